This is an optimization exercise on Yosys and OpenROAD, whose aim is small area, a short achievable clock period and few clock cycles per item, not a production implementation. In this exercise RTL edits were held to simulation tests only and were not proved equivalent to the original. The runs stand in the order in which they began. Some may have run side by side, so a run need not build on the results above it, and the first need not be the original design. The series may have gaps, and a smaller design here may also do less where the tests do not look. Power is estimated from default activity; no workload was simulated.

[flow/config.mk]
export PLATFORM = sky130hd
export DESIGN_NAME = abp_sender_with_queue_unit
export DESIGN_NICKNAME = abp_sender_with_queue_unit
export VERILOG_FILES = /design/flow/design.v
export SDC_FILE = /design/flow/constraint.sdc
export NUM_CORES = 4
export LEC_CHECK = 0
export CAP_MARGIN = 20
export CORE_MARGIN = 2
export CORE_UTILIZATION = 40
export SLEW_MARGIN = 20
[flow/constraint.sdc]
create_clock -name core_clock -period 11.0 [get_ports {clk_i}]
set_input_delay 2.2000 -clock core_clock [delete_from_list [all_inputs] [get_ports {clk_i}]]
set_output_delay 2.2000 -clock core_clock [all_outputs]
set_load 0.01 [all_outputs]
[flow/design.v]
`timescale 1ns / 1ps
`default_nettype none
package abp_pkg;
  localparam int unsigned QUEUE_DEPTH_DEF = 16;
  localparam logic [15:0] TIMEOUT_RESET = 16'd15;
  localparam int unsigned PAYLOAD_BYTES = 20;
  localparam int unsigned PAYLOAD_W     = 8 * PAYLOAD_BYTES;
  localparam int unsigned PSUM_W = 13;
  localparam int unsigned ENTRY_W = PAYLOAD_W + PSUM_W;
  typedef enum logic [1:0] {
    CMD_MSG  = 2'd0,
    CMD_ACK  = 2'd1,
    CMD_TICK = 2'd2,
    CMD_NONE = 2'd3
  } cmd_e;
  typedef struct packed {
    logic [63:0]              lo;
    logic [63:0]              mid;
    logic [31:0]              hi;
    logic signed [PSUM_W-1:0] psum;
  } entry_t;
  typedef struct packed {
    logic push;
    logic pop;
  } qctl_t;
  function automatic logic signed [PSUM_W-1:0] payload_sum(
    input logic [63:0] lo,
    input logic [63:0] mid,
    input logic [31:0] hi
  );
    logic [PAYLOAD_W-1:0]        bytes;
    logic [31:0][PSUM_W-1:0]     part;
    logic [7:0]                  b;
    bytes = {hi, mid, lo};
    part  = '0;
    for (int i = 0; i < PAYLOAD_BYTES; i++) begin
      b       = bytes[8*i +: 8];
      part[i] = {{(PSUM_W-8){b[7]}}, b};
    end
    for (int w = 16; w > 0; w = w >> 1) begin
      for (int i = 0; i < w; i++) begin
        part[i] = part[2*i] + part[2*i+1];
      end
    end
    payload_sum = part[0];
  endfunction
  function automatic logic [31:0] pkt_checksum(
    input logic                     seq,
    input logic                     ack,
    input logic signed [PSUM_W-1:0] psum
  );
    pkt_checksum = {{(32-PSUM_W){psum[PSUM_W-1]}}, psum} + {31'd0, seq} + {31'd0, ack};
  endfunction
endpackage
`default_nettype wire
`timescale 1ns / 1ps
`default_nettype none
module abp_queue #(
  parameter int unsigned DEPTH = abp_pkg::QUEUE_DEPTH_DEF
) (
  input  wire                         clk_i,
  input  wire                         rst_ni,
  input  abp_pkg::qctl_t              ctl_i,
  input  abp_pkg::entry_t             wdata_i,
  output abp_pkg::entry_t             head_o,
  output logic [$clog2(DEPTH+1)-1:0]  count_o,
  output logic [$clog2(DEPTH+1)-1:0]  count_next_o
);
  localparam int unsigned PTR_W = $clog2(DEPTH);
  localparam int unsigned CNT_W = $clog2(DEPTH + 1);
  logic [abp_pkg::ENTRY_W-1:0] mem [DEPTH];
  abp_pkg::entry_t rd_q;
  logic [PTR_W-1:0] head_q, head_d;
  logic [PTR_W-1:0] tail_q, tail_d;
  logic [CNT_W-1:0] count_q, count_d;
  function automatic logic [PTR_W-1:0] ptr_inc(input logic [PTR_W-1:0] p);
    ptr_inc = (p == PTR_W'(DEPTH - 1)) ? '0 : p + 1'b1;
  endfunction
  always_comb begin
    head_d  = ctl_i.pop ? ptr_inc(head_q) : head_q;
    tail_d  = ctl_i.push ? ptr_inc(tail_q) : tail_q;
    count_d = count_q + CNT_W'(ctl_i.push) - CNT_W'(ctl_i.pop);
  end
  always_ff @(posedge clk_i or negedge rst_ni) begin
    if (!rst_ni) begin
      head_q  <= '0;
      tail_q  <= '0;
      count_q <= '0;
    end else begin
      head_q  <= head_d;
      tail_q  <= tail_d;
      count_q <= count_d;
    end
  end
  always_ff @(posedge clk_i) begin
    if (ctl_i.push) begin
      mem[tail_q] <= wdata_i;
    end
  end
  always_ff @(posedge clk_i) begin
    if (ctl_i.push && (tail_q == head_d)) begin
      rd_q <= wdata_i;
    end else begin
      rd_q <= mem[head_d];
    end
  end
  assign head_o       = rd_q;
  assign count_o      = count_q;
  assign count_next_o = count_d;
endmodule
`default_nettype wire
`timescale 1ns / 1ps
`default_nettype none
module abp_sender_with_queue_unit #(
  parameter int unsigned QUEUE_DEPTH = abp_pkg::QUEUE_DEPTH_DEF
) (
  input  wire         clk_i,
  input  wire         rst_ni,
  input  wire         cfg_we_i,
  input  wire  [15:0] cfg_wdata_i,
  input  wire         in_valid_i,
  output logic        in_ready_o,
  input  wire  [1:0]  in_cmd_i,
  input  wire         in_seq_i,
  input  wire         in_ack_i,
  input  wire  [31:0] in_checksum_i,
  input  wire  [63:0] in_payload_lo_i,
  input  wire  [63:0] in_payload_mid_i,
  input  wire  [31:0] in_payload_hi_i,
  output logic        out_valid_o,
  input  wire         out_ready_i,
  output logic        out_sent_o,
  output logic        out_seq_o,
  output logic        out_ack_o,
  output logic [31:0] out_checksum_o,
  output logic [63:0] out_lo_o,
  output logic [63:0] out_mid_o,
  output logic [31:0] out_hi_o,
  output logic        out_dropped_o,
  output logic [4:0]  out_queue_level_o
);
  localparam int unsigned CNT_W  = $clog2(QUEUE_DEPTH + 1);
  localparam int unsigned PSUM_W = abp_pkg::PSUM_W;
  logic [15:0] timeout_q;
  always_ff @(posedge clk_i or negedge rst_ni) begin
    if (!rst_ni) begin
      timeout_q <= abp_pkg::TIMEOUT_RESET;
    end else if (cfg_we_i) begin
      timeout_q <= cfg_wdata_i;
    end
  end
  logic               s1_vld_q;
  logic [1:0]         s1_cmd_q;
  logic               s1_seq_q;
  logic               s1_ack_q;
  logic [31:0]        s1_chk_q;
  logic [63:0]        s1_lo_q;
  logic [63:0]        s1_mid_q;
  logic [31:0]        s1_hi_q;
  logic               out_vld_q;
  logic               fire;
  assign fire       = s1_vld_q && (!out_vld_q || out_ready_i);
  assign in_ready_o = !s1_vld_q || fire;
  always_ff @(posedge clk_i or negedge rst_ni) begin
    if (!rst_ni) begin
      s1_vld_q <= 1'b0;
    end else if (in_ready_o) begin
      s1_vld_q <= in_valid_i;
    end
  end
  always_ff @(posedge clk_i) begin
    if (in_valid_i && in_ready_o) begin
      s1_cmd_q <= in_cmd_i;
      s1_seq_q <= in_seq_i;
      s1_ack_q <= in_ack_i;
      s1_chk_q <= in_checksum_i;
      s1_lo_q  <= in_payload_lo_i;
      s1_mid_q <= in_payload_mid_i;
      s1_hi_q  <= in_payload_hi_i;
    end
  end
  logic        wait_q, wait_d;
  logic        exp_ack_q, exp_ack_d;
  logic        seq_q, seq_d;
  logic [63:0] cur_lo_q, cur_lo_d;
  logic [63:0] cur_mid_q, cur_mid_d;
  logic [31:0] cur_hi_q, cur_hi_d;
  logic [31:0] cur_chk_q, cur_chk_d;
  logic [15:0] timer_q, timer_d;
  abp_pkg::qctl_t  qctl;
  abp_pkg::entry_t q_wdata;
  abp_pkg::entry_t q_head;
  logic [CNT_W-1:0] q_count;
  logic [CNT_W-1:0] q_count_next;
  abp_queue #(
    .DEPTH (QUEUE_DEPTH)
  ) u_queue (
    .clk_i        (clk_i),
    .rst_ni       (rst_ni),
    .ctl_i        (qctl),
    .wdata_i      (q_wdata),
    .head_o       (q_head),
    .count_o      (q_count),
    .count_next_o (q_count_next)
  );
  logic signed [PSUM_W-1:0] in_psum;
  logic [31:0]              ack_chk;
  logic [15:0]              timer_start;
  logic                     snd;
  logic                     src_head;
  logic                     src_cur;
  logic                     drop;
  logic [63:0]              snd_lo;
  logic [63:0]              snd_mid;
  logic [31:0]              snd_hi;
  logic [31:0]              snd_chk;
  assign in_psum     = abp_pkg::payload_sum(s1_lo_q, s1_mid_q, s1_hi_q);
  assign ack_chk     = abp_pkg::pkt_checksum(s1_seq_q, s1_ack_q, in_psum);
  assign timer_start = (timeout_q == '0) ? 16'd1 : timeout_q;
  assign q_wdata     = {s1_lo_q, s1_mid_q, s1_hi_q, in_psum};
  always_comb begin
    wait_d    = wait_q;
    exp_ack_d = exp_ack_q;
    seq_d     = seq_q;
    timer_d   = timer_q;
    qctl      = '0;
    snd       = 1'b0;
    src_head  = 1'b0;
    src_cur   = 1'b0;
    drop      = 1'b0;
    if (fire) begin
      unique case (s1_cmd_q)
        abp_pkg::CMD_MSG: begin
          if (!wait_q) begin
            snd       = 1'b1;
            if (q_count != '0) begin
              src_head  = 1'b1;
              qctl.pop  = 1'b1;
              qctl.push = 1'b1;
            end
          end else if (q_count < CNT_W'(QUEUE_DEPTH)) begin
            qctl.push = 1'b1;
          end else begin
            drop = 1'b1;
          end
        end
        abp_pkg::CMD_ACK: begin
          if (wait_q && (s1_ack_q == exp_ack_q) && (ack_chk == s1_chk_q)) begin
            wait_d    = 1'b0;
            timer_d   = '0;
            exp_ack_d = ~exp_ack_q;
            seq_d     = ~seq_q;
            if (q_count != '0) begin
              snd      = 1'b1;
              src_head = 1'b1;
              qctl.pop = 1'b1;
            end
          end
        end
        abp_pkg::CMD_TICK: begin
          if (timer_q != '0) begin
            timer_d = timer_q - 16'd1;
            if (timer_q == 16'd1) begin
              snd     = 1'b1;
              src_cur = 1'b1;
            end
          end
        end
        default: begin
        end
      endcase
    end
    if (src_cur) begin
      snd_lo  = cur_lo_q;
      snd_mid = cur_mid_q;
      snd_hi  = cur_hi_q;
      snd_chk = cur_chk_q;
    end else if (src_head) begin
      snd_lo  = q_head.lo;
      snd_mid = q_head.mid;
      snd_hi  = q_head.hi;
      snd_chk = abp_pkg::pkt_checksum(seq_d, 1'b0, q_head.psum);
    end else begin
      snd_lo  = s1_lo_q;
      snd_mid = s1_mid_q;
      snd_hi  = s1_hi_q;
      snd_chk = abp_pkg::pkt_checksum(seq_d, 1'b0, in_psum);
    end
    cur_lo_d  = cur_lo_q;
    cur_mid_d = cur_mid_q;
    cur_hi_d  = cur_hi_q;
    cur_chk_d = cur_chk_q;
    if (snd) begin
      cur_lo_d  = snd_lo;
      cur_mid_d = snd_mid;
      cur_hi_d  = snd_hi;
      cur_chk_d = snd_chk;
      wait_d    = 1'b1;
      timer_d   = timer_start;
    end
  end
  always_ff @(posedge clk_i or negedge rst_ni) begin
    if (!rst_ni) begin
      wait_q    <= 1'b0;
      exp_ack_q <= 1'b0;
      seq_q     <= 1'b0;
      cur_lo_q  <= '0;
      cur_mid_q <= '0;
      cur_hi_q  <= '0;
      cur_chk_q <= '0;
      timer_q   <= '0;
    end else begin
      wait_q    <= wait_d;
      exp_ack_q <= exp_ack_d;
      seq_q     <= seq_d;
      cur_lo_q  <= cur_lo_d;
      cur_mid_q <= cur_mid_d;
      cur_hi_q  <= cur_hi_d;
      cur_chk_q <= cur_chk_d;
      timer_q   <= timer_d;
    end
  end
  logic        r_sent_q;
  logic        r_seq_q;
  logic [31:0] r_chk_q;
  logic [63:0] r_lo_q;
  logic [63:0] r_mid_q;
  logic [31:0] r_hi_q;
  logic        r_drop_q;
  logic [4:0]  r_level_q;
  always_ff @(posedge clk_i or negedge rst_ni) begin
    if (!rst_ni) begin
      out_vld_q <= 1'b0;
    end else if (fire) begin
      out_vld_q <= 1'b1;
    end else if (out_ready_i) begin
      out_vld_q <= 1'b0;
    end
  end
  always_ff @(posedge clk_i) begin
    if (fire) begin
      r_sent_q  <= snd;
      r_seq_q   <= snd ? seq_d : 1'b0;
      r_chk_q   <= snd ? snd_chk : 32'd0;
      r_lo_q    <= snd ? snd_lo : 64'd0;
      r_mid_q   <= snd ? snd_mid : 64'd0;
      r_hi_q    <= snd ? snd_hi : 32'd0;
      r_drop_q  <= drop;
      r_level_q <= 5'(q_count_next);
    end
  end
  assign out_valid_o        = out_vld_q;
  assign out_sent_o         = r_sent_q;
  assign out_seq_o          = r_seq_q;
  assign out_ack_o          = 1'b0;
  assign out_checksum_o     = r_chk_q;
  assign out_lo_o           = r_lo_q;
  assign out_mid_o          = r_mid_q;
  assign out_hi_o           = r_hi_q;
  assign out_dropped_o      = r_drop_q;
  assign out_queue_level_o  = r_level_q;
endmodule
`default_nettype wire
[flow/run.sh]
#!/bin/bash
# synth_recipe.tcl (not shown) runs the flow's synth.tcl, then flattens the netlist and writes it again
# the make line also repeats each setting of config.mk as NAME=value (left out here)
make -C /OpenROAD-flow-scripts/flow DESIGN_CONFIG=/design/flow/config.mk WORK_HOME=/design/flow/orfs CLKGATE_MAP_FILE= SYNTH_SCRIPT=/design/flow/synth_recipe.tcl finish
==> impl_results.md, run 1 <==
- Crit path buffers/inverters: 5
- Area grow syn2layout: 17.6%
- Tightest Pin Transition: 1.20 ns
- Sequential fraction of the synthesis area: between 70% and 80%
- Synth Register Bits: about 3,400
- CP most frequent cell: fa_1
- Max FO, Critical Path: 13
- Largest net degree at the start of global routing: about 140
- Hold Buf Count CTS: 0
- Post-route DRC: 0
- Total power: around 0.055 W
- Synth top area share: a little over two thirds
- Most frequent cells in the layout: edfxtp_1 (3,164), mux4_2 (814), clkdlybuf4s50_1 (417)
- First-pass GRT wire length: approximately 550 mm
- DIE AREA: ~340,000 um2
- Slowest cell delay on critical path: 1.00 ns
- CTS H-tree lvls: 5
- Worst reg2reg setup slack: between 0.3 and 0.4 ns
- Via Count: ~70,000
- Hold_ws: 0.461 ns
- Post-DR wirelength/cell: approximately 32 um
- Vert. Die Dim: approximately 590 um
- Clock latency (worst-skew pair): just under 1 ns
- Crit path DAT: around 11 ns
- Sequential share of power: a little over a third
- Drt pass-1 iters: 6
- Post-Syn Area: between 100,000 and 150,000 um2
- Worst-path clk slew: approximately 0.06 ns
- HPWL after DPL: 223 mm
- Max-cap violations: 0
- Row count: 214
- Port Buf Inserts: approximately 420
- Psw: roughly 0.021 W
- Logic pwr share: around 43%
- Final hold vios: 0
- Post-Route WL: ~400 mm
- Tmin final: between 10 and 15 ns
- Final setup viols: 0
- Synthesized area per cell: around 20 um2
- Slew Limit Fails: 0
- CTS tree: built
- Leakage Power: between 50 and 60 nW
- Vias in the first global route: between 70,000 and 80,000
- Slew HR: between 10% and 20%
- Part of the cycle the worst path needs: between 90% and 100%
- DRT antenna net count: 0
- Met3 Track Usage GR: approximately 3.9%
- Top delay family on crit path: adder cells
- Synth cell types: a little under 70
- Slowest cell on the critical path: o21ai_0
- Sum Neg Setup Slack: 0 ns
- Power Density: about 350 nW/um2
- Core area: between 300,000 and 400,000 um2
- Layout cell share with drive strength beyond 1: 23.4%
- Layout Nets: 7,995
- Vias per cell: 5.78
- Synth area leaders: edfxtp_1 (70%), mux4_2 (13%), dfrtp_1 (4.4%), fa_1 (2.3%), o31ai_1 (1.2%)
- Total CTS buffers: between 300 and 400
- Peak Freq: around 94 MHz
- Syn Inst Count: approximately 6,800
- Asr flop ratio synth: roughly 7.1%
- Cell Int Power: 0.0339 W
- Global-route usage over all layers: a little under a quarter
- Min-delay worst type: register to register
- Crit end category: register
- Yosys warning total: 2
- Dpl cells: roughly 12,000
- Post-synth top flop: edfxtp_1
- Switching share of total power: approximately two fifths
- First DRT Iteration DRCs: 9,048
- Nature of the critical path startpoint: register
- EDFF count, synth: approximately 3,200
- Max Clock Skew: between 0.09 and 0.1 ns
- Post-Syn Nets: approximately 7,200
- Initial antenna violation count: 32
- IR drop worst, VDD: around 3.4 mV
- Outcome: no timing/DRC/antenna violations
- GRT met1 Usage: ~33%
- RD Place Congestion: around 0.84
- Finished Layout Cells: between 10,000 and 15,000
- Clk pwr share: a little over a fifth
- Maximum clock insertion buffer count: 4
- Die Width: 587 um
- Root Driver: clkbuf_16
- Leading cell type in the layout, fill and taps excluded: edfxtp_1
- Ports: 420
- Synth area leader: edfxtp_1
- Layout filler cell count: approximately 28,000
- Initial core utilization: between 40% and 50%
- GRT busiest layer: met2
- Crit path kind: register to register
- Remaining global-route overflow: 0
- GRT met2 Usage: between 30% and 40%
- Critical Path RT: roughly 12 ns
- Sink Count: between 3,000 and 4,000
## worst paths after layout
| kind | start | depth (start not counted) | endpoint |
|---|---|---|---|
| hold / removal | s1_mid_q[12] | 0 | u_queue.mem[1][57] |
| setup reg to reg | s1_mid_q[48] | 28 | r_chk_q[17] |
| max in group asynchronous | rst_ni | 3 | cur_lo_q[14] |
| hold reg to reg | s1_mid_q[12] | 0 | u_queue.mem[1][57] |
| setup / recovery | s1_mid_q[48] | 28 | r_chk_q[17] |
| min in group asynchronous | rst_ni | 1 | s1_vld_q |
## per-stage QoR
step | util, % | cell area, um2 | setup slack [ns]
floorplan | - | 136000 | 0.808
global placement | 43.3 | 147000 | 0.479
detailed placement | 43.4 | 147000 | 0.260
CTS | 46.9 | 159000 | 0.158
global route | 47.2 | 160000 | -0.0599
finish | 47.2 | 160000 | 0.392
## layout make-up
| cell class | instances | area (um2) | share of cell area [%] |
|---|---|---|---|
| repair buffers | 805 | 7610 | 4.76 |
| clock inverters | 165 | 1920 | 1.20 |
| diodes | 16 | 40.0 | 0.0250 |
| well taps | 4536 | 5680 | 3.55 |
| flip-flops and latches | 3410 | 101000 | 63.3 |
| inverters | 278 | 1050 | 0.658 |
| multi-input cells | 2726 | 32500 | 20.3 |
| clock buffers | 500 | 10000 | 6.25 |
## state kept, by name, indices dropped and copies added, names as in the netlist, 32 cells and up, named ones only
name,cells
cur_chk_q,32
s1_chk_q,32
u_queue.mem,2768
s1_hi_q,32
cur_mid_q,64
s1_mid_q,64
s1_lo_q,64
r_mid_q,64
cur_hi_q,32
r_chk_q,32
cur_lo_q,64
r_hi_q,32
r_lo_q,64
## per-layer routing
layer	share of wire (%)	vias to the layer above
met5	0.026	-
met4	3.2	18
met3	8.5	566
met2	46	3572
met1	42	38600
li1	-	29100
## power groups by stage
stage	Clock [W]	Sequential, W	Combinational, W
2_1_floorplan	0	0.0194	0.0142
3_3_place_gp	0	0.0202	0.0227
3_5_place_dp	0	0.0201	0.0230
4_1_cts	0.0124	0.0198	0.0231
5_1_grt	0.0129	0.0195	0.0249
6_report	0.0122	0.0197	0.0235
## synth_stat cells (35+ instances only)
library cell  instances
ha_1                 40
nor2_1              233
mux2_2               69
buf_2                60
xnor2_1              35
edfxtp_1           3164
mux2i_1              60
nor3_1              249
o21ai_0             136
nand2_1             255
clkbuf_1            244
o31ai_1             212
fa_1                158
a211oi_1            119
o21a_1               48
a21o_1               47
inv_1               274
a21oi_1              53
mux4_2              814
dfrtp_1             238
buf_1                62
## worst reg2reg max path: cells and delay by family, from the launching register on
kind / cells / cell delay, ns
flops: 1 / 0.57
simple gates: 6 / 2.06
fa+ha+maj: 9 / 4.17
compound gates: 7 / 2.57
xor+xnor: 1 / 0.19
buf+inv: 5 / 0.77
## kinds of logic after synthesis
group,Yosys count,synth area share (%)
other,1,0.00276
XOR/XNOR,52,0.345
flip-flops,3410,74.4
multiplexers,943,14.5
buffers and inverters,651,1.87
adder cells (fa/ha/maj),198,2.69
AND/OR/NAND/NOR,863,2.87
AO/OA/AOI/OAI,668,3.35
## what timing repair did
action / 4_1_cts / 5_1_grt
resized for setup: 0 / 5
endpoints found under the setup margin: 0 / 43
setup buffers: 0 / 127
hold endpoints to repair: 0 / 0
Testbench counts, summed over its fixed seeds: cycles 24,016, items 24,000.
==> run 2: changes to the inputs <==
==> flow/design.v (replaced) <==
`timescale 1ns / 1ps
`default_nettype none
package abp_pkg;
  localparam int unsigned QUEUE_DEPTH_DEF = 16;
  localparam logic [15:0] TIMEOUT_RESET = 16'd15;
  localparam int unsigned PAYLOAD_BYTES = 20;
  localparam int unsigned PAYLOAD_W     = 8 * PAYLOAD_BYTES;
  localparam int unsigned PSUM_W = 13;
  localparam int unsigned ENTRY_W = PAYLOAD_W + PSUM_W;
  localparam logic [1:0] CMD_MSG  = 2'd0;
  localparam logic [1:0] CMD_ACK  = 2'd1;
  localparam logic [1:0] CMD_TICK = 2'd2;
  localparam logic [1:0] CMD_NONE = 2'd3;
endpackage
module abp_csa_rows (
  input  wire [159:0] p,
  output logic [12:0] r0,
  output logic [12:0] r1,
  output logic [12:0] r2
);
  logic t1, t2, t3, t4, t5, t6, t7, t8, t9, t10, t11, t12, t13, t14, t15, t16, t17, t18, t19, t20, t21, t22, t23, t24, t25, t26, t27, t28, t29, t30, t31, t32, t33, t34, t35, t36, t37, t38, t39, t40, t41, t42, t43, t44, t45, t46, t47, t48, t49, t50, t51, t52, t53, t54, t55, t56, t57, t58, t59, t60, t61, t62, t63, t64, t65, t66, t67, t68, t69, t70, t71, t72, t73, t74, t75, t76, t77, t78, t79, t80, t81, t82, t83, t84, t85, t86, t87, t88, t89, t90, t91, t92, t93, t94, t95, t96, t97, t98, t99, t100, t101, t102, t103, t104, t105, t106, t107, t108, t109, t110, t111, t112, t113, t114, t115, t116, t117, t118, t119, t120, t121, t122, t123, t124, t125, t126, t127, t128, t129, t130, t131, t132, t133, t134, t135, t136, t137, t138, t139, t140, t141, t142, t143, t144, t145, t146, t147, t148, t149, t150, t151, t152, t153, t154, t155, t156, t157, t158, t159, t160, t161, t162, t163, t164, t165, t166, t167, t168, t169, t170, t171, t172, t173, t174, t175, t176, t177, t178, t179, t180, t181, t182, t183, t184, t185, t186, t187, t188, t189, t190, t191, t192, t193, t194, t195, t196, t197, t198, t199, t200, t201, t202, t203, t204, t205, t206, t207, t208, t209, t210, t211, t212, t213, t214, t215, t216, t217, t218, t219, t220, t221, t222, t223, t224, t225, t226, t227, t228, t229, t230, t231, t232, t233, t234, t235, t236, t237, t238, t239, t240, t241, t242, t243, t244, t245, t246, t247, t248, t249, t250, t251, t252, t253, t254, t255, t256, t257, t258, t259, t260, t261, t262, t263, t264, t265, t266, t267, t268, t269, t270, t271, t272, t273, t274, t275, t276;
  assign t1 = p[0] ^ p[8];
  assign t2 = p[0] & p[8];
  assign t3 = p[1] ^ p[9] ^ p[17];
  assign t4 = (p[1] & p[9]) | (p[1] & p[17]) | (p[9] & p[17]);
  assign t5 = p[2] ^ p[10] ^ p[18];
  assign t6 = (p[2] & p[10]) | (p[2] & p[18]) | (p[10] & p[18]);
  assign t7 = p[3] ^ p[11] ^ p[19];
  assign t8 = (p[3] & p[11]) | (p[3] & p[19]) | (p[11] & p[19]);
  assign t9 = p[4] ^ p[12] ^ p[20];
  assign t10 = (p[4] & p[12]) | (p[4] & p[20]) | (p[12] & p[20]);
  assign t11 = p[5] ^ p[13] ^ p[21];
  assign t12 = (p[5] & p[13]) | (p[5] & p[21]) | (p[13] & p[21]);
  assign t13 = p[6] ^ p[14] ^ p[22];
  assign t14 = (p[6] & p[14]) | (p[6] & p[22]) | (p[14] & p[22]);
  assign t15 = ~p[7] ^ ~p[15] ^ ~p[23];
  assign t16 = (~p[7] & ~p[15]) | (~p[7] & ~p[23]) | (~p[15] & ~p[23]);
  assign t17 = t1 ^ p[16] ^ p[24];
  assign t18 = (t1 & p[16]) | (t1 & p[24]) | (p[16] & p[24]);
  assign t19 = p[32] ^ p[40] ^ p[48];
  assign t20 = (p[32] & p[40]) | (p[32] & p[48]) | (p[40] & p[48]);
  assign t21 = p[56] ^ p[64] ^ p[72];
  assign t22 = (p[56] & p[64]) | (p[56] & p[72]) | (p[64] & p[72]);
  assign t23 = t2 ^ t3 ^ p[25];
  assign t24 = (t2 & t3) | (t2 & p[25]) | (t3 & p[25]);
  assign t25 = p[33] ^ p[41] ^ p[49];
  assign t26 = (p[33] & p[41]) | (p[33] & p[49]) | (p[41] & p[49]);
  assign t27 = p[57] ^ p[65] ^ p[73];
  assign t28 = (p[57] & p[65]) | (p[57] & p[73]) | (p[65] & p[73]);
  assign t29 = p[81] ^ p[89] ^ p[97];
  assign t30 = (p[81] & p[89]) | (p[81] & p[97]) | (p[89] & p[97]);
  assign t31 = p[105] ^ p[113];
  assign t32 = p[105] & p[113];
  assign t33 = t4 ^ t5 ^ p[26];
  assign t34 = (t4 & t5) | (t4 & p[26]) | (t5 & p[26]);
  assign t35 = p[34] ^ p[42] ^ p[50];
  assign t36 = (p[34] & p[42]) | (p[34] & p[50]) | (p[42] & p[50]);
  assign t37 = p[58] ^ p[66] ^ p[74];
  assign t38 = (p[58] & p[66]) | (p[58] & p[74]) | (p[66] & p[74]);
  assign t39 = p[82] ^ p[90] ^ p[98];
  assign t40 = (p[82] & p[90]) | (p[82] & p[98]) | (p[90] & p[98]);
  assign t41 = p[106] ^ p[114] ^ p[122];
  assign t42 = (p[106] & p[114]) | (p[106] & p[122]) | (p[114] & p[122]);
  assign t43 = p[130] ^ p[138];
  assign t44 = p[130] & p[138];
  assign t45 = t6 ^ t7 ^ p[27];
  assign t46 = (t6 & t7) | (t6 & p[27]) | (t7 & p[27]);
  assign t47 = p[35] ^ p[43] ^ p[51];
  assign t48 = (p[35] & p[43]) | (p[35] & p[51]) | (p[43] & p[51]);
  assign t49 = p[59] ^ p[67] ^ p[75];
  assign t50 = (p[59] & p[67]) | (p[59] & p[75]) | (p[67] & p[75]);
  assign t51 = p[83] ^ p[91] ^ p[99];
  assign t52 = (p[83] & p[91]) | (p[83] & p[99]) | (p[91] & p[99]);
  assign t53 = p[107] ^ p[115] ^ p[123];
  assign t54 = (p[107] & p[115]) | (p[107] & p[123]) | (p[115] & p[123]);
  assign t55 = p[131] ^ p[139] ^ p[147];
  assign t56 = (p[131] & p[139]) | (p[131] & p[147]) | (p[139] & p[147]);
  assign t57 = t8 ^ t9 ^ p[28];
  assign t58 = (t8 & t9) | (t8 & p[28]) | (t9 & p[28]);
  assign t59 = p[36] ^ p[44] ^ p[52];
  assign t60 = (p[36] & p[44]) | (p[36] & p[52]) | (p[44] & p[52]);
  assign t61 = p[60] ^ p[68] ^ p[76];
  assign t62 = (p[60] & p[68]) | (p[60] & p[76]) | (p[68] & p[76]);
  assign t63 = p[84] ^ p[92] ^ p[100];
  assign t64 = (p[84] & p[92]) | (p[84] & p[100]) | (p[92] & p[100]);
  assign t65 = p[108] ^ p[116] ^ p[124];
  assign t66 = (p[108] & p[116]) | (p[108] & p[124]) | (p[116] & p[124]);
  assign t67 = p[132] ^ p[140] ^ p[148];
  assign t68 = (p[132] & p[140]) | (p[132] & p[148]) | (p[140] & p[148]);
  assign t69 = t10 ^ t11 ^ p[29];
  assign t70 = (t10 & t11) | (t10 & p[29]) | (t11 & p[29]);
  assign t71 = p[37] ^ p[45] ^ p[53];
  assign t72 = (p[37] & p[45]) | (p[37] & p[53]) | (p[45] & p[53]);
  assign t73 = p[61] ^ p[69] ^ p[77];
  assign t74 = (p[61] & p[69]) | (p[61] & p[77]) | (p[69] & p[77]);
  assign t75 = p[85] ^ p[93] ^ p[101];
  assign t76 = (p[85] & p[93]) | (p[85] & p[101]) | (p[93] & p[101]);
  assign t77 = p[109] ^ p[117] ^ p[125];
  assign t78 = (p[109] & p[117]) | (p[109] & p[125]) | (p[117] & p[125]);
  assign t79 = p[133] ^ p[141] ^ p[149];
  assign t80 = (p[133] & p[141]) | (p[133] & p[149]) | (p[141] & p[149]);
  assign t81 = t12 ^ t13 ^ p[30];
  assign t82 = (t12 & t13) | (t12 & p[30]) | (t13 & p[30]);
  assign t83 = p[38] ^ p[46] ^ p[54];
  assign t84 = (p[38] & p[46]) | (p[38] & p[54]) | (p[46] & p[54]);
  assign t85 = p[62] ^ p[70] ^ p[78];
  assign t86 = (p[62] & p[70]) | (p[62] & p[78]) | (p[70] & p[78]);
  assign t87 = p[86] ^ p[94] ^ p[102];
  assign t88 = (p[86] & p[94]) | (p[86] & p[102]) | (p[94] & p[102]);
  assign t89 = p[110] ^ p[118] ^ p[126];
  assign t90 = (p[110] & p[118]) | (p[110] & p[126]) | (p[118] & p[126]);
  assign t91 = p[134] ^ p[142] ^ p[150];
  assign t92 = (p[134] & p[142]) | (p[134] & p[150]) | (p[142] & p[150]);
  assign t93 = t14 ^ t15 ^ ~p[31];
  assign t94 = (t14 & t15) | (t14 & ~p[31]) | (t15 & ~p[31]);
  assign t95 = ~p[39] ^ ~p[47] ^ ~p[55];
  assign t96 = (~p[39] & ~p[47]) | (~p[39] & ~p[55]) | (~p[47] & ~p[55]);
  assign t97 = ~p[63] ^ ~p[71] ^ ~p[79];
  assign t98 = (~p[63] & ~p[71]) | (~p[63] & ~p[79]) | (~p[71] & ~p[79]);
  assign t99 = ~p[87] ^ ~p[95] ^ ~p[103];
  assign t100 = (~p[87] & ~p[95]) | (~p[87] & ~p[103]) | (~p[95] & ~p[103]);
  assign t101 = ~p[111] ^ ~p[119] ^ ~p[127];
  assign t102 = (~p[111] & ~p[119]) | (~p[111] & ~p[127]) | (~p[119] & ~p[127]);
  assign t103 = ~p[135] ^ ~p[143] ^ ~p[151];
  assign t104 = (~p[135] & ~p[143]) | (~p[135] & ~p[151]) | (~p[143] & ~p[151]);
  assign t105 = t17 ^ t19 ^ t21;
  assign t106 = (t17 & t19) | (t17 & t21) | (t19 & t21);
  assign t107 = p[80] ^ p[88] ^ p[96];
  assign t108 = (p[80] & p[88]) | (p[80] & p[96]) | (p[88] & p[96]);
  assign t109 = t18 ^ t20 ^ t22;
  assign t110 = (t18 & t20) | (t18 & t22) | (t20 & t22);
  assign t111 = t23 ^ t25 ^ t27;
  assign t112 = (t23 & t25) | (t23 & t27) | (t25 & t27);
  assign t113 = t29 ^ t31 ^ p[121];
  assign t114 = (t29 & t31) | (t29 & p[121]) | (t31 & p[121]);
  assign t115 = t24 ^ t26 ^ t28;
  assign t116 = (t24 & t26) | (t24 & t28) | (t26 & t28);
  assign t117 = t30 ^ t32 ^ t33;
  assign t118 = (t30 & t32) | (t30 & t33) | (t32 & t33);
  assign t119 = t35 ^ t37 ^ t39;
  assign t120 = (t35 & t37) | (t35 & t39) | (t37 & t39);
  assign t121 = t41 ^ t43;
  assign t122 = t41 & t43;
  assign t123 = t34 ^ t36 ^ t38;
  assign t124 = (t34 & t36) | (t34 & t38) | (t36 & t38);
  assign t125 = t40 ^ t42 ^ t44;
  assign t126 = (t40 & t42) | (t40 & t44) | (t42 & t44);
  assign t127 = t45 ^ t47 ^ t49;
  assign t128 = (t45 & t47) | (t45 & t49) | (t47 & t49);
  assign t129 = t51 ^ t53 ^ t55;
  assign t130 = (t51 & t53) | (t51 & t55) | (t53 & t55);
  assign t131 = t46 ^ t48 ^ t50;
  assign t132 = (t46 & t48) | (t46 & t50) | (t48 & t50);
  assign t133 = t52 ^ t54 ^ t56;
  assign t134 = (t52 & t54) | (t52 & t56) | (t54 & t56);
  assign t135 = t57 ^ t59 ^ t61;
  assign t136 = (t57 & t59) | (t57 & t61) | (t59 & t61);
  assign t137 = t63 ^ t65 ^ t67;
  assign t138 = (t63 & t65) | (t63 & t67) | (t65 & t67);
  assign t139 = t58 ^ t60 ^ t62;
  assign t140 = (t58 & t60) | (t58 & t62) | (t60 & t62);
  assign t141 = t64 ^ t66 ^ t68;
  assign t142 = (t64 & t66) | (t64 & t68) | (t66 & t68);
  assign t143 = t69 ^ t71 ^ t73;
  assign t144 = (t69 & t71) | (t69 & t73) | (t71 & t73);
  assign t145 = t75 ^ t77 ^ t79;
  assign t146 = (t75 & t77) | (t75 & t79) | (t77 & t79);
  assign t147 = t70 ^ t72 ^ t74;
  assign t148 = (t70 & t72) | (t70 & t74) | (t72 & t74);
  assign t149 = t76 ^ t78 ^ t80;
  assign t150 = (t76 & t78) | (t76 & t80) | (t78 & t80);
  assign t151 = t81 ^ t83 ^ t85;
  assign t152 = (t81 & t83) | (t81 & t85) | (t83 & t85);
  assign t153 = t87 ^ t89 ^ t91;
  assign t154 = (t87 & t89) | (t87 & t91) | (t89 & t91);
  assign t155 = t82 ^ t84 ^ t86;
  assign t156 = (t82 & t84) | (t82 & t86) | (t84 & t86);
  assign t157 = t88 ^ t90 ^ t92;
  assign t158 = (t88 & t90) | (t88 & t92) | (t90 & t92);
  assign t159 = t93 ^ t95 ^ t97;
  assign t160 = (t93 & t95) | (t93 & t97) | (t95 & t97);
  assign t161 = t99 ^ t101 ^ t103;
  assign t162 = (t99 & t101) | (t99 & t103) | (t101 & t103);
  assign t163 = t94 ^ t96 ^ t98;
  assign t164 = (t94 & t96) | (t94 & t98) | (t96 & t98);
  assign t165 = t105 ^ t107 ^ p[104];
  assign t166 = (t105 & t107) | (t105 & p[104]) | (t107 & p[104]);
  assign t167 = p[112] ^ p[120];
  assign t168 = p[112] & p[120];
  assign t169 = t106 ^ t108 ^ t109;
  assign t170 = (t106 & t108) | (t106 & t109) | (t108 & t109);
  assign t171 = t111 ^ t113 ^ p[129];
  assign t172 = (t111 & t113) | (t111 & p[129]) | (t113 & p[129]);
  assign t173 = p[137] ^ p[145];
  assign t174 = p[137] & p[145];
  assign t175 = t110 ^ t112 ^ t114;
  assign t176 = (t110 & t112) | (t110 & t114) | (t112 & t114);
  assign t177 = t115 ^ t117 ^ t119;
  assign t178 = (t115 & t117) | (t115 & t119) | (t117 & t119);
  assign t179 = t121 ^ p[146] ^ p[154];
  assign t180 = (t121 & p[146]) | (t121 & p[154]) | (p[146] & p[154]);
  assign t181 = t116 ^ t118 ^ t120;
  assign t182 = (t116 & t118) | (t116 & t120) | (t118 & t120);
  assign t183 = t122 ^ t123 ^ t125;
  assign t184 = (t122 & t123) | (t122 & t125) | (t123 & t125);
  assign t185 = t127 ^ t129 ^ p[155];
  assign t186 = (t127 & t129) | (t127 & p[155]) | (t129 & p[155]);
  assign t187 = t124 ^ t126 ^ t128;
  assign t188 = (t124 & t126) | (t124 & t128) | (t126 & t128);
  assign t189 = t130 ^ t131 ^ t133;
  assign t190 = (t130 & t131) | (t130 & t133) | (t131 & t133);
  assign t191 = t135 ^ t137 ^ p[156];
  assign t192 = (t135 & t137) | (t135 & p[156]) | (t137 & p[156]);
  assign t193 = t132 ^ t134 ^ t136;
  assign t194 = (t132 & t134) | (t132 & t136) | (t134 & t136);
  assign t195 = t138 ^ t139 ^ t141;
  assign t196 = (t138 & t139) | (t138 & t141) | (t139 & t141);
  assign t197 = t143 ^ t145 ^ p[157];
  assign t198 = (t143 & t145) | (t143 & p[157]) | (t145 & p[157]);
  assign t199 = t140 ^ t142 ^ t144;
  assign t200 = (t140 & t142) | (t140 & t144) | (t142 & t144);
  assign t201 = t146 ^ t147 ^ t149;
  assign t202 = (t146 & t147) | (t146 & t149) | (t147 & t149);
  assign t203 = t151 ^ t153 ^ p[158];
  assign t204 = (t151 & t153) | (t151 & p[158]) | (t153 & p[158]);
  assign t205 = t148 ^ t150 ^ t152;
  assign t206 = (t148 & t150) | (t148 & t152) | (t150 & t152);
  assign t207 = t154 ^ t155 ^ t157;
  assign t208 = (t154 & t155) | (t154 & t157) | (t155 & t157);
  assign t209 = t159 ^ t161 ^ ~p[159];
  assign t210 = (t159 & t161) | (t159 & ~p[159]) | (t161 & ~p[159]);
  assign t211 = t156 ^ t158 ^ t160;
  assign t212 = (t156 & t158) | (t156 & t160) | (t158 & t160);
  assign t213 = t162 ^ t163 ^ t100;
  assign t214 = (t162 & t163) | (t162 & t100) | (t163 & t100);
  assign t215 = t102 ^ t104 ^ t16;
  assign t216 = (t102 & t104) | (t102 & t16) | (t104 & t16);
  assign t217 = t165 ^ t167 ^ p[128];
  assign t218 = (t165 & t167) | (t165 & p[128]) | (t167 & p[128]);
  assign t219 = t166 ^ t168 ^ t169;
  assign t220 = (t166 & t168) | (t166 & t169) | (t168 & t169);
  assign t221 = t171 ^ t173;
  assign t222 = t171 & t173;
  assign t223 = t170 ^ t172 ^ t174;
  assign t224 = (t170 & t172) | (t170 & t174) | (t172 & t174);
  assign t225 = t175 ^ t177 ^ t179;
  assign t226 = (t175 & t177) | (t175 & t179) | (t177 & t179);
  assign t227 = t176 ^ t178 ^ t180;
  assign t228 = (t176 & t178) | (t176 & t180) | (t178 & t180);
  assign t229 = t181 ^ t183 ^ t185;
  assign t230 = (t181 & t183) | (t181 & t185) | (t183 & t185);
  assign t231 = t182 ^ t184 ^ t186;
  assign t232 = (t182 & t184) | (t182 & t186) | (t184 & t186);
  assign t233 = t187 ^ t189 ^ t191;
  assign t234 = (t187 & t189) | (t187 & t191) | (t189 & t191);
  assign t235 = t188 ^ t190 ^ t192;
  assign t236 = (t188 & t190) | (t188 & t192) | (t190 & t192);
  assign t237 = t193 ^ t195 ^ t197;
  assign t238 = (t193 & t195) | (t193 & t197) | (t195 & t197);
  assign t239 = t194 ^ t196 ^ t198;
  assign t240 = (t194 & t196) | (t194 & t198) | (t196 & t198);
  assign t241 = t199 ^ t201 ^ t203;
  assign t242 = (t199 & t201) | (t199 & t203) | (t201 & t203);
  assign t243 = t200 ^ t202 ^ t204;
  assign t244 = (t200 & t202) | (t200 & t204) | (t202 & t204);
  assign t245 = t205 ^ t207 ^ t209;
  assign t246 = (t205 & t207) | (t205 & t209) | (t207 & t209);
  assign t247 = t206 ^ t208 ^ t210;
  assign t248 = (t206 & t208) | (t206 & t210) | (t208 & t210);
  assign t249 = t211 ^ t213 ^ t215;
  assign t250 = (t211 & t213) | (t211 & t215) | (t213 & t215);
  assign t251 = t212 ^ t214 ^ t216;
  assign t252 = (t212 & t214) | (t212 & t216) | (t214 & t216);
  assign t253 = t164 ^ 1'b1;
  assign t254 = t164 & 1'b1;
  assign t255 = t217 ^ p[136];
  assign t256 = t217 & p[136];
  assign t257 = t218 ^ t219 ^ t221;
  assign t258 = (t218 & t219) | (t218 & t221) | (t219 & t221);
  assign t259 = t220 ^ t222 ^ t223;
  assign t260 = (t220 & t222) | (t220 & t223) | (t222 & t223);
  assign t261 = t224 ^ t226 ^ t227;
  assign t262 = (t224 & t226) | (t224 & t227) | (t226 & t227);
  assign t263 = t228 ^ t230 ^ t231;
  assign t264 = (t228 & t230) | (t228 & t231) | (t230 & t231);
  assign t265 = t232 ^ t234 ^ t235;
  assign t266 = (t232 & t234) | (t232 & t235) | (t234 & t235);
  assign t267 = t236 ^ t238 ^ t239;
  assign t268 = (t236 & t238) | (t236 & t239) | (t238 & t239);
  assign t269 = t240 ^ t242 ^ t243;
  assign t270 = (t240 & t242) | (t240 & t243) | (t242 & t243);
  assign t271 = t244 ^ t246 ^ t247;
  assign t272 = (t244 & t246) | (t244 & t247) | (t246 & t247);
  assign t273 = t248 ^ t250 ^ t251;
  assign t274 = (t248 & t250) | (t248 & t251) | (t250 & t251);
  assign t275 = t252 ^ t254;
  assign t276 = t252 & t254;
  assign r0 = {1'b1, t276, t274, t272, t270, t268, t266, t264, t262, t260, t258, t256, t255};
  assign r1 = {1'b0, 1'b0, t275, t273, t271, t269, t267, t265, t263, t261, t259, t257, p[144]};
  assign r2 = {1'b0, 1'b0, 1'b1, t253, t249, t245, t241, t237, t233, t229, t225, p[153], p[152]};
endmodule
module abp_csa_eq (
  input  wire [12:0] a,
  input  wire [12:0] b,
  input  wire [12:0] c,
  input  wire [12:0] nk,
  output logic       eq
);
  logic e1, e2, e3, e4, e5, e6, e7, e8, e9, e10, e11, e12, e13, e14, e15, e16, e17, e18, e19, e20, e21, e22, e23, e24, e25, e26, e27, e28, e29, e30, e31, e32, e33, e34, e35, e36, e37, e38, e39, e40, e41, e42, e43, e44, e45, e46, e47, e48, e49, e50, e51, e52;
  logic [12:0] x, y;
  assign e1 = a[0] ^ b[0];
  assign e2 = a[0] & b[0];
  assign e3 = a[1] ^ b[1] ^ c[1];
  assign e4 = (a[1] & b[1]) | (a[1] & c[1]) | (b[1] & c[1]);
  assign e5 = a[2] ^ b[2] ^ c[2];
  assign e6 = (a[2] & b[2]) | (a[2] & c[2]) | (b[2] & c[2]);
  assign e7 = a[3] ^ b[3] ^ c[3];
  assign e8 = (a[3] & b[3]) | (a[3] & c[3]) | (b[3] & c[3]);
  assign e9 = a[4] ^ b[4] ^ c[4];
  assign e10 = (a[4] & b[4]) | (a[4] & c[4]) | (b[4] & c[4]);
  assign e11 = a[5] ^ b[5] ^ c[5];
  assign e12 = (a[5] & b[5]) | (a[5] & c[5]) | (b[5] & c[5]);
  assign e13 = a[6] ^ b[6] ^ c[6];
  assign e14 = (a[6] & b[6]) | (a[6] & c[6]) | (b[6] & c[6]);
  assign e15 = a[7] ^ b[7] ^ c[7];
  assign e16 = (a[7] & b[7]) | (a[7] & c[7]) | (b[7] & c[7]);
  assign e17 = a[8] ^ b[8] ^ c[8];
  assign e18 = (a[8] & b[8]) | (a[8] & c[8]) | (b[8] & c[8]);
  assign e19 = a[9] ^ b[9] ^ c[9];
  assign e20 = (a[9] & b[9]) | (a[9] & c[9]) | (b[9] & c[9]);
  assign e21 = a[10] ^ b[10] ^ c[10];
  assign e22 = (a[10] & b[10]) | (a[10] & c[10]) | (b[10] & c[10]);
  assign e23 = a[11] ^ b[11] ^ c[11];
  assign e24 = (a[11] & b[11]) | (a[11] & c[11]) | (b[11] & c[11]);
  assign e25 = a[12] ^ b[12] ^ c[12];
  assign e26 = (a[12] & b[12]) | (a[12] & c[12]) | (b[12] & c[12]);
  assign e27 = e1 ^ c[0];
  assign e28 = e1 & c[0];
  assign e29 = e2 ^ e3 ^ nk[1];
  assign e30 = (e2 & e3) | (e2 & nk[1]) | (e3 & nk[1]);
  assign e31 = e4 ^ e5 ^ nk[2];
  assign e32 = (e4 & e5) | (e4 & nk[2]) | (e5 & nk[2]);
  assign e33 = e6 ^ e7 ^ nk[3];
  assign e34 = (e6 & e7) | (e6 & nk[3]) | (e7 & nk[3]);
  assign e35 = e8 ^ e9 ^ nk[4];
  assign e36 = (e8 & e9) | (e8 & nk[4]) | (e9 & nk[4]);
  assign e37 = e10 ^ e11 ^ nk[5];
  assign e38 = (e10 & e11) | (e10 & nk[5]) | (e11 & nk[5]);
  assign e39 = e12 ^ e13 ^ nk[6];
  assign e40 = (e12 & e13) | (e12 & nk[6]) | (e13 & nk[6]);
  assign e41 = e14 ^ e15 ^ nk[7];
  assign e42 = (e14 & e15) | (e14 & nk[7]) | (e15 & nk[7]);
  assign e43 = e16 ^ e17 ^ nk[8];
  assign e44 = (e16 & e17) | (e16 & nk[8]) | (e17 & nk[8]);
  assign e45 = e18 ^ e19 ^ nk[9];
  assign e46 = (e18 & e19) | (e18 & nk[9]) | (e19 & nk[9]);
  assign e47 = e20 ^ e21 ^ nk[10];
  assign e48 = (e20 & e21) | (e20 & nk[10]) | (e21 & nk[10]);
  assign e49 = e22 ^ e23 ^ nk[11];
  assign e50 = (e22 & e23) | (e22 & nk[11]) | (e23 & nk[11]);
  assign e51 = e24 ^ e25 ^ nk[12];
  assign e52 = (e24 & e25) | (e24 & nk[12]) | (e25 & nk[12]);
  assign x = {e50, e48, e46, e44, e42, e40, e38, e36, e34, e32, e30, e28, e27};
  assign y = {e51, e49, e47, e45, e43, e41, e39, e37, e35, e33, e31, e29, nk[0]};
  assign eq = &(x ^ y);
endmodule
`default_nettype wire
`timescale 1ns / 1ps
`default_nettype none
module abp_queue #(
  parameter int unsigned DEPTH = 17,
  parameter int unsigned W     = abp_pkg::ENTRY_W
) (
  input  wire              clk_i,
  input  wire              push_i,
  input  wire  [W-1:0]     wdata_i,
  input  wire  [DEPTH-1:0] sel_i,
  output logic [W-1:0]     rdata_o
);
  logic [DEPTH-1:0][W-1:0] mem;
  always_ff @(posedge clk_i) begin
    if (push_i) begin
      mem[0] <= wdata_i;
      for (int i = 1; i < DEPTH; i++) begin
        mem[i] <= mem[i-1];
      end
    end
  end
  always_comb begin
    rdata_o = '0;
    for (int i = 0; i < DEPTH; i++) begin
      rdata_o = rdata_o | (mem[i] & {W{sel_i[i]}});
    end
  end
endmodule
`default_nettype wire
`timescale 1ns / 1ps
`default_nettype none
module abp_sender_with_queue_unit #(
  parameter int unsigned QUEUE_DEPTH = abp_pkg::QUEUE_DEPTH_DEF
) (
  input  wire         clk_i,
  input  wire         rst_ni,
  input  wire         cfg_we_i,
  input  wire  [15:0] cfg_wdata_i,
  input  wire         in_valid_i,
  output logic        in_ready_o,
  input  wire  [1:0]  in_cmd_i,
  input  wire         in_seq_i,
  input  wire         in_ack_i,
  input  wire  [31:0] in_checksum_i,
  input  wire  [63:0] in_payload_lo_i,
  input  wire  [63:0] in_payload_mid_i,
  input  wire  [31:0] in_payload_hi_i,
  output logic        out_valid_o,
  input  wire         out_ready_i,
  output logic        out_sent_o,
  output logic        out_seq_o,
  output logic        out_ack_o,
  output logic [31:0] out_checksum_o,
  output logic [63:0] out_lo_o,
  output logic [63:0] out_mid_o,
  output logic [31:0] out_hi_o,
  output logic        out_dropped_o,
  output logic [4:0]  out_queue_level_o
);
  localparam int unsigned PSUM_W  = abp_pkg::PSUM_W;
  localparam int unsigned PAY_W   = abp_pkg::PAYLOAD_W;
  localparam int unsigned NBUF    = QUEUE_DEPTH + 1;
  logic [15:0] timeout_q;
  always_ff @(posedge clk_i or negedge rst_ni) begin
    if (!rst_ni) begin
      timeout_q <= abp_pkg::TIMEOUT_RESET;
    end else if (cfg_we_i) begin
      timeout_q <= cfg_wdata_i;
    end
  end
  logic              s1_vld_q;
  logic [1:0]        s1_cmd_q;
  logic              s1_ack_q;
  logic [PSUM_W-1:0] s1_r0_q, s1_r1_q, s1_r2_q;
  logic [PSUM_W-1:0] s1_nk_q;
  logic              s1_up_ok_q;
  logic              out_vld_q;
  logic              fire;
  assign fire       = s1_vld_q && (!out_vld_q || out_ready_i);
  assign in_ready_o = !s1_vld_q || !out_vld_q || out_ready_i;
  logic [PAY_W-1:0]  in_pay;
  logic [PSUM_W-1:0] in_r0, in_r1, in_r2;
  assign in_pay = {in_payload_hi_i, in_payload_mid_i, in_payload_lo_i};
  abp_csa_rows u_rows (
    .p  (in_pay),
    .r0 (in_r0),
    .r1 (in_r1),
    .r2 (in_r2)
  );
  always_ff @(posedge clk_i or negedge rst_ni) begin
    if (!rst_ni) begin
      s1_vld_q <= 1'b0;
    end else if (in_ready_o) begin
      s1_vld_q <= in_valid_i;
    end
  end
  always_ff @(posedge clk_i) begin
    if (in_valid_i && in_ready_o) begin
      s1_cmd_q   <= in_cmd_i;
      s1_ack_q   <= in_ack_i;
      s1_r0_q    <= in_r0;
      s1_r1_q    <= in_r1;
      s1_r2_q    <= in_r2;
      s1_nk_q    <= ~in_checksum_i[PSUM_W-1:0] + {12'd0, in_seq_i} + {12'd0, in_ack_i};
      s1_up_ok_q <= (&in_checksum_i[31:12]) || !(|in_checksum_i[31:12]);
    end
  end
  logic        wait_q, wait_d;
  logic        exp_ack_q, exp_ack_d;
  logic        seq_q, seq_d;
  logic [15:0] timer_q, timer_d;
  logic [4:0]  level_q, level_d;
  logic [PSUM_W-1:0] in_psum;
  logic              sum_eq;
  logic              ack_good;
  logic [15:0]       timer_start;
  assign in_psum = s1_r0_q + s1_r1_q + s1_r2_q;
  abp_csa_eq u_eq (
    .a  (s1_r0_q),
    .b  (s1_r1_q),
    .c  (s1_r2_q),
    .nk (s1_nk_q),
    .eq (sum_eq)
  );
  assign ack_good    = wait_q && (s1_ack_q == exp_ack_q) && sum_eq && s1_up_ok_q;
  assign timer_start = (timeout_q == '0) ? 16'd1 : timeout_q;
  logic accept;
  logic push_in;
  logic snd;
  logic src_head;
  logic src_in;
  logic push;
  logic drop;
  always_comb begin
    wait_d    = wait_q;
    exp_ack_d = exp_ack_q;
    seq_d     = seq_q;
    timer_d   = timer_q;
    level_d   = level_q;
    snd       = 1'b0;
    src_head  = 1'b0;
    src_in    = 1'b0;
    push      = 1'b0;
    drop      = 1'b0;
    if (fire) begin
      unique case (s1_cmd_q)
        abp_pkg::CMD_MSG: begin
          if (!wait_q) begin
            snd      = 1'b1;
            push     = 1'b1;
            src_head = (level_q != '0);
            src_in   = (level_q == '0);
          end else if (level_q < 5'(QUEUE_DEPTH)) begin
            push    = 1'b1;
            level_d = level_q + 5'd1;
          end else begin
            drop = 1'b1;
          end
        end
        abp_pkg::CMD_ACK: begin
          if (ack_good) begin
            wait_d    = 1'b0;
            timer_d   = '0;
            exp_ack_d = ~exp_ack_q;
            seq_d     = ~seq_q;
            if (level_q != '0) begin
              snd      = 1'b1;
              src_head = 1'b1;
              level_d  = level_q - 5'd1;
            end
          end
        end
        abp_pkg::CMD_TICK: begin
          if (timer_q != '0) begin
            timer_d = timer_q - 16'd1;
            if (timer_q == 16'd1) begin
              snd = 1'b1;
            end
          end
        end
        default: begin
        end
      endcase
    end
    if (snd) begin
      wait_d  = 1'b1;
      timer_d = timer_start;
    end
  end
  assign accept  = in_valid_i && in_ready_o;
  assign push_in = accept && (in_cmd_i == abp_pkg::CMD_MSG) &&
                   (!wait_d || (level_d < 5'(QUEUE_DEPTH)));
  always_ff @(posedge clk_i or negedge rst_ni) begin
    if (!rst_ni) begin
      wait_q    <= 1'b0;
      exp_ack_q <= 1'b0;
      seq_q     <= 1'b0;
      timer_q   <= '0;
      level_q   <= '0;
    end else begin
      wait_q    <= wait_d;
      exp_ack_q <= exp_ack_d;
      seq_q     <= seq_d;
      timer_q   <= timer_d;
      level_q   <= level_d;
    end
  end
  logic [NBUF-1:0]  sel_q;
  logic [PAY_W-1:0] rd;
  abp_queue #(
    .DEPTH (NBUF),
    .W     (PAY_W)
  ) u_queue (
    .clk_i   (clk_i),
    .push_i  (push_in),
    .wdata_i (in_pay),
    .sel_i   (sel_q),
    .rdata_o (rd)
  );
  logic [QUEUE_DEPTH-1:0] head_sel;
  logic [PSUM_W-1:0]      head_psum;
  always_comb begin
    for (int i = 0; i < QUEUE_DEPTH; i++) begin
      head_sel[i] = (level_q == 5'(i + 1));
    end
  end
  abp_queue #(
    .DEPTH (QUEUE_DEPTH),
    .W     (PSUM_W)
  ) u_psums (
    .clk_i   (clk_i),
    .push_i  (push),
    .wdata_i (in_psum),
    .sel_i   (head_sel),
    .rdata_o (head_psum)
  );
  logic [PSUM_W-1:0] cur_chk_q;
  always_ff @(posedge clk_i or negedge rst_ni) begin
    if (!rst_ni) begin
      cur_chk_q <= '0;
    end else if (src_head) begin
      cur_chk_q <= head_psum + {12'd0, seq_d};
    end else if (src_in) begin
      cur_chk_q <= in_psum + {12'd0, seq_d};
    end
  end
  logic r_sent_q;
  logic r_drop_q;
  always_ff @(posedge clk_i or negedge rst_ni) begin
    if (!rst_ni) begin
      out_vld_q <= 1'b0;
      r_sent_q  <= 1'b0;
      r_drop_q  <= 1'b0;
      sel_q     <= '0;
    end else begin
      if (fire) begin
        out_vld_q <= 1'b1;
      end else if (out_ready_i) begin
        out_vld_q <= 1'b0;
      end
      if (fire) begin
        r_sent_q <= snd;
        r_drop_q <= drop;
        for (int i = 0; i < NBUF; i++) begin
          sel_q[i] <= snd && (level_d == 5'(i) - 5'(push_in));
        end
      end else if (push_in) begin
        sel_q <= {sel_q[NBUF-2:0], 1'b0};
      end
    end
  end
  logic [PSUM_W-1:0] out_chk13;
  assign out_chk13 = cur_chk_q & {PSUM_W{r_sent_q}};
  assign out_valid_o       = out_vld_q;
  assign out_sent_o        = r_sent_q;
  assign out_seq_o         = r_sent_q & seq_q;
  assign out_ack_o         = 1'b0;
  assign out_checksum_o    = {{(32-PSUM_W){out_chk13[PSUM_W-1]}}, out_chk13};
  assign out_lo_o          = rd[63:0];
  assign out_mid_o         = rd[127:64];
  assign out_hi_o          = rd[159:128];
  assign out_dropped_o     = r_drop_q;
  assign out_queue_level_o = level_q;
endmodule
`default_nettype wire
--- a/flow/config.mk
+++ b/flow/config.mk
@@ -8,4 +8,5 @@
 export CAP_MARGIN = 20
 export CORE_MARGIN = 2
 export CORE_UTILIZATION = 40
+export SETUP_SLACK_MARGIN = 5
 export SLEW_MARGIN = 20
==> run 2 against run 1 <==
  * Clock skew fell by 0.020 ns
  * Critical path type is now register to output pin
  * Final cell count decreased by 12%
  * Routed wire length shrank 13%
==> impl_results.md, run 2 <==
- Area grow syn2layout: 17.7% (about the same)
- Sink Count: 3,052 (-10%)
- R2r startpoint: s1_r0_q[8]
- Sequential fraction of the synthesis area: 79.5% (+5.2 points)
- R2r worst-path depth: 13 (-54%)
- Logic pwr share: 17.9% (-25 points)
- Root Driver: clkbuf_16
- Sum Neg Setup Slack: 0 ns (unchanged)
- Synth top area share: 77.9% (+8.1 points)
- Initial antenna violation count: 39 (+22%)
- Post-DR wirelength/cell: 31.7 um (-0.77%)
- CTS H-tree lvls: 5 (unchanged)
- Post-Syn Nets: 6,817 (-5.3%)
- Die Width: 540 um (-8.1%)
- Most frequent cells in the layout: edfxtp_1 (2,978), a22oi_1 (1,028), clkdlybuf4s50_1 (417)
- Crit path kind: register to output pin
- GRT busiest layer: met2
- Global-route usage over all layers: 23.0% (+0.41 points)
- Final hold vios: 0 (unchanged)
- Min-delay worst type: register to register
- Port Buf Inserts: 418 (unchanged)
- Total power: 0.0300 W (-46%)
- Yosys warning total: 3 (+1)
- Leading cell type in the layout, fill and taps excluded: edfxtp_1
- Synth area leader: edfxtp_1
- GRT met2 Usage: 35.2% (+0.049 points)
- RD Place Congestion: 0.847 (+0.63%)
- Worst reg2reg setup slack: 5.15 ns (+4.76 ns)
- Hold Buf Count CTS: 0 (unchanged)
- Post-route DRC: 0 (unchanged)
- Dpl cells: 10,300 (-11%)
- Row count: 196 (-8.4%)
- Drt pass-1 iters: 8 (+2)
- Psw: 0.00863 W (-60%)
- Total CTS buffers: 320 (-11%)
- Design Area, Final: 135,000 um2 (-16%)
- Synth cell types: 80 (+18%)
- Peak Freq: 170 MHz (+80%)
- Post-Syn Area: 115,000 um2 (-16%)
- Layout filler cell count: 23,800 (-15%)
- Clock latency (worst-skew pair): 0.93 ns (-0.05 ns)
- Crit path DAT: 3.69 ns (-7.55 ns)
- Ports: 420 (unchanged)
- Final setup viols: 0 (unchanged)
- Leakage Power: 43.9 nW (-16%)
- Part of the cycle the worst path needs: 53.5% (-43 points)
- Synthesized area per cell: 17.9 um2 (-11%)
- Asr flop ratio synth: 2.42% (-4.7 points)
- Layout cell share with drive strength beyond 1: 9.54% (-14 points)
- Max FFs per register: 2,720 (-1.7%)
- Synth Register Bits: 3,052 (-10%)
- Remaining global-route overflow: 0 (unchanged)
- Post-synth top flop: edfxtp_1
- Post-Route WL: 347 mm (-13%)
- Worst Hold Depth: 0 (unchanged)
- Vias in the first global route: 64,300 (-9.4%)
- HPWL after DPL: 193 mm (-14%)
- Power Density: 223 nW/um2 (-36%)
- Switching share of total power: 28.7% (-10 points)
- Largest net degree at the start of global routing: 221 (+61%)
- Tmin final: 5.89 ns (-4.72 ns)
- Vert. Die Dim: 540 um (-8.1%)
- IR drop worst, VDD: 0.246 mV (-93%)
- GRT met1 Usage: 32.6% (about the same)
- FF-to-FF End: u_queue.mem[1039]
- Max Clock Skew: 0.0771 ns (-0.0195 ns)
- Max-cap violations: 0 (unchanged)
- Met3 Track Usage GR: 4.85% (+1.0 points)
- Via Count: 66,500 (-7.5%)
- Nature of the critical path startpoint: register
- Slew HR: 23.7% (+4.5 points)
- Vias per cell: 6.07 (+5.0%)
- Outcome: no timing/DRC/antenna violations
- Tightest Pin Transition: 1.14 ns (-0.0547 ns)
- First-pass GRT wire length: 483 mm (-13%)
- Placed cell areas: 123,000 um2 (-16%)
- Initial core utilization: 40.2% (+0.11 points)
- First DRT Iteration DRCs: 10,800 (+19%)
- Synth area leaders: edfxtp_1 (78%), a22oi_1 (6.7%), fa_1 (2.6%), dfrtp_1 (1.5%), a222oi_1 (1.5%)
- Layout Nets: 7,311 (-8.6%)
- RSZ-0062 raised after global routing: false
- Critical Path RT: 8.80 ns (-2.84 ns)
- DIE AREA: 291,000 um2 (-16%)
- CTS tree: built
- Min-Delay Endpoint: u_queue.mem[1985]
- Worst-path clk slew: 0.06 ns (about the same)
- Sequential share of power: 45.5% (+10 points)
- Clk pwr share: 36.6% (+15 points)
- Syn Inst Count: 6,416 (-5.5%)
- Cell Int Power: 0.0214 W (-37%)
- Slew Limit Fails: 0 (unchanged)
- Most numerous cell in the Yosys netlist: edfxtp_1
- Top reg by flops: u_queue.mem
- Core area: 285,000 um2 (-16%)
- EDFF count, synth: 2,978 (-5.9%)
- Maximum clock insertion buffer count: 4 (unchanged)
- Max FO, Critical Path: 82 (+69)
- Hold wc startpoint: u_queue.mem[1825]
- Top Registers: u_queue.mem: 2720 flops, u_psums.mem: 208 flops, sel_q: 17 flops
- Crit end category: output pin
- Finished Layout Cells: 10,900 (-12%)
- Synth cell count leaders: edfxtp_1 (2,978), a22oi_1 (1,028), clkbuf_1 (323), nand2_1 (222), inv_1 (218)
- DRT antenna net count: 0 (unchanged)
run 2: changes by cell type after synthesis, sizes merged, moves of 79 or more:
| cell | change |
|---|---|
| a211oi | -115 |
| o31ai | -209 |
| o21ai | -84 |
| nor3 | -219 |
| clkbuf | +79 |
| nand4 | +120 |
| dfrtp | -168 |
| a22oi | +1025 |
| nand3 | +168 |
| mux4 | -814 |
| a221oi | +92 |
| a222oi | +170 |
| edfxtp | -186 |
run 2: power by group through the flow:
stage | logic, W | clock network, W | registers [W]
floorplan | 0.00306 | 0 | 0.0137
detailed placement | 0.00505 | 0 | 0.0140
CTS | 0.00534 | 0.0112 | 0.0137
global placement | 0.00496 | 0 | 0.0140
finish | 0.00538 | 0.0110 | 0.0137
global route | 0.00575 | 0.0116 | 0.0137
run 2: layout make-up:
class / count / area (um2) / share of cell area [%]
timing repair buffer: 548 / 6180 / 4.58
clock buffer: 387 / 8370 / 6.20
inverter: 220 / 852 / 0.631
multi-input combinational: 2766 / 21200 / 15.7
antenna: 13 / 32.5 / 0.0241
timing repair inverter: 2 / 32.5 / 0.0241
clock inverter: 196 / 2250 / 1.67
sequential: 3052 / 91300 / 67.7
tap: 3762 / 4710 / 3.49
run 2: repair_timing:
item                                    in CTS  in global routing
pin swaps                                    1                  1
cloned                                      10                  0
gates resized for setup                     58                  5
endpoints found under the setup margin     786                734
setup buffers                               25                  2
run 2: worst max-delay path: stages, from the launching register on:
cell	delay, ns
dfrtp_4	0.80
buf_12	0.61
a221oi_1	0.20
and3_1	0.21
nand3_1	0.24
clkdlybuf4s50_1	0.61
run 2: per-stage QoR:
stage | hold slack (ns) | setup slack, ns | util [%]
CTS | 0.407 | 4.89 | 47.3
finish | 0.401 | 5.11 | 47.3
global placement | 0.422 | 4.16 | 43.2
detailed placement | 0.430 | 4.00 | 43.2
floorplan | 0.417 | 1.10 | -
global route | 0.422 | 5.01 | 47.3
run 2: worst max-delay path by stage:
| stage | start | cells after the start | to |
|---|---|---|---|
| final | sel_q[4] | 5 | out_mid_o[8] |
| after global routing | sel_q[6] | 6 | out_hi_o[4] |
| after CTS | s1_r0_q[8] | 13 | u_queue.mem[1931] |
| after detailed placement | out_ready_i | 9 | u_queue.mem[1611] |
| after global placement | out_ready_i | 9 | u_queue.mem[1451] |
| after floorplan | s1_r0_q[8] | 13 | sel_q[0] |
run 2: cell families after synthesis:
kind of cell | after synthesis | synth area share, %
XOR/XNOR | 48 | 0.366
AO/OA/AOI/OAI | 1531 | 10.3
flip-flops | 3052 | 79.5
other | 1 | 0.00327
adder cells (fa/ha/maj) | 184 | 2.99
AND/OR/NAND/NOR | 949 | 4.20
multiplexers | 52 | 0.493
buffers and inverters | 599 | 2.05
run 2: layer usage:
layer / vias up / routed length [um]
li1: 27300 / -
met1: 34600 / 142000
met2: 4029 / 157000
met3: 529 / 34400
met4: 28 / 12900
met5: - / 174
Testbench counts for the RTL of run 2, summed over its fixed seeds: cycles 24,016, items 24,000.
==> run 3: changes to the inputs <==
==> flow/design.v (replaced) <==
`timescale 1ns / 1ps
`default_nettype none
package abp_pkg;
  localparam int unsigned QUEUE_DEPTH_DEF = 16;
  localparam logic [15:0] TIMEOUT_RESET = 16'd15;
  localparam int unsigned PAYLOAD_BYTES = 20;
  localparam int unsigned PAYLOAD_W     = 8 * PAYLOAD_BYTES;
  localparam int unsigned PSUM_W = 13;
  localparam int unsigned NROWS = 4;
  localparam logic [1:0] CMD_MSG  = 2'd0;
  localparam logic [1:0] CMD_ACK  = 2'd1;
  localparam logic [1:0] CMD_TICK = 2'd2;
  localparam logic [1:0] CMD_NONE = 2'd3;
endpackage
module abp_csa_rows (
  input  wire [159:0] p,
  input  wire [12:0] nc,
  input  wire seq,
  input  wire ack,
  output logic [3:0][12:0] r
);
  logic t1, t2, t3, t4, t5, t6, t7, t8, t9, t10, t11, t12, t13, t14, t15, t16, t17, t18, t19, t20, t21, t22, t23, t24, t25, t26, t27, t28, t29, t30, t31, t32, t33, t34, t35, t36, t37, t38, t39, t40, t41, t42, t43, t44, t45, t46, t47, t48, t49, t50, t51, t52, t53, t54, t55, t56, t57, t58, t59, t60, t61, t62, t63, t64, t65, t66, t67, t68, t69, t70, t71, t72, t73, t74, t75, t76, t77, t78, t79, t80, t81, t82, t83, t84, t85, t86, t87, t88, t89, t90, t91, t92, t93, t94, t95, t96, t97, t98, t99, t100, t101, t102, t103, t104, t105, t106, t107, t108, t109, t110, t111, t112, t113, t114, t115, t116, t117, t118, t119, t120, t121, t122, t123, t124, t125, t126, t127, t128, t129, t130, t131, t132, t133, t134, t135, t136, t137, t138, t139, t140, t141, t142, t143, t144, t145, t146, t147, t148, t149, t150, t151, t152, t153, t154, t155, t156, t157, t158, t159, t160, t161, t162, t163, t164, t165, t166, t167, t168, t169, t170, t171, t172, t173, t174, t175, t176, t177, t178, t179, t180, t181, t182, t183, t184, t185, t186, t187, t188, t189, t190, t191, t192, t193, t194, t195, t196, t197, t198, t199, t200, t201, t202, t203, t204, t205, t206, t207, t208, t209, t210, t211, t212, t213, t214, t215, t216, t217, t218, t219, t220, t221, t222, t223, t224, t225, t226, t227, t228, t229, t230, t231, t232, t233, t234, t235, t236, t237, t238, t239, t240, t241, t242, t243, t244, t245, t246, t247, t248, t249, t250, t251, t252, t253, t254, t255, t256, t257, t258, t259, t260, t261, t262, t263, t264, t265, t266, t267, t268, t269, t270, t271, t272, t273, t274, t275, t276;
  assign t1 = p[0] ^ p[8] ^ p[16];
  assign t2 = (p[0] & p[8]) | (p[0] & p[16]) | (p[8] & p[16]);
  assign t3 = p[24] ^ p[32] ^ p[40];
  assign t4 = (p[24] & p[32]) | (p[24] & p[40]) | (p[32] & p[40]);
  assign t5 = p[1] ^ p[9] ^ p[17];
  assign t6 = (p[1] & p[9]) | (p[1] & p[17]) | (p[9] & p[17]);
  assign t7 = p[25] ^ p[33] ^ p[41];
  assign t8 = (p[25] & p[33]) | (p[25] & p[41]) | (p[33] & p[41]);
  assign t9 = p[2] ^ p[10] ^ p[18];
  assign t10 = (p[2] & p[10]) | (p[2] & p[18]) | (p[10] & p[18]);
  assign t11 = p[26] ^ p[34] ^ p[42];
  assign t12 = (p[26] & p[34]) | (p[26] & p[42]) | (p[34] & p[42]);
  assign t13 = p[3] ^ p[11] ^ p[19];
  assign t14 = (p[3] & p[11]) | (p[3] & p[19]) | (p[11] & p[19]);
  assign t15 = p[27] ^ p[35] ^ p[43];
  assign t16 = (p[27] & p[35]) | (p[27] & p[43]) | (p[35] & p[43]);
  assign t17 = p[4] ^ p[12] ^ p[20];
  assign t18 = (p[4] & p[12]) | (p[4] & p[20]) | (p[12] & p[20]);
  assign t19 = p[28] ^ p[36] ^ p[44];
  assign t20 = (p[28] & p[36]) | (p[28] & p[44]) | (p[36] & p[44]);
  assign t21 = p[5] ^ p[13] ^ p[21];
  assign t22 = (p[5] & p[13]) | (p[5] & p[21]) | (p[13] & p[21]);
  assign t23 = p[29] ^ p[37] ^ p[45];
  assign t24 = (p[29] & p[37]) | (p[29] & p[45]) | (p[37] & p[45]);
  assign t25 = p[6] ^ p[14] ^ p[22];
  assign t26 = (p[6] & p[14]) | (p[6] & p[22]) | (p[14] & p[22]);
  assign t27 = p[30] ^ p[38] ^ p[46];
  assign t28 = (p[30] & p[38]) | (p[30] & p[46]) | (p[38] & p[46]);
  assign t29 = ~p[7] ^ ~p[15] ^ ~p[23];
  assign t30 = (~p[7] & ~p[15]) | (~p[7] & ~p[23]) | (~p[15] & ~p[23]);
  assign t31 = ~p[31] ^ ~p[39] ^ ~p[47];
  assign t32 = (~p[31] & ~p[39]) | (~p[31] & ~p[47]) | (~p[39] & ~p[47]);
  assign t33 = t1 ^ t3 ^ p[48];
  assign t34 = (t1 & t3) | (t1 & p[48]) | (t3 & p[48]);
  assign t35 = p[56] ^ p[64] ^ p[72];
  assign t36 = (p[56] & p[64]) | (p[56] & p[72]) | (p[64] & p[72]);
  assign t37 = p[80] ^ p[88] ^ p[96];
  assign t38 = (p[80] & p[88]) | (p[80] & p[96]) | (p[88] & p[96]);
  assign t39 = t2 ^ t4 ^ t5;
  assign t40 = (t2 & t4) | (t2 & t5) | (t4 & t5);
  assign t41 = t7 ^ p[49] ^ p[57];
  assign t42 = (t7 & p[49]) | (t7 & p[57]) | (p[49] & p[57]);
  assign t43 = p[65] ^ p[73] ^ p[81];
  assign t44 = (p[65] & p[73]) | (p[65] & p[81]) | (p[73] & p[81]);
  assign t45 = p[89] ^ p[97] ^ p[105];
  assign t46 = (p[89] & p[97]) | (p[89] & p[105]) | (p[97] & p[105]);
  assign t47 = p[113] ^ p[121];
  assign t48 = p[113] & p[121];
  assign t49 = t6 ^ t8 ^ t9;
  assign t50 = (t6 & t8) | (t6 & t9) | (t8 & t9);
  assign t51 = t11 ^ p[50] ^ p[58];
  assign t52 = (t11 & p[50]) | (t11 & p[58]) | (p[50] & p[58]);
  assign t53 = p[66] ^ p[74] ^ p[82];
  assign t54 = (p[66] & p[74]) | (p[66] & p[82]) | (p[74] & p[82]);
  assign t55 = p[90] ^ p[98] ^ p[106];
  assign t56 = (p[90] & p[98]) | (p[90] & p[106]) | (p[98] & p[106]);
  assign t57 = p[114] ^ p[122] ^ p[130];
  assign t58 = (p[114] & p[122]) | (p[114] & p[130]) | (p[122] & p[130]);
  assign t59 = p[138] ^ p[146];
  assign t60 = p[138] & p[146];
  assign t61 = t10 ^ t12 ^ t13;
  assign t62 = (t10 & t12) | (t10 & t13) | (t12 & t13);
  assign t63 = t15 ^ p[51] ^ p[59];
  assign t64 = (t15 & p[51]) | (t15 & p[59]) | (p[51] & p[59]);
  assign t65 = p[67] ^ p[75] ^ p[83];
  assign t66 = (p[67] & p[75]) | (p[67] & p[83]) | (p[75] & p[83]);
  assign t67 = p[91] ^ p[99] ^ p[107];
  assign t68 = (p[91] & p[99]) | (p[91] & p[107]) | (p[99] & p[107]);
  assign t69 = p[115] ^ p[123] ^ p[131];
  assign t70 = (p[115] & p[123]) | (p[115] & p[131]) | (p[123] & p[131]);
  assign t71 = p[139] ^ p[147] ^ p[155];
  assign t72 = (p[139] & p[147]) | (p[139] & p[155]) | (p[147] & p[155]);
  assign t73 = t14 ^ t16 ^ t17;
  assign t74 = (t14 & t16) | (t14 & t17) | (t16 & t17);
  assign t75 = t19 ^ p[52] ^ p[60];
  assign t76 = (t19 & p[52]) | (t19 & p[60]) | (p[52] & p[60]);
  assign t77 = p[68] ^ p[76] ^ p[84];
  assign t78 = (p[68] & p[76]) | (p[68] & p[84]) | (p[76] & p[84]);
  assign t79 = p[92] ^ p[100] ^ p[108];
  assign t80 = (p[92] & p[100]) | (p[92] & p[108]) | (p[100] & p[108]);
  assign t81 = p[116] ^ p[124] ^ p[132];
  assign t82 = (p[116] & p[124]) | (p[116] & p[132]) | (p[124] & p[132]);
  assign t83 = p[140] ^ p[148] ^ p[156];
  assign t84 = (p[140] & p[148]) | (p[140] & p[156]) | (p[148] & p[156]);
  assign t85 = t18 ^ t20 ^ t21;
  assign t86 = (t18 & t20) | (t18 & t21) | (t20 & t21);
  assign t87 = t23 ^ p[53] ^ p[61];
  assign t88 = (t23 & p[53]) | (t23 & p[61]) | (p[53] & p[61]);
  assign t89 = p[69] ^ p[77] ^ p[85];
  assign t90 = (p[69] & p[77]) | (p[69] & p[85]) | (p[77] & p[85]);
  assign t91 = p[93] ^ p[101] ^ p[109];
  assign t92 = (p[93] & p[101]) | (p[93] & p[109]) | (p[101] & p[109]);
  assign t93 = p[117] ^ p[125] ^ p[133];
  assign t94 = (p[117] & p[125]) | (p[117] & p[133]) | (p[125] & p[133]);
  assign t95 = p[141] ^ p[149] ^ p[157];
  assign t96 = (p[141] & p[149]) | (p[141] & p[157]) | (p[149] & p[157]);
  assign t97 = t22 ^ t24 ^ t25;
  assign t98 = (t22 & t24) | (t22 & t25) | (t24 & t25);
  assign t99 = t27 ^ p[54] ^ p[62];
  assign t100 = (t27 & p[54]) | (t27 & p[62]) | (p[54] & p[62]);
  assign t101 = p[70] ^ p[78] ^ p[86];
  assign t102 = (p[70] & p[78]) | (p[70] & p[86]) | (p[78] & p[86]);
  assign t103 = p[94] ^ p[102] ^ p[110];
  assign t104 = (p[94] & p[102]) | (p[94] & p[110]) | (p[102] & p[110]);
  assign t105 = p[118] ^ p[126] ^ p[134];
  assign t106 = (p[118] & p[126]) | (p[118] & p[134]) | (p[126] & p[134]);
  assign t107 = p[142] ^ p[150] ^ p[158];
  assign t108 = (p[142] & p[150]) | (p[142] & p[158]) | (p[150] & p[158]);
  assign t109 = t26 ^ t28 ^ t29;
  assign t110 = (t26 & t28) | (t26 & t29) | (t28 & t29);
  assign t111 = t31 ^ ~p[55] ^ ~p[63];
  assign t112 = (t31 & ~p[55]) | (t31 & ~p[63]) | (~p[55] & ~p[63]);
  assign t113 = ~p[71] ^ ~p[79] ^ ~p[87];
  assign t114 = (~p[71] & ~p[79]) | (~p[71] & ~p[87]) | (~p[79] & ~p[87]);
  assign t115 = ~p[95] ^ ~p[103] ^ ~p[111];
  assign t116 = (~p[95] & ~p[103]) | (~p[95] & ~p[111]) | (~p[103] & ~p[111]);
  assign t117 = ~p[119] ^ ~p[127] ^ ~p[135];
  assign t118 = (~p[119] & ~p[127]) | (~p[119] & ~p[135]) | (~p[127] & ~p[135]);
  assign t119 = ~p[143] ^ ~p[151] ^ ~p[159];
  assign t120 = (~p[143] & ~p[151]) | (~p[143] & ~p[159]) | (~p[151] & ~p[159]);
  assign t121 = t33 ^ t35 ^ t37;
  assign t122 = (t33 & t35) | (t33 & t37) | (t35 & t37);
  assign t123 = p[104] ^ p[112] ^ p[120];
  assign t124 = (p[104] & p[112]) | (p[104] & p[120]) | (p[112] & p[120]);
  assign t125 = t34 ^ t36 ^ t38;
  assign t126 = (t34 & t36) | (t34 & t38) | (t36 & t38);
  assign t127 = t39 ^ t41 ^ t43;
  assign t128 = (t39 & t41) | (t39 & t43) | (t41 & t43);
  assign t129 = t45 ^ t47 ^ p[129];
  assign t130 = (t45 & t47) | (t45 & p[129]) | (t47 & p[129]);
  assign t131 = t40 ^ t42 ^ t44;
  assign t132 = (t40 & t42) | (t40 & t44) | (t42 & t44);
  assign t133 = t46 ^ t48 ^ t49;
  assign t134 = (t46 & t48) | (t46 & t49) | (t48 & t49);
  assign t135 = t51 ^ t53 ^ t55;
  assign t136 = (t51 & t53) | (t51 & t55) | (t53 & t55);
  assign t137 = t57 ^ t59;
  assign t138 = t57 & t59;
  assign t139 = t50 ^ t52 ^ t54;
  assign t140 = (t50 & t52) | (t50 & t54) | (t52 & t54);
  assign t141 = t56 ^ t58 ^ t60;
  assign t142 = (t56 & t58) | (t56 & t60) | (t58 & t60);
  assign t143 = t61 ^ t63 ^ t65;
  assign t144 = (t61 & t63) | (t61 & t65) | (t63 & t65);
  assign t145 = t67 ^ t69 ^ t71;
  assign t146 = (t67 & t69) | (t67 & t71) | (t69 & t71);
  assign t147 = t62 ^ t64 ^ t66;
  assign t148 = (t62 & t64) | (t62 & t66) | (t64 & t66);
  assign t149 = t68 ^ t70 ^ t72;
  assign t150 = (t68 & t70) | (t68 & t72) | (t70 & t72);
  assign t151 = t73 ^ t75 ^ t77;
  assign t152 = (t73 & t75) | (t73 & t77) | (t75 & t77);
  assign t153 = t79 ^ t81 ^ t83;
  assign t154 = (t79 & t81) | (t79 & t83) | (t81 & t83);
  assign t155 = t74 ^ t76 ^ t78;
  assign t156 = (t74 & t76) | (t74 & t78) | (t76 & t78);
  assign t157 = t80 ^ t82 ^ t84;
  assign t158 = (t80 & t82) | (t80 & t84) | (t82 & t84);
  assign t159 = t85 ^ t87 ^ t89;
  assign t160 = (t85 & t87) | (t85 & t89) | (t87 & t89);
  assign t161 = t91 ^ t93 ^ t95;
  assign t162 = (t91 & t93) | (t91 & t95) | (t93 & t95);
  assign t163 = t86 ^ t88 ^ t90;
  assign t164 = (t86 & t88) | (t86 & t90) | (t88 & t90);
  assign t165 = t92 ^ t94 ^ t96;
  assign t166 = (t92 & t94) | (t92 & t96) | (t94 & t96);
  assign t167 = t97 ^ t99 ^ t101;
  assign t168 = (t97 & t99) | (t97 & t101) | (t99 & t101);
  assign t169 = t103 ^ t105 ^ t107;
  assign t170 = (t103 & t105) | (t103 & t107) | (t105 & t107);
  assign t171 = t98 ^ t100 ^ t102;
  assign t172 = (t98 & t100) | (t98 & t102) | (t100 & t102);
  assign t173 = t104 ^ t106 ^ t108;
  assign t174 = (t104 & t106) | (t104 & t108) | (t106 & t108);
  assign t175 = t109 ^ t111 ^ t113;
  assign t176 = (t109 & t111) | (t109 & t113) | (t111 & t113);
  assign t177 = t115 ^ t117 ^ t119;
  assign t178 = (t115 & t117) | (t115 & t119) | (t117 & t119);
  assign t179 = t110 ^ t112 ^ t114;
  assign t180 = (t110 & t112) | (t110 & t114) | (t112 & t114);
  assign t181 = t116 ^ t118 ^ t120;
  assign t182 = (t116 & t118) | (t116 & t120) | (t118 & t120);
  assign t183 = t121 ^ t123 ^ p[128];
  assign t184 = (t121 & t123) | (t121 & p[128]) | (t123 & p[128]);
  assign t185 = p[136] ^ p[144];
  assign t186 = p[136] & p[144];
  assign t187 = t122 ^ t124 ^ t125;
  assign t188 = (t122 & t124) | (t122 & t125) | (t124 & t125);
  assign t189 = t127 ^ t129 ^ p[137];
  assign t190 = (t127 & t129) | (t127 & p[137]) | (t129 & p[137]);
  assign t191 = p[145] ^ p[153];
  assign t192 = p[145] & p[153];
  assign t193 = t126 ^ t128 ^ t130;
  assign t194 = (t126 & t128) | (t126 & t130) | (t128 & t130);
  assign t195 = t131 ^ t133 ^ t135;
  assign t196 = (t131 & t133) | (t131 & t135) | (t133 & t135);
  assign t197 = t137 ^ p[154] ^ nc[2];
  assign t198 = (t137 & p[154]) | (t137 & nc[2]) | (p[154] & nc[2]);
  assign t199 = t132 ^ t134 ^ t136;
  assign t200 = (t132 & t134) | (t132 & t136) | (t134 & t136);
  assign t201 = t138 ^ t139 ^ t141;
  assign t202 = (t138 & t139) | (t138 & t141) | (t139 & t141);
  assign t203 = t143 ^ t145 ^ nc[3];
  assign t204 = (t143 & t145) | (t143 & nc[3]) | (t145 & nc[3]);
  assign t205 = t140 ^ t142 ^ t144;
  assign t206 = (t140 & t142) | (t140 & t144) | (t142 & t144);
  assign t207 = t146 ^ t147 ^ t149;
  assign t208 = (t146 & t147) | (t146 & t149) | (t147 & t149);
  assign t209 = t151 ^ t153 ^ nc[4];
  assign t210 = (t151 & t153) | (t151 & nc[4]) | (t153 & nc[4]);
  assign t211 = t148 ^ t150 ^ t152;
  assign t212 = (t148 & t150) | (t148 & t152) | (t150 & t152);
  assign t213 = t154 ^ t155 ^ t157;
  assign t214 = (t154 & t155) | (t154 & t157) | (t155 & t157);
  assign t215 = t159 ^ t161 ^ nc[5];
  assign t216 = (t159 & t161) | (t159 & nc[5]) | (t161 & nc[5]);
  assign t217 = t156 ^ t158 ^ t160;
  assign t218 = (t156 & t158) | (t156 & t160) | (t158 & t160);
  assign t219 = t162 ^ t163 ^ t165;
  assign t220 = (t162 & t163) | (t162 & t165) | (t163 & t165);
  assign t221 = t167 ^ t169 ^ nc[6];
  assign t222 = (t167 & t169) | (t167 & nc[6]) | (t169 & nc[6]);
  assign t223 = t164 ^ t166 ^ t168;
  assign t224 = (t164 & t166) | (t164 & t168) | (t166 & t168);
  assign t225 = t170 ^ t171 ^ t173;
  assign t226 = (t170 & t171) | (t170 & t173) | (t171 & t173);
  assign t227 = t175 ^ t177 ^ nc[7];
  assign t228 = (t175 & t177) | (t175 & nc[7]) | (t177 & nc[7]);
  assign t229 = t172 ^ t174 ^ t176;
  assign t230 = (t172 & t174) | (t172 & t176) | (t174 & t176);
  assign t231 = t178 ^ t179 ^ t181;
  assign t232 = (t178 & t179) | (t178 & t181) | (t179 & t181);
  assign t233 = t30 ^ t32 ^ nc[8];
  assign t234 = (t30 & t32) | (t30 & nc[8]) | (t32 & nc[8]);
  assign t235 = t180 ^ t182;
  assign t236 = t180 & t182;
  assign t237 = t183 ^ t185 ^ p[152];
  assign t238 = (t183 & t185) | (t183 & p[152]) | (t185 & p[152]);
  assign t239 = t184 ^ t186 ^ t187;
  assign t240 = (t184 & t186) | (t184 & t187) | (t186 & t187);
  assign t241 = t189 ^ t191;
  assign t242 = t189 & t191;
  assign t243 = t188 ^ t190 ^ t192;
  assign t244 = (t188 & t190) | (t188 & t192) | (t190 & t192);
  assign t245 = t193 ^ t195 ^ t197;
  assign t246 = (t193 & t195) | (t193 & t197) | (t195 & t197);
  assign t247 = t194 ^ t196 ^ t198;
  assign t248 = (t194 & t196) | (t194 & t198) | (t196 & t198);
  assign t249 = t199 ^ t201 ^ t203;
  assign t250 = (t199 & t201) | (t199 & t203) | (t201 & t203);
  assign t251 = t200 ^ t202 ^ t204;
  assign t252 = (t200 & t202) | (t200 & t204) | (t202 & t204);
  assign t253 = t205 ^ t207 ^ t209;
  assign t254 = (t205 & t207) | (t205 & t209) | (t207 & t209);
  assign t255 = t206 ^ t208 ^ t210;
  assign t256 = (t206 & t208) | (t206 & t210) | (t208 & t210);
  assign t257 = t211 ^ t213 ^ t215;
  assign t258 = (t211 & t213) | (t211 & t215) | (t213 & t215);
  assign t259 = t212 ^ t214 ^ t216;
  assign t260 = (t212 & t214) | (t212 & t216) | (t214 & t216);
  assign t261 = t217 ^ t219 ^ t221;
  assign t262 = (t217 & t219) | (t217 & t221) | (t219 & t221);
  assign t263 = t218 ^ t220 ^ t222;
  assign t264 = (t218 & t220) | (t218 & t222) | (t220 & t222);
  assign t265 = t223 ^ t225 ^ t227;
  assign t266 = (t223 & t225) | (t223 & t227) | (t225 & t227);
  assign t267 = t224 ^ t226 ^ t228;
  assign t268 = (t224 & t226) | (t224 & t228) | (t226 & t228);
  assign t269 = t229 ^ t231 ^ t233;
  assign t270 = (t229 & t231) | (t229 & t233) | (t231 & t233);
  assign t271 = t230 ^ t232 ^ t234;
  assign t272 = (t230 & t232) | (t230 & t234) | (t232 & t234);
  assign t273 = t235 ^ nc[9] ^ 1'b1;
  assign t274 = (t235 & nc[9]) | (t235 & 1'b1) | (nc[9] & 1'b1);
  assign t275 = t236 ^ nc[10];
  assign t276 = t236 & nc[10];
  assign r[0] = {nc[12], t276, t272, t268, t264, t260, t256, t252, t248, t244, t240, t238, t237};
  assign r[1] = {1'b1, nc[11], t274, t270, t266, t262, t258, t254, t250, t246, t242, t239, nc[0]};
  assign r[2] = {1'b0, 1'b0, t275, t271, t267, t263, t259, t255, t251, t247, t243, t241, seq};
  assign r[3] = {1'b0, 1'b0, 1'b1, t273, t269, t265, t261, t257, t253, t249, t245, nc[1], ack};
endmodule
module abp_csa_eq (
  input  wire [3:0][12:0] r,
  output logic       eq
);
  logic e1, e2, e3, e4, e5, e6, e7, e8, e9, e10, e11, e12, e13, e14, e15, e16, e17, e18, e19, e20, e21, e22, e23, e24, e25, e26, e27, e28, e29, e30, e31, e32, e33, e34, e35, e36, e37, e38, e39, e40, e41, e42, e43, e44, e45, e46, e47, e48, e49, e50, e51, e52;
  logic [12:0] x, y;
  assign e1 = r[0][0] ^ r[1][0];
  assign e2 = r[0][0] & r[1][0];
  assign e3 = r[0][1] ^ r[1][1] ^ r[2][1];
  assign e4 = (r[0][1] & r[1][1]) | (r[0][1] & r[2][1]) | (r[1][1] & r[2][1]);
  assign e5 = r[0][2] ^ r[1][2] ^ r[2][2];
  assign e6 = (r[0][2] & r[1][2]) | (r[0][2] & r[2][2]) | (r[1][2] & r[2][2]);
  assign e7 = r[0][3] ^ r[1][3] ^ r[2][3];
  assign e8 = (r[0][3] & r[1][3]) | (r[0][3] & r[2][3]) | (r[1][3] & r[2][3]);
  assign e9 = r[0][4] ^ r[1][4] ^ r[2][4];
  assign e10 = (r[0][4] & r[1][4]) | (r[0][4] & r[2][4]) | (r[1][4] & r[2][4]);
  assign e11 = r[0][5] ^ r[1][5] ^ r[2][5];
  assign e12 = (r[0][5] & r[1][5]) | (r[0][5] & r[2][5]) | (r[1][5] & r[2][5]);
  assign e13 = r[0][6] ^ r[1][6] ^ r[2][6];
  assign e14 = (r[0][6] & r[1][6]) | (r[0][6] & r[2][6]) | (r[1][6] & r[2][6]);
  assign e15 = r[0][7] ^ r[1][7] ^ r[2][7];
  assign e16 = (r[0][7] & r[1][7]) | (r[0][7] & r[2][7]) | (r[1][7] & r[2][7]);
  assign e17 = r[0][8] ^ r[1][8] ^ r[2][8];
  assign e18 = (r[0][8] & r[1][8]) | (r[0][8] & r[2][8]) | (r[1][8] & r[2][8]);
  assign e19 = r[0][9] ^ r[1][9] ^ r[2][9];
  assign e20 = (r[0][9] & r[1][9]) | (r[0][9] & r[2][9]) | (r[1][9] & r[2][9]);
  assign e21 = r[0][10] ^ r[1][10] ^ r[2][10];
  assign e22 = (r[0][10] & r[1][10]) | (r[0][10] & r[2][10]) | (r[1][10] & r[2][10]);
  assign e23 = r[0][11] ^ r[1][11] ^ r[2][11];
  assign e24 = (r[0][11] & r[1][11]) | (r[0][11] & r[2][11]) | (r[1][11] & r[2][11]);
  assign e25 = r[0][12] ^ r[1][12] ^ r[2][12];
  assign e26 = (r[0][12] & r[1][12]) | (r[0][12] & r[2][12]) | (r[1][12] & r[2][12]);
  assign e27 = e1 ^ r[2][0];
  assign e28 = e1 & r[2][0];
  assign e29 = e2 ^ e3 ^ r[3][1];
  assign e30 = (e2 & e3) | (e2 & r[3][1]) | (e3 & r[3][1]);
  assign e31 = e4 ^ e5 ^ r[3][2];
  assign e32 = (e4 & e5) | (e4 & r[3][2]) | (e5 & r[3][2]);
  assign e33 = e6 ^ e7 ^ r[3][3];
  assign e34 = (e6 & e7) | (e6 & r[3][3]) | (e7 & r[3][3]);
  assign e35 = e8 ^ e9 ^ r[3][4];
  assign e36 = (e8 & e9) | (e8 & r[3][4]) | (e9 & r[3][4]);
  assign e37 = e10 ^ e11 ^ r[3][5];
  assign e38 = (e10 & e11) | (e10 & r[3][5]) | (e11 & r[3][5]);
  assign e39 = e12 ^ e13 ^ r[3][6];
  assign e40 = (e12 & e13) | (e12 & r[3][6]) | (e13 & r[3][6]);
  assign e41 = e14 ^ e15 ^ r[3][7];
  assign e42 = (e14 & e15) | (e14 & r[3][7]) | (e15 & r[3][7]);
  assign e43 = e16 ^ e17 ^ r[3][8];
  assign e44 = (e16 & e17) | (e16 & r[3][8]) | (e17 & r[3][8]);
  assign e45 = e18 ^ e19 ^ r[3][9];
  assign e46 = (e18 & e19) | (e18 & r[3][9]) | (e19 & r[3][9]);
  assign e47 = e20 ^ e21 ^ r[3][10];
  assign e48 = (e20 & e21) | (e20 & r[3][10]) | (e21 & r[3][10]);
  assign e49 = e22 ^ e23 ^ r[3][11];
  assign e50 = (e22 & e23) | (e22 & r[3][11]) | (e23 & r[3][11]);
  assign e51 = e24 ^ e25 ^ r[3][12];
  assign e52 = (e24 & e25) | (e24 & r[3][12]) | (e25 & r[3][12]);
  assign x = {e50, e48, e46, e44, e42, e40, e38, e36, e34, e32, e30, e28, e27};
  assign y = {e51, e49, e47, e45, e43, e41, e39, e37, e35, e33, e31, e29, r[3][0]};
  assign eq = &(x ^ y);
endmodule
`default_nettype wire
`timescale 1ns / 1ps
`default_nettype none
module abp_queue #(
  parameter int unsigned DEPTH = 17,
  parameter int unsigned W     = abp_pkg::PAYLOAD_W
) (
  input  wire              clk_i,
  input  wire              push_i,
  input  wire  [W-1:0]     wdata_i,
  input  wire  [DEPTH-1:0] sel_i,
  output logic [W-1:0]     rdata_o
);
  logic [DEPTH-1:0][W-1:0] mem;
  always_ff @(posedge clk_i) begin
    if (push_i) begin
      mem[0] <= wdata_i;
      for (int i = 1; i < DEPTH; i++) begin
        mem[i] <= mem[i-1];
      end
    end
  end
  always_comb begin
    rdata_o = '0;
    for (int i = 0; i < DEPTH; i++) begin
      rdata_o = rdata_o | (mem[i] & {W{sel_i[i]}});
    end
  end
endmodule
`default_nettype wire
`timescale 1ns / 1ps
`default_nettype none
module abp_sender_with_queue_unit #(
  parameter int unsigned QUEUE_DEPTH = abp_pkg::QUEUE_DEPTH_DEF
) (
  input  wire         clk_i,
  input  wire         rst_ni,
  input  wire         cfg_we_i,
  input  wire  [15:0] cfg_wdata_i,
  input  wire         in_valid_i,
  output logic        in_ready_o,
  input  wire  [1:0]  in_cmd_i,
  input  wire         in_seq_i,
  input  wire         in_ack_i,
  input  wire  [31:0] in_checksum_i,
  input  wire  [63:0] in_payload_lo_i,
  input  wire  [63:0] in_payload_mid_i,
  input  wire  [31:0] in_payload_hi_i,
  output logic        out_valid_o,
  input  wire         out_ready_i,
  output logic        out_sent_o,
  output logic        out_seq_o,
  output logic        out_ack_o,
  output logic [31:0] out_checksum_o,
  output logic [63:0] out_lo_o,
  output logic [63:0] out_mid_o,
  output logic [31:0] out_hi_o,
  output logic        out_dropped_o,
  output logic [4:0]  out_queue_level_o
);
  localparam int unsigned PSUM_W = abp_pkg::PSUM_W;
  localparam int unsigned PAY_W  = abp_pkg::PAYLOAD_W;
  localparam int unsigned NR     = abp_pkg::NROWS;
  logic [15:0] timeout_q;
  always_ff @(posedge clk_i or negedge rst_ni) begin
    if (!rst_ni) begin
      timeout_q <= abp_pkg::TIMEOUT_RESET;
    end else if (cfg_we_i) begin
      timeout_q <= cfg_wdata_i;
    end
  end
  logic [1:0]                 a_cmd_q;
  logic                       a_ack_q;
  logic [NR-1:0][PSUM_W-1:0]  a_rows_q;
  logic [PSUM_W-1:0]          a_nk_q;
  logic                       a_upok_q;
  logic                       a_push_q;
  logic                       a_vld_q;
  logic                       out_vld_q;
  logic                       fire;
  logic                       accept;
  logic                       push_in;
  logic [PAY_W-1:0]           in_pay;
  logic [NR-1:0][PSUM_W-1:0]  in_rows;
  logic [PSUM_W-1:0]          in_nk;
  logic                       in_upok;
  assign fire       = a_vld_q && (!out_vld_q || out_ready_i);
  assign in_ready_o = !a_vld_q || !out_vld_q || out_ready_i;
  assign accept     = in_valid_i && in_ready_o;
  assign in_pay  = {in_payload_hi_i, in_payload_mid_i, in_payload_lo_i};
  assign in_nk   = in_checksum_i[PSUM_W-1:0] + 13'd1 - {12'd0, in_seq_i} - {12'd0, in_ack_i};
  assign in_upok = (&in_checksum_i[31:12]) || !(|in_checksum_i[31:12]);
  abp_csa_rows u_rows (
    .p   (in_pay),
    .nc  (~in_checksum_i[PSUM_W-1:0]),
    .seq (in_seq_i),
    .ack (in_ack_i),
    .r   (in_rows)
  );
  always_ff @(posedge clk_i or negedge rst_ni) begin
    if (!rst_ni) begin
      a_vld_q <= 1'b0;
    end else if (in_ready_o) begin
      a_vld_q <= in_valid_i;
    end
  end
  always_ff @(posedge clk_i) begin
    if (accept) begin
      a_cmd_q  <= in_cmd_i;
      a_ack_q  <= in_ack_i;
      a_rows_q <= in_rows;
      a_nk_q   <= in_nk;
      a_upok_q <= in_upok;
      a_push_q <= push_in;
    end
  end
  logic        wait_q, wait_d;
  logic        exp_ack_q, exp_ack_d;
  logic        seq_q, seq_d;
  logic [15:0] timer_q, timer_d;
  logic [4:0]  level_q, level_d;
  logic [QUEUE_DEPTH:0] lvl_q, lvl_d;
  logic                 lvl_inc;
  logic                 lvl_dec;
  logic [PSUM_W-1:0] a_psum;
  logic              sum_eq;
  logic              ack_good;
  logic [15:0]       timer_start;
  always_comb begin
    a_psum = a_nk_q;
    for (int k = 0; k < NR; k++) begin
      a_psum = a_psum + a_rows_q[k];
    end
  end
  abp_csa_eq u_eq (
    .r  (a_rows_q),
    .eq (sum_eq)
  );
  assign ack_good    = wait_q && (a_ack_q == exp_ack_q) && sum_eq && a_upok_q;
  assign timer_start = (timeout_q == '0) ? 16'd1 : timeout_q;
  logic snd;
  logic src_resend;
  logic src_head;
  logic src_new;
  logic push;
  logic drop;
  always_comb begin
    wait_d     = wait_q;
    exp_ack_d  = exp_ack_q;
    seq_d      = seq_q;
    timer_d    = timer_q;
    level_d    = level_q;
    lvl_inc    = 1'b0;
    lvl_dec    = 1'b0;
    snd        = 1'b0;
    src_resend = 1'b0;
    src_head   = 1'b0;
    src_new    = 1'b0;
    push       = 1'b0;
    drop       = 1'b0;
    if (a_vld_q) begin
      unique case (a_cmd_q)
        abp_pkg::CMD_MSG: begin
          if (!wait_q) begin
            snd      = 1'b1;
            push     = 1'b1;
            src_head = !lvl_q[0];
            src_new  = lvl_q[0];
          end else if (!lvl_q[QUEUE_DEPTH]) begin
            push    = 1'b1;
            lvl_inc = 1'b1;
            level_d = level_q + 5'd1;
          end else begin
            drop = 1'b1;
          end
        end
        abp_pkg::CMD_ACK: begin
          if (ack_good) begin
            wait_d    = 1'b0;
            timer_d   = '0;
            exp_ack_d = ~exp_ack_q;
            seq_d     = ~seq_q;
            if (!lvl_q[0]) begin
              snd      = 1'b1;
              src_head = 1'b1;
              lvl_dec  = 1'b1;
              level_d  = level_q - 5'd1;
            end
          end
        end
        abp_pkg::CMD_TICK: begin
          if (timer_q != '0) begin
            timer_d = timer_q - 16'd1;
            if (timer_q == 16'd1) begin
              snd        = 1'b1;
              src_resend = 1'b1;
            end
          end
        end
        default: begin
        end
      endcase
    end
    if (snd) begin
      wait_d  = 1'b1;
      timer_d = timer_start;
    end
    if (lvl_inc) begin
      lvl_d = {lvl_q[QUEUE_DEPTH-1:0], 1'b0};
    end else if (lvl_dec) begin
      lvl_d = {1'b0, lvl_q[QUEUE_DEPTH:1]};
    end else begin
      lvl_d = lvl_q;
    end
  end
  always_ff @(posedge clk_i or negedge rst_ni) begin
    if (!rst_ni) begin
      wait_q    <= 1'b0;
      exp_ack_q <= 1'b0;
      seq_q     <= 1'b0;
      timer_q   <= '0;
      level_q   <= '0;
      lvl_q     <= (QUEUE_DEPTH + 1)'(1);
    end else if (fire) begin
      wait_q    <= wait_d;
      exp_ack_q <= exp_ack_d;
      seq_q     <= seq_d;
      timer_q   <= timer_d;
      level_q   <= level_d;
      lvl_q     <= lvl_d;
    end
  end
  logic a_is_ack;
  logic room_q;
  logic room_d;
  logic room_wo_sum;
  logic room_if_sum;
  assign a_is_ack    = a_vld_q && (a_cmd_q == abp_pkg::CMD_ACK);
  assign room_q      = !wait_q || !lvl_q[QUEUE_DEPTH];
  assign room_d      = !wait_d || !lvl_d[QUEUE_DEPTH];
  assign room_wo_sum = a_is_ack ? room_q : room_d;
  assign room_if_sum = a_is_ack && wait_q && (a_ack_q == exp_ack_q) && a_upok_q;
  assign push_in     = accept && (in_cmd_i == abp_pkg::CMD_MSG) &&
                       (room_wo_sum || (room_if_sum && sum_eq));
  logic                   npend;
  logic [QUEUE_DEPTH-1:0] head_pay_sel;
  logic [PAY_W-1:0]       head_pay;
  assign npend = a_vld_q && a_push_q;
  always_comb begin
    for (int i = 0; i < QUEUE_DEPTH; i++) begin
      head_pay_sel[i] = npend ? lvl_q[i] : lvl_q[i+1];
    end
  end
  abp_queue #(
    .DEPTH (QUEUE_DEPTH),
    .W     (PAY_W)
  ) u_queue (
    .clk_i   (clk_i),
    .push_i  (push_in),
    .wdata_i (in_pay),
    .sel_i   (head_pay_sel),
    .rdata_o (head_pay)
  );
  logic             cur_load;
  logic [PAY_W-1:0] cur_pay_q;
  assign cur_load = fire && (src_head || src_new);
  always_ff @(posedge clk_i) begin
    if (fire) begin
      r_sent_lo_q <= snd;
    end
  end
  always_ff @(posedge clk_i or negedge rst_ni) begin
    if (!rst_ni) begin
      r_sent_mid_q <= 1'b1;
    end else if (fire) begin
      r_sent_mid_q <= snd;
    end
  end
  always_ff @(posedge clk_i) begin
    if (cur_load) begin
      cur_pay_q <= head_pay;
    end
  end
  logic [QUEUE_DEPTH-1:0] head_sel;
  logic [PSUM_W-1:0]      head_psum;
  always_comb begin
    for (int i = 0; i < QUEUE_DEPTH; i++) begin
      head_sel[i] = lvl_q[i+1];
    end
  end
  abp_queue #(
    .DEPTH (QUEUE_DEPTH),
    .W     (PSUM_W)
  ) u_psums (
    .clk_i   (clk_i),
    .push_i  (push && fire),
    .wdata_i (a_psum),
    .sel_i   (head_sel),
    .rdata_o (head_psum)
  );
  logic [PSUM_W-1:0] cur_chk_q;
  logic [PSUM_W-1:0] snd_chk;
  logic              snd_seq;
  assign snd_seq = a_is_ack ? !seq_q : seq_q;
  always_comb begin
    if (src_resend) begin
      snd_chk = cur_chk_q;
    end else if (src_head) begin
      snd_chk = head_psum + {12'd0, snd_seq};
    end else begin
      snd_chk = a_psum + {12'd0, seq_q};
    end
  end
  always_ff @(posedge clk_i or negedge rst_ni) begin
    if (!rst_ni) begin
      cur_chk_q <= '0;
    end else if (fire && snd) begin
      cur_chk_q <= snd_chk;
    end
  end
  logic              r_sent_q;
  logic              r_seq_q;
  logic              r_drop_q;
  logic              r_sent_lo_q;
  logic              r_sent_mid_q;
  always_ff @(posedge clk_i or negedge rst_ni) begin
    if (!rst_ni) begin
      out_vld_q <= 1'b0;
      r_sent_q  <= 1'b0;
      r_seq_q   <= 1'b0;
      r_drop_q  <= 1'b0;
    end else begin
      if (fire) begin
        out_vld_q <= 1'b1;
      end else if (out_ready_i) begin
        out_vld_q <= 1'b0;
      end
      if (fire) begin
        r_sent_q <= snd;
        r_seq_q  <= snd && snd_seq;
        r_drop_q <= drop;
      end
    end
  end
  logic [PSUM_W-1:0] out_chk;
  logic [PAY_W-1:0]  out_pay;
  assign out_chk = cur_chk_q & {PSUM_W{r_sent_q}};
  assign out_pay = cur_pay_q & {{32{r_sent_q}}, {64{r_sent_mid_q}}, {64{r_sent_lo_q}}};
  assign out_valid_o       = out_vld_q;
  assign out_sent_o        = r_sent_q;
  assign out_seq_o         = r_seq_q;
  assign out_ack_o         = 1'b0;
  assign out_checksum_o    = {{(32-PSUM_W){out_chk[PSUM_W-1]}}, out_chk};
  assign out_lo_o          = out_pay[63:0];
  assign out_mid_o         = out_pay[127:64];
  assign out_hi_o          = out_pay[159:128];
  assign out_dropped_o     = r_drop_q;
  assign out_queue_level_o = level_q;
endmodule
`default_nettype wire
==> flow/flow/run.sh (new file) <==
#!/bin/bash
set -euo pipefail
export SETUP_SLACK_MARGIN=5.8
bash standard.sh > standard.log 2>&1
==> flow/standard.sh (new file) <==
#!/bin/bash
# synth_recipe.tcl (not shown) runs the flow's synth.tcl, then flattens the netlist and writes it again
# the make line also repeats each setting of config.mk as NAME=value (left out here)
make -C /OpenROAD-flow-scripts/flow DESIGN_CONFIG=/design/flow/config.mk WORK_HOME=/design/flow/orfs CLKGATE_MAP_FILE= SYNTH_SCRIPT=/design/flow/synth_recipe.tcl "${@:-finish}"
--- a/flow/config.mk
+++ b/flow/config.mk
@@ -8,5 +8,6 @@
 export CAP_MARGIN = 20
 export CORE_MARGIN = 2
 export CORE_UTILIZATION = 40
-export SETUP_SLACK_MARGIN = 5
+export CTS_CLUSTER_DIAMETER = 100
+export CTS_CLUSTER_SIZE = 30
 export SLEW_MARGIN = 20
removed: flow/run.sh
==> run 3 against run 2 <==
  * Still clean
  * Power decreased by 16%
  * Synthesized cell count is 4.1% lower
  * First-iteration DRC count is 11% lower
  * Critical path depth is 5 higher
  * Register-to-register slack better by 0.84 ns
  * Combinational power is 8.7% higher
  * Hold slack got worse by 0.0038 ns
  * Via count shrank 3.8%
  * Clock power down 48%
  * Global-route usage shrank 1.4 points
  * Die area is 1.0% higher
  * Clock-buffer cell count is 236 lower
  * Critical path type is now input port to register
  * Largest cell class unchanged
==> impl_results.md, run 3 <==
- DRT antenna net count: 0 (unchanged)
- Setup crit start: in_payload_lo_i[0]
- Crit path kind: input port to register
- CP most frequent cell: fa_1
- Vias in the first global route: 61,300 (-4.7%)
- Outcome: no timing/DRC/antenna violations
- Synth area leaders: edfxtp_1 (77%), a221oi_1 (5.2%), a22o_1 (5.2%), fa_1 (3.0%), dfrtp_1 (1.5%)
- Asr flop ratio synth: 2.48% (+0.053 points)
- Worst Hold Depth: 0 (unchanged)
- Maximum clock insertion buffer count: 4 (unchanged)
- Core area: 288,000 um2 (+1.0%)
- Die Width: 542 um (+0.51%)
- Root Driver: clkbuf_16
- Post-Syn Nets: 6,599 (-3.2%)
- Post-Syn Area: 116,000 um2 (+1.0%)
- Worst reg2reg setup slack: 5.99 ns (+0.84 ns)
- Top reg by flops: u_queue.mem
- Hold_ws: 0.398 ns (-0.00378 ns)
- Synth top area share: 77.5% (-0.43 points)
- Via Count: 63,900 (-3.8%)
- Total power: 0.0252 W (-16%)
- DIE AREA: 294,000 um2 (+1.0%)
- Final core utilization: 44.8% (-2.6 points)
- Post-DR wirelength/cell: 32.2 um (+1.4%)
- Max FO, Critical Path: 2 (-98%)
- Crit end category: register
- Slew Limit Fails: 0 (unchanged)
- Layout cell share with drive strength beyond 1: 5.04% (-4.5 points)
- Most frequent cells in the layout: edfxtp_1 (2,992), a22o_1 (691), a221oi_1 (691)
- Sequential share of power: 54.1% (+8.6 points)
- Worst setup margin: 5.91 ns (+0.793 ns)
- Post-synth top flop: edfxtp_1
- Synth cell types: 72 (-10%)
- Sink Count: 3,068 (+0.52%)
- Part of the cycle the worst path needs: 46.3% (-7.2 points)
- Critical Path RT: 11.64 ns (+2.84 ns)
- Synth area leader: edfxtp_1
- Top Registers: u_queue.mem: 2560 flops, u_psums.mem: 208 flops, cur_pay_q: 160 flops
- Hold Buf Count CTS: 0 (unchanged)
- Drt pass-1 iters: 6 (-2)
- CTS tree: built
- RSZ-0062 raised after global routing: false
- Nature of the critical path startpoint: input port
- Initial antenna violation count: 46 (+18%)
- Logic pwr share: 23.2% (+5.3 points)
- Worst-path clk slew: 0.12 ns (+0.06 ns)
- Cell Int Power: 0.0176 W (-18%)
- CTS H-tree lvls: 3 (-2)
- RD Place Congestion: 0.840 (-0.78%)
- Remaining global-route overflow: 0 (unchanged)
- Vert. Die Dim: 542 um (+0.51%)
- Tmin final: 5.09 ns (-0.793 ns)
- Syn Inst Count: 6,156 (-4.1%)
- Area grow syn2layout: 11.3%
- Synth cell count leaders: edfxtp_1 (2,992), a221oi_1 (691), a22o_1 (691), clkbuf_1 (290), inv_1 (272)
- Synth Register Bits: 3,068 (+0.52%)
- Total CTS buffers: 123 (-62%)
- Largest net degree at the start of global routing: 209 (-5.4%)
- IR drop worst, VDD: 0.559 mV (+130%)
- First DRT Iteration DRCs: 9,656 (-11%)
- Clk pwr share: 22.7% (-14 points)
- Max FFs per register: 2,560 (-5.9%)
- R2r worst-path depth: 17 (+4)
- Sum Neg Setup Slack: 0 ns (unchanged)
- Psw: 0.00766 W (-11%)
- Most numerous cell in the Yosys netlist: edfxtp_1
- Peak Freq: 196 MHz (+16%)
- Vias per cell: 6.21 (+2.3%)
- Tightest Pin Transition: 1.18 ns (+0.0310 ns)
- Clock latency (worst-skew pair): 0.92 ns (about the same)
- Setup WS pre-CTS: 4.39 ns (+0.399 ns)
- Sequential fraction of the synthesis area: 79.1% (-0.40 points)
- Yosys warning total: 3 (unchanged)
- Leakage Power: 40.9 nW (-6.8%)
- Slowest cell delay on critical path: 0.76 ns (-0.04 ns)
- Post-route DRC: 0 (unchanged)
- Post-Route WL: 331 mm (-4.7%)
- FF-to-FF End: u_queue.mem[681]
- Row count: 197 (+0.51%)
- Ports: 420 (unchanged)
- R2r startpoint: a_rows_q[2]
- Synthesized area per cell: 18.8 um2 (+5.3%)
- Max-cap violations: 0 (unchanged)
- Critical Path End: a_rows_q[0]
- Power Density: 195 nW/um2 (-12%)
- Min-delay worst type: register to register
- Layout Nets: 6,883 (-5.9%)
- EDFF count, synth: 2,992 (+0.47%)
- Slowest cell on the critical path: fa_1
- Max Clock Skew: 0.117 ns (+0.0395 ns)
- Final hold vios: 0 (unchanged)
- Final setup viols: 0 (unchanged)
- Leading cell type in the layout, fill and taps excluded: edfxtp_1
- Critical Path, Cell by Cell: clkdlybuf4s50_1 -> inv_1 -> fa_1 -> inv_1 -> fa_1 -> inv_1 -> fa_1 -> inv_1 -> fa_1 -> fa_1
- Port Buf Inserts: 418 (unchanged)
- Slew HR: 21.6% (-2.1 points)
- HPWL after DPL: 190 mm (-1.7%)
- Switching share of total power: 30.4% (+1.6 points)
- Initial core utilization: 40.2% (about the same)
- Crit path DAT: 5.73 ns (+2.04 ns)
- First-pass GRT wire length: 460 mm (-4.7%)
- Global-route usage over all layers: 21.6% (-1.4 points)
[run 3: cell types whose count changed after synthesis, sizes merged, moves of 42 or more]
cell | before | now
a221oi | 92 | 691
a222oi | 170 | 0
a22o | 48 | 691
a22oi | 1028 | 21
and2 | 21 | 176
and3 | 61 | 4
inv | 219 | 272
nand2 | 222 | 54
nand3 | 187 | 20
nand4 | 135 | 177
nor2 | 188 | 44
[run 3: routing by layer]
| layer | track usage, % | wire (um) |
|---|---|---|
| met5 | 0 | 11 |
| met3 | 3.40 | 29500 |
| met1 | 31.4 | 138000 |
| met2 | 33.7 | 154000 |
| met4 | 6.15 | 9010 |
[run 3: worst max-delay path, delay by kind of cell]
family                     cells  cell delay [ns]
buffers and inverters          5             0.88
adders and majority gates      5             2.64
[run 3: cells by family after synthesis]
group                    count (synthesis)  synth area share, %
other                                    1              0.00323
multiplexers                            40                0.383
AND/OR/NAND/NOR                        568                 2.90
AO/OA/AOI/OAI                         1541                 11.3
adder cells (fa/ha/maj)                226                 3.56
XOR/XNOR                                61                0.461
flip-flops                            3068                 79.1
buffers and inverters                  651                 2.22
[run 3: power by group through the flow]
stage               sequential, W  combinational (W)  clock [W]
floorplan                  0.0153            0.00341          0
global placement           0.0139            0.00583          0
detailed placement         0.0139            0.00585          0
CTS                        0.0136            0.00592    0.00584
global route               0.0137            0.00635    0.00617
finish                     0.0136            0.00585    0.00571
[run 3: worst min-delay path by stage]
stage | from | slack [ns] | endpoint
after global placement | u_queue.mem[1635] | 0.43 | u_queue.mem[1795]
after floorplan | u_queue.mem[860] | 0.43 | u_queue.mem[1020]
after detailed placement | u_queue.mem[672] | 0.43 | u_queue.mem[832]
after global routing | u_queue.mem[570] | 0.41 | u_queue.mem[730]
after CTS | u_queue.mem[1669] | 0.38 | u_queue.mem[1829]
final | u_queue.mem[570] | 0.40 | u_queue.mem[730]
[run 3: layout make-up]
cell class                 instances  area, um2
antenna                           20       50.0
clock buffer                     151       3250
clock inverter                    18        287
fill                           24500     159000
inverter                         274       1030
multi-input combinational       2437      21900
sequential                      3068      91800
tap                             3781       4730
timing repair buffer             536       5980
[run 3: stage by stage]
stage	cells	cell area, um2
after floorplan	6156	116000
after global placement	10100	124000
after detailed placement	10100	124000
after CTS	10300	129000
after global routing	10300	129000
final	10300	129000
[run 3: repair_timing]
action | in CTS | in global routing
gates cloned | 11 | 10
setup buffers | 7 | 4
resized for setup | 49 | 11
pin swaps | 2 | 2
endpoints found under the setup margin | 2508 | 1880
Testbench counts for the RTL of run 3, summed over its fixed seeds: cycles 24,016, items 24,000.
==> run 4: changes to the inputs <==
--- a/flow/config.mk
+++ b/flow/config.mk
@@ -7,7 +7,7 @@
 export LEC_CHECK = 0
 export CAP_MARGIN = 20
 export CORE_MARGIN = 2
-export CORE_UTILIZATION = 40
+export CORE_UTILIZATION = 55
 export CTS_CLUSTER_DIAMETER = 100
 export CTS_CLUSTER_SIZE = 30
 export SLEW_MARGIN = 20
==> run 4 against run 3 <==
  * Largest cell class unchanged
  * Global-route usage rose by 7.2 points
  * Hold slack improved by 0.034 ns
  * Combinational power fell by 2%
  * Synthesized cell count did not move
  * Largest power group unchanged
  * Clock skew fell by 0.066 ns
  * Still clean
  * First-iteration DRC count fell by 2.3%
  * Fmax fell by 1.5%
  * Design area fell by 1.1%
==> impl_results.md, run 4 <==
- Crit end category: register
- Routed wl met3: 30.1 mm (+2.1%)
- XOR/XNOR share of the synthesized area: 0.461% (unchanged)
- Via Count: 63,300 (-0.94%)
- Global-route usage over all layers: 28.8% (+7.2 points)
- Design Area, Final: 128,000 um2 (-1.1%)
- Vias in the first global route: 61,100 (-0.32%)
- R2r worst-path depth: 15 (-2)
- Worst Hold Depth: 0 (unchanged)
- Final hold vios: 0 (unchanged)
- Top Registers: u_queue.mem: 2560 flops, u_psums.mem: 208 flops, cur_pay_q: 160 flops
- Critical Path, Cell by Cell: clkdlybuf4s50_1 -> fa_1 -> fa_1 -> fa_1 -> fa_1 -> inv_1 -> fa_1
- CP most frequent cell: fa_1
- Initial antenna violation count: 35 (-24%)
- Root Driver: clkbuf_16
- Layout filler cell count: 15,200 (-38%)
- Port Buf Inserts: 418 (unchanged)
- Max FFs per register: 2,560 (unchanged)
- Tmin final: 5.17 ns (+0.0798 ns)
- Met1 Wirelength: 132 mm (-4.3%)
- Initial core utilization: 55.3% (+15 points)
- IR drop worst, VDD: 0.642 mV (+15%)
- Logic pwr share: 23.0% (-0.2 points)
- Slew Limit Fails: 0 (unchanged)
- Complex-gate fraction of the synthesized area: 11.3% (unchanged)
- Row count: 168 (-15%)
- Outcome: no timing/DRC/antenna violations
- Total CTS buffers: 117 (-4.9%)
- Leakage Power: 40.8 nW (-0.24%)
- Dpl cells: 9,085 (-9.7%)
- Most numerous cell in the Yosys netlist: edfxtp_1
- Max-cap violations: 0 (unchanged)
- Hold wc startpoint: u_queue.mem[936]
- Largest net degree at the start of global routing: 209 (unchanged)
- Nature of the critical path startpoint: input port
- Synth Register Bits: 3,068 (unchanged)
- Sequential fraction of the synthesis area: 79.1% (unchanged)
- Switching share of total power: 29.9% (-0.48 points)
- Part of the cycle the worst path needs: 47.0% (+0.73 points)
- Top reg by flops: u_queue.mem
- Worst-path clk slew: 0.12 ns (about the same)
- Tightest Pin Transition: 1.16 ns (-0.0196 ns)
- Largest family of logic cells by synthesized area: compound AO/OA/AOI/OAI gates
- CTS H-tree lvls: 3 (unchanged)
- Synthesized area per cell: 18.8 um2 (unchanged)
- CTS tree: built
- Synth area leaders: edfxtp_1 (77%), a221oi_1 (5.2%), a22o_1 (5.2%), fa_1 (3.0%), dfrtp_1 (1.5%)
- RD Place Congestion: 0.841 (about the same)
- Top sig layer: met5
- Vias per cell: 6.81 (+9.6%)
- Max Clock Skew: 0.0505 ns (-0.0661 ns)
- Post-Syn Area: 116,000 um2 (unchanged)
- RSZ-0062 raised after global routing: true
- Cell Int Power: 0.0175 W (-0.41%)
- Post-synth top flop: edfxtp_1
- Layout Nets: 6,876 (-0.10%)
- Drt pass-1 iters: 6 (unchanged)
- Crit path kind: input port to register
- Synth area leader: edfxtp_1
- Die Width: 463 um (-15%)
- First DRT Iteration DRCs: 9,438 (-2.3%)
- Remaining global-route overflow: 0 (unchanged)
- Hold Buf Count CTS: 0 (unchanged)
- Peak Freq: 193 MHz (-1.5%)
- Sequential share of power: 54.8% (+0.7 points)
- Clock latency (worst-skew pair): 0.83 ns (-0.09 ns)
- Slowest cell delay on critical path: 0.84 ns (+0.08 ns)
- Synth top area share: 77.5% (unchanged)
- Maximum clock insertion buffer count: 3 (-1)
- Synth cell count leaders: edfxtp_1 (2,992), a221oi_1 (691), a22o_1 (691), clkbuf_1 (290), inv_1 (272)
- Post-route DRC: 0 (unchanged)
- Vert. Die Dim: 463 um (-15%)
- Psw: 0.00745 W (-2.7%)
- Adder-cell share of the synthesized area: 3.56% (unchanged)
- Syn Inst Count: 6,156 (unchanged)
- DIE AREA: 214,000 um2 (-27%)
- Slew HR: 22.9% (+1.3 points)
- Final setup viols: 0 (unchanged)
- Multi-input gate area: 21,900 um2 (unchanged)
- DRT antenna net count: 0 (unchanged)
- Layout cell share with drive strength beyond 1: 4.96% (-0.083 points)
- Max FO, Critical Path: 2 (unchanged)
- First-pass GRT wire length: 447 mm (-2.8%)
- Seq. cell area: 91,800 um2 (unchanged)
- Most frequent cells in the layout: edfxtp_1 (2,992), a22o_1 (691), a221oi_1 (691)
- Post-DR wirelength/cell: 34.0 um (+5.7%)
- Simple-gate share of the synthesized area: 2.90% (unchanged)
- Post-Route WL: 316 mm (-4.5%)
- Synth cell types: 72 (unchanged)
- HPWL after DPL: 179 mm (-5.8%)
- Worst reg2reg setup slack: 5.91 ns (-0.08 ns)
- R2r startpoint: a_rows_q[9]
- Sink Count: 3,068 (unchanged)
- Min-Delay Endpoint: u_queue.mem[1096]
- Area grow syn2layout: 10.0%
- Core area: 210,000 um2 (-27%)
- Placed cell areas: 123,000 um2 (-0.98%)
- Met2 Routed Length: 144 mm (-6.4%)
- FF-to-FF End: u_queue.mem[87]
- Sum Neg Setup Slack: 0 ns (unchanged)
- Min-delay worst type: register to register
- Critical Path RT: 11.57 ns (-0.07 ns)
- Clk pwr share: 22.2% (-0.5 points)
- Leading cell type in the layout, fill and taps excluded: edfxtp_1
- EDFF count, synth: 2,992 (unchanged)
- Mux cell area share after synthesis: 0.383% (unchanged)
- Yosys warning total: 3 (unchanged)
- Ports: 420 (unchanged)
- Slowest cell on the critical path: fa_1
- Asr flop ratio synth: 2.48% (unchanged)
- Finished Layout Cells: 9,294 (-9.6%)
- Crit path DAT: 5.74 ns (about the same)
- Post-Syn Nets: 6,599 (unchanged)
- Power Density: 196 nW/um2 (about the same)
==> run 4: repair_timing <==
item | CTS | global route
gates resized for setup | 44 | 24
setup endpoints to repair | 2699 | 1917
cloned | 14 | 4
pin swaps | 2 | 2
setup buffers | 10 | 4
==> run 4: power groups by stage <==
stage / sequential [W] / clock, W / combinational [W]
after floorplan: 0.0153 / 0 / 0.00341
after global placement: 0.0139 / 0 / 0.00563
after detailed placement: 0.0139 / 0 / 0.00564
after CTS: 0.0137 / 0.00565 / 0.00570
after global routing: 0.0137 / 0.00601 / 0.00619
final: 0.0137 / 0.00554 / 0.00573
==> run 4: logic make-up after synthesis <==
group	count (synthesis)
adder cells (fa/ha/maj)	226
flip-flops	3068
AND/OR/NAND/NOR	568
multiplexers	40
AO/OA/AOI/OAI	1541
buffers and inverters	651
XOR/XNOR	61
other	1
==> run 4: layout make-up <==
cell class / instances / area share (%)
Antenna cell: 18 / 0.0353
Clock buffer: 136 / 2.38
Clock inverter: 21 / 0.230
Multi-Input combinational cell: 2438 / 17.2
Sequential cell: 3068 / 71.9
Inverter: 274 / 0.813
Timing Repair Buffer: 534 / 4.65
Tap cell: 2805 / 2.75
==> run 4: worst max-delay path by stage <==
stage	endpoint	startpoint	slack [ns]	depth (start not counted)
global placement	u_queue.mem[1107]	out_ready_i	4.43	6
floorplan	a_push_q	in_cmd_i[0]	-155.80	1
finish	a_rows_q[46]	in_payload_lo_i[7]	5.83	7
detailed placement	u_queue.mem[147]	out_ready_i	4.38	6
CTS	u_queue.mem[2155]	a_rows_q[6]	5.75	17
global route	u_queue.mem[2487]	a_rows_q[6]	5.75	17
==> run 4: metal layers <==
layer,vias up,global-route usage (%)
li1,25800,-
met1,33600,43.3
met2,3544,43.5
met3,366,5.14
met4,10,8.81
met5,-,0
==> run 4: stage by stage <==
stage,power [W],hold WS (ns),utilization [%],setup slack (ns)
6_report,0.0249,0.432,60.9,5.83
5_1_grt,0.0259,0.450,60.9,5.75
4_1_cts,0.0250,0.437,60.7,5.75
3_5_place_dp,0.0196,0.432,58.8,4.38
3_3_place_gp,0.0195,0.427,58.8,4.43
2_1_floorplan,0.0187,0.426,-,-155.80
==> run 4: critical path: cells and delay by family <==
kind	cells	cell delay, ns
adder cells (fa/ha/maj)	5	2.95
buffers and inverters	2	0.57
==> run 5: changes to the inputs <==
==> flow/flow/run.sh (replaced) <==
#!/bin/bash
set -euo pipefail
export SETUP_SLACK_MARGIN=6.3
bash standard.sh > standard.log 2>&1
--- a/flow/config.mk
+++ b/flow/config.mk
@@ -7,7 +7,7 @@
 export LEC_CHECK = 0
 export CAP_MARGIN = 20
 export CORE_MARGIN = 2
-export CORE_UTILIZATION = 55
+export CORE_UTILIZATION = 40
 export CTS_CLUSTER_DIAMETER = 100
 export CTS_CLUSTER_SIZE = 30
 export SLEW_MARGIN = 20
==> run 5 against run 4 <==
  * Highest routed layer unchanged
  * Design area increased by 3.3%
  * First-iteration DRC count increased by 6.3%
  * Via count increased by 2.8%
  * Fmax increased by 4.6%
  * Sequential share of layout area decreased by 2.3 points
  * Die area increased by 37%
  * Routed wire length increased by 8.6%
  * Largest power group unchanged
  * Clock power increased by 3%
  * Synthesized cell count unchanged
  * Sequential cell count unchanged
  * Clock-buffer cell count increased by 15
==> impl_results.md, run 5 <==
- Outcome: no timing/DRC/antenna violations
- Worst setup margin: 6.05 ns (+0.225 ns)
- Slowest cell delay on critical path: 0.73 ns (-0.11 ns)
- Vert. Die Dim: 542 um (+17%)
- Asr flop ratio synth: 2.48% (unchanged)
- R2r startpoint: a_rows_q[28]
- Root Driver: clkbuf_16
- Hold wc startpoint: u_queue.mem[1669]
- Post-route DRC: 0 (unchanged)
- Top reg by flops: u_queue.mem
- Port Buf Inserts: 418 (unchanged)
- Vias in the first global route: 61,900 (+1.4%)
- Post-synth top flop: edfxtp_1
- Hold Buf Count CTS: 0 (unchanged)
- Crit end category: output pin
- Max Clock Skew: 0.120 ns (+0.0691 ns)
- RD Place Congestion: 0.840 (about the same)
- IR drop worst, VDD: 0.639 mV (-0.44%)
- Area grow syn2layout: 13.6%
- Synth top area share: 77.5% (unchanged)
- Dpl cells: 10,100 (+11%)
- HPWL after DPL: 190 mm (+6.1%)
- FF-to-FF End: u_queue.mem[1903]
- Min-delay worst type: register to register
- Sum Neg Setup Slack: 0 ns (unchanged)
- Synth cell count leaders: edfxtp_1 (2,992), a221oi_1 (691), a22o_1 (691), clkbuf_1 (290), inv_1 (272)
- Sequential fraction of the synthesis area: 79.1% (unchanged)
- Synth cell types: 72 (unchanged)
- Final setup viols: 0 (unchanged)
- Drt pass-1 iters: 6 (unchanged)
- Part of the cycle the worst path needs: 45.0% (-2.0 points)
- Slew HR: 21.0% (-1.9 points)
- Yosys warning total: 3 (unchanged)
- Tmin final: 4.95 ns (-0.225 ns)
- Critical Path, Cell by Cell: buf_16 -> and2_2 -> clkdlybuf4s50_1
- Synth area leader: edfxtp_1
- Max FO, Critical Path: 16 (+14)
- Slew Limit Fails: 0 (unchanged)
- Most frequent cells in the layout: edfxtp_1 (2,992), a22o_1 (691), a221oi_1 (691)
- Nature of the critical path startpoint: register
- CTS H-tree lvls: 3 (unchanged)
- Power Density: 200 nW/um2 (+2.1%)
- Worst-path clk slew: 0.12 ns (about the same)
- Layout Nets: 7,026 (+2.2%)
- Worst Hold Depth: 0 (unchanged)
- Final hold vios: 0 (unchanged)
- First DRT Iteration DRCs: 10,000 (+6.3%)
- Core area: 288,000 um2 (+37%)
- Top Registers: u_queue.mem: 2560 flops, u_psums.mem: 208 flops, cur_pay_q: 160 flops
- Post-Route WL: 343 mm (+8.6%)
- Remaining global-route overflow: 0 (unchanged)
- Total power: 0.0263 W (+5.5%)
- Crit path kind: register to output pin
- Max-cap violations: 0 (unchanged)
- CTS tree: built
- Crit path DAT: 2.75 ns (-2.99 ns)
- Initial core utilization: 40.2% (-15 points)
- DIE AREA: 294,000 um2 (+37%)
- Clock latency (worst-skew pair): 0.94 ns (+0.11 ns)
- RSZ-0062 raised after global routing: true
- Sink Count: 3,068 (unchanged)
- Finished Layout Cells: 10,400 (+12%)
- Via Count: 65,100 (+2.8%)
- Die Width: 542 um (+17%)
- Min-Delay Endpoint: u_queue.mem[1829]
- Post-Syn Nets: 6,599 (unchanged)
- Post-Syn Area: 116,000 um2 (unchanged)
- Synthesized area per cell: 18.8 um2 (unchanged)
- Vias per cell: 6.24 (-8.3%)
- First-pass GRT wire length: 469 mm (+5.0%)
- Leakage Power: 43.2 nW (+5.9%)
- Layout cell share with drive strength beyond 1: 8.80% (+3.8 points)
- Initial antenna violation count: 52 (+49%)
- EDFF count, synth: 2,992 (unchanged)
- Slowest cell on the critical path: dfstp_4
- Global-route usage over all layers: 22.1% (-6.7 points)
- Critical Path RT: 8.80 ns (-2.77 ns)
- Ports: 420 (unchanged)
- Leading cell type in the layout, fill and taps excluded: edfxtp_1
- Syn Inst Count: 6,156 (unchanged)
- Most numerous cell in the Yosys netlist: edfxtp_1
- Max FFs per register: 2,560 (unchanged)
- Row count: 197 (+17%)
- Setup WS pre-CTS: 4.39 ns (+0.0149 ns)
- Maximum clock insertion buffer count: 4 (+1)
- Largest net degree at the start of global routing: 209 (unchanged)
- Synth Register Bits: 3,068 (unchanged)
- Tightest Pin Transition: 1.19 ns (+0.0291 ns)
- Post-DR wirelength/cell: 32.9 um (-3.3%)
- DRT antenna net count: 0 (unchanged)
- Synth area leaders: edfxtp_1 (77%), a221oi_1 (5.2%), a22o_1 (5.2%), fa_1 (3.0%), dfrtp_1 (1.5%)
- R2r worst-path depth: 19 (+4)
- Worst reg2reg setup slack: 6.33 ns (+0.42 ns)
- Peak Freq: 202 MHz (+4.6%)
- Total CTS buffers: 123 (+5.1%)
==> run 5: area by class of cell <==
class / count / area, um2
Fill cell: 24300 / 156000
Multi-Input combinational cell: 2440 / 22200
Sequential cell: 3068 / 91800
Timing Repair inverter: 1 / 5.00
Clock buffer: 151 / 3250
Timing Repair Buffer: 675 / 8450
Tap cell: 3781 / 4730
Antenna cell: 20 / 50.0
Inverter: 274 / 1040
Clock inverter: 18 / 287
==> run 5: power by group <==
group	leakage, nW	internal (W)	switching [W]
sequential	28.3	0.0134	0.000240
clock	1.71	0.00215	0.00356
combinational	13.2	0.00272	0.00423
==> run 5: metrics by stage <==
step                      hold slack (ns)  util (%)  cell area (um2)
after floorplan                     0.426         -           116000
after global placement              0.428      43.2           124000
after detailed placement            0.432      43.2           124000
after CTS                           0.383      45.1           130000
after global routing                0.412      45.7           132000
final                               0.385      45.7           132000
==> run 5: kinds of logic after synthesis <==
family,Yosys count,synth area share (%)
flip-flops,3068,79.1
AO/OA/AOI/OAI,1541,11.3
buffers and inverters,651,2.22
AND/OR/NAND/NOR,568,2.90
adder cells (fa/ha/maj),226,3.56
XOR/XNOR,61,0.461
multiplexers,40,0.383
other,1,0.00323
==> run 5: worst max-delay path: cells and delay by family (launching register included) <==
kind | cells | cell delay, ns
simple gates | 1 | 0.25
flops | 1 | 0.73
buf+inv | 2 | 0.78
==> run 5: worst max-delay path by stage <==
| stage | start | endpoint | cells past startpoint | slack, ns |
|---|---|---|---|---|
| after detailed placement | out_ready_i | u_queue.mem[1789] | 7 | 4.39 |
| after global placement | out_ready_i | u_queue.mem[349] | 7 | 4.48 |
| final | r_sent_mid_q | out_mid_o[3] | 3 | 6.05 |
| after CTS | r_sent_mid_q | out_mid_o[3] | 3 | 6.01 |
| after global routing | r_sent_mid_q | out_mid_o[50] | 3 | 5.99 |
| after floorplan | in_cmd_i[0] | a_push_q | 1 | -155.80 |
==> run 5: timing repair <==
item | CTS | global route
cloned | 39 | 71
setup endpoints to repair | 2823 | 2385
pin swaps | 25 | 35
setup buffers | 45 | 20
resized for setup | 300 | 153
==> run 5: per-layer routing <==
layer	vias up	wire [um]	global-route usage (%)
met3	401	33400	3.67
li1	26100	-	-
met4	2	11100	7.31
met5	-	11	0
met1	34500	142000	32.2
met2	4019	157000	33.9
==> run 6: changes to the inputs <==
--- a/flow/design.v
+++ b/flow/design.v
@@ -497,6 +497,13 @@
       a_psum = a_psum + a_rows_q[k];
     end
   end
+  logic [PSUM_W-1:0] a_psum_seq;
+  always_comb begin
+    a_psum_seq = a_nk_q + {12'd0, seq_q};
+    for (int k = 0; k < NR; k++) begin
+      a_psum_seq = a_psum_seq + a_rows_q[k];
+    end
+  end
   abp_csa_eq u_eq (
     .r  (a_rows_q),
     .eq (sum_eq)
@@ -629,16 +636,24 @@
   logic             cur_load;
   logic [PAY_W-1:0] cur_pay_q;
   assign cur_load = fire && (src_head || src_new);
+  logic snd2;
+  assign snd2 = a_vld_q &&
+                (((a_cmd_q == abp_pkg::CMD_MSG) && !wait_q) ||
+                 ((a_cmd_q == abp_pkg::CMD_ACK) && ack_good && (level_q != '0)) ||
+                 ((a_cmd_q == abp_pkg::CMD_TICK) && (timer_q == 16'd1)));
   always_ff @(posedge clk_i) begin
     if (fire) begin
-      r_sent_lo_q <= snd;
+      r_sent_pay_q[0] <= snd;
+      r_sent_pay_q[2] <= snd2;
     end
   end
   always_ff @(posedge clk_i or negedge rst_ni) begin
     if (!rst_ni) begin
-      r_sent_mid_q <= 1'b1;
+      r_sent_pay_q[1] <= 1'b1;
+      r_sent_pay_q[3] <= 1'b0;
     end else if (fire) begin
-      r_sent_mid_q <= snd;
+      r_sent_pay_q[1] <= snd;
+      r_sent_pay_q[3] <= snd2;
     end
   end
   always_ff @(posedge clk_i) begin
@@ -673,7 +688,7 @@
     end else if (src_head) begin
       snd_chk = head_psum + {12'd0, snd_seq};
     end else begin
-      snd_chk = a_psum + {12'd0, seq_q};
+      snd_chk = a_psum_seq;
     end
   end
   always_ff @(posedge clk_i or negedge rst_ni) begin
@@ -686,8 +701,7 @@
   logic              r_sent_q;
   logic              r_seq_q;
   logic              r_drop_q;
-  logic              r_sent_lo_q;
-  logic              r_sent_mid_q;
+  logic [3:0]        r_sent_pay_q;
   always_ff @(posedge clk_i or negedge rst_ni) begin
     if (!rst_ni) begin
       out_vld_q <= 1'b0;
@@ -710,7 +724,8 @@
   logic [PSUM_W-1:0] out_chk;
   logic [PAY_W-1:0]  out_pay;
   assign out_chk = cur_chk_q & {PSUM_W{r_sent_q}};
-  assign out_pay = cur_pay_q & {{32{r_sent_q}}, {64{r_sent_mid_q}}, {64{r_sent_lo_q}}};
+  assign out_pay = cur_pay_q & {{32{r_sent_q}}, {32{r_sent_pay_q[3]}}, {32{r_sent_pay_q[2]}},
+                                {32{r_sent_pay_q[1]}}, {32{r_sent_pay_q[0]}}};
   assign out_valid_o       = out_vld_q;
   assign out_sent_o        = r_sent_q;
   assign out_seq_o         = r_seq_q;
==> flow/flow/run.sh (replaced) <==
#!/bin/bash
set -euo pipefail
export SETUP_SLACK_MARGIN=6.3
export BUFFER_PORTS_ARGS="-buffer_cell sky130_fd_sc_hd__buf_1"
bash standard.sh > standard.log 2>&1
--- a/flow/config.mk
+++ b/flow/config.mk
@@ -9,5 +9,5 @@
 export CORE_MARGIN = 2
 export CORE_UTILIZATION = 40
 export CTS_CLUSTER_DIAMETER = 100
-export CTS_CLUSTER_SIZE = 30
+export CTS_CLUSTER_SIZE = 24
 export SLEW_MARGIN = 20
==> run 6 against run 5 <==
  * Hold slack better by 0.051 ns
  * Synthesized area up 0.28%
  * Design area down 2.6%
  * Clock power increased by 14%
  * Combinational power is 25% lower
  * Register-to-register slack better by 0.07 ns
  * Critical endpoint is now in_ready_o
  * Clock skew is 0.073 ns lower
  * Still clean on timing, DRC and antenna
  * Worst setup slack better by 0.15 ns
==> impl_results.md, run 6 <==
- Post-Syn Nets: 6,621 (+0.33%)
- Max-cap violations: 0 (unchanged)
- Sink Count: 3,070 (+0.065%)
- Post-Syn Area: 116,000 um2 (+0.28%)
- Top Registers: u_queue.mem: 2560 flops, u_psums.mem: 208 flops, cur_pay_q: 160 flops
- Sum Neg Setup Slack: 0 ns (unchanged)
- Setup WS pre-CTS: 4.32 ns (-0.0701 ns)
- Synth area leaders: edfxtp_1 (77%), a22o_1 (5.2%), a221oi_1 (5.2%), fa_1 (3.1%), dfrtp_1 (1.5%)
- Post-DR wirelength/cell: 32.0 um (-2.6%)
- Via Count: 64,300 (-1.3%)
- Post-route DRC: 0 (unchanged)
- Hold wc startpoint: u_queue.mem[1168]
- Crit path DAT: 2.60 ns (-0.15 ns)
- Setup crit start: out_ready_i
- Port Buf Inserts: 418 (unchanged)
- Synth cell types: 73 (+1.4%)
- CTS tree: built
- Leakage Power: 40.7 nW (-5.8%)
- CTS H-tree lvls: 4 (+1)
- Initial core utilization: 40.3% (+0.043 points)
- Final hold vios: 0 (unchanged)
- Most frequent cells in the layout: edfxtp_1 (2,993), a22o_1 (691), a221oi_1 (690)
- Layout filler cell count: 24,700 (+1.8%)
- Max Clock Skew: 0.0464 ns (-0.0732 ns)
- Nature of the critical path startpoint: input port
- Tightest Pin Transition: 1.04 ns (-0.149 ns)
- Row count: 197 (unchanged)
- First-pass GRT wire length: 469 mm (-0.19%)
- Slew Limit Fails: 0 (unchanged)
- Synthesized area per cell: 18.8 um2 (about the same)
- HPWL after DPL: 189 mm (-0.39%)
- Ports: 420 (unchanged)
- Synth area leader: edfxtp_1
- Crit path kind: input port to output pin
- Critical Path RT: 8.80 ns (about the same)
- Syn Inst Count: 6,170 (+0.23%)
- Max FO, Critical Path: 2 (-14)
- Total CTS buffers: 158 (+28%)
- Clock latency (worst-skew pair): 0.89 ns (-0.05 ns)
- Hold Buf Count CTS: 0 (unchanged)
- RSZ-0062 raised after global routing: true
- First DRT Iteration DRCs: 8,771 (-13%)
- Part of the cycle the worst path needs: 43.6% (-1.4 points)
- DIE AREA: 295,000 um2 (+0.28%)
- Final setup viols: 0 (unchanged)
- Leading cell type in the layout, fill and taps excluded: edfxtp_1
- Synth Register Bits: 3,070 (+0.065%)
- Core area: 289,000 um2 (+0.17%)
- IR drop worst, VDD: 0.423 mV (-34%)
- Initial antenna violation count: 52 (unchanged)
- Most numerous cell in the Yosys netlist: edfxtp_1
- Post-synth top flop: edfxtp_1
- DRT antenna net count: 0 (unchanged)
- Crit end category: output pin
- Largest net degree at the start of global routing: 100 (-52%)
- Synth cell count leaders: edfxtp_1 (2,993), a22o_1 (691), a221oi_1 (690), inv_1 (264), clkbuf_1 (236)
- Layout cell share with drive strength beyond 1: 6.31% (-2.5 points)
- Drt pass-1 iters: 6 (unchanged)
- Die Width: 543 um (+0.14%)
- Global-route usage over all layers: 22.0% (-0.12 points)
- Slowest cell delay on critical path: 0.17 ns (-0.56 ns)
- Asr flop ratio synth: 2.51% (+0.031 points)
- Vert. Die Dim: 543 um (+0.14%)
- Layout Nets: 6,966 (-0.85%)
- RD Place Congestion: 0.827 (-1.6%)
- EDFF count, synth: 2,993 (+0.033%)
- Vias per cell: 6.15 (-1.5%)
- Root Driver: clkbuf_16
- Vias in the first global route: 62,700 (+1.3%)
- Slowest cell on the critical path: buf_2
- Synth top area share: 77.3% (-0.19 points)
- Yosys warning total: 3 (unchanged)
- Worst-path clk slew: 0.10 ns (-0.02 ns)
- Top reg by flops: u_queue.mem
- R2r worst-path depth: 15 (-4)
- Power Density: 198 nW/um2 (-0.83%)
- Worst setup margin: 6.20 ns (+0.149 ns)
- Remaining global-route overflow: 0 (unchanged)
- R2r startpoint: a_rows_q[1]
- Post-Route WL: 335 mm (-2.4%)
- Outcome: no timing/DRC/antenna violations
- Sequential fraction of the synthesis area: 79.0% (-0.17 points)
- Maximum clock insertion buffer count: 4 (unchanged)
- Min-delay worst type: register to register
- Slew HR: 30.9% (+9.9 points)
- Max FFs per register: 2,560 (unchanged)
- Peak Freq: 208 MHz (+3.1%)
- Area grow syn2layout: 10.3%
- Critical Path, Cell by Cell: buf_1 -> nand3b_1 -> buf_2
- Worst Hold Depth: 0 (unchanged)
- Tmin final: 4.80 ns (-0.149 ns)
## run 6: cell types whose count changed after synthesis, moves of 6 or more
cell       delta
buf_2        +54
clkbuf_1     -54
o21ai_0      +20
o21ai_1      +15
nand3_1      -12
nor2b_1      +11
o2bb2ai_1    -10
xnor2_1      +10
xor2_1        -9
inv_1         -8
fa_1          +6
## run 6: through the flow
step | hold WS (ns) | instance area, um2 | cells | utilization (%) | total power [W]
after floorplan | 0.426 | 116000 | 6170 | - | 0.0173
after global placement | 0.428 | 122000 | 10200 | 42.3 | 0.0190
after detailed placement | 0.433 | 122000 | 10200 | 42.3 | 0.0190
after CTS | 0.430 | 128000 | 10400 | 44.4 | 0.0256
after global routing | 0.447 | 128000 | 10500 | 44.4 | 0.0264
final | 0.436 | 128000 | 10500 | 44.4 | 0.0254
## run 6: cell type report
| type | instances | area, um2 | share of cell area (%) |
|---|---|---|---|
| Clock inverter | 31 | 447 | 0.348 |
| Multi-Input combinational cell | 2458 | 22100 | 17.2 |
| Tap cell | 3880 | 4850 | 3.78 |
| Timing Repair Buffer | 561 | 3960 | 3.09 |
| Antenna cell | 18 | 45.0 | 0.0351 |
| Inverter | 266 | 1010 | 0.791 |
| Clock buffer | 170 | 4040 | 3.15 |
| Sequential cell | 3070 | 91800 | 71.6 |
## run 6: final timing paths
path	slack, ns	endpoint
setup / recovery	6.20	in_ready_o
hold / removal	0.44	u_queue.mem[1328]
setup reg to reg	6.40	u_queue.mem[2083]
hold reg to reg	0.44	u_queue.mem[1328]
max in group asynchronous	8.97	r_sent_q
min in group asynchronous	1.45	cur_chk_q[6]
## run 6: cell families (layout without fill, tap and decap cells)
logic type	after synthesis	count (layout)	synth area share, %
AO/OA/AOI/OAI	1569	1569	11.4
XOR/XNOR	62	62	0.467
adder cells (fa/ha/maj)	234	234	3.67
buffers and inverters	644	1028	2.29
flip-flops	3070	3070	79.0
multiplexers	39	39	0.375
other	1	19	0.00323
AND/OR/NAND/NOR	551	553	2.83
## run 6: layer usage
layer  GRT usage, %  routed length, um  up-vias
met1           30.5             136000    34200
met5              0                120        -
met2           34.6             157000     3616
li1               -                  -    26000
met4           7.59              10900       18
met3           4.57              31500      443
## run 6: worst max-delay path, delay by kind of cell
kind                   cells  cell delay, ns
AND/OR/NAND/NOR            1            0.16
buffers and inverters      2            0.25
## run 6: repair_timing
action | 4_1_cts | 5_1_grt
setup endpoints to repair | 2713 | 969
cloned | 35 | 3
pin swaps | 4 | 3
setup buffers | 13 | 3
resized for setup | 85 | 12
## run 6: where the power goes
group / switching (W) / internal (W) / total (W)
combinational: 0.00327 / 0.00191 / 0.00518
sequential: 0.000273 / 0.0134 / 0.0137
clock: 0.00376 / 0.00275 / 0.00652
total: 0.00731 / 0.0181 / 0.0254
Testbench counts for the RTL of run 6, summed over its fixed seeds: cycles 24,016, items 24,000.
==> run 7: changes to the inputs <==
--- a/flow/design.v
+++ b/flow/design.v
@@ -450,8 +450,8 @@
   logic [PSUM_W-1:0]          in_nk;
   logic                       in_upok;
   assign fire       = a_vld_q && (!out_vld_q || out_ready_i);
-  assign in_ready_o = !a_vld_q || !out_vld_q || out_ready_i;
-  assign accept     = in_valid_i && in_ready_o;
+  assign in_ready_o = out_ready_i;
+  assign accept     = in_valid_i && out_ready_i;
   assign in_pay  = {in_payload_hi_i, in_payload_mid_i, in_payload_lo_i};
   assign in_nk   = in_checksum_i[PSUM_W-1:0] + 13'd1 - {12'd0, in_seq_i} - {12'd0, in_ack_i};
   assign in_upok = (&in_checksum_i[31:12]) || !(|in_checksum_i[31:12]);
@@ -465,8 +465,8 @@
   always_ff @(posedge clk_i or negedge rst_ni) begin
     if (!rst_ni) begin
       a_vld_q <= 1'b0;
-    end else if (in_ready_o) begin
-      a_vld_q <= in_valid_i;
+    end else if (accept || fire) begin
+      a_vld_q <= accept;
     end
   end
   always_ff @(posedge clk_i) begin
==> flow/flow/run.sh (replaced) <==
#!/bin/bash
set -euo pipefail
export SETUP_SLACK_MARGIN=6.5
export BUFFER_PORTS_ARGS="-buffer_cell sky130_fd_sc_hd__buf_1"
bash standard.sh > standard.log 2>&1
==> run 7 against run 6 <==
  * Still clean on timing, DRC and antenna
  * Critical path depth is 1 lower
  * Clock power is 2% lower
  * Via count is 2.2% higher
  * Core utilization is 1.3 points higher
  * Design area is 3.5% higher
  * Synthesized area is 0.17% higher
  * Global-route usage is 0.60 points higher
  * Critical path type unchanged
  * Critical endpoint unchanged
  * Highest routed layer unchanged
==> impl_results.md, run 7 <==
- Layout cell share with drive strength beyond 1: 9.94% (+3.6 points)
- Clk pwr share: 21.4% (-4.3 points)
- Initial core utilization: 40.1% (-0.17 points)
- HPWL after DPL: 195 mm (+3.1%)
- Sink Count: 3,070 (unchanged)
- Synth area leaders: edfxtp_1 (77%), a22o_1 (5.2%), a221oi_1 (5.2%), fa_1 (3.1%), dfrtp_1 (1.5%)
- Max FO, Critical Path: 2 (unchanged)
- Core area: 290,000 um2 (+0.59%)
- Leakage Power: 42.7 nW (+4.7%)
- IR drop worst, VDD: 0.410 mV (-3.1%)
- Area grow syn2layout: 14.0%
- RSZ-0062 raised after global routing: true
- Leading cell type in the layout, fill and taps excluded: edfxtp_1
- Yosys warning total: 3 (unchanged)
- Slew HR: 23.0% (-7.9 points)
- Slowest cell on the critical path: buf_6
- Min-delay worst type: register to register
- Layout filler cell count: 24,700 (-0.11%)
- Largest net degree at the start of global routing: 209 (+110%)
- Root Driver: clkbuf_16
- First-pass GRT wire length: 479 mm (+2.2%)
- Via Count: 65,700 (+2.2%)
- Crit path buffers/inverters: 2 (unchanged)
- Placed cell areas: 122,000 um2 (about the same)
- Crit path kind: input port to output pin
- Row count: 198 (+0.51%)
- Synth Register Bits: 3,070 (unchanged)
- Layout Nets: 7,179 (+3.1%)
- Power Density: 226 nW/um2 (+14%)
- Top reg by flops: u_queue.mem
- Post-Syn Area: 116,000 um2 (+0.17%)
- Crit path DAT: 2.41 ns (-0.19 ns)
- Post-Syn Nets: 6,614 (-0.11%)
- Asr flop ratio synth: 2.51% (unchanged)
- Total CTS buffers: 159 (+0.63%)
- Tmin final: 4.61 ns (-0.193 ns)
- Final setup viols: 0 (unchanged)
- RD Place Congestion: 0.828 (+0.15%)
- Design Area, Final: 133,000 um2 (+3.5%)
- Synth cell count leaders: edfxtp_1 (2,993), a22o_1 (691), a221oi_1 (688), inv_1 (267), clkbuf_1 (193)
- Post-DR wirelength/cell: 33.2 um (+3.7%)
- First DRT Iteration DRCs: 9,465 (+7.9%)
- Vias in the first global route: 62,800 (+0.17%)
- EDFF count, synth: 2,993 (unchanged)
- Global-route usage over all layers: 22.6% (+0.60 points)
- Syn Inst Count: 6,163 (-0.11%)
- Max Clock Skew: 0.0742 ns (+0.0278 ns)
- DIE AREA: 295,000 um2 (+0.17%)
- Vert. Die Dim: 544 um (about the same)
- Sequential fraction of the synthesis area: 78.8% (-0.14 points)
- Worst setup margin: 6.39 ns (+0.193 ns)
- Post-route DRC: 0 (unchanged)
- Post-Route WL: 355 mm (+6.0%)
- Most numerous cell in the Yosys netlist: edfxtp_1
- Synth area leader: edfxtp_1
- DRT antenna net count: 0 (unchanged)
- Outcome: no timing/DRC/antenna violations
- Slew Limit Fails: 0 (unchanged)
- Most frequent cells in the layout: edfxtp_1 (2,993), a22o_1 (691), a221oi_1 (688)
- Critical Path, Cell by Cell: buf_12 -> buf_6
- Max-cap violations: 0 (unchanged)
- Cell Int Power: 0.0195 W (+7.7%)
- Tightest Pin Transition: 1.15 ns (+0.119 ns)
- Sum Neg Setup Slack: 0 ns (unchanged)
- Setup WS pre-CTS: 4.77 ns (+0.445 ns)
- Nature of the critical path startpoint: input port
- CTS tree: built
- Vias per cell: 6.15 (about the same)
- Top delay family on crit path: buffers and inverters
- Synth cell types: 77 (+5.5%)
- Hold Buf Count CTS: 0 (unchanged)
- Post-synth top flop: edfxtp_1
- Sequential share of power: 45.5% (-8.4 points)
- Switching share of total power: 35.1% (+6.4 points)
- Psw: 0.0106 W (+44%)
- Remaining global-route overflow: 0 (unchanged)
- Port Buf Inserts: 418 (unchanged)
- Logic pwr share: 33.1% (+13 points)
- Final hold vios: 0 (unchanged)
- Top Registers: u_queue.mem: 2560 flops, u_psums.mem: 208 flops, cur_pay_q: 160 flops
- Drt pass-1 iters: 6 (unchanged)
- Maximum clock insertion buffer count: 4 (unchanged)
- Clock latency (worst-skew pair): 0.91 ns (+0.02 ns)
- CTS H-tree lvls: 4 (unchanged)
- Synth top area share: 77.2% (-0.13 points)
- Slowest cell delay on critical path: 0.11 ns (-0.06 ns)
- Max FFs per register: 2,560 (unchanged)
- Initial antenna violation count: 41 (-21%)
- Ports: 420 (unchanged)
- Part of the cycle the worst path needs: 41.9% (-1.8 points)
- Peak Freq: 217 MHz (+4.2%)
- Critical Path RT: 8.80 ns (about the same)
- Crit end category: output pin
- Synthesized area per cell: 18.9 um2 (+0.29%)
- Die Width: 544 um (about the same)
- Worst-path clk slew: 0.10 ns (about the same)
==> run 7: cell count changes after synthesis, moves of 9 or more <==
cell      change
buf_2        +30
clkbuf_1     -43
nand2_1       -9
nor2_1       +13
nor2b_1       -9
o21ai_0      -30
==> run 7: final timing paths <==
kind	start	endpoint	slack, ns	depth (start not counted)
max	out_ready_i	in_ready_o	6.39	2
min	u_queue.mem[220]	u_queue.mem[380]	0.40	0
max reg2reg	a_rows_q[9]	u_queue.mem[9]	6.42	16
min reg2reg	u_queue.mem[220]	u_queue.mem[380]	0.40	0
max in group asynchronous	rst_ni	r_sent_q	8.54	2
min in group asynchronous	rst_ni	cur_chk_q[3]	1.15	1
==> run 7: metrics by stage <==
stage,total power [W],cells,hold WS [ns],utilization (%)
3_3_place_gp,0.0235,10200,0.427,42.1
6_report,0.0300,10700,0.403,45.7
4_1_cts,0.0300,10500,0.406,44.4
2_1_floorplan,0.0206,6163,0.426,-
3_5_place_dp,0.0236,10200,0.433,42.1
5_1_grt,0.0311,10700,0.415,45.7
==> run 7: power groups by stage <==
stage               clock [W]  combinational (W)  sequential (W)
CTS                   0.00653            0.00979          0.0137
detailed placement          0            0.00964          0.0139
finish                0.00642            0.00994          0.0137
global placement            0            0.00960          0.0139
floorplan                   0            0.00589          0.0147
global route          0.00688             0.0105          0.0137
==> run 7: final cells by class <==
type                    count  area (um2)  area share (%)
diodes                     20        50.0          0.0377
clock buffers             174        4040            3.04
clock inverters            22         289           0.218
inverters                 269        1030           0.775
multi-input cells        2449       22200            16.7
flip-flops and latches   3070       91800            69.1
well taps                3900        4880            3.67
repair buffers            779        8490            6.40
==> run 7: timing repair <==
item	in CTS	in global routing
cloned	56	133
setup buffers	31	55
setup endpoints to repair	2815	2486
pin swaps	13	26
hold endpoints to repair	0	0
resized for setup	147	135
==> run 7: metal layers <==
layer  global-route usage, %  share of wire [%]  wire, um  up-vias
li1                        -                  -         -    26500
met1                    32.0                 41    145000    34700
met2                    35.1                 46    163000     4009
met3                    4.38                9.7     34300      440
met4                    7.61                3.5     12500       14
met5                       0              0.025        87        -
==> run 7: kinds of logic after synthesis <==
family	count (synthesis)	synth area share [%]
flops	3070	78.8
compound gates	1560	11.4
buf+inv	645	2.37
simple gates	546	2.81
fa+ha+maj	234	3.67
xor+xnor	63	0.474
mux	44	0.444
other cells	1	0.00322
Testbench counts for the RTL of run 7, summed over its fixed seeds: cycles 24,016, items 24,000.
==> run 8: changes to the inputs <==
==> flow/flow/run.sh (replaced) <==
#!/bin/bash
set -euo pipefail
export SETUP_SLACK_MARGIN=6.3
export BUFFER_PORTS_ARGS="-buffer_cell sky130_fd_sc_hd__buf_1"
bash standard.sh > standard.log 2>&1
==> run 8 against run 7 <==
  * Still clean
  * Clock skew is 0.0025 ns lower
  * Clock power is essentially flat
  * Fmax fell by 1.8%
  * Power is 0.73% lower
  * Hold slack improved by 0.00070 ns
  * Sequential cell count did not move
  * Non-clock buffer count down 198
  * Clock-buffer cell count did not move
  * Core utilization is 1.4 points lower
  * Critical endpoint unchanged
==> impl_results.md, run 8 <==
- Outcome: no timing/DRC/antenna violations
- Maximum clock insertion buffer count: 4 (unchanged)
- Crit path buffers/inverters: 2 (unchanged)
- Post-Syn Nets: 6,614 (unchanged)
- Hold Buf Count CTS: 0 (unchanged)
- Crit path DAT: 2.49 ns (+0.08 ns)
- Max FFs per register: 2,560 (unchanged)
- CTS tree: built
- Most numerous cell in the Yosys netlist: edfxtp_1
- Via Count: 64,200 (-2.2%)
- Critical Path, Cell by Cell: buf_4 -> buf_2
- Largest net degree at the start of global routing: 209 (unchanged)
- IR drop worst, VDD: 0.404 mV (-1.4%)
- Root Driver: clkbuf_16
- DIE AREA: 295,000 um2 (unchanged)
- Asr flop ratio synth: 2.51% (unchanged)
- Critical Path RT: 8.80 ns (about the same)
- Post-Route WL: 342 mm (-3.5%)
- Top reg by flops: u_queue.mem
- Post-DR wirelength/cell: 32.7 um (-1.7%)
- Die Width: 544 um (unchanged)
- Finished Layout Cells: 10,500 (-1.9%)
- Vert. Die Dim: 544 um (unchanged)
- Worst setup margin: 6.31 ns (-0.0821 ns)
- Max FO, Critical Path: 3 (+1)
- Sum Neg Setup Slack: 0 ns (unchanged)
- Part of the cycle the worst path needs: 42.6% (+0.75 points)
- Switching share of total power: 35.1% (about the same)
- Layout filler cell count: 25,100 (+1.6%)
- Remaining global-route overflow: 0 (unchanged)
- Clk pwr share: 21.5% (about the same)
- Ports: 420 (unchanged)
- Synth area leader: edfxtp_1
- Slowest cell delay on critical path: 0.14 ns (+0.03 ns)
- Initial antenna violation count: 38 (-7.3%)
- Final core utilization: 44.3% (-1.4 points)
- Final hold vios: 0 (unchanged)
- RD Place Congestion: 0.828 (unchanged)
- Setup WS pre-CTS: 4.77 ns (unchanged)
- Post-Syn Area: 116,000 um2 (unchanged)
- Leakage Power: 40.8 nW (-4.3%)
- EDFF count, synth: 2,993 (unchanged)
- Crit path kind: input port to output pin
- DRT antenna net count: 0 (unchanged)
- Post-synth top flop: edfxtp_1
- Min-delay worst type: register to register
- Global-route usage over all layers: 22.2% (-0.38 points)
- Power Density: 232 nW/um2 (+2.5%)
- Slowest cell on the critical path: buf_4
- Nature of the critical path startpoint: input port
- Core area: 290,000 um2 (unchanged)
- Worst Hold Depth: 0 (unchanged)
- Crit end category: output pin
- Syn Inst Count: 6,163 (unchanged)
- First DRT Iteration DRCs: 9,499 (+0.36%)
- Row count: 198 (unchanged)
- Clock latency (worst-skew pair): 0.90 ns (about the same)
- Dpl cells: 10,200 (unchanged)
- First-pass GRT wire length: 472 mm (-1.5%)
- Most frequent cells in the layout: edfxtp_1 (2,993), a22o_1 (691), a221oi_1 (688)
- Tmin final: 4.69 ns (+0.0821 ns)
- Vias in the first global route: 62,300 (-0.81%)
- Synth top area share: 77.2% (unchanged)
- Vias per cell: 6.13 (-0.33%)
- Logic pwr share: 32.6% (-0.5 points)
- Synth area leaders: edfxtp_1 (77%), a22o_1 (5.2%), a221oi_1 (5.2%), fa_1 (3.1%), dfrtp_1 (1.5%)
- Total power: 0.0298 W (-0.73%)
- Synthesized area per cell: 18.9 um2 (unchanged)
- Cell Int Power: 0.0193 W (-0.71%)
- Synth cell count leaders: edfxtp_1 (2,993), a22o_1 (691), a221oi_1 (688), inv_1 (267), clkbuf_1 (193)
- HPWL after DPL: 195 mm (unchanged)
- Port Buf Inserts: 418 (unchanged)
- Max-cap violations: 0 (unchanged)
- Layout Nets: 6,980 (-2.8%)
- Initial core utilization: 40.1% (unchanged)
- RSZ-0062 raised after global routing: true
- Post-route DRC: 0 (unchanged)
- Top Registers: u_queue.mem: 2560 flops, u_psums.mem: 208 flops, cur_pay_q: 160 flops
- Yosys warning total: 3 (unchanged)
- Sequential fraction of the synthesis area: 78.8% (unchanged)
- CP Depth: 2 (unchanged)
- Sequential share of power: 45.9% (+0.4 points)
- Peak Freq: 213 MHz (-1.8%)
- Top delay family on crit path: buffers and inverters
- Psw: 0.0105 W (-0.76%)
- Layout cell share with drive strength beyond 1: 6.63% (-3.3 points)
- R2r worst-path depth: 14 (-2)
- Max Clock Skew: 0.0717 ns (-0.00252 ns)
- Synth cell types: 77 (unchanged)
- Drt pass-1 iters: 8 (+2)
- Tightest Pin Transition: 1.08 ns (-0.0743 ns)
- Worst-path clk slew: 0.10 ns (about the same)
- Leading cell type in the layout, fill and taps excluded: edfxtp_1
- CTS H-tree lvls: 4 (unchanged)
- Synth Register Bits: 3,070 (unchanged)
- Total CTS buffers: 159 (unchanged)
- Slew HR: 27.6% (+4.6 points)
- Sink Count: 3,070 (unchanged)
- Final setup viols: 0 (unchanged)
- Slew Limit Fails: 0 (unchanged)
- Area grow syn2layout: 10.5%
==> run 8: changes by cell type in the layout (fill, tap and decap cells not counted), moves of 8 or more <==
| cell | delta |
|---|---|
| buf_6 | -32 |
| buf_2 | -16 |
| buf_4 | -20 |
| clkbuf_16 | -68 |
| buf_8 | -17 |
| clkbuf_2 | +8 |
| buf_16 | -38 |
| buf_12 | -34 |
| buf_1 | +18 |
==> run 8: area by class of cell <==
| class | count | area (um2) | area share [%] |
|---|---|---|---|
| repair buffers | 581 | 4430 | 3.45 |
| diodes | 17 | 42.5 | 0.0331 |
| multi-input cells | 2448 | 22200 | 17.2 |
| clock buffers | 174 | 4040 | 3.14 |
| inverters | 269 | 1030 | 0.798 |
| flip-flops and latches | 3070 | 91800 | 71.4 |
| well taps | 3900 | 4880 | 3.79 |
| clock inverters | 22 | 289 | 0.225 |
==> run 8: stage by stage <==
stage	area (um2)	hold WS, ns
3_3_place_gp	122000	0.427
6_report	129000	0.404
3_5_place_dp	122000	0.433
5_1_grt	129000	0.415
4_1_cts	128000	0.406
2_1_floorplan	117000	0.426
==> run 8: logic make-up (layout without fill, tap and decap cells) <==
| group | after synthesis | count (layout) | synth area share, % |
|---|---|---|---|
| AOI/OAI and AO/OA | 1560 | 1560 | 11.4 |
| muxes | 44 | 44 | 0.444 |
| adders and majority gates | 234 | 234 | 3.67 |
| buffers and inverters | 645 | 1046 | 2.37 |
| xor gates and xnor gates | 63 | 63 | 0.474 |
| other | 1 | 18 | 0.00322 |
| and+or+nand+nor | 546 | 546 | 2.81 |
| DFF | 3070 | 3070 | 78.8 |
==> run 8: power groups by stage <==
stage          sequential (W)  combinational, W  clock [W]
2_1_floorplan          0.0147           0.00589          0
3_3_place_gp           0.0139           0.00960          0
3_5_place_dp           0.0139           0.00964          0
4_1_cts                0.0137           0.00974    0.00653
5_1_grt                0.0137            0.0104    0.00687
6_report               0.0137           0.00973    0.00641
==> run 8: metal layers <==
layer	vias up	wire (um)	global-route usage, %
met4	10	11800	7.20
met3	429	30700	4.04
met2	3598	158000	34.6
met1	34100	142000	31.7
li1	26100	-	-
met5	-	70	0
==> run 8: final timing paths <==
path                                   from                to  slack [ns]
min                        u_queue.mem[220]  u_queue.mem[380]        0.40
max in group asynchronous            rst_ni          r_sent_q        8.52
min reg2reg                u_queue.mem[220]  u_queue.mem[380]        0.40
max reg2reg                     a_rows_q[8]  u_queue.mem[145]        6.39
max                             out_ready_i        in_ready_o        6.31
min in group asynchronous            rst_ni      cur_chk_q[3]        1.15
==> run 8: repair_timing <==
item | 4_1_cts | 5_1_grt
cloned | 31 | 22
resized for setup | 80 | 27
setup buffers | 9 | 14
pin swaps | 2 | 8
endpoints found under the setup margin | 2643 | 2269
==> run 9: changes to the inputs <==
--- a/flow/config.mk
+++ b/flow/config.mk
@@ -11,3 +11,4 @@
 export CTS_CLUSTER_DIAMETER = 100
 export CTS_CLUSTER_SIZE = 24
 export SLEW_MARGIN = 20
+export TNS_END_PERCENT = 20
==> run 9 against run 8 <==
  * Still clean
  * Clock power is essentially flat
  * Highest routed layer unchanged
  * Synthesized cell count is the same
  * Non-clock buffer count shrank 24
  * Fmax shrank 1.5%
  * Core utilization shrank 0.18 points
  * Design area shrank 0.40%
  * Power is essentially flat
  * Critical path type unchanged
==> impl_results.md, run 9 <==
- Final core utilization: 44.1% (-0.18 points)
- First DRT Iteration DRCs: 9,319 (-1.9%)
- Synth top area share: 77.2% (unchanged)
- Crit path buffers/inverters: 2 (unchanged)
- Leakage Power: 40.6 nW (-0.60%)
- EDFF count, synth: 2,993 (unchanged)
- Complex-gate fraction of the synthesized area: 11.4% (unchanged)
- XOR/XNOR share of the synthesized area: 0.474% (unchanged)
- Max FFs per register: 2,560 (unchanged)
- Post-Syn Area: 116,000 um2 (unchanged)
- Worst-path clk slew: 0.09 ns (about the same)
- Critical Path RT: 8.80 ns (about the same)
- Via Count: 64,100 (-0.24%)
- Max-cap violations: 0 (unchanged)
- Remaining global-route overflow: 0 (unchanged)
- Vert. Die Dim: 544 um (unchanged)
- Initial core utilization: 40.1% (unchanged)
- Leading cell type in the layout, fill and taps excluded: edfxtp_1
- Largest family of logic cells by synthesized area: compound AO/OA/AOI/OAI gates
- Tightest Pin Transition: 1.08 ns (+0.00217 ns)
- Port Buf Inserts: 418 (unchanged)
- Area grow syn2layout: 10.0%
- Final hold vios: 0 (unchanged)
- Power Density: 232 nW/um2 (+0.31%)
- Top reg by flops: u_queue.mem
- Nature of the critical path startpoint: input port
- Die Width: 544 um (unchanged)
- Total CTS buffers: 159 (unchanged)
- Hold Buf Count CTS: 0 (unchanged)
- Post-synth top flop: edfxtp_1
- Drt pass-1 iters: 6 (-2)
- Yosys warning total: 3 (unchanged)
- Simple-gate share of the synthesized area: 2.81% (unchanged)
- Row count: 198 (unchanged)
- Crit end category: output pin
- Peak Freq: 210 MHz (-1.5%)
- Slowest cell on the critical path: buf_2
- Tmin final: 4.76 ns (+0.0723 ns)
- Post-DR wirelength/cell: 32.5 um (-0.55%)
- Vias in the first global route: 62,300 (-0.059%)
- Slew Limit Fails: 0 (unchanged)
- First-pass GRT wire length: 471 mm (about the same)
- Asr flop ratio synth: 2.51% (unchanged)
- CTS H-tree lvls: 4 (unchanged)
- GRT busiest layer: met2
- Crit path kind: input port to output pin
- Outcome: no timing/DRC/antenna violations
- CTS tree: built
- Vias per cell: 6.13 (about the same)
- Part of the cycle the worst path needs: 43.3% (+0.66 points)
- Initial antenna violation count: 38 (unchanged)
- Top delay family on crit path: buffers and inverters
- Slowest cell delay on critical path: 0.18 ns (+0.04 ns)
- Layout cell share with drive strength beyond 1: 6.06% (-0.57 points)
- Synthesized area per cell: 18.9 um2 (unchanged)
- Syn Inst Count: 6,163 (unchanged)
- Top Registers: u_queue.mem: 2560 flops, u_psums.mem: 208 flops, cur_pay_q: 160 flops
- Most frequent cells in the layout: edfxtp_1 (2,993), a22o_1 (691), a221oi_1 (688)
- Global-route usage over all layers: 22.2% (about the same)
- Max FO, Critical Path: 3 (unchanged)
- Sum Neg Setup Slack: 0 ns (unchanged)
- Slew HR: 27.8% (+0.16 points)
- Met3 Track Usage GR: 4.07% (+0.035 points)
- IR drop worst, VDD: 0.401 mV (-0.65%)
- Mux cell area share after synthesis: 0.444% (unchanged)
- RSZ-0062 raised after global routing: true
- Max Clock Skew: 0.0731 ns (+0.00140 ns)
- Post-route DRC: 0 (unchanged)
- Total power: 0.0298 W (about the same)
- Hold_ws: 0.408 ns (+0.00443 ns)
- Maximum clock insertion buffer count: 4 (unchanged)
- DRT antenna net count: 0 (unchanged)
- Post-Syn Nets: 6,614 (unchanged)
- Critical Path, Cell by Cell: buf_2 -> buf_1
- Adder-cell share of the synthesized area: 3.67% (unchanged)
- Sink Count: 3,070 (unchanged)
- GRT met1 Usage: 31.6% (-0.058 points)
- Layout filler cell count: 25,100 (+0.19%)
- Seq. cell area: 91,800 um2 (about the same)
- Layout Nets: 6,956 (-0.34%)
- Clock latency (worst-skew pair): 0.91 ns (about the same)
- Post-Route WL: 340 mm (-0.78%)
- Root Driver: clkbuf_16
- Core area: 290,000 um2 (unchanged)
- Synth Register Bits: 3,070 (unchanged)
- RD Place Congestion: 0.828 (unchanged)
- Min-delay worst type: register to register
- Largest net degree at the start of global routing: 209 (unchanged)
- Final setup viols: 0 (unchanged)
- Ports: 420 (unchanged)
- Synth cell count leaders: edfxtp_1 (2,993), a22o_1 (691), a221oi_1 (688), inv_1 (267), clkbuf_1 (193)
- HPWL after DPL: 195 mm (unchanged)
- GRT met2 Usage: 34.6% (about the same)
- Multi-input gate area: 22,200 um2 (unchanged)
- Synth area leaders: edfxtp_1 (77%), a22o_1 (5.2%), a221oi_1 (5.2%), fa_1 (3.1%), dfrtp_1 (1.5%)
- Synth area leader: edfxtp_1
- DIE AREA: 295,000 um2 (unchanged)
- Sequential fraction of the synthesis area: 78.8% (unchanged)
- Synth cell types: 77 (unchanged)
- Most numerous cell in the Yosys netlist: edfxtp_1
- Crit path DAT: 2.56 ns (+0.07 ns)
## run 9: cell counts after synthesis
Identical to the previous run, type by type.
## run 9: area by class of cell
class	instances	share of cell area [%]
diodes	17	0.0332
clock inverters	22	0.226
well taps	3900	3.81
multi-input cells	2448	17.3
clock buffers	174	3.15
flip-flops and latches	3070	71.6
repair buffers	557	3.07
inverters	269	0.799
## run 9: routing by layer
layer  up-vias  wire (um)
li1      26000          -
met1     34100     141000
met2      3532     157000
met3       421      30400
met4        10      11800
met5         -         70
## run 9: final timing paths
check	cells after the start	start	to	slack [ns]
setup / recovery	2	out_ready_i	in_ready_o	6.24
hold / removal	0	u_queue.mem[220]	u_queue.mem[380]	0.41
setup reg to reg	14	a_rows_q[8]	u_queue.mem[1145]	6.39
hold reg to reg	0	u_queue.mem[220]	u_queue.mem[380]	0.41
max in group asynchronous	2	rst_ni	r_sent_pay_q[3]	8.57
min in group asynchronous	1	rst_ni	cur_chk_q[10]	1.15
## run 9: where the power goes
| part | internal, W | switching [W] |
|---|---|---|
| registers | 0.0134 | 0.000275 |
| clock network | 0.00269 | 0.00370 |
| logic | 0.00323 | 0.00648 |
| total | 0.0193 | 0.0105 |
## run 9: timing repair
action | in CTS | in global routing
pin swaps | 2 | 3
cloned | 29 | 8
resized for setup | 67 | 23
setup buffers | 9 | 6
endpoints found under the setup margin | 2643 | 2271
## run 9: stage by stage
stage	std cells	worst slack [ns]	area (um2)
4_1_cts	10400	6.15	128000
3_5_place_dp	10200	4.77	122000
5_1_grt	10400	6.18	128000
6_report	10500	6.24	128000
3_3_place_gp	10200	4.95	122000
2_1_floorplan	6163	-87.42	117000
## run 9: cells by family after synthesis
logic type | after synthesis
simple gates | 546
xor+xnor | 63
fa+ha+maj | 234
flops | 3070
compound gates | 1560
buf+inv | 645
mux | 44
other cells | 1
==> run 10: changes to the inputs <==
==> flow/flow/run.sh (replaced) <==
#!/bin/bash
set -euo pipefail
export SETUP_SLACK_MARGIN=6.4
export BUFFER_PORTS_ARGS="-buffer_cell sky130_fd_sc_hd__buf_1"
bash standard.sh > standard.log 2>&1
--- a/flow/config.mk
+++ b/flow/config.mk
@@ -9,6 +9,5 @@
 export CORE_MARGIN = 2
 export CORE_UTILIZATION = 40
 export CTS_CLUSTER_DIAMETER = 100
-export CTS_CLUSTER_SIZE = 24
+export CTS_CLUSTER_SIZE = 27
 export SLEW_MARGIN = 20
-export TNS_END_PERCENT = 20
==> run 10 against run 9 <==
  * Via count increased by 0.35%
  * Critical path depth grew 8
  * Clock power is 3% lower
  * Routed wire length up 0.76%
  * Final cell count about the same
  * Clock skew fell by 0.0049 ns
  * Core utilization rose by 0.078 points
  * Non-clock buffer count increased by 19
  * Fmax rose by 3.2%
  * Power shrank 0.53%
  * Global-route usage barely moved
  * Largest cell class unchanged
  * Largest power group unchanged
  * Highest routed layer unchanged
==> impl_results.md, run 10 <==
- Outcome: no timing/DRC/antenna violations
- Power Density: 231 nW/um2 (-0.70%)
- Initial antenna violation count: 38 (unchanged)
- Layout Nets: 6,962 (+0.086%)
- Clk pwr share: 21.0% (-0.5 points)
- CTS H-tree lvls: 4 (unchanged)
- DRT antenna net count: 0 (unchanged)
- Crit path kind: input port to register
- Largest net degree at the start of global routing: 209 (unchanged)
- Max FO, Critical Path: 2 (-1)
- Most numerous cell in the Yosys netlist: edfxtp_1
- Post-synth top flop: edfxtp_1
- Tightest Pin Transition: 1.07 ns (-0.0147 ns)
- Vias in the first global route: 62,200 (-0.19%)
- Top reg by flops: u_queue.mem
- DIE AREA: 295,000 um2 (unchanged)
- Sink Count: 3,070 (unchanged)
- Post-Route WL: 342 mm (+0.76%)
- Max FFs per register: 2,560 (unchanged)
- Crit end category: register
- Routed wl met3: 32.2 mm (+6.1%)
- Worst-path clk slew: 0.11 ns (+0.02 ns)
- Synthesized area per cell: 18.9 um2 (unchanged)
- Min-delay worst type: register to register
- Total power: 0.0296 W (-0.53%)
- Max Clock Skew: 0.0682 ns (-0.00490 ns)
- Met1 Wirelength: 140 mm (-0.83%)
- Critical Path RT: 11.63 ns (+2.83 ns)
- Clock latency (worst-skew pair): 0.89 ns (-0.02 ns)
- Final setup viols: 0 (unchanged)
- Switching share of total power: 35.2% (+0.088 points)
- Synth Register Bits: 3,070 (unchanged)
- RSZ-0062 raised after global routing: true
- Yosys warning total: 3 (unchanged)
- IR drop worst, VDD: 0.391 mV (-2.6%)
- Initial core utilization: 40.1% (unchanged)
- Sequential fraction of the synthesis area: 78.8% (unchanged)
- Drt pass-1 iters: 7 (+1)
- Synth cell count leaders: edfxtp_1 (2,993), a22o_1 (691), a221oi_1 (688), inv_1 (267), clkbuf_1 (193)
- Asr flop ratio synth: 2.51% (unchanged)
- EDFF count, synth: 2,993 (unchanged)
- Area grow syn2layout: 10.2%
- Synth top area share: 77.2% (unchanged)
- Vias per cell: 6.14 (+0.27%)
- Vert. Die Dim: 544 um (unchanged)
- Tmin final: 4.61 ns (-0.146 ns)
- CP most frequent cell: fa_1
- Maximum clock insertion buffer count: 4 (unchanged)
- HPWL after DPL: 195 mm (unchanged)
- Slew Limit Fails: 0 (unchanged)
- Port Buf Inserts: 418 (unchanged)
- Slowest cell delay on critical path: 0.61 ns (+0.43 ns)
- Top Registers: u_queue.mem: 2560 flops, u_psums.mem: 208 flops, cur_pay_q: 160 flops
- Post-DR wirelength/cell: 32.7 um (+0.69%)
- Root Driver: clkbuf_16
- Part of the cycle the worst path needs: 41.9% (-1.3 points)
- Leading cell type in the layout, fill and taps excluded: edfxtp_1
- Peak Freq: 217 MHz (+3.2%)
- Core area: 290,000 um2 (unchanged)
- First-pass GRT wire length: 472 mm (about the same)
- Via Count: 64,300 (+0.35%)
- Design Area, Final: 128,000 um2 (+0.18%)
- Total CTS buffers: 146 (-8.2%)
- Synth cell types: 77 (unchanged)
- CTS tree: built
- Post-Syn Area: 116,000 um2 (unchanged)
- First DRT Iteration DRCs: 8,956 (-3.9%)
- Leakage Power: 40.7 nW (+0.27%)
- Cell Int Power: 0.0192 W (-0.66%)
- Ports: 420 (unchanged)
- Syn Inst Count: 6,163 (unchanged)
- Post-route DRC: 0 (unchanged)
- Top sig layer: met5
- Critical Path, Cell by Cell: buf_8 -> inv_4 -> fa_2 -> clkinvlp_4 -> fa_1 -> inv_2 -> fa_1 -> fa_1 -> inv_1 -> fa_2
- RD Place Congestion: 0.828 (unchanged)
- Hold Buf Count CTS: 0 (unchanged)
- Row count: 198 (unchanged)
- Layout cell share with drive strength beyond 1: 6.67% (+0.62 points)
- Remaining global-route overflow: 0 (unchanged)
- Sum Neg Setup Slack: 0 ns (unchanged)
- Most frequent cells in the layout: edfxtp_1 (2,993), a22o_1 (691), a221oi_1 (688)
- Psw: 0.0104 W (-0.28%)
- Nature of the critical path startpoint: input port
- Placed cell areas: 122,000 um2 (unchanged)
- Slew HR: 28.8% (+0.98 points)
- Global-route usage over all layers: 22.3% (+0.039 points)
- Final hold vios: 0 (unchanged)
- Die Width: 544 um (unchanged)
- Sequential share of power: 46.2% (+0.3 points)
- Crit path DAT: 5.24 ns (+2.68 ns)
- Synth area leader: edfxtp_1
- Slowest cell on the critical path: fa_1
- Logic pwr share: 32.9% (+0.3 points)
- Max-cap violations: 0 (unchanged)
- Met2 Routed Length: 158 mm (+1.2%)
- Synth area leaders: edfxtp_1 (77%), a22o_1 (5.2%), a221oi_1 (5.2%), fa_1 (3.1%), dfrtp_1 (1.5%)
- Post-Syn Nets: 6,614 (unchanged)
## run 10: cell count changes in the layout (fill, tap and decap cells not counted), moves of 4 or more
cell       delta
buf_1        -19
buf_16        +9
buf_2         +9
clkbuf_2      +6
inv_1         -6
buf_4         +5
fa_1          -5
fa_2          +5
clkbuf_16     -4
inv_2         +4
## run 10: final timing paths
check                                    end  cells past startpoint  slack (ns)               start
setup / recovery                a_rows_q[41]                     10        6.39  in_payload_lo_i[2]
hold / removal              u_queue.mem[312]                      0        0.43    u_queue.mem[152]
setup reg to reg           u_queue.mem[1850]                     16        6.48         a_rows_q[8]
hold reg to reg             u_queue.mem[312]                      0        0.43    u_queue.mem[152]
max in group asynchronous           r_sent_q                      2        8.54              rst_ni
min in group asynchronous       cur_chk_q[9]                      1        1.16              rst_ni
## run 10: cell type report
cell class                 instances  area, um2
fill                           25100     162000
sequential                      3070      91800
multi-input combinational       2448      22200
tap                             3900       4880
timing repair buffer             576       4380
clock buffer                     163       3760
inverter                         269       1030
clock inverter                    24        322
antenna                           15       37.5
## run 10: power groups by stage
stage | Combinational, W | Sequential (W) | Clock [W]
global route | 0.0104 | 0.0137 | 0.00668
finish | 0.00974 | 0.0137 | 0.00621
CTS | 0.00975 | 0.0137 | 0.00634
global placement | 0.00960 | 0.0139 | 0
floorplan | 0.00589 | 0.0147 | 0
detailed placement | 0.00964 | 0.0139 | 0
## run 10: cells by family after synthesis
logic type | synth area share, %
other cells | 0.00322
flops | 78.8
fa+ha+maj | 3.67
mux | 0.444
xor+xnor | 0.474
compound gates | 11.4
buf+inv | 2.37
simple gates | 2.81
## run 10: through the flow
step                      setup slack [ns]  instances  utilization, %  hold slack (ns)
after global routing                  6.32      10500            44.2            0.444
after floorplan                     -87.42       6163               -            0.426
after CTS                             6.36      10400            44.0            0.426
final                                 6.39      10500            44.2            0.432
after global placement                4.95      10200            42.1            0.427
after detailed placement              4.77      10200            42.1            0.433
## run 10: worst max-delay path, delay by kind of cell
kind | cells | cell delay, ns
buf+inv | 5 | 0.48
fa+ha+maj | 5 | 2.54
## run 10: layer usage
metal  track usage, %  vias to the layer above
met5                0                        -
met4             7.24                       10
met1             31.6                    34200
met3             4.22                      415
met2             34.7                     3664
li1                 -                    26000
## run 10: what timing repair did
action | 4_1_cts | 5_1_grt
gates resized for setup | 100 | 47
gates cloned | 33 | 18
setup endpoints to repair | 2768 | 2152
pin swaps | 10 | 11
hold endpoints to repair | 0 | 0
setup buffers | 12 | 8
==> run 11: changes to the inputs <==
==> flow/flow/run.sh (replaced) <==
#!/bin/bash
set -euo pipefail
export SETUP_SLACK_MARGIN=6.5
export BUFFER_PORTS_ARGS="-buffer_cell sky130_fd_sc_hd__buf_1"
bash standard.sh > standard.log 2>&1
==> run 11 against run 10 <==
  * Still clean on timing, DRC and antenna
  * Critical path depth is 8 lower
  * Design area is 1.5% higher
  * Hold slack worse by 0.0032 ns
  * Clock skew is 0.0032 ns higher
  * Die area stayed put
  * Sequential cell count stayed put
  * Critical path type is now input port to output pin
==> impl_results.md, run 11 <==
- HPWL after DPL: 195 mm (unchanged)
- Slew Limit Fails: 0 (unchanged)
- Vert. Die Dim: 544 um (unchanged)
- Clk pwr share: 20.9% (about the same)
- Crit path kind: input port to output pin
- Critical Path RT: 8.80 ns (-2.83 ns)
- Total CTS buffers: 146 (unchanged)
- Via Count: 65,000 (+1.1%)
- Sequential share of power: 45.9% (-0.3 points)
- Tmin final: 4.61 ns (-0.00797 ns)
- Nature of the critical path startpoint: input port
- Area grow syn2layout: 11.9%
- Part of the cycle the worst path needs: 41.9% (-0.072 points)
- Hold_ws: 0.429 ns (-0.00322 ns)
- Max Clock Skew: 0.0714 ns (+0.00321 ns)
- CTS H-tree lvls: 4 (unchanged)
- Final hold vios: 0 (unchanged)
- Synthesized area per cell: 18.9 um2 (unchanged)
- Synth Register Bits: 3,070 (unchanged)
- Synth area leader: edfxtp_1
- Slew HR: 29.1% (+0.28 points)
- Initial antenna violation count: 38 (unchanged)
- Post-route DRC: 0 (unchanged)
- Most numerous cell in the Yosys netlist: edfxtp_1
- Crit end category: output pin
- Seq. cell area: 91,800 um2 (unchanged)
- Psw: 0.0105 W (+0.67%)
- Ports: 420 (unchanged)
- Post-DR wirelength/cell: 32.9 um (+0.62%)
- Placed cell areas: 122,000 um2 (unchanged)
- Core area: 290,000 um2 (unchanged)
- Layout filler cell count: 24,900 (-0.82%)
- Final setup viols: 0 (unchanged)
- First-pass GRT wire length: 475 mm (+0.74%)
- Hold Buf Count CTS: 0 (unchanged)
- Tightest Pin Transition: 1.06 ns (-0.00416 ns)
- Switching share of total power: 35.3% (+0.072 points)
- Cell Int Power: 0.0193 W (+0.36%)
- Outcome: no timing/DRC/antenna violations
- Slowest cell on the critical path: buf_6
- Remaining global-route overflow: 0 (unchanged)
- Syn Inst Count: 6,163 (unchanged)
- IR drop worst, VDD: 0.397 mV (+1.5%)
- Synth cell count leaders: edfxtp_1 (2,993), a22o_1 (691), a221oi_1 (688), inv_1 (267), clkbuf_1 (193)
- Clock latency (worst-skew pair): 0.89 ns (about the same)
- Multi-input gate area: 22,200 um2 (+0.15%)
- Top reg by flops: u_queue.mem
- Vias in the first global route: 62,500 (+0.52%)
- Worst setup margin: 6.39 ns (+0.00797 ns)
- Top Registers: u_queue.mem: 2560 flops, u_psums.mem: 208 flops, cur_pay_q: 160 flops
- Max FFs per register: 2,560 (unchanged)
- First DRT Iteration DRCs: 9,634 (+7.6%)
- Initial core utilization: 40.1% (unchanged)
- Min-delay worst type: register to register
- Post-Route WL: 347 mm (+1.5%)
- Yosys warning total: 3 (unchanged)
- Sequential fraction of the synthesis area: 78.8% (unchanged)
- Post-synth top flop: edfxtp_1
- Power Density: 228 nW/um2 (-1.1%)
- Die Width: 544 um (unchanged)
- Critical Path, Cell by Cell: buf_12 -> buf_6
- Crit path DAT: 2.41 ns (-2.83 ns)
- Top delay family on crit path: buffers and inverters
- EDFF count, synth: 2,993 (unchanged)
- Port Buf Inserts: 418 (unchanged)
- Design Area, Final: 130,000 um2 (+1.5%)
- Drt pass-1 iters: 7 (unchanged)
- Setup WS pre-CTS: 4.77 ns (unchanged)
- Layout Nets: 7,046 (+1.2%)
- Max-cap violations: 0 (unchanged)
- Asr flop ratio synth: 2.51% (unchanged)
- Vias per cell: 6.16 (+0.22%)
- Logic pwr share: 33.2% (+0.3 points)
- CTS tree: built
- Post-Syn Area: 116,000 um2 (unchanged)
- Leading cell type in the layout, fill and taps excluded: edfxtp_1
- DIE AREA: 295,000 um2 (unchanged)
- Synth cell types: 77 (unchanged)
- Synth top area share: 77.2% (unchanged)
- Global-route usage over all layers: 22.5% (+0.19 points)
- Sink Count: 3,070 (unchanged)
- Leakage Power: 41.5 nW (+2.1%)
- Row count: 198 (unchanged)
- Maximum clock insertion buffer count: 4 (unchanged)
- Max FO, Critical Path: 2 (unchanged)
- Slowest cell delay on critical path: 0.11 ns (-0.50 ns)
- Post-Syn Nets: 6,614 (unchanged)
- Layout cell share with drive strength beyond 1: 8.26% (+1.6 points)
- Crit path buffers/inverters: 2 (-3)
- Worst-path clk slew: 0.11 ns (about the same)
- Sum Neg Setup Slack: 0 ns (unchanged)
- Peak Freq: 217 MHz (+0.17%)
- Largest net degree at the start of global routing: 209 (unchanged)
- RD Place Congestion: 0.828 (unchanged)
- DRT antenna net count: 0 (unchanged)
- Root Driver: clkbuf_16
- Synth area leaders: edfxtp_1 (77%), a22o_1 (5.2%), a221oi_1 (5.2%), fa_1 (3.1%), dfrtp_1 (1.5%)
- RSZ-0062 raised after global routing: true
- Most frequent cells in the layout: edfxtp_1 (2,993), a22o_1 (691), a221oi_1 (688)
-- run 11: changes by cell type in the layout (fill, tap and decap cells not counted), moves of 4 or more --
| cell | before | now |
|---|---|---|
| buf_1 | 395 | 382 |
| buf_12 | 12 | 27 |
| buf_16 | 46 | 69 |
| buf_2 | 10 | 19 |
| buf_6 | 4 | 15 |
| buf_8 | 5 | 9 |
| clkbuf_16 | 164 | 197 |
| inv_1 | 260 | 253 |
| inv_2 | 4 | 10 |
-- run 11: logic make-up (layout without fill, tap and decap cells) --
| group | after synthesis | in the layout | synth area share (%) |
|---|---|---|---|
| xor gates and xnor gates | 63 | 63 | 0.474 |
| AOI/OAI and AO/OA | 1560 | 1560 | 11.4 |
| buffers and inverters | 645 | 1116 | 2.37 |
| muxes | 44 | 44 | 0.444 |
| and+or+nand+nor | 546 | 546 | 2.81 |
| adders and majority gates | 234 | 234 | 3.67 |
| DFF | 3070 | 3070 | 78.8 |
| other | 1 | 19 | 0.00322 |
-- run 11: path summary, 6_finish.rpt --
kind,from,to,slack [ns],depth (start not counted)
worst max-delay path,out_ready_i,in_ready_o,6.39,2
worst min-delay path,u_queue.mem[1550],u_queue.mem[1710],0.43,0
worst max register to register,a_rows_q[8],u_queue.mem[2122],6.46,18
worst min register to register,u_queue.mem[1550],u_queue.mem[1710],0.43,0
max in group asynchronous,rst_ni,r_sent_q,8.52,2
min in group asynchronous,rst_ni,cur_chk_q[9],1.16,1
-- run 11: stage by stage --
stage | power, W | cells | utilization (%)
2_1_floorplan | 0.0206 | 6163 | -
3_3_place_gp | 0.0235 | 10200 | 42.1
3_5_place_dp | 0.0236 | 10200 | 42.1
4_1_cts | 0.0298 | 10500 | 44.3
5_1_grt | 0.0309 | 10500 | 44.9
6_report | 0.0298 | 10600 | 44.9
-- run 11: per-layer routing --
| metal | global-route usage [%] | vias to the layer above | wire length [um] |
|---|---|---|---|
| met5 | 0 | - | 70 |
| met4 | 7.11 | 10 | 11600 |
| met3 | 4.22 | 428 | 31900 |
| met2 | 35.1 | 3739 | 161000 |
| met1 | 31.8 | 34600 | 143000 |
| li1 | - | 26200 | - |
-- run 11: final cells by class --
type	count	area share [%]
sequential	3070	70.4
multi-input combinational	2448	17.0
timing repair buffer	660	4.84
tap	3900	3.74
clock buffer	163	2.89
inverter	269	0.794
clock inverter	24	0.247
antenna	18	0.0345
-- run 11: power groups by stage --
stage	combinational (W)	clock (W)	sequential, W
3_3_place_gp	0.00960	0	0.0139
6_report	0.00987	0.00622	0.0137
4_1_cts	0.00978	0.00634	0.0137
5_1_grt	0.0105	0.00667	0.0137
3_5_place_dp	0.00964	0	0.0139
2_1_floorplan	0.00589	0	0.0147
-- run 11: timing repair --
item,CTS,global route
endpoints found under the setup margin,2815,2427
gates cloned,51,62
hold endpoints to repair,0,0
pin swaps,15,27
gates resized for setup,158,77
setup buffers,28,14
==> run 12: changes to the inputs <==
==> flow/flow/run.sh (replaced) <==
#!/bin/bash
set -euo pipefail
export SETUP_SLACK_MARGIN=6.4
export BUFFER_PORTS_ARGS="-buffer_cell sky130_fd_sc_hd__buf_1"
bash standard.sh > standard.log 2>&1
--- a/flow/config.mk
+++ b/flow/config.mk
@@ -11,3 +11,4 @@
 export CTS_CLUSTER_DIAMETER = 100
 export CTS_CLUSTER_SIZE = 27
 export SLEW_MARGIN = 20
+export TNS_END_PERCENT = 20
==> run 12 against run 11 <==
  * Still clean on timing, DRC and antenna
  * Global-route usage is 0.25 points lower
  * Clock power barely moved
  * Power is 0.47% lower
  * Clock-buffer cell count unchanged
  * Combinational power down 1%
  * Synthesized cell count did not move
  * Final cell count is 0.77% lower
  * First-iteration DRC count shrank 4.3%
  * Fmax is 3.1% lower
  * Non-clock buffer count fell by 81
  * Core utilization decreased by 0.73 points
  * Critical path type is now input port to register
==> impl_results.md, run 12 <==
- Outcome: no timing/DRC/antenna violations
- Area grow syn2layout: 10.1%
- Most frequent cells in the layout: edfxtp_1 (2,993), a22o_1 (691), a221oi_1 (688)
- CP most frequent cell: fa_1
- Post-Syn Nets: 6,614 (unchanged)
- Final hold vios: 0 (unchanged)
- Final setup viols: 0 (unchanged)
- Crit end category: register
- Core area: 290,000 um2 (unchanged)
- Final core utilization: 44.2% (-0.73 points)
- HPWL after DPL: 195 mm (unchanged)
- Row count: 198 (unchanged)
- Synth Register Bits: 3,070 (unchanged)
- Most numerous cell in the Yosys netlist: edfxtp_1
- Total CTS buffers: 146 (unchanged)
- Critical Path, Cell by Cell: buf_1 -> fa_1 -> fa_1 -> fa_1 -> fa_1 -> inv_1 -> fa_1
- Top Registers: u_queue.mem: 2560 flops, u_psums.mem: 208 flops, cur_pay_q: 160 flops
- Tmin final: 4.75 ns (+0.146 ns)
- Sequential fraction of the synthesis area: 78.8% (unchanged)
- Setup WS pre-CTS: 4.77 ns (unchanged)
- Slew HR: 24.3% (-4.8 points)
- Initial core utilization: 40.1% (unchanged)
- Hold_ws: 0.432 ns (+0.00261 ns)
- Critical Path RT: 11.61 ns (+2.81 ns)
- Max FFs per register: 2,560 (unchanged)
- Post-Syn Area: 116,000 um2 (unchanged)
- Post-route DRC: 0 (unchanged)
- First-pass GRT wire length: 471 mm (-0.96%)
- Slowest cell delay on critical path: 0.59 ns (+0.48 ns)
- Clock latency (worst-skew pair): 0.89 ns (about the same)
- Post-synth top flop: edfxtp_1
- RSZ-0062 raised after global routing: true
- Synth top area share: 77.2% (unchanged)
- DRT antenna net count: 0 (unchanged)
- Max Clock Skew: 0.0724 ns (+0.000954 ns)
- FF-to-FF End: u_queue.mem[1066]
- Min-delay worst type: register to register
- Worst reg2reg setup slack: 6.37 ns (-0.09 ns)
- Hold Buf Count CTS: 0 (unchanged)
- Leakage Power: 40.6 nW (-2.2%)
- Tightest Pin Transition: 1.14 ns (+0.0715 ns)
- Post-DR wirelength/cell: 32.6 um (-1.1%)
- Crit path DAT: 5.36 ns (+2.95 ns)
- Syn Inst Count: 6,163 (unchanged)
- IR drop worst, VDD: 0.407 mV (+2.5%)
- Sum Neg Setup Slack: 0 ns (unchanged)
- Peak Freq: 210 MHz (-3.1%)
- Part of the cycle the worst path needs: 43.2% (+1.3 points)
- Layout Nets: 6,965 (-1.1%)
- Slowest cell on the critical path: buf_1
- Hold wc startpoint: u_queue.mem[1837]
- Layout cell share with drive strength beyond 1: 6.24% (-2.0 points)
- CTS H-tree lvls: 4 (unchanged)
- Max FO, Critical Path: 2 (unchanged)
- Min-Delay Endpoint: u_queue.mem[1997]
- Global-route usage over all layers: 22.2% (-0.25 points)
- DIE AREA: 295,000 um2 (unchanged)
- Synthesized area per cell: 18.9 um2 (unchanged)
- Port Buf Inserts: 418 (unchanged)
- RD Place Congestion: 0.828 (unchanged)
- Crit path kind: input port to register
- R2r startpoint: a_rows_q[8]
- Post-Route WL: 341 mm (-1.8%)
- Ports: 420 (unchanged)
- Via Count: 64,200 (-1.2%)
- Root Driver: clkbuf_16
- Power Density: 231 nW/um2 (+1.2%)
- First DRT Iteration DRCs: 9,220 (-4.3%)
- Max-cap violations: 0 (unchanged)
- Synth area leaders: edfxtp_1 (77%), a22o_1 (5.2%), a221oi_1 (5.2%), fa_1 (3.1%), dfrtp_1 (1.5%)
- Synth cell types: 77 (unchanged)
- R2r worst-path depth: 14 (-4)
- Top reg by flops: u_queue.mem
- Synth area leader: edfxtp_1
- Layout filler cell count: 25,100 (+0.93%)
- Maximum clock insertion buffer count: 4 (unchanged)
- Vias in the first global route: 62,100 (-0.66%)
- Remaining global-route overflow: 0 (unchanged)
- Synth cell count leaders: edfxtp_1 (2,993), a22o_1 (691), a221oi_1 (688), inv_1 (267), clkbuf_1 (193)
- Asr flop ratio synth: 2.51% (unchanged)
- Slew Limit Fails: 0 (unchanged)
- Worst-path clk slew: 0.11 ns (about the same)
- Vert. Die Dim: 544 um (unchanged)
- Vias per cell: 6.13 (-0.41%)
- Sink Count: 3,070 (unchanged)
- Worst Hold Depth: 0 (unchanged)
- Die Width: 544 um (unchanged)
- Worst setup margin: 6.25 ns (-0.146 ns)
- Drt pass-1 iters: 6 (-1)
- EDFF count, synth: 2,993 (unchanged)
- Leading cell type in the layout, fill and taps excluded: edfxtp_1
- CTS tree: built
- Nature of the critical path startpoint: input port
- Initial antenna violation count: 39 (+2.6%)
- Largest net degree at the start of global routing: 209 (unchanged)
- Yosys warning total: 3 (unchanged)
run 12: cell counts after synthesis:
No cell type changed its count.
run 12: cell families (layout without fill, tap and decap cells):
kind of cell	Yosys count	in the layout	synth area share, %
other	1	19	0.00322
AND/OR/NAND/NOR	546	546	2.81
buffers and inverters	645	1035	2.37
AO/OA/AOI/OAI	1560	1560	11.4
multiplexers	44	44	0.444
flip-flops	3070	3070	78.8
XOR/XNOR	63	63	0.474
adder cells (fa/ha/maj)	234	234	3.67
run 12: through the flow:
step / cells / power, W / cell area [um2]
2_1_floorplan: 6163 / 0.0206 / 117000
3_3_place_gp: 10200 / 0.0235 / 122000
3_5_place_dp: 10200 / 0.0236 / 122000
4_1_cts: 10400 / 0.0297 / 128000
5_1_grt: 10500 / 0.0307 / 128000
6_report: 10500 / 0.0296 / 128000
run 12: cell type report:
| type | count | area, um2 | share of cell area [%] |
|---|---|---|---|
| tap | 3900 | 4880 | 3.80 |
| inverter | 269 | 1020 | 0.798 |
| sequential | 3070 | 91800 | 71.6 |
| timing repair buffer | 579 | 4260 | 3.32 |
| clock inverter | 24 | 322 | 0.251 |
| clock buffer | 163 | 3760 | 2.93 |
| multi-input combinational | 2448 | 22200 | 17.3 |
| antenna | 18 | 45.0 | 0.0351 |
run 12: how the worst max path moves through the flow:
| stage | slack, ns | to | cells after the start | start |
|---|---|---|---|---|
| 6_report | 6.25 | a_rows_q[46] | 7 | in_payload_lo_i[7] |
| 5_1_grt | 6.21 | a_rows_q[41] | 10 | in_payload_lo_i[2] |
| 4_1_cts | 6.28 | u_queue.mem[2482] | 16 | a_rows_q[8] |
| 3_5_place_dp | 4.77 | u_queue.mem[1151] | 13 | a_rows_q[1] |
| 3_3_place_gp | 4.95 | u_queue.mem[991] | 13 | a_rows_q[1] |
| 2_1_floorplan | -87.42 | a_push_q | 2 | in_valid_i |
run 12: worst max-delay path, delay by kind of cell:
family	cells	cell delay [ns]
adders and majority gates	5	2.50
buffers and inverters	2	0.64
run 12: layer usage:
layer,track usage [%],up-vias,part of all wire (%)
met1,31.5,34100,41
met4,7.05,10,3.5
met5,0,-,0.021
met2,34.6,3634,46
li1,-,26000,-
met3,4.18,425,9.3
run 12: repair_timing:
action	4_1_cts	5_1_grt
gates cloned	28	18
pin swaps	6	5
endpoints found under the setup margin	2768	2439
setup buffers	8	20
resized for setup	76	17
run 12: power breakdown:
part | switching (W) | internal (W) | total, W | leakage, nW
logic | 0.00650 | 0.00325 | 0.00975 | 10.5
clock network | 0.00366 | 0.00254 | 0.00620 | 1.99
registers | 0.000276 | 0.0134 | 0.0137 | 28.1

## separate check: timing with driven ports
How much do the figures lean on ideal ports? The routed layouts below were timed once more, with nothing changed but the port constraints.
Step 1: set_driving_cell puts a clkbuf_16 on clk_i and a buf_2 on each other input, an assumption about the parent block.
Step 2 also shifts input and output timing later by t, the mid clock arrival at the registers, as if the neighbouring blocks saw the same clock.
Slacks: ideal / step 1 / step 2; pairs: ideal / step 1.
| run | shift t [ns] | setup slack, ns | worst hold slack (ns) | slew at the worst register clock pin (ns) | worst slew at a driven data input, ns |
|---|---|---|---|---|---|
| run 1 | 1.044 | 0.392 / 0.392 / 0.392 | 0.461 / 0.461 / 0.461 | 0.07 / 0.07 | 0.26 |
| run 2 | 0.997 | 5.114 / 5.010 / 4.617 | 0.401 / 0.401 / 0.401 | 0.07 / 0.07 | 0.25 |
| run 3 | 0.970 | 5.907 / 5.841 / 4.997 | 0.398 / 0.398 / 0.398 | 0.12 / 0.12 | 0.22 |
| run 4 | 0.890 | 5.828 / 5.850 / 4.970 | 0.432 / 0.432 / 0.432 | 0.12 / 0.12 | 0.19 |
| run 5 | 0.989 | 6.053 / 5.955 / 5.392 | 0.385 / 0.385 / 0.385 | 0.12 / 0.12 | 0.23 |
| run 6 | 0.973 | 6.202 / 6.179 / 5.422 | 0.436 / 0.436 / 0.436 | 0.10 / 0.10 | 0.23 |
| run 7 | 0.973 | 6.395 / 6.346 / 5.512 | 0.403 / 0.403 / 0.403 | 0.10 / 0.10 | 0.24 |
| run 8 | 0.958 | 6.313 / 6.288 / 5.420 | 0.404 / 0.404 / 0.404 | 0.11 / 0.11 | 0.23 |
| run 9 | 0.967 | 6.240 / 6.215 / 5.374 | 0.408 / 0.408 / 0.408 | 0.10 / 0.10 | 0.21 |
| run 10 | 0.958 | 6.387 / 6.346 / 5.475 | 0.432 / 0.432 / 0.432 | 0.11 / 0.11 | 0.21 |
| run 11 | 0.956 | 6.395 / 6.346 / 5.528 | 0.429 / 0.429 / 0.429 | 0.11 / 0.11 | 0.21 |
| run 12 | 0.951 | 6.249 / 6.286 / 5.363 | 0.432 / 0.432 / 0.432 | 0.11 / 0.11 | 0.21 |
After both steps every run listed still meets setup and hold. For run 10, which loses most, drivers alone change the setup slack by -0.041 ns; drivers and shift together by -0.912 ns.
